Context: an optimization exercise on an open-source flow, tuned for small area and a short achievable clock period. The choices shown serve that exercise and are no tape-out recipe. RTL that was checked went through simulation tests only; none was proved equivalent to the original. Order is by start time. A run may have started before the one above it ended, and the first run may already hold edits. Not every run is shown, and edits may drop behaviour that the tests do not exercise. The RTL of runs 3 to 6 was laid out without a check of its function. No activity file was given, so power comes from the tool's default toggle rates.

==> flow/design.v <==
`timescale 1ns/100ps
module sa_top
(
    input  logic        clk,
    input  logic        arst_n_i,
    input  logic        psel,
    input  logic        penable,
    input  logic        pwrite,
    input  logic [11:0] paddr,
    input  logic [31:0] pwdata,
    output logic [31:0] prdata,
    output logic        pready,
    output logic        pslverr
);
    localparam int CW = 19;
    logic [32*8-1:0] a_q;         
    logic [32*8-1:0] b_q;         
    logic [8*CW-1:0] r0_q;        
    logic [8*CW-1:0] r1_q;
    logic [8*16-1:0] p_q;
    logic [3:0]     len_q;
    logic           done_q;
    logic           cvalid_q;
    logic           phase_q;
    logic           mul_act_q;
    logic           add_act_q;
    logic           add_clr_q;
    logic [3:0]     mstep_q;
    logic           busy;
    assign busy = mul_act_q | add_act_q;
    logic       setup;
    logic       hit_ctrl, hit_status, hit_len, hit_a, hit_b, hit_c, mapped;
    logic       len_ok;
    logic       err;
    logic [4:0] idx;
    logic [7:0] ab_word;
    logic [CW-1:0] c_word;
    logic [CW-1:0] rdata;
    assign setup      = psel & ~penable;
    assign hit_ctrl   = paddr == 12'h000;
    assign hit_status = paddr == 12'h004;
    assign hit_len    = paddr == 12'h008;
    assign hit_a      = (paddr[11:7] == 5'b00010) & (paddr[1:0] == 2'b00);
    assign hit_b      = (paddr[11:7] == 5'b00100) & (paddr[1:0] == 2'b00);
    assign hit_c      = (paddr[11:6] == 6'b001100) & (paddr[1:0] == 2'b00);
    assign mapped     = hit_ctrl | hit_status | hit_len | hit_a | hit_b | hit_c;
    assign idx        = paddr[6:2];
    assign len_ok     = (pwdata[31:4] == 28'd0) & (pwdata[3:0] != 4'd0) & (pwdata[3:0] <= 4'd8);
    assign err = ~mapped
               | (pwrite & busy & (hit_a | hit_b | hit_len))
               | (pwrite & hit_len & ~len_ok)
               | (pwrite & hit_ctrl & pwdata[0] & busy);
    logic [2:0] c_mac;
    logic       c_in_r1;
    assign c_mac   = {paddr[5:4], paddr[2]};
    assign c_in_r1 = paddr[3] == phase_q;
    assign c_word  = c_in_r1 ? r1_q[c_mac*CW +: CW] : r0_q[c_mac*CW +: CW];
    assign ab_word = hit_a ? a_q[idx*8 +: 8] : b_q[idx*8 +: 8];
    always_comb begin
        rdata = '0;
        if (hit_status) rdata[1:0] = {done_q, busy};
        if (hit_len)    rdata[3:0] = len_q;
        if (hit_a | hit_b) rdata = {{(CW-8){ab_word[7]}}, ab_word};
        if (hit_c & cvalid_q) rdata = c_word;
    end
    logic [CW-1:0] rdata_q;
    logic          err_q;
    logic          we_a_q, we_b_q, we_len_q, start_q;
    logic [4:0]    idx_q;
    always_ff @(posedge clk) begin
        rdata_q <= rdata;
        err_q   <= err;
        idx_q   <= idx;
    end
    always_ff @(posedge clk or negedge arst_n_i) begin
        if (!arst_n_i) begin
            we_a_q   <= 1'b0;
            we_b_q   <= 1'b0;
            we_len_q <= 1'b0;
            start_q  <= 1'b0;
        end else begin
            we_a_q   <= setup & pwrite & hit_a & ~busy;
            we_b_q   <= setup & pwrite & hit_b & ~busy;
            we_len_q <= setup & pwrite & hit_len & ~busy & len_ok;
            start_q  <= setup & pwrite & hit_ctrl & pwdata[0] & ~busy;
        end
    end
    assign prdata  = {{(32-CW){rdata_q[CW-1]}}, rdata_q};
    assign pslverr = err_q;
    assign pready  = 1'b1;
    always_ff @(posedge clk) begin
        for (int i = 0; i < 32; i++) begin
            if (we_a_q && idx_q == 5'(i)) a_q[i*8 +: 8] <= pwdata[7:0];
            if (we_b_q && idx_q == 5'(i)) b_q[i*8 +: 8] <= pwdata[7:0];
        end
    end
    always_ff @(posedge clk or negedge arst_n_i) begin
        if (!arst_n_i) begin
            len_q     <= 4'd1;
            done_q    <= 1'b0;
            cvalid_q  <= 1'b0;
            phase_q   <= 1'b0;
            mul_act_q <= 1'b0;
            add_act_q <= 1'b0;
            add_clr_q <= 1'b0;
            mstep_q   <= 4'd0;
        end else begin
            phase_q   <= ~phase_q;
            add_act_q <= mul_act_q;
            add_clr_q <= mul_act_q & (mstep_q[3:1] == 3'd0);
            if (we_len_q) len_q <= pwdata[3:0];
            if (start_q) begin
                mul_act_q <= 1'b1;
                mstep_q   <= 4'd0;
                done_q    <= 1'b0;
                cvalid_q  <= 1'b1;
            end else begin
                if (mul_act_q) begin
                    mstep_q <= mstep_q + 4'd1;
                    if (mstep_q == {len_q[2:0] - 3'd1, 1'b1}) mul_act_q <= 1'b0;
                end
                if (add_act_q & ~mul_act_q) done_q <= 1'b1;
            end
        end
    end
    logic [2:0]        k;
    logic              s_next;
    logic [4*8-1:0]    a_op;
    logic [2*8-1:0]    b_op;
    logic [8*16-1:0]   prod;
    assign k      = mstep_q[3:1];
    assign s_next = ~phase_q;     
    always_comb begin
        for (int h = 0; h < 4; h++) begin
            a_op[h*8 +: 8] = mul_act_q ? a_q[(h*8 + int'(k))*8 +: 8] : 8'd0;
        end
        for (int j = 0; j < 2; j++) begin
            b_op[j*8 +: 8] = b_q[(int'(k)*4 + j + (s_next ? 2 : 0))*8 +: 8];
        end
    end
    genvar gh, gj;
    generate
        for (gh = 0; gh < 4; gh++) begin : g_h
            for (gj = 0; gj < 2; gj++) begin : g_j
                localparam int M = gh*2 + gj;
                logic signed [7:0]  am;
                logic signed [7:0]  bm;
                logic signed [15:0] pm;
                assign am = a_op[gh*8 +: 8];
                assign bm = b_op[gj*8 +: 8];
                assign pm = am * bm;
                assign prod[M*16 +: 16] = pm;
            end
        end
    endgenerate
    always_ff @(posedge clk) begin
        p_q <= prod;
        for (int m = 0; m < 8; m++) begin
            r0_q[m*CW +: CW] <= (add_clr_q ? CW'(0) : r1_q[m*CW +: CW])
                              + {{(CW-16){p_q[m*16+15]}}, p_q[m*16 +: 16]};
        end
        r1_q <= r0_q;
    end
endmodule
==> flow/run.sh <==
#!/bin/bash
# synth_recipe.tcl (not shown) runs the flow's synth.tcl, then flattens the netlist and writes it again
# the make line also repeats each setting of config.mk as NAME=value (left out here)
make -C /OpenROAD-flow-scripts/flow DESIGN_CONFIG=/design/flow/config.mk WORK_HOME=/design/flow/orfs CLKGATE_MAP_FILE= SYNTH_SCRIPT=/design/flow/synth_recipe.tcl finish
==> flow/config.mk <==
export PLATFORM = sky130hd
export DESIGN_NAME = sa_top
export DESIGN_NICKNAME = sa_top
export VERILOG_FILES = /design/flow/design.v
export SDC_FILE = /design/flow/constraint.sdc
export NUM_CORES = 4
export LEC_CHECK = 0
export CAP_MARGIN = 20
export CORE_MARGIN = 2
export CORE_UTILIZATION = 40
export SLEW_MARGIN = 20
==> flow/constraint.sdc <==
create_clock -name core_clock -period 10.0 [get_ports {clk}]
set_input_delay 2.0000 -clock core_clock [delete_from_list [all_inputs] [get_ports {clk}]]
set_output_delay 2.0000 -clock core_clock [all_outputs]
set_load 0.01 [all_outputs]
==> results.sh, run 1 <==
export IMPL_yosysUniqueCellTypes=84
export IMPL_ff2ff_setup_slack_ns=2.80
export IMPL_clk_pin_slew_ns=0.07
export IMPL_worst_path_buf_inv=5
export IMPL_worst_pin_slew_ns=1.194
export IMPL_drt_iter0_markers=4195
export IMPL_ys_dominant_reg_cell="edfxtp_1"
export IMPL_cts_tree="built"
export IMPL_ir_worst_vdd_v=0.0001485
export IMPL_end_kind="flop"
export IMPL_r2r_start="phase_q"
export IMPL_grt_pass1_vias=44120
export IMPL_num_vias=42990
export IMPL_synthArstFlopShare_pct=1.824
export IMPL_critPathMaxFanout=32
export IMPL_powerDensity_mw_per_mm2=151.4
export IMPL_design_area_mm2=0.07148
export IMPL_htree_num_levels=3
export IMPL_drt_wl_total_mm=180.0
export IMPL_slowest_delay_ns=0.91
export IMPL_post_cts_buffers=0
export IMPL_gp_congestion=0.9026
export IMPL_hold_path_class="flop to flop"
export IMPL_hold_viol_final=0
export IMPL_crit_top_cell="fa_1"
export IMPL_status="no timing/DRC/antenna violations"
export IMPL_critPathLaunchType="flop"
export IMPL_dr_pass1_iters=5
export IMPL_finClkSkew_ns=0.06777
export IMPL_rr_worst_depth=21
export IMPL_num_fill_cells=14750
export IMPL_synthTopCellsByCount="inv_1 (780), nor2_1 (554), edfxtp_1 (512)"
export IMPL_drv_slew=0
export IMPL_final_setup_viol_count=0
export IMPL_clock_latency_ns=0.77
export IMPL_clockBufferDepth=3
export IMPL_grt_pass1_wl_mm=274.3
export IMPL_cts_resized=0
export IMPL_overflow=0
export IMPL_synth_area_top_cells="edfxtp_1 (24%), dfxtp_1 (14%), fa_1 (14%)"
export IMPL_die_h_um=405.9
export IMPL_rows=147
export IMPL_synth_most_common_cell="inv_1"
export IMPL_netlist_instances=5624
export IMPL_viasPerCell=5.442
export IMPL_drc=0
export IMPL_p_leak_nw=29.09
export IMPL_drive_above_1_share_pct=13.40
export IMPL_synth_area_per_cell_um2=11.49
export IMPL_holdPathEnd="r1_q[135]"
export IMPL_syn_area_mm2=0.06462
export IMPL_yosysSeqAreaShare_pct=38.65
export IMPL_dp_hpwl_mm=130.3
export IMPL_hold_buffers=0
export IMPL_core_area_mm2=0.1606
export IMPL_cts_buffers=104
export IMPL_yosysTopAreaCell="edfxtp_1"
export IMPL_worst_hold_startpoint="r0_q[135]"
export IMPL_final_core_util_pct=44.51
export IMPL_maxCapViolations=0
export IMPL_clock_sinks=987
export IMPL_path_class="flop to flop"
export IMPL_relSlewSlack_pct=20.08
export IMPL_ioPinCount=83
export IMPL_start_util_pct=40.25
export IMPL_hold_path_depth=0
export IMPL_portBuffers=81
export IMPL_worstReg2RegEnd="p_q[14]"
export IMPL_placed_area_mm2=0.06783
export IMPL_area_growth_pct=10.60
export IMPL_grt_start_max_net_pins=84
export IMPL_fmax_ghz=0.1388
export IMPL_timing_final_crit_period_ns=7.205
export IMPL_dieWidth_um=405.9
export IMPL_wl_per_cell_um=22.79
export IMPL_root_buffer="clkbuf_16"
export IMPL_required_ns=10.60
export IMPL_netlist_area_leader_share_pct=23.79
export IMPL_grt_total_usage_pct=22.18
export IMPL_nets=6526
export IMPL_rsz0062_at_grt="false"
export IMPL_synth_seq_cells=987
export IMPL_cp_arrival_ns=7.81
export IMPL_synth_warnings=1
export IMPL_crit_chain="buf_4 > mux4_2 > mux2i_1 > nand2_1 > o21ai_2 > buf_4 > nand2b_1 > fa_1 > fa_1 > inv_1 > fa_1 > inv_1 > fa_1 > inv_1 > ha_1 > o21ai_0 > a21oi_1 > o21ai_0 > a21oi_1 > o31a_1 > o311ai_0"
export IMPL_crit_start="phase_q"
export IMPL_synth_edf_count=512
export IMPL_critPathTopFamily="adder cells"
export IMPL_antenna_found_initial=6
export IMPL_synthesis_nets=6499
export IMPL_crit_slowest_cell="dfrtp_4"
export IMPL_ant_nets=0
export IMPL_fin_setup_tns_ns=0
export IMPL_dieArea_mm2=0.1648
export IMPL_fin_crit_sh_pct=72.05
-- how the worst max path moves through the flow --
| stage | slack, ns | end | depth (start not counted) |
|---|---|---|---|
| 6_report | 2.80 | p_q[14] | 21 |
| 2_1_floorplan | 3.70 | p_q[94] | 23 |
| 5_1_grt | 2.34 | p_q[14] | 21 |
| 3_3_place_gp | 2.94 | p_q[94] | 19 |
| 3_5_place_dp | 2.85 | p_q[14] | 21 |
| 4_1_cts | 2.77 | p_q[31] | 20 |
-- cell type report --
cell class / instances / area (um^2) / share of cell area [%]
inverters: 782 / 2935 / 4.107
multi-input cells: 3605 / 35740 / 50.00
well taps: 2160 / 2703 / 3.781
repair buffers: 171 / 1490 / 2.085
clock inverters: 51 / 674.4 / 0.9435
clock buffers: 142 / 2938 / 4.110
flip-flops and latches: 987 / 25000 / 34.97
diodes: 2 / 5.005 / 0.007002
-- worst reg2reg max path, cell delays in order (launching register included) --
cell	delay, ns
dfrtp_4	0.91
buf_4	0.65
mux4_2	0.65
mux2i_1	0.15
nand2_1	0.24
o21ai_2	0.14
buf_4	0.40
nand2b_1	0.21
fa_1	0.43
fa_1	0.51
inv_1	0.05
fa_1	0.52
inv_1	0.05
fa_1	0.47
inv_1	0.04
ha_1	0.30
o21ai_0	0.11
a21oi_1	0.12
o21ai_0	0.26
a21oi_1	0.18
o31a_1	0.27
o311ai_0	0.37
-- state kept, by name, indices dropped and copies added, names as in the netlist, 4 cells and up --
register and flops:
idx_q 5, a_q 256, len_q 4, b_q 256
rdata_q 19, r0_q 152, mstep_q 4, p_q 128
r1_q 152
-- cells in the final DEF, fill, tap and decap left out, drive strengths merged, types with 12 or more instances in the layout --
cell type      instances
a2111oi               23
a21o                  51
a21oi                154
a221oi                17
a22oi                 12
a31o                  12
a31oi                 15
and2                  26
and3                  30
buf                  101
clkbuf               143
clkdlybuf4s50         69
clkinv                32
dfrtp                 17
dfxtp                457
edfxtp               512
fa                   448
ha                   378
inv                  787
mux2                  54
mux2i                 71
mux4                 307
nand2                217
nand2b                99
nand3                128
nand4                 44
nor2                 555
nor2b                172
nor3                  60
nor3b                 14
nor4                  16
o2111ai               20
o21a                  32
o21ai                148
o21bai                43
o22ai                 12
o31ai                 20
or2                   64
xnor2                188
xor2                  59
-- logic make-up after synthesis --
group / after synthesis / synth area share (%)
xor+xnor: 247 / 3.359
fa+ha+maj: 826 / 21.20
compound gates: 650 / 6.763
buf+inv: 1032 / 6.379
flops: 987 / 38.65
simple gates: 1449 / 10.86
mux: 432 / 12.79
other cells: 1 / 0.005803
-- through the flow --
| step | setup WS (ns) | cells | total power, mW | hold slack [ns] |
|---|---|---|---|---|
| after detailed placement | 2.845 | 7703 | 6.857 | 0.3309 |
| after CTS | 2.774 | 7896 | 10.90 | 0.3182 |
| after floorplan | 3.702 | 5624 | 6.276 | 0.3259 |
| final | 2.795 | 7900 | 10.82 | 0.3120 |
| after global placement | 2.939 | 7698 | 6.823 | 0.3289 |
| after global routing | 2.344 | 7898 | 11.29 | 0.3171 |
-- report_power, final --
group	total [mW]	switching, mW	internal [mW]
Sequential	4.82	0.173	4.64
Combinational	1.95	1.07	0.881
Clock	4.05	1.73	2.32
Total	10.8	2.98	7.84
-- per-layer routing --
metal / track usage (%) / vias to the layer above / share of wire (%)
li1: - / 19450 / -
met1: 30.53 / 21420 / 42
met2: 34.76 / 1809 / 45
met3: 4.877 / 313 / 9.0
met4: 7.285 / 0 / 3.3
met5: 0 / - / 0
==> run 2, diff against run 1 <==
--- a/flow/design.v
+++ b/flow/design.v
@@ -1,2 +1,307 @@
+module sa_mul8 (
+    input  logic [7:0]  a,
+    input  logic [7:0]  b,
+    output logic [18:0] x,
+    output logic [18:0] y
+);
+    logic c10;
+    logic c12;
+    logic c14;
+    logic c16;
+    logic c18;
+    logic c2;
+    logic c20;
+    logic c22;
+    logic c24;
+    logic c26;
+    logic c28;
+    logic c30;
+    logic c32;
+    logic c34;
+    logic c36;
+    logic c38;
+    logic c4;
+    logic c40;
+    logic c42;
+    logic c44;
+    logic c46;
+    logic c48;
+    logic c50;
+    logic c52;
+    logic c54;
+    logic c56;
+    logic c58;
+    logic c6;
+    logic c60;
+    logic c62;
+    logic c64;
+    logic c66;
+    logic c68;
+    logic c70;
+    logic c72;
+    logic c74;
+    logic c76;
+    logic c78;
+    logic c8;
+    logic c80;
+    logic c82;
+    logic c84;
+    logic pp_0_0;
+    logic pp_0_1;
+    logic pp_0_2;
+    logic pp_0_3;
+    logic pp_0_4;
+    logic pp_0_5;
+    logic pp_0_6;
+    logic pp_0_7;
+    logic pp_1_0;
+    logic pp_1_1;
+    logic pp_1_2;
+    logic pp_1_3;
+    logic pp_1_4;
+    logic pp_1_5;
+    logic pp_1_6;
+    logic pp_1_7;
+    logic pp_2_0;
+    logic pp_2_1;
+    logic pp_2_2;
+    logic pp_2_3;
+    logic pp_2_4;
+    logic pp_2_5;
+    logic pp_2_6;
+    logic pp_2_7;
+    logic pp_3_0;
+    logic pp_3_1;
+    logic pp_3_2;
+    logic pp_3_3;
+    logic pp_3_4;
+    logic pp_3_5;
+    logic pp_3_6;
+    logic pp_3_7;
+    logic pp_4_0;
+    logic pp_4_1;
+    logic pp_4_2;
+    logic pp_4_3;
+    logic pp_4_4;
+    logic pp_4_5;
+    logic pp_4_6;
+    logic pp_4_7;
+    logic pp_5_0;
+    logic pp_5_1;
+    logic pp_5_2;
+    logic pp_5_3;
+    logic pp_5_4;
+    logic pp_5_5;
+    logic pp_5_6;
+    logic pp_5_7;
+    logic pp_6_0;
+    logic pp_6_1;
+    logic pp_6_2;
+    logic pp_6_3;
+    logic pp_6_4;
+    logic pp_6_5;
+    logic pp_6_6;
+    logic pp_6_7;
+    logic pp_7_0;
+    logic pp_7_1;
+    logic pp_7_2;
+    logic pp_7_3;
+    logic pp_7_4;
+    logic pp_7_5;
+    logic pp_7_6;
+    logic pp_7_7;
+    logic s1;
+    logic s11;
+    logic s13;
+    logic s15;
+    logic s17;
+    logic s19;
+    logic s21;
+    logic s23;
+    logic s25;
+    logic s27;
+    logic s29;
+    logic s3;
+    logic s31;
+    logic s33;
+    logic s35;
+    logic s37;
+    logic s39;
+    logic s41;
+    logic s43;
+    logic s45;
+    logic s47;
+    logic s49;
+    logic s5;
+    logic s51;
+    logic s53;
+    logic s55;
+    logic s57;
+    logic s59;
+    logic s61;
+    logic s63;
+    logic s65;
+    logic s67;
+    logic s69;
+    logic s7;
+    logic s71;
+    logic s73;
+    logic s75;
+    logic s77;
+    logic s79;
+    logic s81;
+    logic s83;
+    logic s9;
+    assign pp_0_0 = a[0] & b[0];
+    assign pp_0_1 = a[0] & b[1];
+    assign pp_0_2 = a[0] & b[2];
+    assign pp_0_3 = a[0] & b[3];
+    assign pp_0_4 = a[0] & b[4];
+    assign pp_0_5 = a[0] & b[5];
+    assign pp_0_6 = a[0] & b[6];
+    assign pp_0_7 = ~(a[0] & b[7]);
+    assign pp_1_0 = a[1] & b[0];
+    assign pp_1_1 = a[1] & b[1];
+    assign pp_1_2 = a[1] & b[2];
+    assign pp_1_3 = a[1] & b[3];
+    assign pp_1_4 = a[1] & b[4];
+    assign pp_1_5 = a[1] & b[5];
+    assign pp_1_6 = a[1] & b[6];
+    assign pp_1_7 = ~(a[1] & b[7]);
+    assign pp_2_0 = a[2] & b[0];
+    assign pp_2_1 = a[2] & b[1];
+    assign pp_2_2 = a[2] & b[2];
+    assign pp_2_3 = a[2] & b[3];
+    assign pp_2_4 = a[2] & b[4];
+    assign pp_2_5 = a[2] & b[5];
+    assign pp_2_6 = a[2] & b[6];
+    assign pp_2_7 = ~(a[2] & b[7]);
+    assign pp_3_0 = a[3] & b[0];
+    assign pp_3_1 = a[3] & b[1];
+    assign pp_3_2 = a[3] & b[2];
+    assign pp_3_3 = a[3] & b[3];
+    assign pp_3_4 = a[3] & b[4];
+    assign pp_3_5 = a[3] & b[5];
+    assign pp_3_6 = a[3] & b[6];
+    assign pp_3_7 = ~(a[3] & b[7]);
+    assign pp_4_0 = a[4] & b[0];
+    assign pp_4_1 = a[4] & b[1];
+    assign pp_4_2 = a[4] & b[2];
+    assign pp_4_3 = a[4] & b[3];
+    assign pp_4_4 = a[4] & b[4];
+    assign pp_4_5 = a[4] & b[5];
+    assign pp_4_6 = a[4] & b[6];
+    assign pp_4_7 = ~(a[4] & b[7]);
+    assign pp_5_0 = a[5] & b[0];
+    assign pp_5_1 = a[5] & b[1];
+    assign pp_5_2 = a[5] & b[2];
+    assign pp_5_3 = a[5] & b[3];
+    assign pp_5_4 = a[5] & b[4];
+    assign pp_5_5 = a[5] & b[5];
+    assign pp_5_6 = a[5] & b[6];
+    assign pp_5_7 = ~(a[5] & b[7]);
+    assign pp_6_0 = a[6] & b[0];
+    assign pp_6_1 = a[6] & b[1];
+    assign pp_6_2 = a[6] & b[2];
+    assign pp_6_3 = a[6] & b[3];
+    assign pp_6_4 = a[6] & b[4];
+    assign pp_6_5 = a[6] & b[5];
+    assign pp_6_6 = a[6] & b[6];
+    assign pp_6_7 = ~(a[6] & b[7]);
+    assign pp_7_0 = ~(a[7] & b[0]);
+    assign pp_7_1 = ~(a[7] & b[1]);
+    assign pp_7_2 = ~(a[7] & b[2]);
+    assign pp_7_3 = ~(a[7] & b[3]);
+    assign pp_7_4 = ~(a[7] & b[4]);
+    assign pp_7_5 = ~(a[7] & b[5]);
+    assign pp_7_6 = ~(a[7] & b[6]);
+    assign pp_7_7 = a[7] & b[7];
+    assign s1 = pp_6_0 ^ pp_5_1;
+    assign c2 = pp_6_0 & pp_5_1;
+    assign s3 = pp_7_0 ^ pp_6_1 ^ pp_5_2;
+    assign c4 = (pp_7_0 & pp_6_1) | (pp_7_0 & pp_5_2) | (pp_6_1 & pp_5_2);
+    assign s5 = pp_4_3 ^ pp_3_4;
+    assign c6 = pp_4_3 & pp_3_4;
+    assign s7 = pp_7_1 ^ pp_6_2 ^ pp_5_3;
+    assign c8 = (pp_7_1 & pp_6_2) | (pp_7_1 & pp_5_3) | (pp_6_2 & pp_5_3);
+    assign s9 = pp_4_4 ^ pp_3_5 ^ pp_2_6;
+    assign c10 = (pp_4_4 & pp_3_5) | (pp_4_4 & pp_2_6) | (pp_3_5 & pp_2_6);
+    assign s11 = pp_7_2 ^ pp_6_3 ^ pp_5_4;
+    assign c12 = (pp_7_2 & pp_6_3) | (pp_7_2 & pp_5_4) | (pp_6_3 & pp_5_4);
+    assign s13 = pp_4_0 ^ pp_3_1;
+    assign c14 = pp_4_0 & pp_3_1;
+    assign s15 = pp_5_0 ^ pp_4_1 ^ pp_3_2;
+    assign c16 = (pp_5_0 & pp_4_1) | (pp_5_0 & pp_3_2) | (pp_4_1 & pp_3_2);
+    assign s17 = pp_2_3 ^ pp_1_4;
+    assign c18 = pp_2_3 & pp_1_4;
+    assign s19 = pp_4_2 ^ pp_3_3 ^ pp_2_4;
+    assign c20 = (pp_4_2 & pp_3_3) | (pp_4_2 & pp_2_4) | (pp_3_3 & pp_2_4);
+    assign s21 = pp_1_5 ^ pp_0_6 ^ s1;
+    assign c22 = (pp_1_5 & pp_0_6) | (pp_1_5 & s1) | (pp_0_6 & s1);
+    assign s23 = pp_2_5 ^ pp_1_6 ^ pp_0_7;
+    assign c24 = (pp_2_5 & pp_1_6) | (pp_2_5 & pp_0_7) | (pp_1_6 & pp_0_7);
+    assign s25 = s5 ^ s3 ^ c2;
+    assign c26 = (s5 & s3) | (s5 & c2) | (s3 & c2);
+    assign s27 = pp_1_7 ^ s9 ^ s7;
+    assign c28 = (pp_1_7 & s9) | (pp_1_7 & s7) | (s9 & s7);
+    assign s29 = ~(c6 ^ c4);
+    assign c30 = c6 | c4;
+    assign s31 = pp_4_5 ^ pp_3_6 ^ pp_2_7;
+    assign c32 = (pp_4_5 & pp_3_6) | (pp_4_5 & pp_2_7) | (pp_3_6 & pp_2_7);
+    assign s33 = s11 ^ c10 ^ c8;
+    assign c34 = (s11 & c10) | (s11 & c8) | (c10 & c8);
+    assign s35 = pp_7_3 ^ pp_6_4 ^ pp_5_5;
+    assign c36 = (pp_7_3 & pp_6_4) | (pp_7_3 & pp_5_5) | (pp_6_4 & pp_5_5);
+    assign s37 = pp_4_6 ^ pp_3_7 ^ c12;
+    assign c38 = (pp_4_6 & pp_3_7) | (pp_4_6 & c12) | (pp_3_7 & c12);
+    assign s39 = pp_7_4 ^ pp_6_5 ^ pp_5_6;
+    assign c40 = (pp_7_4 & pp_6_5) | (pp_7_4 & pp_5_6) | (pp_6_5 & pp_5_6);
+    assign s41 = pp_3_0 ^ pp_2_1;
+    assign c42 = pp_3_0 & pp_2_1;
+    assign s43 = pp_2_2 ^ pp_1_3 ^ pp_0_4;
+    assign c44 = (pp_2_2 & pp_1_3) | (pp_2_2 & pp_0_4) | (pp_1_3 & pp_0_4);
+    assign s45 = pp_0_5 ^ s17 ^ s15;
+    assign c46 = (pp_0_5 & s17) | (pp_0_5 & s15) | (s17 & s15);
+    assign s47 = s21 ^ s19 ^ c18;
+    assign c48 = (s21 & s19) | (s21 & c18) | (s19 & c18);
+    assign s49 = s25 ^ s23 ^ c22;
+    assign c50 = (s25 & s23) | (s25 & c22) | (s23 & c22);
+    assign s51 = s29 ^ s27 ^ c26;
+    assign c52 = (s29 & s27) | (s29 & c26) | (s27 & c26);
+    assign s53 = s33 ^ s31 ^ c30;
+    assign c54 = (s33 & s31) | (s33 & c30) | (s31 & c30);
+    assign s55 = s37 ^ s35 ^ c34;
+    assign c56 = (s37 & s35) | (s37 & c34) | (s35 & c34);
+    assign s57 = pp_4_7 ^ s39 ^ c38;
+    assign c58 = (pp_4_7 & s39) | (pp_4_7 & c38) | (s39 & c38);
+    assign s59 = pp_7_5 ^ pp_6_6 ^ pp_5_7;
+    assign c60 = (pp_7_5 & pp_6_6) | (pp_7_5 & pp_5_7) | (pp_6_6 & pp_5_7);
+    assign s61 = pp_2_0 ^ pp_1_1;
+    assign c62 = pp_2_0 & pp_1_1;
+    assign s63 = pp_1_2 ^ pp_0_3 ^ s41;
+    assign c64 = (pp_1_2 & pp_0_3) | (pp_1_2 & s41) | (pp_0_3 & s41);
+    assign s65 = s13 ^ s43 ^ c42;
+    assign c66 = (s13 & s43) | (s13 & c42) | (s43 & c42);
+    assign s67 = c14 ^ s45 ^ c44;
+    assign c68 = (c14 & s45) | (c14 & c44) | (s45 & c44);
+    assign s69 = c16 ^ s47 ^ c46;
+    assign c70 = (c16 & s47) | (c16 & c46) | (s47 & c46);
+    assign s71 = c20 ^ s49 ^ c48;
+    assign c72 = (c20 & s49) | (c20 & c48) | (s49 & c48);
+    assign s73 = c24 ^ s51 ^ c50;
+    assign c74 = (c24 & s51) | (c24 & c50) | (s51 & c50);
+    assign s75 = c28 ^ s53 ^ c52;
+    assign c76 = (c28 & s53) | (c28 & c52) | (s53 & c52);
+    assign s77 = c32 ^ s55 ^ c54;
+    assign c78 = (c32 & s55) | (c32 & c54) | (s55 & c54);
+    assign s79 = c36 ^ s57 ^ c56;
+    assign c80 = (c36 & s57) | (c36 & c56) | (s57 & c56);
+    assign s81 = c40 ^ s59 ^ c58;
+    assign c82 = (c40 & s59) | (c40 & c58) | (s59 & c58);
+    assign s83 = pp_7_6 ^ pp_6_7 ^ c60;
+    assign c84 = (pp_7_6 & pp_6_7) | (pp_7_6 & c60) | (pp_6_7 & c60);
+    assign x = {1'b1, 1'b1, 1'b1, 1'b1, c84, c82, c80, c78, c76, c74, c72, c70, c68, c66, c64, c62, s61, pp_0_1, pp_0_0};
+    assign y = {1'b0, 1'b0, 1'b0, 1'b0, pp_7_7, s83, s81, s79, s77, s75, s73, s71, s69, s67, s65, s63, pp_0_2, pp_1_0, 1'b0};
+endmodule
 `timescale 1ns/100ps
 module sa_top
@@ -18,15 +323,19 @@
     logic [8*CW-1:0] r0_q;        
     logic [8*CW-1:0] r1_q;
-    logic [8*16-1:0] p_q;
+    logic [8*CW-1:0] x_q;         
+    logic [8*CW-1:0] y_q;
+    logic [4*8-1:0]  a_op_q;
+    logic [2*8-1:0]  b_op_q;
+    logic            mul_act_q;
     logic [3:0]     len_q;
     logic           done_q;
     logic           cvalid_q;
     logic           phase_q;
-    logic           mul_act_q;
+    logic           sel_act_q;
     logic           add_act_q;
     logic           add_clr_q;
     logic [3:0]     mstep_q;
     logic           busy;
-    assign busy = mul_act_q | add_act_q;
+    assign busy = sel_act_q | mul_act_q | add_act_q;
     logic       setup;
     logic       hit_ctrl, hit_status, hit_len, hit_a, hit_b, hit_c, mapped;
@@ -101,4 +410,5 @@
             cvalid_q  <= 1'b0;
             phase_q   <= 1'b0;
+            sel_act_q <= 1'b0;
             mul_act_q <= 1'b0;
             add_act_q <= 1'b0;
@@ -107,16 +417,17 @@
         end else begin
             phase_q   <= ~phase_q;
+            mul_act_q <= sel_act_q;
             add_act_q <= mul_act_q;
-            add_clr_q <= mul_act_q & (mstep_q[3:1] == 3'd0);
+            add_clr_q <= mul_clr_q;
             if (we_len_q) len_q <= pwdata[3:0];
             if (start_q) begin
-                mul_act_q <= 1'b1;
+                sel_act_q <= 1'b1;
                 mstep_q   <= 4'd0;
                 done_q    <= 1'b0;
                 cvalid_q  <= 1'b1;
             end else begin
-                if (mul_act_q) begin
+                if (sel_act_q) begin
                     mstep_q <= mstep_q + 4'd1;
-                    if (mstep_q == {len_q[2:0] - 3'd1, 1'b1}) mul_act_q <= 1'b0;
+                    if (mstep_q == {len_q[2:0] - 3'd1, 1'b1}) sel_act_q <= 1'b0;
                 end
                 if (add_act_q & ~mul_act_q) done_q <= 1'b1;
@@ -124,17 +435,23 @@
         end
     end
-    logic [2:0]        k;
-    logic              s_next;
-    logic [4*8-1:0]    a_op;
-    logic [2*8-1:0]    b_op;
-    logic [8*16-1:0]   prod;
-    assign k      = mstep_q[3:1];
-    assign s_next = ~phase_q;     
+    logic mul_clr_q;
+    always_ff @(posedge clk or negedge arst_n_i) begin
+        if (!arst_n_i) mul_clr_q <= 1'b0;
+        else           mul_clr_q <= sel_act_q & (mstep_q[3:1] == 3'd0);
+    end
+    logic [2:0]      k;
+    logic            s_sel;
+    logic [4*8-1:0]  a_op;
+    logic [2*8-1:0]  b_op;
+    logic [8*CW-1:0] px;
+    logic [8*CW-1:0] py;
+    assign k     = mstep_q[3:1];
+    assign s_sel = phase_q;     
     always_comb begin
         for (int h = 0; h < 4; h++) begin
-            a_op[h*8 +: 8] = mul_act_q ? a_q[(h*8 + int'(k))*8 +: 8] : 8'd0;
+            a_op[h*8 +: 8] = sel_act_q ? a_q[(h*8 + int'(k))*8 +: 8] : 8'd0;
         end
         for (int j = 0; j < 2; j++) begin
-            b_op[j*8 +: 8] = b_q[(int'(k)*4 + j + (s_next ? 2 : 0))*8 +: 8];
+            b_op[j*8 +: 8] = b_q[(int'(k)*4 + j + (s_sel ? 2 : 0))*8 +: 8];
         end
     end
@@ -143,20 +460,21 @@
         for (gh = 0; gh < 4; gh++) begin : g_h
             for (gj = 0; gj < 2; gj++) begin : g_j
-                localparam int M = gh*2 + gj;
-                logic signed [7:0]  am;
-                logic signed [7:0]  bm;
-                logic signed [15:0] pm;
-                assign am = a_op[gh*8 +: 8];
-                assign bm = b_op[gj*8 +: 8];
-                assign pm = am * bm;
-                assign prod[M*16 +: 16] = pm;
+                sa_mul8 u_mul (
+                    .a (a_op_q[gh*8 +: 8]),
+                    .b (b_op_q[gj*8 +: 8]),
+                    .x (px[(gh*2+gj)*CW +: CW]),
+                    .y (py[(gh*2+gj)*CW +: CW])
+                );
             end
         end
     endgenerate
     always_ff @(posedge clk) begin
-        p_q <= prod;
+        a_op_q <= a_op;
+        b_op_q <= b_op;
+        x_q    <= px;
+        y_q    <= py;
         for (int m = 0; m < 8; m++) begin
             r0_q[m*CW +: CW] <= (add_clr_q ? CW'(0) : r1_q[m*CW +: CW])
-                              + {{(CW-16){p_q[m*16+15]}}, p_q[m*16 +: 16]};
+                              + x_q[m*CW +: CW] + y_q[m*CW +: CW];
         end
         r1_q <= r0_q;
==> run 2 against run 1 <==
Against the previous run:
- clock power increased by 15%
- clock-buffer cell count increased by 23
- cell count decreased by 15%
- global-route usage increased by 0.11 points
- non-clock buffer count increased by 6
- largest power group unchanged
- critical path depth decreased by 11
- utilization increased by 0.67 points
- total power increased by 17%
- area after synthesis decreased by 7.5%
- sequential power increased by 12%
- register-to-register slack improved by 1.6 ns
- still clean on timing, DRC and antenna
- via count decreased by 13%
==> results.sh, run 2 <==
export IMPL_status="no timing/DRC/antenna violations"
export IMPL_cts_resized=0
export IMPL_synth_most_common_cell="dfxtp_1"
export IMPL_clock_sinks=1141
export IMPL_combPwrFrac_pct=20.9
export IMPL_grt_pass1_wl_mm=251.4
export IMPL_placed_area_mm2=0.06275
export IMPL_fin_setup_tns_ns=0
export IMPL_drive_above_1_share_pct=13.41
export IMPL_timing_final_crit_period_ns=5.660
export IMPL_cts_tree="built"
export IMPL_met2_usage_pct=35.44
export IMPL_drv_slew=0
export IMPL_antenna_found_initial=4
export IMPL_drt_wl_total_mm=168.4
export IMPL_intPower_mw=9.188
export IMPL_num_vias=37290
export IMPL_top_regs="a_q (256), b_q (256)"
export IMPL_synth_edf_count=512
export IMPL_start_util_pct=40.41
export IMPL_ir_worst_vdd_v=0.0001409
export IMPL_hold_viol_final=0
export IMPL_portBuffers=81
export IMPL_final_cell_mix="dfxtp_1 (609), edfxtp_1 (512), inv_1 (402), fa_1 (400), and2_1 (349)"
export IMPL_drc=0
export IMPL_layout_commonest_cell="dfxtp_1"
export IMPL_fin_crit_sh_pct=56.60
export IMPL_synth_area_per_cell_um2=12.89
export IMPL_die_h_um=390.7
export IMPL_use_met3_pct=4.608
export IMPL_dieArea_mm2=0.1526
export IMPL_synth_warnings=1
export IMPL_area_growth_pct=11.82
export IMPL_hold_buffers=0
export IMPL_fmax_ghz=0.1767
export IMPL_synthArstFlopShare_pct=1.753
export IMPL_maxCapViolations=0
export IMPL_grt_use_met1_pct=30.02
export IMPL_clk_pin_slew_ns=0.06
export IMPL_synthesis_nets=5291
export IMPL_dp_hpwl_mm=113.9
export IMPL_synth_area_top_cells="edfxtp_1 (26%), dfxtp_1 (20%), fa_1 (13%)"
export IMPL_synth_seq_cells=1141
export IMPL_drt_iter0_markers=3220
export IMPL_dieWidth_um=390.7
export IMPL_nets=5343
export IMPL_critPathMaxFanout=48
export IMPL_yosysUniqueCellTypes=74
export IMPL_post_cts_buffers=0
export IMPL_syn_area_mm2=0.05981
export IMPL_synthTopCellsByCount="dfxtp_1 (609), edfxtp_1 (512), inv_1 (402)"
export IMPL_p_leak_nw=26.65
export IMPL_worst_hold_startpoint="r0_q[97]"
export IMPL_switching_power_mw=3.515
export IMPL_yosysSeqAreaShare_pct=46.93
export IMPL_worst_pin_slew_ns=1.220
export IMPL_wl_per_cell_um=25.04
export IMPL_cts_buffers=116
export IMPL_viasPerCell=5.545
export IMPL_end_kind="flop"
export IMPL_hold_path_class="flop to flop"
export IMPL_grt_total_usage_pct=22.29
export IMPL_yosysTopAreaCell="edfxtp_1"
export IMPL_rsz0062_at_grt="false"
export IMPL_finClkSkew_ns=0.03687
export IMPL_p_seq_share_pct=42.6
export IMPL_critPathLaunchType="input port"
export IMPL_netlist_instances=4640
export IMPL_overflow=0
export IMPL_rows=141
export IMPL_final_setup_viol_count=0
export IMPL_root_buffer="clkbuf_16"
export IMPL_grt_pass1_vias=38740
export IMPL_grt_start_max_net_pins=100
export IMPL_crit_start="paddr[10]"
export IMPL_gp_congestion=0.9551
export IMPL_clock_latency_ns=0.75
export IMPL_dr_pass1_iters=5
export IMPL_powerDensity_mw_per_mm2=189.9
export IMPL_htree_num_levels=3
export IMPL_relSlewSlack_pct=18.35
export IMPL_path_class="input port to flop"
export IMPL_swShare_pct=27.67
export IMPL_busiest_layer="met2"
export IMPL_required_ns=10.66
export IMPL_num_fill_cells=13230
export IMPL_ys_dominant_reg_cell="dfxtp_1"
export IMPL_clockBufferDepth=3
export IMPL_r2r_start="add_clr_q"
export IMPL_netlist_area_leader_share_pct=25.71
export IMPL_ioPinCount=83
export IMPL_cp_arrival_ns=6.32
export IMPL_power_frac_clock_pct=36.6
export IMPL_design_area_mm2=0.06688
export IMPL_ant_nets=0
export IMPL_core_area_mm2=0.1480
run 2: cell types whose count changed in the layout (fill, tap and decap cells not counted), moves of 74 or more:
cell	before	now
nand2_1	216	290
ha_1	378	202
inv_1	779	402
mux2i_1	71	150
dfxtp_1	457	609
nor2_1	536	193
and2_1	26	349
xnor2_1	188	90
run 2: area by class of cell:
| type | instances | area (um^2) | share of cell area [%] |
|---|---|---|---|
| antenna | 1 | 2.502 | 0.003742 |
| clock buffer | 165 | 3359 | 5.023 |
| clock inverter | 55 | 721.9 | 1.080 |
| inverter | 403 | 1513 | 2.262 |
| multi-input combinational | 2853 | 29270 | 43.77 |
| sequential | 1141 | 28090 | 42.00 |
| tap | 1930 | 2415 | 3.611 |
| timing repair buffer | 177 | 1504 | 2.249 |
run 2: worst paths after layout:
path                       depth (start not counted)  slack [ns]     endpoint
hold / removal                                     0        0.34     r1_q[97]
setup / recovery                                  10        4.34  rdata_q[17]
max in group asynchronous                          1        8.03   mstep_q[1]
hold reg to reg                                    0        0.34     r1_q[97]
setup reg to reg                                  15        4.44    r0_q[131]
min in group asynchronous                          1        1.35    mul_clr_q
run 2: cell families after synthesis:
kind of cell | share of synthesized area, %
simple gates | 11.05
xor+xnor | 1.860
fa+ha+maj | 17.61
other cells | 0.006270
compound gates | 4.586
buf+inv | 4.261
mux | 13.69
flops | 46.93
run 2: routing by layer:
| metal | wire (um) | vias up |
|---|---|---|
| met3 | 14010 | 336 |
| met2 | 77550 | 1553 |
| met4 | 7070 | 4 |
| met1 | 69770 | 19070 |
| li1 | - | 16330 |
| met5 | 22 | - |
run 2: stage by stage:
stage | setup WS, ns | power (mW) | hold slack [ns] | std cells | utilization, %
5_1_grt | 3.960 | 13.30 | 0.3446 | 6724 | 45.18
4_1_cts | 4.419 | 12.79 | 0.3337 | 6722 | 45.15
3_3_place_gp | 3.616 | 8.099 | 0.3275 | 6499 | 42.37
3_5_place_dp | 3.617 | 8.146 | 0.3337 | 6502 | 42.40
2_1_floorplan | 5.516 | 7.459 | 0.3259 | 4640 | -
6_report | 4.340 | 12.70 | 0.3405 | 6725 | 45.18
run 2: critical path, stage by stage:
cell	delay [ns]
clkdlybuf4s50_1	0.44
nor4_4	0.45
and3_4	0.90
buf_4	0.59
nand2_1	0.11
a311oi_1	0.43
nor2_1	0.09
o211ai_1	0.36
and4_1	0.74
a21o_1	0.16
run 2: power by group through the flow:
| stage | sequential (mW) | clock, mW | combinational, mW |
|---|---|---|---|
| finish | 5.41 | 4.65 | 2.65 |
| global route | 5.44 | 4.90 | 2.96 |
| CTS | 5.41 | 4.71 | 2.67 |
| detailed placement | 5.51 | 0 | 2.64 |
| global placement | 5.50 | 0 | 2.60 |
| floorplan | 5.44 | 0 | 2.02 |
==> run 3, diff against run 2 <==
--- a/flow/design.v
+++ b/flow/design.v
@@ -334,5 +334,4 @@
     logic           sel_act_q;
     logic           add_act_q;
-    logic           add_clr_q;
     logic [3:0]     mstep_q;
     logic           busy;
@@ -346,4 +345,5 @@
     logic [CW-1:0] c_word;
     logic [CW-1:0] rdata;
+    logic          mul_clr_q;
     assign setup      = psel & ~penable;
     assign hit_ctrl   = paddr == 12'h000;
@@ -360,17 +360,21 @@
                | (pwrite & hit_len & ~len_ok)
                | (pwrite & hit_ctrl & pwdata[0] & busy);
-    logic [2:0] c_mac;
-    logic       c_in_r1;
-    assign c_mac   = {paddr[5:4], paddr[2]};
-    assign c_in_r1 = paddr[3] == phase_q;
-    assign c_word  = c_in_r1 ? r1_q[c_mac*CW +: CW] : r0_q[c_mac*CW +: CW];
-    assign ab_word = hit_a ? a_q[idx*8 +: 8] : b_q[idx*8 +: 8];
-    always_comb begin
-        rdata = '0;
-        if (hit_status) rdata[1:0] = {done_q, busy};
-        if (hit_len)    rdata[3:0] = len_q;
-        if (hit_a | hit_b) rdata = {{(CW-8){ab_word[7]}}, ab_word};
-        if (hit_c & cvalid_q) rdata = c_word;
-    end
+    logic [3:0]      c_sel;
+    logic [16*CW-1:0] c_all;
+    logic [5:0]      ab_sel;
+    logic [64*8-1:0] ab_all;
+    assign c_sel   = {paddr[5:4], paddr[2], ~(paddr[3] ^ phase_q)};
+    assign c_all   = {r1_q[7*CW +: CW], r0_q[7*CW +: CW], r1_q[6*CW +: CW], r0_q[6*CW +: CW],
+                      r1_q[5*CW +: CW], r0_q[5*CW +: CW], r1_q[4*CW +: CW], r0_q[4*CW +: CW],
+                      r1_q[3*CW +: CW], r0_q[3*CW +: CW], r1_q[2*CW +: CW], r0_q[2*CW +: CW],
+                      r1_q[1*CW +: CW], r0_q[1*CW +: CW], r1_q[0*CW +: CW], r0_q[0*CW +: CW]};
+    assign c_word  = c_all[c_sel*CW +: CW];
+    assign ab_sel  = {paddr[9], idx};
+    assign ab_all  = {b_q, a_q};
+    assign ab_word = ab_all[ab_sel*8 +: 8];
+    assign rdata = ({CW{hit_a | hit_b}} & {{(CW-8){ab_word[7]}}, ab_word})
+                 | ({CW{hit_c & cvalid_q}} & c_word)
+                 | ({CW{hit_status}} & {{(CW-2){1'b0}}, done_q, busy})
+                 | ({CW{hit_len}} & {{(CW-4){1'b0}}, len_q});
     logic [CW-1:0] rdata_q;
     logic          err_q;
@@ -413,5 +417,4 @@
             mul_act_q <= 1'b0;
             add_act_q <= 1'b0;
-            add_clr_q <= 1'b0;
             mstep_q   <= 4'd0;
         end else begin
@@ -419,5 +422,4 @@
             mul_act_q <= sel_act_q;
             add_act_q <= mul_act_q;
-            add_clr_q <= mul_clr_q;
             if (we_len_q) len_q <= pwdata[3:0];
             if (start_q) begin
@@ -435,5 +437,4 @@
         end
     end
-    logic mul_clr_q;
     always_ff @(posedge clk or negedge arst_n_i) begin
         if (!arst_n_i) mul_clr_q <= 1'b0;
@@ -469,4 +470,8 @@
         end
     endgenerate
+    logic [8*CW-1:0] acc_s;
+    logic [8*CW-1:0] acc_c;
+    assign acc_s = r1_q ^ x_q ^ y_q;
+    assign acc_c = (r1_q & x_q) | (r1_q & y_q) | (x_q & y_q);
     always_ff @(posedge clk) begin
         a_op_q <= a_op;
@@ -475,8 +480,7 @@
         y_q    <= py;
         for (int m = 0; m < 8; m++) begin
-            r0_q[m*CW +: CW] <= (add_clr_q ? CW'(0) : r1_q[m*CW +: CW])
-                              + x_q[m*CW +: CW] + y_q[m*CW +: CW];
+            r0_q[m*CW +: CW] <= acc_s[m*CW +: CW] + {acc_c[m*CW +: CW-1], 1'b0};
         end
-        r1_q <= r0_q;
+        r1_q <= mul_clr_q ? '0 : r0_q;
     end
 endmodule
==> flow/flow/run.sh (new file) <==
#!/bin/bash
# Standard ORFS layout, with port buffers that can drive and a setup margin
# that makes repair_timing work below the 10 ns clock.
set -e
export BUFFER_PORTS_ARGS="-buffer_cell sky130_fd_sc_hd__buf_4"
export SETUP_SLACK_MARGIN=6.2
cp standard.sh standard_copy.txt
bash standard.sh > standard.log 2>&1
==> flow/standard.sh (new file) <==
#!/bin/bash
# synth_recipe.tcl (not shown) runs the flow's synth.tcl, then flattens the netlist and writes it again
# the make line also repeats each setting of config.mk as NAME=value (left out here)
make -C /OpenROAD-flow-scripts/flow DESIGN_CONFIG=/design/flow/config.mk WORK_HOME=/design/flow/orfs CLKGATE_MAP_FILE= SYNTH_SCRIPT=/design/flow/synth_recipe.tcl "${@:-finish}"
removed: flow/run.sh
==> run 3 against run 2 <==
Against the previous run:
- global-route usage fell by 0.72 points
- utilization barely moved
- wire length fell by 3.0%
- synthesized cell count fell by 3.3%
- via count fell by 3.2%
- area after synthesis fell by 0.14%
- final area barely moved
- hold slack improved by 0.061 ns
==> results.sh, run 3 <==
export IMPL_root_buffer="clkbuf_16"
export IMPL_htree_num_levels=3
export IMPL_multi_input_area_mm2=0.02934
export IMPL_diodes=0
export IMPL_timing_final_crit_period_ns=3.888
export IMPL_top_regs="a_q (256), b_q (256)"
export IMPL_synth_compound_area_share_pct=4.692
export IMPL_synth_area_top_cells="edfxtp_1 (26%), dfxtp_1 (20%), fa_1 (13%)"
export IMPL_critPathMaxFanout=66
export IMPL_num_fill_cells=13070
export IMPL_ioPinCount=83
export IMPL_grt_total_usage_pct=21.57
export IMPL_powerDensity_mw_per_mm2=193.8
export IMPL_drive_above_1_share_pct=16.13
export IMPL_drt_wl_total_mm=163.3
export IMPL_path_class="input port to flop"
export IMPL_synthTopCellsByCount="dfxtp_1 (609), edfxtp_1 (512), fa_1 (400)"
export IMPL_synth_warnings=1
export IMPL_grt_pass1_wl_mm=244.5
export IMPL_grt_pass1_vias=37430
export IMPL_synth_comb_area_leader="adder cells"
export IMPL_synthSimpleGateAreaFrac_pct=10.04
export IMPL_clk_pin_slew_ns=0.07
export IMPL_gp_congestion=0.8729
export IMPL_placed_area_mm2=0.06216
export IMPL_finClkSkew_ns=0.07948
export IMPL_netlist_instances=4486
export IMPL_synth_area_per_cell_um2=13.31
export IMPL_cts_tree="built"
export IMPL_fmax_ghz=0.2572
export IMPL_grt_start_max_net_pins=85
export IMPL_status="no timing/DRC/antenna violations"
export IMPL_yosysUniqueCellTypes=76
export IMPL_syn_area_mm2=0.05973
export IMPL_die_h_um=390.4
export IMPL_drc=0
export IMPL_hold_path_class="flop to flop"
export IMPL_maxCapViolations=0
export IMPL_netlist_area_leader_share_pct=25.74
export IMPL_antenna_found_initial=7
export IMPL_cp_arrival_ns=4.53
export IMPL_layout_commonest_cell="dfxtp_1"
export IMPL_synth_seq_cells=1140
export IMPL_drv_slew=0
export IMPL_yosysSeqAreaShare_pct=46.95
export IMPL_synthArstFlopShare_pct=1.667
export IMPL_synthesis_nets=5137
export IMPL_p_leak_nw=26.77
export IMPL_fin_setup_tns_ns=0
export IMPL_hold_buffers=0
export IMPL_final_setup_viol_count=0
export IMPL_dp_hpwl_mm=108.0
export IMPL_start_util_pct=40.35
export IMPL_core_area_mm2=0.1480
export IMPL_overflow=0
export IMPL_final_cell_mix="dfxtp_1 (608), edfxtp_1 (512), fa_1 (400), and2_1 (342)"
export IMPL_clock_latency_ns=0.77
export IMPL_fin_hold_ws_ns=0.4011
export IMPL_cts_buffers=117
export IMPL_yosysTopAreaCell="edfxtp_1"
export IMPL_num_vias=36100
export IMPL_rsz0062_at_grt="true"
export IMPL_dr_pass1_iters=7
export IMPL_hold_viol_final=0
export IMPL_synth_edf_count=512
export IMPL_drt_iter0_markers=3263
export IMPL_synth_fa_ha_area_share_pct=17.64
export IMPL_design_area_mm2=0.06687
export IMPL_relSlewSlack_pct=19.09
export IMPL_clockBufferDepth=3
export IMPL_clock_sinks=1140
export IMPL_synth_most_common_cell="dfxtp_1"
export IMPL_synth_xor_area_share_pct=1.670
export IMPL_area_growth_pct=11.96
export IMPL_synth_mux_area_share_pct=14.93
export IMPL_rows=141
export IMPL_wl_per_cell_um=24.91
export IMPL_dieWidth_um=390.4
export IMPL_ant_nets=0
export IMPL_critPathLaunchType="input port"
export IMPL_viasPerCell=5.507
export IMPL_dieArea_mm2=0.1524
export IMPL_portBuffers=81
export IMPL_fin_crit_sh_pct=38.88
export IMPL_nets=5172
export IMPL_worst_pin_slew_ns=1.209
export IMPL_end_kind="flop"
export IMPL_ff_latch_area_mm2=0.02806
export IMPL_required_ns=10.64
export IMPL_ys_dominant_reg_cell="dfxtp_1"
export IMPL_ir_worst_vdd_v=0.0002008
run 3: logic make-up after synthesis:
logic type      count (synthesis)
flops                        1140
compound gates                425
xor+xnor                      113
fa+ha+maj                     602
simple gates                 1154
other cells                     1
buf+inv                       582
mux                           469
run 3: per-layer routing:
layer | up-vias | global-route usage, % | share of wire, %
met1 | 18620 | 30.09 | 43
met4 | 2 | 6.522 | 3.3
met3 | 272 | 3.815 | 7.3
li1 | 15870 | - | -
met5 | - | 0 | 0.010
met2 | 1334 | 34.40 | 46
run 3: metrics by stage:
step                      power (mW)  instances  utilization [%]  setup slack, ns
final                          12.96       6555            45.18            6.112
after global routing           13.54       6555            45.18            6.101
after CTS                      13.03       6547            45.07            6.113
after detailed placement       8.248       6318            42.00            4.084
after global placement         8.215       6318            41.98            4.135
after floorplan                7.525       4486                -            6.140
run 3: layout make-up:
class	instances	area share [%]
Clock buffer	149	4.876
Clock inverter	74	1.495
Inverter	338	1.897
Tap cell	1930	3.611
Timing Repair Buffer	160	2.281
Sequential cell	1140	41.96
Multi-Input combinational cell	2764	43.88
run 3: path summary, 6_finish.rpt:
kind / start / to / slack (ns) / cells after the start
max: paddr[4] / rdata_q[4] / 6.11 / 8
min: mul_act_q / add_act_q / 0.40 / 0
max reg2reg: r1_q[39] / r0_q[55] / 6.37 / 10
min reg2reg: mul_act_q / add_act_q / 0.40 / 0
max in group asynchronous: arst_n_i / mul_clr_q / 8.60 / 1
min in group asynchronous: arst_n_i / phase_q / 1.11 / 1
run 3: what timing repair did:
item | in CTS | in global routing
cloned | 5 | 3
endpoints found under the setup margin | 19 | 21
resized for setup | 20 | 10
setup buffers | 1 | 1
pin swaps | 0 | 1
run 3: worst max-delay path, cell delays in order:
cell,delay [ns]
clkbuf_8,0.60
buf_6,0.53
mux4_2,0.40
nor2b_1,0.15
a211oi_1,0.25
a211o_1,0.18
a21oi_1,0.08
a221o_1,0.27
run 3: report_power, final:
| group | switching [mW] | internal, mW | total (mW) |
|---|---|---|---|
| Combinational | 1.41 | 1.27 | 2.69 |
| Clock | 1.97 | 2.79 | 4.76 |
| Sequential | 0.281 | 5.23 | 5.51 |
| Total | 3.67 | 9.29 | 13.0 |
==> run 4, diff against run 3 <==
==> flow/flow/run.sh (replaced) <==
#!/bin/bash
# Standard ORFS layout, with port buffers that can drive, free cell sizing and
# a setup margin that makes repair_timing work below the 10 ns clock.
set -e
export BUFFER_PORTS_ARGS="-buffer_cell sky130_fd_sc_hd__buf_4"
bash standard.sh MATCH_CELL_FOOTPRINT=0 SETUP_SLACK_MARGIN=6.4 finish > standard.log 2>&1
--- a/flow/config.mk
+++ b/flow/config.mk
@@ -8,4 +8,5 @@
 export CAP_MARGIN = 20
 export CORE_MARGIN = 2
-export CORE_UTILIZATION = 40
+export CORE_UTILIZATION = 55
+export CTS_BUF_LIST = sky130_fd_sc_hd__clkbuf_4 sky130_fd_sc_hd__clkbuf_8
 export SLEW_MARGIN = 20
==> run 4 against run 3 <==
Against the previous run:
- cell count fell by 5.8%
- wire length rose by 2.3%
- register-to-register slack improved by 0.15 ns
- combinational power barely moved
- still clean on timing, DRC and antenna
- largest cell class unchanged
==> results.sh, run 4 <==
export IMPL_clk_pin_slew_ns=0.06
export IMPL_netlist_instances=4486
export IMPL_drive_above_1_share_pct=18.69
export IMPL_hold_path_class="flop to flop"
export IMPL_num_vias=36460
export IMPL_netlist_area_leader_share_pct=25.74
export IMPL_synthArstFlopShare_pct=1.667
export IMPL_critPathMaxFanout=22
export IMPL_clockBufferDepth=3
export IMPL_portBuffers=81
export IMPL_rsz0062_at_grt="true"
export IMPL_dr_pass1_iters=7
export IMPL_synth_edf_count=512
export IMPL_synth_warnings=1
export IMPL_cp_arrival_ns=4.35
export IMPL_viasPerCell=5.906
export IMPL_synth_area_per_cell_um2=13.31
export IMPL_fmax_ghz=0.2796
export IMPL_drt_wl_total_mm=167.1
export IMPL_drv_slew=0
export IMPL_drc=0
export IMPL_fin_crit_sh_pct=35.76
export IMPL_htree_num_levels=4
export IMPL_grt_pass1_vias=37600
export IMPL_cts_tree="built"
export IMPL_cts_buffers=193
export IMPL_synthTopCellsByCount="dfxtp_1 (609), edfxtp_1 (512), fa_1 (400)"
export IMPL_relSlewSlack_pct=21.53
export IMPL_synthesis_nets=5137
export IMPL_rows=120
export IMPL_final_cell_mix="dfxtp_1 (605), edfxtp_1 (512), fa_1 (400), and2_1 (342)"
export IMPL_required_ns=10.77
export IMPL_clock_latency_ns=0.90
export IMPL_synth_seq_cells=1140
export IMPL_nets=5251
export IMPL_crit_chain="buf_16 > xor2_4 > buf_12 > mux4_2 > nor2b_1 > a211oi_1 > a21oi_1 > a221o_1"
export IMPL_area_growth_pct=10.92
export IMPL_powerDensity_mw_per_mm2=193.6
export IMPL_ant_nets=0
export IMPL_status="no timing/DRC/antenna violations"
export IMPL_crit_slowest_cell="mux4_2"
export IMPL_slowest_delay_ns=0.51
export IMPL_top_regs="a_q (256), b_q (256)"
export IMPL_maxCapViolations=0
export IMPL_die_h_um=333.5
export IMPL_path_class="input port to flop"
export IMPL_fin_cells=6174
export IMPL_drt_iter0_markers=2952
export IMPL_end_kind="flop"
export IMPL_overflow=0
export IMPL_ys_dominant_reg_cell="dfxtp_1"
export IMPL_start_util_pct=55.64
export IMPL_dieArea_mm2=0.1112
export IMPL_p_leak_nw=26.99
export IMPL_root_buffer="clkbuf_8"
export IMPL_grt_pass1_wl_mm=247.1
export IMPL_finClkSkew_ns=0.05283
export IMPL_place_inst=5795
export IMPL_gp_congestion=0.8653
export IMPL_grt_total_usage_pct=30.55
export IMPL_fin_setup_tns_ns=0
export IMPL_antenna_found_initial=6
export IMPL_core_area_mm2=0.1074
export IMPL_critPathLaunchType="input port"
export IMPL_yosysTopAreaCell="edfxtp_1"
export IMPL_dp_hpwl_mm=112.8
export IMPL_yosysSeqAreaShare_pct=46.95
export IMPL_layout_commonest_cell="dfxtp_1"
export IMPL_dieWidth_um=333.5
export IMPL_clock_sinks=1140
export IMPL_worst_pin_slew_ns=1.173
export IMPL_syn_area_mm2=0.05973
export IMPL_final_setup_viol_count=0
export IMPL_grt_start_max_net_pins=94
export IMPL_timing_final_crit_period_ns=3.576
export IMPL_yosysUniqueCellTypes=76
export IMPL_hold_viol_final=0
export IMPL_synth_area_top_cells="edfxtp_1 (26%), dfxtp_1 (20%), fa_1 (13%)"
export IMPL_wl_per_cell_um=27.07
export IMPL_synth_most_common_cell="dfxtp_1"
export IMPL_ir_worst_vdd_v=0.0001117
export IMPL_ioPinCount=83
## run 4: worst paths after layout
kind | from | to | slack (ns) | cells after the start
min | mul_act_q | add_act_q | 0.40 | 0
min reg2reg | mul_act_q | add_act_q | 0.40 | 0
max | paddr[3] | rdata_q[4] | 6.42 | 8
max reg2reg | r1_q[59] | r0_q[75] | 6.52 | 9
min in group asynchronous | arst_n_i | phase_q | 1.00 | 1
max in group asynchronous | arst_n_i | mstep_q[1] | 8.68 | 1
## run 4: cell type report
type | count | area [um^2]
clock inverter | 53 | 521.8
timing repair buffer | 163 | 1562
antenna | 9 | 22.52
clock buffer | 304 | 3709
sequential | 1140 | 28070
tap | 1403 | 1755
fill | 8503 | 41100
inverter | 338 | 1269
multi-input combinational | 2764 | 29350
## run 4: per-layer routing
metal  GRT usage [%]  part of all wire, %
met4           12.43                  4.2
met3           5.192                  6.4
met5               0                0.014
met2           51.56                   50
met1           39.36                   40
## run 4: cell families after synthesis
| logic type | count (synthesis) | synth area share (%) |
|---|---|---|
| other | 1 | 0.006279 |
| xor gates and xnor gates | 113 | 1.670 |
| adders and majority gates | 602 | 17.64 |
| buffers and inverters | 582 | 4.070 |
| DFF | 1140 | 46.95 |
| muxes | 469 | 14.93 |
| and+or+nand+nor | 1154 | 10.04 |
| AOI/OAI and AO/OA | 425 | 4.693 |
## run 4: critical path: cells and delay by family
family	cells	cell delay (ns)
and+or+nand+nor	1	0.14
muxes	1	0.51
buffers and inverters	2	0.47
xor gates and xnor gates	1	0.26
AOI/OAI and AO/OA	3	0.93
## run 4: through the flow
stage	area, um^2	worst slack [ns]	hold WS, ns	utilization [%]	total power [mW]
floorplan	59920	6.145	0.3519	-	7.528
global placement	61510	4.137	0.3717	57.30	8.327
detailed placement	61540	4.073	0.3894	57.32	8.347
CTS	66090	6.402	0.4027	61.57	12.89
global route	66240	6.322	0.4040	61.70	13.42
finish	66250	6.424	0.4027	61.71	12.82
## run 4: repair_timing
item	in CTS	in global routing
hold buffers	0	0
pin swaps	0	2
setup buffers	2	1
setup endpoints to repair	49	16
hold endpoints to repair	0	0
gates cloned	6	3
gates resized for setup	37	6
## run 4: where the power goes
group          internal, mW  total (mW)  switching (mW)
sequential             5.23        5.63           0.403
clock                  2.57        4.53            1.96
combinational          1.27        2.66            1.39
==> run 5, diff against run 4 <==
--- a/flow/config.mk
+++ b/flow/config.mk
@@ -8,5 +8,4 @@
 export CAP_MARGIN = 20
 export CORE_MARGIN = 2
-export CORE_UTILIZATION = 55
-export CTS_BUF_LIST = sky130_fd_sc_hd__clkbuf_4 sky130_fd_sc_hd__clkbuf_8
+export CORE_UTILIZATION = 40
 export SLEW_MARGIN = 20
==> run 5 against run 4 <==
Against the previous run:
- first-iteration DRC count increased by 8.4%
- still clean
- die area grew 37%
- highest routed layer unchanged
- via count is 0.69% lower
- wire length fell by 1.2%
- register-to-register slack hardly changed
- sequential cell count unchanged
- global-route usage fell by 8.6 points
- largest power group unchanged
- critical path depth fell by 1
- utilization is 17 points lower
- clock power fell by 4%
- cell count increased by 6.2%
- hold slack worse by 0.019 ns
==> results.sh, run 5 <==
export IMPL_status="no timing/DRC/antenna violations"
export IMPL_critPathTopFamily="multiplexers"
export IMPL_layout_commonest_cell="dfxtp_1"
export IMPL_synthArstFlopShare_pct=1.667
export IMPL_crit_chain="buf_16 > buf_16 > buf_16 > mux4_2 > mux4_2 > o211ai_1 > nand3_1"
export IMPL_clock_latency_ns=0.77
export IMPL_grt_pass1_wl_mm=247.4
export IMPL_worst_path_buf_inv=3
export IMPL_grt_pass1_vias=37420
export IMPL_cts_tree="built"
export IMPL_area_growth_pct=11.49
export IMPL_hold_buffers=0
export IMPL_gp_congestion=0.8866
export IMPL_synth_seq_cells=1140
export IMPL_synth_area_top_cells="edfxtp_1 (26%), dfxtp_1 (20%), fa_1 (13%)"
export IMPL_overflow=0
export IMPL_root_buffer="clkbuf_16"
export IMPL_yosysTopAreaCell="edfxtp_1"
export IMPL_die_h_um=390.4
export IMPL_rr_worst_depth=9
export IMPL_grt_total_usage_pct=21.95
export IMPL_netlist_instances=4486
export IMPL_clockBufferDepth=3
export IMPL_num_fill_cells=13110
export IMPL_finClkSkew_ns=0.05891
export IMPL_cp_arrival_ns=4.20
export IMPL_fin_cells=6558
export IMPL_drive_above_1_share_pct=15.67
export IMPL_start_util_pct=40.35
export IMPL_clk_pin_slew_ns=0.06
export IMPL_drv_slew=0
export IMPL_cp_num_cells=7
export IMPL_multi_input_area_mm2=0.02939
export IMPL_fin_setup_tns_ns=0
export IMPL_ys_dominant_reg_cell="dfxtp_1"
export IMPL_worst_pin_slew_ns=1.125
export IMPL_synth_area_per_cell_um2=13.31
export IMPL_ant_nets=0
export IMPL_fin_crit_sh_pct=35.85
export IMPL_final_core_util_pct=44.99
export IMPL_synth_warnings=1
export IMPL_total_power_mw=12.61
export IMPL_synth_most_common_cell="dfxtp_1"
export IMPL_rsz0062_at_grt="false"
export IMPL_yosysUniqueCellTypes=76
export IMPL_grt_start_max_net_pins=80
export IMPL_critPathLaunchType="input port"
export IMPL_ir_worst_vdd_v=0.0001595
export IMPL_relSlewSlack_pct=24.76
export IMPL_ioPinCount=83
export IMPL_drt_wl_total_mm=165.2
export IMPL_num_vias=36210
export IMPL_rows=141
export IMPL_final_cell_mix="dfxtp_1 (606), edfxtp_1 (512), fa_1 (400), and2_1 (341)"
export IMPL_netlist_area_leader_share_pct=25.74
export IMPL_cts_buffers=118
export IMPL_nets=5179
export IMPL_slowest_delay_ns=0.53
export IMPL_end_kind="flop"
export IMPL_ff2ff_setup_slack_ns=6.53
export IMPL_timing_final_crit_period_ns=3.585
export IMPL_htree_num_levels=3
export IMPL_final_setup_viol_count=0
export IMPL_yosysSeqAreaShare_pct=46.95
export IMPL_wl_per_cell_um=25.19
export IMPL_drc=0
export IMPL_clock_sinks=1140
export IMPL_p_leak_nw=26.63
export IMPL_worstReg2RegEnd="r0_q[132]"
export IMPL_drt_iter0_markers=3201
export IMPL_cp_endpoint="rdata_q[0]"
export IMPL_crit_top_cell="buf_16"
export IMPL_core_area_mm2=0.1480
export IMPL_r2r_start="r1_q[119]"
export IMPL_dp_hpwl_mm=110.2
export IMPL_dieArea_mm2=0.1524
export IMPL_crit_slowest_cell="mux4_2"
export IMPL_hold_viol_final=0
export IMPL_syn_area_mm2=0.05973
export IMPL_portBuffers=81
export IMPL_synthTopCellsByCount="dfxtp_1 (609), edfxtp_1 (512), fa_1 (400)"
export IMPL_synthesis_nets=5137
export IMPL_dr_pass1_iters=5
export IMPL_ff_latch_area_mm2=0.02806
export IMPL_fin_hold_ws_ns=0.3839
export IMPL_powerDensity_mw_per_mm2=189.4
export IMPL_top_regs="a_q (256), b_q (256)"
export IMPL_critPathMaxFanout=19
export IMPL_path_class="input port to flop"
export IMPL_antenna_found_initial=2
export IMPL_fmax_ghz=0.2790
export IMPL_hold_path_class="flop to flop"
export IMPL_place_inst=6324
export IMPL_required_ns=10.61
export IMPL_crit_start="paddr[3]"
export IMPL_viasPerCell=5.522
export IMPL_dieWidth_um=390.4
export IMPL_maxCapViolations=0
export IMPL_synth_edf_count=512
==> run 5: how the worst min path moves through the flow <==
stage	start	to	slack [ns]	depth (start not counted)
6_report	mul_act_q	add_act_q	0.38	0
5_1_grt	mul_act_q	add_act_q	0.38	0
4_1_cts	mul_act_q	add_act_q	0.38	0
3_5_place_dp	mul_act_q	add_act_q	0.38	0
3_3_place_gp	mul_act_q	add_act_q	0.39	0
2_1_floorplan	sel_act_q	mul_act_q	0.35	0
==> run 5: cell type report <==
class                           count  share of cell area (%)
Sequential cell                  1140                   42.14
Tap cell                         1930                   3.626
Clock buffer                      169                   4.992
Inverter                          338                   1.905
Clock inverter                     50                  0.7346
Multi-Input combinational cell   2764                   44.13
Timing Repair Buffer              166                   2.465
Antenna cell                        1                0.003758
==> run 5: metrics by stage <==
stage | setup slack [ns] | instance area, um^2
5_1_grt | 6.400 | 66590
3_5_place_dp | 4.305 | 62210
6_report | 6.415 | 66590
3_3_place_gp | 4.064 | 62170
4_1_cts | 6.408 | 66500
2_1_floorplan | 6.145 | 59920
==> run 5: metal layers <==
metal  wire length [um]  global-route usage, %  share of wire (%)
met2              76740                  34.68                 46
met1              70850                  30.58                 43
met3              11060                  3.484                6.7
met4               6522                  8.143                3.9
met5                 14                      0             0.0085
==> run 5: cell families (layout without fill, tap and decap cells) <==
group	after synthesis	count (layout)	synth area share (%)
adder cells (fa/ha/maj)	602	602	17.64
flip-flops	1140	1140	46.95
AND/OR/NAND/NOR	1154	1154	10.04
buffers and inverters	582	723	4.070
AO/OA/AOI/OAI	425	425	4.693
XOR/XNOR	113	113	1.670
multiplexers	469	469	14.93
other	1	2	0.006279
==> run 5: repair_timing <==
action | CTS | global route
endpoints found under the setup margin | 36 | 45
setup buffers | 3 | 0
gates resized for setup | 55 | 20
cloned | 9 | 0
pin swaps | 3 | 1
==> run 5: power breakdown <==
group / total [mW] / internal, mW / switching [mW]
Combinational: 2.70 / 1.28 / 1.42
Sequential: 5.56 / 5.23 / 0.329
Clock: 4.35 / 2.46 / 1.89
Total: 12.6 / 8.97 / 3.64
==> run 6, diff against run 5 <==
--- a/flow/flow/run.sh
+++ b/flow/flow/run.sh
@@ -4,3 +4,3 @@
 set -e
 export BUFFER_PORTS_ARGS="-buffer_cell sky130_fd_sc_hd__buf_4"
-bash standard.sh MATCH_CELL_FOOTPRINT=0 SETUP_SLACK_MARGIN=6.4 finish > standard.log 2>&1
+bash standard.sh MATCH_CELL_FOOTPRINT=0 SETUP_SLACK_MARGIN=6.8 finish > standard.log 2>&1
==> run 6 against run 5 <==
Against the previous run:
- cell count increased by 1.1%
- utilization increased by 1.3 points
- sequential cell count unchanged
- non-clock buffer count increased by 66
- clock-buffer cell count decreased by 5
- die area unchanged
- sequential share of layout area decreased by 1.1 points
- critical path type unchanged
- critical endpoint is now rdata_q[17]
- largest cell class unchanged
- highest routed layer unchanged
==> results.sh, run 6 <==
export IMPL_status="no timing/DRC/antenna violations"
export IMPL_clk_pin_slew_ns=0.06
export IMPL_timing_final_crit_period_ns=3.394
export IMPL_hold_buffers=0
export IMPL_placed_area_mm2=0.06218
export IMPL_critPathLaunchType="input port"
export IMPL_crit_slowest_cell="mux4_2"
export IMPL_antenna_found_initial=4
export IMPL_top_regs="a_q (256), b_q (256)"
export IMPL_rr_worst_depth=13
export IMPL_synth_edf_count=512
export IMPL_crit_top_cell="buf_12"
export IMPL_drc=0
export IMPL_fin_ws_ns=6.606
export IMPL_die_h_um=390.4
export IMPL_critPathTopFamily="buffers and inverters"
export IMPL_crit_chain="buf_16 > buf_12 > buf_16 > mux4_2 > mux2i_1 > a22oi_1 > nand3_1 > a31oi_4 > a41oi_4 > buf_12 > buf_12 > nand2_1"
export IMPL_synthesis_nets=5137
export IMPL_dieWidth_um=390.4
export IMPL_grt_pass1_vias=37240
export IMPL_synth_seq_cells=1140
export IMPL_relSlewSlack_pct=24.42
export IMPL_met2_usage_pct=35.70
export IMPL_ioPinCount=83
export IMPL_portBuffers=81
export IMPL_worst_pin_slew_ns=1.130
export IMPL_finClkSkew_ns=0.07689
export IMPL_yosysTopAreaCell="edfxtp_1"
export IMPL_synth_warnings=1
export IMPL_grt_total_usage_pct=22.42
export IMPL_required_ns=10.61
export IMPL_p_leak_nw=27.40
export IMPL_ff_latch_area_mm2=0.02816
export IMPL_synthArstFlopShare_pct=1.667
export IMPL_crit_start="paddr[3]"
export IMPL_clockBufferDepth=3
export IMPL_end_kind="flop"
export IMPL_syn_area_mm2=0.05973
export IMPL_drt_iter0_markers=3376
export IMPL_htree_num_levels=3
export IMPL_critPathMaxFanout=6
export IMPL_worstReg2RegEnd="r0_q[144]"
export IMPL_start_util_pct=40.35
export IMPL_fin_setup_tns_ns=0
export IMPL_final_cell_mix="dfxtp_1 (572), edfxtp_1 (512), fa_1 (397), and2_1 (341)"
export IMPL_worst_path_buf_inv=5
export IMPL_cp_num_cells=12
export IMPL_grt_use_met1_pct=31.20
export IMPL_cp_endpoint="rdata_q[17]"
export IMPL_use_met3_pct=4.014
export IMPL_synthTopCellsByCount="dfxtp_1 (609), edfxtp_1 (512), fa_1 (400)"
export IMPL_place_ws_ns=4.242
export IMPL_cts_buffers=119
export IMPL_hold_viol_final=0
export IMPL_hold_path_class="flop to flop"
export IMPL_root_buffer="clkbuf_16"
export IMPL_final_setup_viol_count=0
export IMPL_worst_hold_startpoint="mul_act_q"
export IMPL_gp_congestion=0.8722
export IMPL_dieArea_mm2=0.1524
export IMPL_slowest_delay_ns=0.48
export IMPL_ant_nets=0
export IMPL_ir_worst_vdd_v=0.0001582
export IMPL_ff2ff_setup_slack_ns=6.80
export IMPL_fmax_ghz=0.2947
export IMPL_busiest_layer="met2"
export IMPL_drt_wl_total_mm=171.3
export IMPL_rows=141
export IMPL_dr_pass1_iters=6
export IMPL_path_class="input port to flop"
export IMPL_netlist_area_leader_share_pct=25.74
export IMPL_overflow=0
export IMPL_grt_pass1_wl_mm=251.6
export IMPL_final_core_util_pct=46.32
export IMPL_layout_commonest_cell="dfxtp_1"
export IMPL_num_fill_cells=13050
export IMPL_wl_per_cell_um=25.82
export IMPL_cts_tree="built"
export IMPL_yosysSeqAreaShare_pct=46.95
export IMPL_grt_start_max_net_pins=76
export IMPL_rsz0062_at_grt="true"
export IMPL_synth_area_per_cell_um2=13.31
export IMPL_design_area_mm2=0.06855
export IMPL_fin_crit_sh_pct=33.94
export IMPL_num_vias=36940
export IMPL_yosysUniqueCellTypes=76
export IMPL_core_area_mm2=0.1480
export IMPL_synth_area_top_cells="edfxtp_1 (26%), dfxtp_1 (20%), fa_1 (13%)"
export IMPL_powerDensity_mw_per_mm2=189.4
export IMPL_area_growth_pct=14.78
export IMPL_netlist_instances=4486
export IMPL_nets=5246
export IMPL_clock_sinks=1140
export IMPL_drive_above_1_share_pct=19.72
export IMPL_clock_latency_ns=0.78
export IMPL_maxCapViolations=0
export IMPL_drv_slew=0
export IMPL_r2r_start="r1_q[134]"
export IMPL_cp_arrival_ns=4.00
export IMPL_viasPerCell=5.570
export IMPL_synth_most_common_cell="dfxtp_1"
export IMPL_ys_dominant_reg_cell="dfxtp_1"
export IMPL_multi_input_area_mm2=0.02985
export IMPL_dp_hpwl_mm=109.8
run 6: cell counts after synthesis:
No cell type changed its count.
run 6: through the flow:
step                hold WS [ns]  total power [mW]  std cells
floorplan                 0.3519             7.531       4486
global placement          0.3762             8.262       6318
detailed placement        0.3841             8.295       6319
CTS                       0.3969             12.98       6605
global route              0.4111             13.57       6631
finish                    0.4007             12.98       6633
run 6: area by class of cell:
type | instances | share of cell area [%]
Clock buffer | 164 | 5.030
Tap cell | 1930 | 3.522
Multi-Input combinational cell | 2764 | 43.55
Sequential cell | 1140 | 41.08
Inverter | 338 | 1.854
Antenna cell | 2 | 0.007300
Timing Repair Buffer | 232 | 4.032
Clock inverter | 63 | 0.9308
run 6: cell families (layout without fill, tap and decap cells):
group | count (synthesis) | in the layout | share of synthesized area [%]
mux | 469 | 469 | 14.93
other cells | 1 | 3 | 0.006279
xor+xnor | 113 | 113 | 1.670
flops | 1140 | 1140 | 46.95
simple gates | 1154 | 1154 | 10.04
buf+inv | 582 | 797 | 4.070
compound gates | 425 | 425 | 4.693
fa+ha+maj | 602 | 602 | 17.64
run 6: what timing repair did:
action | in CTS | in global routing
setup endpoints to repair | 136 | 116
setup buffers | 33 | 22
resized for setup | 208 | 95
cloned | 26 | 3
pin swaps | 35 | 36
run 6: report_power, final:
part	switching, mW	internal [mW]
registers	0.333	5.22
clock network	1.97	2.61
logic	1.49	1.36
run 6: how the worst min path moves through the flow:
stage,to,cells past startpoint
2_1_floorplan,mul_act_q,0
3_3_place_gp,add_act_q,0
3_5_place_dp,add_act_q,0
4_1_cts,add_act_q,0
5_1_grt,add_act_q,0
6_report,add_act_q,0
run 6: metal layers:
| metal | up-vias | wire length (um) |
|---|---|---|
| met1 | 19120 | 72170 |
| met3 | 296 | 12970 |
| met5 | - | 12 |
| li1 | 16040 | - |
| met2 | 1490 | 79990 |
| met4 | 2 | 6104 |
==> run 7, diff against run 6 <==
--- a/flow/design.v
+++ b/flow/design.v
@@ -335,4 +335,5 @@
     logic           add_act_q;
     logic [3:0]     mstep_q;
+    logic [7:0]     ksel_q;      
     logic           busy;
     assign busy = sel_act_q | mul_act_q | add_act_q;
@@ -369,8 +370,16 @@
                       r1_q[3*CW +: CW], r0_q[3*CW +: CW], r1_q[2*CW +: CW], r0_q[2*CW +: CW],
                       r1_q[1*CW +: CW], r0_q[1*CW +: CW], r1_q[0*CW +: CW], r0_q[0*CW +: CW]};
-    assign c_word  = c_all[c_sel*CW +: CW];
     assign ab_sel  = {paddr[9], idx};
     assign ab_all  = {b_q, a_q};
-    assign ab_word = ab_all[ab_sel*8 +: 8];
+    always_comb begin
+        c_word = '0;
+        for (int i = 0; i < 16; i++) begin
+            c_word = c_word | ({CW{c_sel == 4'(i)}} & c_all[i*CW +: CW]);
+        end
+        ab_word = '0;
+        for (int i = 0; i < 64; i++) begin
+            ab_word = ab_word | ({8{ab_sel == 6'(i)}} & ab_all[i*8 +: 8]);
+        end
+    end
     assign rdata = ({CW{hit_a | hit_b}} & {{(CW-8){ab_word[7]}}, ab_word})
                  | ({CW{hit_c & cvalid_q}} & c_word)
@@ -418,4 +427,5 @@
             add_act_q <= 1'b0;
             mstep_q   <= 4'd0;
+            ksel_q    <= 8'd0;
         end else begin
             phase_q   <= ~phase_q;
@@ -426,4 +436,5 @@
                 sel_act_q <= 1'b1;
                 mstep_q   <= 4'd0;
+                ksel_q    <= 8'd1;
                 done_q    <= 1'b0;
                 cvalid_q  <= 1'b1;
@@ -431,5 +442,9 @@
                 if (sel_act_q) begin
                     mstep_q <= mstep_q + 4'd1;
-                    if (mstep_q == {len_q[2:0] - 3'd1, 1'b1}) sel_act_q <= 1'b0;
+                    if (mstep_q[0]) ksel_q <= {ksel_q[6:0], 1'b0};
+                    if (mstep_q == {len_q[2:0] - 3'd1, 1'b1}) begin
+                        sel_act_q <= 1'b0;
+                        ksel_q    <= 8'd0;
+                    end
                 end
                 if (add_act_q & ~mul_act_q) done_q <= 1'b1;
@@ -441,5 +456,4 @@
         else           mul_clr_q <= sel_act_q & (mstep_q[3:1] == 3'd0);
     end
-    logic [2:0]      k;
     logic            s_sel;
     logic [4*8-1:0]  a_op;
@@ -447,12 +461,24 @@
     logic [8*CW-1:0] px;
     logic [8*CW-1:0] py;
-    assign k     = mstep_q[3:1];
     assign s_sel = phase_q;     
+    logic [15:0] bsel;
     always_comb begin
+        for (int kk = 0; kk < 8; kk++) begin
+            bsel[kk*2]   = ksel_q[kk] & ~s_sel;
+            bsel[kk*2+1] = ksel_q[kk] & s_sel;
+        end
+        a_op = '0;
+        b_op = '0;
         for (int h = 0; h < 4; h++) begin
-            a_op[h*8 +: 8] = sel_act_q ? a_q[(h*8 + int'(k))*8 +: 8] : 8'd0;
+            for (int kk = 0; kk < 8; kk++) begin
+                a_op[h*8 +: 8] = a_op[h*8 +: 8] | ({8{ksel_q[kk]}} & a_q[(h*8 + kk)*8 +: 8]);
+            end
         end
         for (int j = 0; j < 2; j++) begin
-            b_op[j*8 +: 8] = b_q[(int'(k)*4 + j + (s_sel ? 2 : 0))*8 +: 8];
+            for (int kk = 0; kk < 8; kk++) begin
+                b_op[j*8 +: 8] = b_op[j*8 +: 8]
+                               | ({8{bsel[kk*2]}}   & b_q[(kk*4 + j)*8 +: 8])
+                               | ({8{bsel[kk*2+1]}} & b_q[(kk*4 + j + 2)*8 +: 8]);
+            end
         end
     end
--- a/flow/flow/run.sh
+++ b/flow/flow/run.sh
@@ -4,3 +4,3 @@
 set -e
 export BUFFER_PORTS_ARGS="-buffer_cell sky130_fd_sc_hd__buf_4"
-bash standard.sh MATCH_CELL_FOOTPRINT=0 SETUP_SLACK_MARGIN=6.8 finish > standard.log 2>&1
+bash standard.sh MATCH_CELL_FOOTPRINT=0 SETUP_SLACK_MARGIN=6.4 finish > standard.log 2>&1
==> run 7 against run 6 <==
Against the previous run:
- still clean on timing, DRC and antenna
- critical path type unchanged
- synthesized cell count grew 7.7%
- sequential cell count rose by 8
- sequential share of layout area is 2.4 points higher
- largest cell class is now registers
- largest power group unchanged
- non-clock buffer count is 2 higher
==> results.sh, run 7 <==
export IMPL_status="no timing/DRC/antenna violations"
export IMPL_switching_power_mw=2.817
export IMPL_placed_area_mm2=0.05980
export IMPL_end_kind="flop"
export IMPL_ff_latch_area_mm2=0.02826
export IMPL_ioPinCount=83
export IMPL_worst_pin_slew_ns=1.237
export IMPL_multi_input_area_mm2=0.02706
export IMPL_grt_total_usage_pct=36.94
export IMPL_fin_ws_ns=6.275
export IMPL_synth_area_top_cells="edfxtp_1 (27%), dfxtp_1 (22%), fa_1 (14%)"
export IMPL_p_seq_share_pct=47.4
export IMPL_ant_nets=0
export IMPL_drc=0
export IMPL_clock_latency_ns=0.78
export IMPL_grt_pass1_wl_mm=363.2
export IMPL_drive_above_1_share_pct=12.02
export IMPL_num_fill_cells=12860
export IMPL_cp_arrival_ns=4.32
export IMPL_path_class="input port to flop"
export IMPL_clk_pin_slew_ns=0.06
export IMPL_timing_final_crit_period_ns=3.725
export IMPL_hold_buffers=0
export IMPL_syn_area_mm2=0.05667
export IMPL_drt_iter0_markers=5715
export IMPL_fin_setup_tns_ns=0
export IMPL_ys_dominant_reg_cell="dfxtp_1"
export IMPL_design_area_mm2=0.06501
export IMPL_combPwrFrac_pct=10.6
export IMPL_fin_crit_sh_pct=37.25
export IMPL_start_util_pct=40.17
export IMPL_clock_sinks=1148
export IMPL_root_buffer="clkbuf_16"
export IMPL_clockBufferDepth=3
export IMPL_rsz0062_at_grt="true"
export IMPL_critPathLaunchType="input port"
export IMPL_cts_buffers=121
export IMPL_grt_start_max_net_pins=76
export IMPL_fin_hold_ws_ns=0.4027
export IMPL_num_vias=42760
export IMPL_hold_viol_final=0
export IMPL_synth_most_common_cell="dfxtp_1"
export IMPL_gp_congestion=1.058
export IMPL_drt_wl_total_mm=270.2
export IMPL_hold_path_class="flop to flop"
export IMPL_synthTopCellsByCount="dfxtp_1 (609), a22oi_1 (575), edfxtp_1 (512)"
export IMPL_top_regs="a_q (256), b_q (256)"
export IMPL_required_ns=10.60
export IMPL_netlist_area_leader_share_pct=27.13
export IMPL_final_core_util_pct=46.08
export IMPL_viasPerCell=6.130
export IMPL_ir_worst_vdd_v=0.0001702
export IMPL_die_h_um=380.4
export IMPL_crit_start="paddr[9]"
export IMPL_portBuffers=81
export IMPL_dieArea_mm2=0.1447
export IMPL_rows=138
export IMPL_place_ws_ns=4.145
export IMPL_nets=5624
export IMPL_dp_hpwl_mm=204.3
export IMPL_yosysUniqueCellTypes=81
export IMPL_dr_pass1_iters=7
export IMPL_r2r_start="phase_q"
export IMPL_overflow=0
export IMPL_maxCapViolations=0
export IMPL_drv_slew=0
export IMPL_area_growth_pct=14.71
export IMPL_synthesis_nets=5484
export IMPL_synth_area_per_cell_um2=11.73
export IMPL_ff2ff_setup_slack_ns=6.38
export IMPL_synthArstFlopShare_pct=2.352
export IMPL_intPower_mw=8.300
export IMPL_yosysTopAreaCell="edfxtp_1"
export IMPL_synth_edf_count=512
export IMPL_yosysSeqAreaShare_pct=49.84
export IMPL_relSlewSlack_pct=17.20
export IMPL_grt_pass1_vias=42630
export IMPL_power_frac_clock_pct=42.0
export IMPL_wl_per_cell_um=38.74
export IMPL_swShare_pct=25.34
export IMPL_final_cell_mix="dfxtp_1 (606), a22oi_1 (549), edfxtp_1 (512), nand2_1 (407), fa_1 (400)"
export IMPL_core_area_mm2=0.1411
export IMPL_synth_warnings=1
export IMPL_synth_seq_cells=1148
export IMPL_fmax_ghz=0.2684
export IMPL_htree_num_levels=3
export IMPL_layout_commonest_cell="dfxtp_1"
export IMPL_powerDensity_mw_per_mm2=171.0
export IMPL_finClkSkew_ns=0.06235
export IMPL_final_setup_viol_count=0
export IMPL_netlist_instances=4833
export IMPL_critPathMaxFanout=20
export IMPL_dieWidth_um=380.4
export IMPL_cts_tree="built"
export IMPL_worst_hold_startpoint="mul_act_q"
export IMPL_p_leak_nw=25.97
export IMPL_antenna_found_initial=23
run 7: what timing repair did:
action / CTS / global route
endpoints found under the setup margin: 41 / 31
resized for setup: 102 / 58
pin swaps: 12 / 31
cloned: 6 / 0
setup buffers: 11 / 10
run 7: through the flow:
step / total power [mW] / instances
CTS: 11.13 / 6955
finish: 11.12 / 6975
global placement: 6.469 / 6709
detailed placement: 6.488 / 6712
floorplan: 6.111 / 4833
global route: 11.49 / 6966
run 7: cells by family (layout without fill, tap and decap cells):
| group | Yosys count | in the layout | share of synthesized area [%] |
|---|---|---|---|
| and+or+nand+nor | 1437 | 1439 | 13.01 |
| DFF | 1148 | 1148 | 49.84 |
| AOI/OAI and AO/OA | 961 | 961 | 12.48 |
| adders and majority gates | 602 | 602 | 18.59 |
| buffers and inverters | 539 | 780 | 3.764 |
| xor gates and xnor gates | 128 | 128 | 1.978 |
| muxes | 17 | 17 | 0.3356 |
| other | 1 | 10 | 0.006617 |
run 7: worst paths after layout:
| kind | endpoint | cells after the start |
|---|---|---|
| max in group asynchronous | len_q[0] | 1 |
| min in group asynchronous | cvalid_q | 1 |
| hold reg to reg | add_act_q | 0 |
| hold / removal | add_act_q | 0 |
| setup reg to reg | rdata_q[5] | 9 |
| setup / recovery | rdata_q[1] | 10 |
run 7: power by group through the flow:
stage	registers [mW]	logic [mW]	clock network, mW
floorplan	5.28	0.831	0
global placement	5.37	1.10	0
detailed placement	5.36	1.13	0
CTS	5.27	1.16	4.70
global route	5.29	1.31	4.89
finish	5.27	1.18	4.66
run 7: cell type report:
type,count,area share [%]
flip-flops and latches,1148,43.47
multi-input cells,3148,41.62
clock buffers,164,5.141
well taps,1890,3.638
repair buffers,234,3.087
inverters,320,1.848
clock inverters,62,1.155
diodes,9,0.03464
run 7: metal layers:
| layer | share of wire, % | vias to the layer above | GRT usage, % | wire length, um |
|---|---|---|---|---|
| li1 | - | 17440 | - | - |
| met1 | 36 | 21970 | 43.40 | 96360 |
| met2 | 47 | 2605 | 60.44 | 125900 |
| met3 | 8.1 | 732 | 6.706 | 21970 |
| met4 | 9.6 | 4 | 27.64 | 25920 |
| met5 | 0.0085 | - | 0 | 23 |
run 7: worst max-delay path, stage by stage:
cell and delay [ns]:
buf_8 0.16, or4b_4 0.25, nor2_1 0.04, buf_4 0.21, a22oi_2 0.37, nand4_1 0.67, nor3_2 0.29, nand4_1 0.12
nand2_1 0.09, o221ai_1 0.11
==> run 8, diff against run 7 <==
==> flow/design.v (replaced) <==
module sa_mul (
    input  logic [3:0]  one,
    input  logic [3:0]  two,
    input  logic [3:0]  neg,
    input  logic [7:0]  b,
    output logic [18:0] x,
    output logic [18:0] y
);
    logic c10;
    logic c12;
    logic c14;
    logic c16;
    logic c18;
    logic c2;
    logic c20;
    logic c22;
    logic c24;
    logic c26;
    logic c28;
    logic c30;
    logic c32;
    logic c34;
    logic c36;
    logic c38;
    logic c4;
    logic c40;
    logic c42;
    logic c44;
    logic c46;
    logic c48;
    logic c6;
    logic c8;
    logic pp_0_0;
    logic pp_0_1;
    logic pp_0_2;
    logic pp_0_3;
    logic pp_0_4;
    logic pp_0_5;
    logic pp_0_6;
    logic pp_0_7;
    logic pp_0_8;
    logic pp_1_0;
    logic pp_1_1;
    logic pp_1_2;
    logic pp_1_3;
    logic pp_1_4;
    logic pp_1_5;
    logic pp_1_6;
    logic pp_1_7;
    logic pp_1_8;
    logic pp_2_0;
    logic pp_2_1;
    logic pp_2_2;
    logic pp_2_3;
    logic pp_2_4;
    logic pp_2_5;
    logic pp_2_6;
    logic pp_2_7;
    logic pp_2_8;
    logic pp_3_0;
    logic pp_3_1;
    logic pp_3_2;
    logic pp_3_3;
    logic pp_3_4;
    logic pp_3_5;
    logic pp_3_6;
    logic pp_3_7;
    logic pp_3_8;
    logic s1;
    logic s11;
    logic s13;
    logic s15;
    logic s17;
    logic s19;
    logic s21;
    logic s23;
    logic s25;
    logic s27;
    logic s29;
    logic s3;
    logic s31;
    logic s33;
    logic s35;
    logic s37;
    logic s39;
    logic s41;
    logic s43;
    logic s45;
    logic s47;
    logic s5;
    logic s7;
    logic s9;
    assign pp_0_0 = (one[0] & b[0]) ^ neg[0];
    assign pp_0_1 = ((one[0] & b[1]) | (two[0] & b[0])) ^ neg[0];
    assign pp_0_2 = ((one[0] & b[2]) | (two[0] & b[1])) ^ neg[0];
    assign pp_0_3 = ((one[0] & b[3]) | (two[0] & b[2])) ^ neg[0];
    assign pp_0_4 = ((one[0] & b[4]) | (two[0] & b[3])) ^ neg[0];
    assign pp_0_5 = ((one[0] & b[5]) | (two[0] & b[4])) ^ neg[0];
    assign pp_0_6 = ((one[0] & b[6]) | (two[0] & b[5])) ^ neg[0];
    assign pp_0_7 = ((one[0] & b[7]) | (two[0] & b[6])) ^ neg[0];
    assign pp_0_8 = ~(((one[0] & b[7]) | (two[0] & b[7])) ^ neg[0]);
    assign pp_1_0 = (one[1] & b[0]) ^ neg[1];
    assign pp_1_1 = ((one[1] & b[1]) | (two[1] & b[0])) ^ neg[1];
    assign pp_1_2 = ((one[1] & b[2]) | (two[1] & b[1])) ^ neg[1];
    assign pp_1_3 = ((one[1] & b[3]) | (two[1] & b[2])) ^ neg[1];
    assign pp_1_4 = ((one[1] & b[4]) | (two[1] & b[3])) ^ neg[1];
    assign pp_1_5 = ((one[1] & b[5]) | (two[1] & b[4])) ^ neg[1];
    assign pp_1_6 = ((one[1] & b[6]) | (two[1] & b[5])) ^ neg[1];
    assign pp_1_7 = ((one[1] & b[7]) | (two[1] & b[6])) ^ neg[1];
    assign pp_1_8 = ~(((one[1] & b[7]) | (two[1] & b[7])) ^ neg[1]);
    assign pp_2_0 = (one[2] & b[0]) ^ neg[2];
    assign pp_2_1 = ((one[2] & b[1]) | (two[2] & b[0])) ^ neg[2];
    assign pp_2_2 = ((one[2] & b[2]) | (two[2] & b[1])) ^ neg[2];
    assign pp_2_3 = ((one[2] & b[3]) | (two[2] & b[2])) ^ neg[2];
    assign pp_2_4 = ((one[2] & b[4]) | (two[2] & b[3])) ^ neg[2];
    assign pp_2_5 = ((one[2] & b[5]) | (two[2] & b[4])) ^ neg[2];
    assign pp_2_6 = ((one[2] & b[6]) | (two[2] & b[5])) ^ neg[2];
    assign pp_2_7 = ((one[2] & b[7]) | (two[2] & b[6])) ^ neg[2];
    assign pp_2_8 = ~(((one[2] & b[7]) | (two[2] & b[7])) ^ neg[2]);
    assign pp_3_0 = (one[3] & b[0]) ^ neg[3];
    assign pp_3_1 = ((one[3] & b[1]) | (two[3] & b[0])) ^ neg[3];
    assign pp_3_2 = ((one[3] & b[2]) | (two[3] & b[1])) ^ neg[3];
    assign pp_3_3 = ((one[3] & b[3]) | (two[3] & b[2])) ^ neg[3];
    assign pp_3_4 = ((one[3] & b[4]) | (two[3] & b[3])) ^ neg[3];
    assign pp_3_5 = ((one[3] & b[5]) | (two[3] & b[4])) ^ neg[3];
    assign pp_3_6 = ((one[3] & b[6]) | (two[3] & b[5])) ^ neg[3];
    assign pp_3_7 = ((one[3] & b[7]) | (two[3] & b[6])) ^ neg[3];
    assign pp_3_8 = ~(((one[3] & b[7]) | (two[3] & b[7])) ^ neg[3]);
    assign s1 = neg[3] ^ pp_3_0;
    assign c2 = neg[3] & pp_3_0;
    assign s3 = pp_3_1 ^ pp_2_3;
    assign c4 = pp_3_1 & pp_2_3;
    assign s5 = pp_3_2 ^ pp_2_4 ^ pp_1_6;
    assign c6 = (pp_3_2 & pp_2_4) | (pp_3_2 & pp_1_6) | (pp_2_4 & pp_1_6);
    assign s7 = pp_3_3 ^ pp_2_5;
    assign c8 = pp_3_3 & pp_2_5;
    assign s9 = neg[2] ^ pp_2_0;
    assign c10 = neg[2] & pp_2_0;
    assign s11 = pp_2_1 ^ pp_1_3;
    assign c12 = pp_2_1 & pp_1_3;
    assign s13 = pp_2_2 ^ pp_1_4 ^ pp_0_6;
    assign c14 = (pp_2_2 & pp_1_4) | (pp_2_2 & pp_0_6) | (pp_1_4 & pp_0_6);
    assign s15 = pp_1_5 ^ pp_0_7 ^ s3;
    assign c16 = (pp_1_5 & pp_0_7) | (pp_1_5 & s3) | (pp_0_7 & s3);
    assign s17 = pp_0_8 ^ s5 ^ c4;
    assign c18 = (pp_0_8 & s5) | (pp_0_8 & c4) | (s5 & c4);
    assign s19 = pp_1_7 ^ s7 ^ c6;
    assign c20 = (pp_1_7 & s7) | (pp_1_7 & c6) | (s7 & c6);
    assign s21 = pp_3_4 ^ pp_2_6 ^ pp_1_8;
    assign c22 = (pp_3_4 & pp_2_6) | (pp_3_4 & pp_1_8) | (pp_2_6 & pp_1_8);
    assign s23 = pp_3_5 ^ pp_2_7;
    assign c24 = pp_3_5 & pp_2_7;
    assign s25 = neg[1] ^ pp_1_0;
    assign c26 = neg[1] & pp_1_0;
    assign s27 = pp_1_1 ^ pp_0_3;
    assign c28 = pp_1_1 & pp_0_3;
    assign s29 = pp_1_2 ^ pp_0_4 ^ s9;
    assign c30 = (pp_1_2 & pp_0_4) | (pp_1_2 & s9) | (pp_0_4 & s9);
    assign s31 = pp_0_5 ^ s11 ^ c10;
    assign c32 = (pp_0_5 & s11) | (pp_0_5 & c10) | (s11 & c10);
    assign s33 = s1 ^ s13 ^ c12;
    assign c34 = (s1 & s13) | (s1 & c12) | (s13 & c12);
    assign s35 = c2 ^ s15 ^ c14;
    assign c36 = (c2 & s15) | (c2 & c14) | (s15 & c14);
    assign s37 = ~(s17 ^ c16);
    assign c38 = s17 | c16;
    assign s39 = ~(s19 ^ c18);
    assign c40 = s19 | c18;
    assign s41 = c8 ^ s21 ^ c20;
    assign c42 = (c8 & s21) | (c8 & c20) | (s21 & c20);
    assign s43 = ~(s23 ^ c22);
    assign c44 = s23 | c22;
    assign s45 = pp_3_6 ^ pp_2_8 ^ c24;
    assign c46 = (pp_3_6 & pp_2_8) | (pp_3_6 & c24) | (pp_2_8 & c24);
    assign s47 = ~pp_3_7;
    assign c48 = pp_3_7;
    assign x = {1'b1, 1'b1, 1'b1, 1'b1, c48, c46, c44, c42, c40, c38, c36, c34, c32, c30, c28, c26, s25, pp_0_1, pp_0_0};
    assign y = {1'b0, 1'b0, 1'b0, 1'b0, pp_3_8, s47, s45, s43, s41, s39, s37, s35, s33, s31, s29, s27, pp_0_2, 1'b0, neg[0]};
endmodule
`timescale 1ns/100ps
module sa_top
(
    input  logic        clk,
    input  logic        arst_n_i,
    input  logic        psel,
    input  logic        penable,
    input  logic        pwrite,
    input  logic [11:0] paddr,
    input  logic [31:0] pwdata,
    output logic [31:0] prdata,
    output logic        pready,
    output logic        pslverr
);
    localparam int CW = 19;
    logic [32*8-1:0] a_q;         
    logic [32*8-1:0] b_q;         
    logic [8*CW-1:0] r0_q;        
    logic [8*CW-1:0] r1_q;
    logic [4*4-1:0]  one_q;       
    logic [4*4-1:0]  two_q;
    logic [4*4-1:0]  neg_q;
    logic [2*8-1:0]  b_op_q;      
    logic [3:0]      len_q;
    logic            done_q;
    logic            cvalid_q;
    logic            phase_q;
    logic            sel_act_q;   
    logic            mul_act_q;   
    logic            add_act_q;   
    logic            mul_clr_q;   
    logic [8*CW-1:0] x_q;         
    logic [8*CW-1:0] y_q;
    logic [3:0]      mstep_q;
    logic [7:0]      ksel_q;      
    logic            busy;
    assign busy = sel_act_q | mul_act_q | add_act_q;
    logic            setup;
    logic            hit_ctrl, hit_status, hit_len, hit_a, hit_b, hit_c, mapped;
    logic            len_ok;
    logic            err;
    logic [4:0]      idx;
    logic [7:0]      ab_word;
    logic [CW-1:0]   c_word;
    logic [CW-1:0]   rdata;
    assign setup      = psel & ~penable;
    assign hit_ctrl   = paddr == 12'h000;
    assign hit_status = paddr == 12'h004;
    assign hit_len    = paddr == 12'h008;
    assign hit_a      = (paddr[11:7] == 5'b00010) & (paddr[1:0] == 2'b00);
    assign hit_b      = (paddr[11:7] == 5'b00100) & (paddr[1:0] == 2'b00);
    assign hit_c      = (paddr[11:6] == 6'b001100) & (paddr[1:0] == 2'b00);
    assign mapped     = hit_ctrl | hit_status | hit_len | hit_a | hit_b | hit_c;
    assign idx        = paddr[6:2];
    assign len_ok     = (pwdata[31:4] == 28'd0) & (pwdata[3:0] != 4'd0) & (pwdata[3:0] <= 4'd8);
    assign err = ~mapped
               | (pwrite & busy & (hit_a | hit_b | hit_len))
               | (pwrite & hit_len & ~len_ok)
               | (pwrite & hit_ctrl & pwdata[0] & busy);
    logic [3:0]       c_sel;
    logic [16*CW-1:0] c_all;
    logic [5:0]       ab_sel;
    logic [64*8-1:0]  ab_all;
    assign c_sel  = {paddr[5:4], paddr[2], ~(paddr[3] ^ phase_q)};
    always_comb begin
        for (int m = 0; m < 8; m++) begin
            c_all[(2*m)*CW +: CW]   = r0_q[m*CW +: CW];
            c_all[(2*m+1)*CW +: CW] = r1_q[m*CW +: CW];
        end
    end
    assign ab_sel = {paddr[9], idx};
    assign ab_all = {b_q, a_q};
    always_comb begin
        c_word = '0;
        for (int i = 0; i < 16; i++) begin
            c_word = c_word | ({CW{c_sel == 4'(i)}} & c_all[i*CW +: CW]);
        end
        ab_word = '0;
        for (int i = 0; i < 64; i++) begin
            ab_word = ab_word | ({8{ab_sel == 6'(i)}} & ab_all[i*8 +: 8]);
        end
    end
    assign rdata = ({CW{hit_a | hit_b}} & {{(CW-8){ab_word[7]}}, ab_word})
                 | ({CW{hit_c & cvalid_q}} & c_word)
                 | ({CW{hit_status}} & {{(CW-2){1'b0}}, done_q, busy})
                 | ({CW{hit_len}} & {{(CW-4){1'b0}}, len_q});
    logic [CW-1:0] rdata_q;
    logic          err_q;
    logic          we_a_q, we_b_q, we_len_q, start_q;
    logic [4:0]    idx_q;
    always_ff @(posedge clk) begin
        rdata_q <= rdata;
        err_q   <= err;
        idx_q   <= idx;
    end
    always_ff @(posedge clk or negedge arst_n_i) begin
        if (!arst_n_i) begin
            we_a_q   <= 1'b0;
            we_b_q   <= 1'b0;
            we_len_q <= 1'b0;
            start_q  <= 1'b0;
        end else begin
            we_a_q   <= setup & pwrite & hit_a & ~busy;
            we_b_q   <= setup & pwrite & hit_b & ~busy;
            we_len_q <= setup & pwrite & hit_len & ~busy & len_ok;
            start_q  <= setup & pwrite & hit_ctrl & pwdata[0] & ~busy;
        end
    end
    assign prdata  = {{(32-CW){rdata_q[CW-1]}}, rdata_q};
    assign pslverr = err_q;
    assign pready  = 1'b1;
    always_ff @(posedge clk) begin
        for (int i = 0; i < 32; i++) begin
            if (we_a_q && idx_q == 5'(i)) a_q[i*8 +: 8] <= pwdata[7:0];
            if (we_b_q && idx_q == 5'(i)) b_q[i*8 +: 8] <= pwdata[7:0];
        end
    end
    always_ff @(posedge clk or negedge arst_n_i) begin
        if (!arst_n_i) begin
            len_q     <= 4'd1;
            done_q    <= 1'b0;
            cvalid_q  <= 1'b0;
            phase_q   <= 1'b0;
            sel_act_q <= 1'b0;
            mul_act_q <= 1'b0;
            add_act_q <= 1'b0;
            mul_clr_q <= 1'b0;
            mstep_q   <= 4'd0;
            ksel_q    <= 8'd0;
        end else begin
            phase_q   <= ~phase_q;
            mul_act_q <= sel_act_q;
            add_act_q <= mul_act_q;
            mul_clr_q <= ksel_q[0];
            if (we_len_q) len_q <= pwdata[3:0];
            if (start_q) begin
                sel_act_q <= 1'b1;
                mstep_q   <= 4'd0;
                ksel_q    <= 8'd1;
                done_q    <= 1'b0;
                cvalid_q  <= 1'b1;
            end else begin
                if (sel_act_q) begin
                    mstep_q <= mstep_q + 4'd1;
                    if (mstep_q[0]) ksel_q <= {ksel_q[6:0], 1'b0};
                    if (mstep_q == {len_q[2:0] - 3'd1, 1'b1}) begin
                        sel_act_q <= 1'b0;
                        ksel_q    <= 8'd0;
                    end
                end
                if (add_act_q & ~mul_act_q) done_q <= 1'b1;
            end
        end
    end
    logic            s_sel;
    logic [4*8-1:0]  a_op;
    logic [2*8-1:0]  b_op;
    logic [15:0]     bsel;
    logic [4*4-1:0]  one_d, two_d, neg_d;
    assign s_sel = phase_q;
    always_comb begin
        for (int kk = 0; kk < 8; kk++) begin
            bsel[kk*2]   = ksel_q[kk] & ~s_sel;
            bsel[kk*2+1] = ksel_q[kk] & s_sel;
        end
        a_op = '0;
        b_op = '0;
        for (int h = 0; h < 4; h++) begin
            for (int kk = 0; kk < 8; kk++) begin
                a_op[h*8 +: 8] = a_op[h*8 +: 8] | ({8{ksel_q[kk]}} & a_q[(h*8 + kk)*8 +: 8]);
            end
        end
        for (int j = 0; j < 2; j++) begin
            for (int kk = 0; kk < 8; kk++) begin
                b_op[j*8 +: 8] = b_op[j*8 +: 8]
                               | ({8{bsel[kk*2]}}   & b_q[(kk*4 + j)*8 +: 8])
                               | ({8{bsel[kk*2+1]}} & b_q[(kk*4 + j + 2)*8 +: 8]);
            end
        end
        for (int h = 0; h < 4; h++) begin
            for (int d = 0; d < 4; d++) begin
                logic lo, mid, hi;
                lo  = (d == 0) ? 1'b0 : a_op[h*8 + 2*d - 1];
                mid = a_op[h*8 + 2*d];
                hi  = a_op[h*8 + 2*d + 1];
                one_d[h*4 + d] = mid ^ lo;
                two_d[h*4 + d] = (hi & ~mid & ~lo) | (~hi & mid & lo);
                neg_d[h*4 + d] = hi;
            end
        end
    end
    logic [8*CW-1:0] px;
    logic [8*CW-1:0] py;
    logic [8*CW-1:0] acc_s;
    logic [8*CW-1:0] acc_c;
    genvar gh, gj;
    generate
        for (gh = 0; gh < 4; gh++) begin : g_h
            for (gj = 0; gj < 2; gj++) begin : g_j
                sa_mul u_mul (
                    .one (one_q[gh*4 +: 4]),
                    .two (two_q[gh*4 +: 4]),
                    .neg (neg_q[gh*4 +: 4]),
                    .b   (b_op_q[gj*8 +: 8]),
                    .x   (px[(gh*2+gj)*CW +: CW]),
                    .y   (py[(gh*2+gj)*CW +: CW])
                );
            end
        end
    endgenerate
    assign acc_s = r1_q ^ x_q ^ y_q;
    assign acc_c = (r1_q & x_q) | (r1_q & y_q) | (x_q & y_q);
    always_ff @(posedge clk) begin
        one_q  <= one_d;
        two_q  <= two_d;
        neg_q  <= neg_d;
        b_op_q <= b_op;
        x_q    <= px;
        y_q    <= py;
        for (int m = 0; m < 8; m++) begin
            r0_q[m*CW +: CW] <= acc_s[m*CW +: CW] + {acc_c[m*CW +: CW-1], 1'b0};
        end
        r1_q   <= mul_clr_q ? '0 : r0_q;
    end
endmodule
--- a/flow/flow/run.sh
+++ b/flow/flow/run.sh
@@ -4,3 +4,3 @@
 set -e
 export BUFFER_PORTS_ARGS="-buffer_cell sky130_fd_sc_hd__buf_4"
-bash standard.sh MATCH_CELL_FOOTPRINT=0 SETUP_SLACK_MARGIN=6.4 finish > standard.log 2>&1
+bash standard.sh MATCH_CELL_FOOTPRINT=0 SETUP_SLACK_MARGIN=6.8 finish > standard.log 2>&1
==> run 8 against run 7 <==
Against the previous run:
- sequential power up 6.1%
- clock skew down 0.043 ns
- sequential cell count up 12
- hold slack worse by 0.015 ns
- first-iteration DRC count up 0.51%
- still clean on timing, DRC and antenna
- total power up 16%
- combinational power up 99%
- non-clock buffer count up 140
==> results.sh, run 8 <==
export IMPL_status="no timing/DRC/antenna violations"
export IMPL_grt_pass1_wl_mm=355.3
export IMPL_worst_pin_slew_ns=1.181
export IMPL_overflow=0
export IMPL_clk_pin_slew_ns=0.06
export IMPL_synth_edf_count=512
export IMPL_drt_wl_total_mm=265.5
export IMPL_antenna_found_initial=12
export IMPL_layout_commonest_cell="a22oi_1"
export IMPL_critPathLaunchType="input port"
export IMPL_gp_congestion=1.101
export IMPL_path_class="input port to flop"
export IMPL_final_cell_mix="a22oi_1 (616), dfxtp_1 (588), edfxtp_1 (512), buf_4 (272), xnor2_1 (266)"
export IMPL_fin_ws_ns=6.484
export IMPL_dr_pass1_iters=9
export IMPL_slowest_delay_ns=0.48
export IMPL_viasPerCell=6.155
export IMPL_num_fill_cells=12460
export IMPL_p_leak_nw=25.55
export IMPL_wl_per_cell_um=37.75
export IMPL_hold_viol_final=0
export IMPL_fin_setup_tns_ns=0
export IMPL_place_inst=6603
export IMPL_yosysSeqAreaShare_pct=50.98
export IMPL_cp_arrival_ns=4.18
export IMPL_fin_crit_sh_pct=35.16
export IMPL_netlist_area_leader_share_pct=27.52
export IMPL_netlist_instances=4814
export IMPL_area_growth_pct=20.11
export IMPL_dp_hpwl_mm=196.9
export IMPL_maxCapViolations=0
export IMPL_grt_pass1_vias=41990
export IMPL_ys_dominant_reg_cell="dfxtp_1"
export IMPL_relSlewSlack_pct=21.00
export IMPL_cts_tree="built"
export IMPL_num_vias=43300
export IMPL_fin_hold_ws_ns=0.3879
export IMPL_fmax_ghz=0.2844
export IMPL_nets=5528
export IMPL_clock_sinks=1160
export IMPL_ant_nets=0
export IMPL_die_h_um=377.7
export IMPL_dieArea_mm2=0.1427
export IMPL_drive_above_1_share_pct=18.69
export IMPL_drv_slew=0
export IMPL_clock_latency_ns=0.78
export IMPL_synth_warnings=1
export IMPL_synthesis_nets=5292
export IMPL_final_setup_viol_count=0
export IMPL_htree_num_levels=4
export IMPL_synth_area_top_cells="edfxtp_1 (28%), dfxtp_1 (22%), a22oi_1 (9.4%)"
export IMPL_place_ws_ns=4.281
export IMPL_end_kind="flop"
export IMPL_synthArstFlopShare_pct=2.328
export IMPL_grt_total_usage_pct=36.87
export IMPL_portBuffers=81
export IMPL_rows=137
export IMPL_critPathMaxFanout=13
export IMPL_hold_path_class="flop to flop"
export IMPL_powerDensity_mw_per_mm2=192.1
export IMPL_crit_slowest_cell="a22oi_2"
export IMPL_dieWidth_um=377.7
export IMPL_clockBufferDepth=3
export IMPL_finClkSkew_ns=0.01943
export IMPL_required_ns=10.66
export IMPL_critPathTopFamily="simple AND/OR/NAND/NOR gates"
export IMPL_cts_buffers=130
export IMPL_core_area_mm2=0.1390
export IMPL_synthTopCellsByCount="a22oi_1 (701), dfxtp_1 (621), edfxtp_1 (512)"
export IMPL_drt_iter0_markers=5744
export IMPL_yosysTopAreaCell="edfxtp_1"
export IMPL_rsz0062_at_grt="true"
export IMPL_fin_cells=7035
export IMPL_hold_buffers=0
export IMPL_drc=0
export IMPL_timing_final_crit_period_ns=3.516
export IMPL_yosysUniqueCellTypes=90
export IMPL_crit_chain="clkbuf_16 > nand4b_1 > nor2_1 > buf_4 > a22oi_2 > nand4_1 > nor2_1 > nand4_1 > a221o_1"
export IMPL_top_regs="a_q (256), b_q (256)"
export IMPL_grt_start_max_net_pins=88
export IMPL_synth_most_common_cell="a22oi_1"
export IMPL_synth_area_per_cell_um2=11.61
export IMPL_ioPinCount=83
export IMPL_synth_seq_cells=1160
export IMPL_syn_area_mm2=0.05587
export IMPL_ir_worst_vdd_v=0.0001435
export IMPL_worst_path_buf_inv=2
export IMPL_start_util_pct=40.19
export IMPL_root_buffer="clkbuf_16"
[run 8: cell type report]
| cell class | instances | area [um^2] | area share, % |
|---|---|---|---|
| flip-flops and latches | 1160 | 28560 | 42.56 |
| multi-input cells | 3162 | 27170 | 40.49 |
| repair buffers | 374 | 3774 | 5.624 |
| clock buffers | 176 | 3692 | 5.502 |
| well taps | 1876 | 2347 | 3.498 |
| inverters | 222 | 833.3 | 1.242 |
| clock inverters | 59 | 709.4 | 1.057 |
| diodes | 6 | 15.01 | 0.02237 |
[run 8: worst paths after layout]
kind	start	end	slack, ns	cells past startpoint
max in group asynchronous	arst_n_i	mul_clr_q	8.51	1
min in group asynchronous	arst_n_i	ksel_q[6]	1.15	1
worst max-delay path	paddr[3]	rdata_q[1]	6.48	9
worst max register to register	one_q[3]	y_q[8]	6.85	8
worst min register to register	mul_act_q	add_act_q	0.39	0
worst min-delay path	mul_act_q	add_act_q	0.39	0
[run 8: kinds of logic (layout without fill, tap and decap cells)]
group | count (synthesis) | in the layout | synth area share, %
compound gates | 1254 | 1254 | 16.35
flops | 1160 | 1160 | 50.98
simple gates | 1038 | 1040 | 9.514
buf+inv | 494 | 831 | 3.586
fa+ha+maj | 429 | 429 | 12.51
xor+xnor | 402 | 402 | 6.369
mux | 36 | 36 | 0.6831
other cells | 1 | 7 | 0.006712
[run 8: where the power goes]
group | internal [mW] | switching [mW]
registers | 5.29 | 0.295
clock network | 2.94 | 2.01
logic | 1.12 | 1.23
[run 8: layer usage]
layer  global-route usage, %  routed length [um]
met5                       0                  11
met2                   58.03              120000
met3                   7.266               21710
met1                   43.16               96060
met4                   31.77               27710
[run 8: repair_timing]
| item | 4_1_cts | 5_1_grt |
|---|---|---|
| pin swaps | 99 | 96 |
| gates cloned | 12 | 3 |
| setup endpoints to repair | 73 | 76 |
| setup buffers | 121 | 54 |
| gates resized for setup | 334 | 149 |
[run 8: through the flow]
step	total power, mW	util, %	instance area, um^2
after global routing	13.39	48.26	67090
after CTS	12.86	47.43	65940
after global placement	7.795	42.10	58530
after floorplan	7.187	-	56040
final	12.89	48.27	67100
after detailed placement	7.821	42.18	58640
==> run 9, diff against run 8 <==
--- a/flow/config.mk
+++ b/flow/config.mk
@@ -9,3 +9,5 @@
 export CORE_MARGIN = 2
 export CORE_UTILIZATION = 40
+export CTS_CLUSTER_DIAMETER = 60
+export CTS_CLUSTER_SIZE = 30
 export SLEW_MARGIN = 20
==> run 9 against run 8 <==
Against the previous run:
- critical endpoint unchanged
- worst setup slack worse by 0.033 ns
- area after synthesis unchanged
- non-clock buffer count fell by 43
- sequential share of layout area is 0.79 points higher
- highest routed layer unchanged
- combinational power hardly changed
- synthesized cell count unchanged
- largest cell class unchanged
- final area fell by 1.9%
- sequential power about the same
- register-to-register slack hardly changed
- critical path depth stayed put
- hold slack improved by 0.015 ns
==> results.sh, run 9 <==
export IMPL_hold_path_class="flop to flop"
export IMPL_ant_nets=0
export IMPL_netlist_instances=4814
export IMPL_total_power_mw=12.48
export IMPL_syn_area_mm2=0.05587
export IMPL_critPathLaunchType="input port"
export IMPL_design_area_mm2=0.06586
export IMPL_worst_pin_slew_ns=1.189
export IMPL_viasPerCell=6.126
export IMPL_portBuffers=81
export IMPL_start_util_pct=40.19
export IMPL_ioPinCount=83
export IMPL_htree_num_levels=3
export IMPL_num_vias=42610
export IMPL_netlist_area_leader_share_pct=27.52
export IMPL_switching_power_mw=3.709
export IMPL_crit_slowest_cell="a22oi_2"
export IMPL_swShare_pct=29.71
export IMPL_synthesis_nets=5292
export IMPL_grt_pass1_vias=41370
export IMPL_grt_pass1_wl_mm=351.7
export IMPL_hold_viol_final=0
export IMPL_status="no timing/DRC/antenna violations"
export IMPL_dp_hpwl_mm=196.9
export IMPL_required_ns=10.66
export IMPL_drv_slew=0
export IMPL_drt_wl_total_mm=262.5
export IMPL_relSlewSlack_pct=20.61
export IMPL_clock_sinks=1160
export IMPL_slowest_delay_ns=0.40
export IMPL_end_kind="flop"
export IMPL_cts_tree="built"
export IMPL_synth_warnings=1
export IMPL_rows=137
export IMPL_grt_total_usage_pct=36.40
export IMPL_synth_most_common_cell="a22oi_1"
export IMPL_dr_pass1_iters=9
export IMPL_clockBufferDepth=3
export IMPL_drc=0
export IMPL_gp_congestion=1.101
export IMPL_nets=5458
export IMPL_fin_crit_sh_pct=35.49
export IMPL_dieArea_mm2=0.1427
export IMPL_crit_chain="buf_12 > nand2b_4 > buf_12 > nor2_4 > a22oi_2 > nand2_1 > nor4_4 > nand4_1 > a221o_1"
export IMPL_synthArstFlopShare_pct=2.328
export IMPL_num_fill_cells=12600
export IMPL_p_leak_nw=24.96
export IMPL_hold_buffers=0
export IMPL_fin_setup_tns_ns=0
export IMPL_clock_latency_ns=0.79
export IMPL_synth_seq_cells=1160
export IMPL_p_seq_share_pct=44.7
export IMPL_synth_edf_count=512
export IMPL_rr_worst_depth=8
export IMPL_top_regs="a_q (256), b_q (256)"
export IMPL_antenna_found_initial=14
export IMPL_fin_cells=6956
export IMPL_fmax_ghz=0.2818
export IMPL_power_frac_clock_pct=36.4
export IMPL_grt_start_max_net_pins=88
export IMPL_path_class="input port to flop"
export IMPL_dieWidth_um=377.7
export IMPL_hold_path_depth=0
export IMPL_yosysTopAreaCell="edfxtp_1"
export IMPL_core_area_mm2=0.1390
export IMPL_final_cell_mix="a22oi_1 (635), dfxtp_1 (592), edfxtp_1 (512), xnor2_1 (266), buf_4 (251)"
export IMPL_intPower_mw=8.774
export IMPL_clk_pin_slew_ns=0.08
export IMPL_combPwrFrac_pct=18.9
export IMPL_synthTopCellsByCount="a22oi_1 (701), dfxtp_1 (621), edfxtp_1 (512)"
export IMPL_rsz0062_at_grt="true"
export IMPL_placed_area_mm2=0.05864
export IMPL_ys_dominant_reg_cell="dfxtp_1"
export IMPL_drt_iter0_markers=5719
export IMPL_wl_per_cell_um=37.73
export IMPL_synth_area_top_cells="edfxtp_1 (28%), dfxtp_1 (22%), a22oi_1 (9.4%)"
export IMPL_maxCapViolations=0
export IMPL_cp_arrival_ns=4.21
export IMPL_drive_above_1_share_pct=17.18
export IMPL_crit_top_cell="buf_12"
export IMPL_overflow=0
export IMPL_cts_buffers=104
export IMPL_timing_final_crit_period_ns=3.549
export IMPL_yosysSeqAreaShare_pct=50.98
export IMPL_final_setup_viol_count=0
export IMPL_die_h_um=377.7
export IMPL_ir_worst_vdd_v=0.0001416
export IMPL_layout_commonest_cell="a22oi_1"
export IMPL_powerDensity_mw_per_mm2=189.5
export IMPL_finClkSkew_ns=0.04583
export IMPL_root_buffer="clkbuf_16"
export IMPL_synth_area_per_cell_um2=11.61
export IMPL_place_inst=6603
export IMPL_critPathMaxFanout=6
export IMPL_yosysUniqueCellTypes=90
export IMPL_area_growth_pct=17.89
## run 9: cell counts after synthesis
No cell type changed its count.
## run 9: layout make-up
class,count,area [um^2],area share (%)
clock buffer,115,2726,4.140
antenna,9,22.52,0.03420
sequential,1160,28550,43.35
tap,1876,2347,3.564
clock inverter,82,1220,1.852
timing repair buffer,331,3251,4.936
inverter,222,833.3,1.265
multi-input combinational,3161,26910,40.86
## run 9: worst max-delay path, delay by kind of cell
kind | cells | cell delay, ns
and+or+nand+nor | 5 | 1.13
AOI/OAI and AO/OA | 2 | 0.78
buffers and inverters | 2 | 0.27
## run 9: cell families after synthesis
family	share of synthesized area, %
other	0.006712
buffers and inverters	3.586
xor gates and xnor gates	6.369
and+or+nand+nor	9.514
AOI/OAI and AO/OA	16.35
DFF	50.98
muxes	0.6831
adders and majority gates	12.51
## run 9: routing by layer
metal | vias up | share of wire (%) | GRT usage (%)
met5 | - | 0.026 | 0
met4 | 8 | 11 | 31.27
met3 | 700 | 7.6 | 6.265
met2 | 2577 | 45 | 57.66
met1 | 21250 | 36 | 42.93
li1 | 18080 | - | -
## run 9: final timing paths
path / from / endpoint / slack [ns]
min in group asynchronous: arst_n_i / ksel_q[7] / 1.14
max reg2reg: one_q[3] / y_q[8] / 6.86
max in group asynchronous: arst_n_i / mul_clr_q / 8.51
max: paddr[9] / rdata_q[1] / 6.45
min reg2reg: mul_act_q / add_act_q / 0.40
min: mul_act_q / add_act_q / 0.40
## run 9: stage by stage
step           util [%]  hold slack [ns]  setup slack (ns)
2_1_floorplan         -           0.3290             6.376
3_3_place_gp      42.10           0.3782             4.260
3_5_place_dp      42.18           0.3867             4.281
4_1_cts           46.70           0.4095             6.600
5_1_grt           47.36           0.4244             6.559
6_report          47.38           0.4028             6.451
## run 9: repair_timing
item,CTS,global route
resized for setup,278,129
endpoints found under the setup margin,74,78
setup buffers,98,36
pin swaps,75,70
cloned,9,3
## run 9: power groups by stage
| stage | clock [mW] | combinational, mW | sequential [mW] |
|---|---|---|---|
| detailed placement | 0 | 2.13 | 5.69 |
| finish | 4.55 | 2.36 | 5.58 |
| floorplan | 0 | 1.66 | 5.53 |
| CTS | 4.59 | 2.27 | 5.59 |
| global route | 4.78 | 2.60 | 5.60 |
| global placement | 0 | 2.10 | 5.69 |
==> run 10, diff against run 9 <==
--- a/flow/flow/run.sh
+++ b/flow/flow/run.sh
@@ -4,3 +4,3 @@
 set -e
 export BUFFER_PORTS_ARGS="-buffer_cell sky130_fd_sc_hd__buf_4"
-bash standard.sh MATCH_CELL_FOOTPRINT=0 SETUP_SLACK_MARGIN=6.8 finish > standard.log 2>&1
+bash standard.sh MATCH_CELL_FOOTPRINT=0 SETUP_SLACK_MARGIN=7.0 finish > standard.log 2>&1
--- a/flow/config.mk
+++ b/flow/config.mk
@@ -12,2 +12,3 @@
 export CTS_CLUSTER_SIZE = 30
 export SLEW_MARGIN = 20
+export TNS_END_PERCENT = 20
==> run 10 against run 9 <==
Against the previous run:
- first-iteration DRC count is 5.9% lower
- non-clock buffer count is 2 higher
- clock power is 2% lower
- sequential power hardly changed
- die area stayed put
- worst setup slack better by 0.00055 ns
- total power is 0.69% lower
- area after synthesis stayed put
- critical path depth is 1 higher
- sequential share of layout area is 0.083 points lower
- utilization is 0.093 points higher
- largest cell class unchanged
==> results.sh, run 10 <==
export IMPL_status="no timing/DRC/antenna violations"
export IMPL_synth_mux_area_share_pct=0.6831
export IMPL_rsz0062_at_grt="true"
export IMPL_synth_most_common_cell="a22oi_1"
export IMPL_critPathLaunchType="input port"
export IMPL_end_kind="flop"
export IMPL_maxCapViolations=0
export IMPL_hold_path_class="flop to flop"
export IMPL_clk_pin_slew_ns=0.09
export IMPL_fin_crit_sh_pct=35.49
export IMPL_fin_ws_ns=6.451
export IMPL_place_inst=6608
export IMPL_die_h_um=377.7
export IMPL_yosysSeqAreaShare_pct=50.98
export IMPL_drive_above_1_share_pct=17.79
export IMPL_start_util_pct=40.19
export IMPL_crit_chain="buf_16 > or2_4 > buf_12 > buf_12 > nor2_8 > a22oi_2 > nand4_1 > nor3_4 > nand4_1 > a221o_1"
export IMPL_ys_dominant_reg_cell="dfxtp_1"
export IMPL_antenna_found_initial=25
export IMPL_synthSimpleGateAreaFrac_pct=9.514
export IMPL_top_regs="a_q (256), b_q (256)"
export IMPL_power_frac_clock_pct=35.8
export IMPL_ant_nets=0
export IMPL_finClkSkew_ns=0.05434
export IMPL_synth_compound_area_share_pct=16.35
export IMPL_path_class="input port to flop"
export IMPL_grt_pass1_wl_mm=353.3
export IMPL_r2r_start="y_q[21]"
export IMPL_dieWidth_um=377.7
export IMPL_grt_total_usage_pct=36.61
export IMPL_p_seq_share_pct=45.0
export IMPL_num_vias=42850
export IMPL_core_area_mm2=0.1390
export IMPL_cts_tree="built"
export IMPL_required_ns=10.67
export IMPL_intPower_mw=8.557
export IMPL_overflow=0
export IMPL_dp_hpwl_mm=196.5
export IMPL_fin_setup_tns_ns=0
export IMPL_hold_buffers=0
export IMPL_p_leak_nw=24.95
export IMPL_wl_met1_mm=96.85
export IMPL_crit_start="paddr[2]"
export IMPL_portBuffers=81
export IMPL_yosysUniqueCellTypes=90
export IMPL_nets=5460
export IMPL_final_setup_viol_count=0
export IMPL_root_buffer="clkbuf_16"
export IMPL_synthesis_nets=5292
export IMPL_hold_viol_final=0
export IMPL_cp_arrival_ns=4.22
export IMPL_clock_sinks=1160
export IMPL_viasPerCell=6.159
export IMPL_grt_start_max_net_pins=73
export IMPL_ioPinCount=83
export IMPL_dr_wl_met3_mm=20.07
export IMPL_synthArstFlopShare_pct=2.328
export IMPL_combPwrFrac_pct=19.1
export IMPL_fin_cells=6958
export IMPL_wl_per_cell_um=38.01
export IMPL_dieArea_mm2=0.1427
export IMPL_rows=137
export IMPL_grt_pass1_vias=41180
export IMPL_switching_power_mw=3.839
export IMPL_drv_slew=0
export IMPL_drt_wl_total_mm=264.5
export IMPL_powerDensity_mw_per_mm2=187.9
export IMPL_synth_seq_cells=1160
export IMPL_worst_pin_slew_ns=1.165
export IMPL_fmax_ghz=0.2818
export IMPL_wl_met2_mm=120.1
export IMPL_maxUsedRoutingLayer="met5"
export IMPL_layout_commonest_cell="a22oi_1"
export IMPL_drt_iter0_markers=5384
export IMPL_yosysTopAreaCell="edfxtp_1"
export IMPL_gp_congestion=1.085
export IMPL_crit_slowest_cell="a221o_1"
export IMPL_dr_pass1_iters=9
export IMPL_synth_area_top_cells="edfxtp_1 (28%), dfxtp_1 (22%), a22oi_1 (9.4%)"
export IMPL_synthTopCellsByCount="a22oi_1 (701), dfxtp_1 (621), edfxtp_1 (512)"
export IMPL_area_growth_pct=18.12
export IMPL_timing_final_crit_period_ns=3.549
export IMPL_synth_warnings=1
export IMPL_final_cell_mix="a22oi_1 (626), dfxtp_1 (591), edfxtp_1 (512), xnor2_1 (266), buf_4 (265)"
export IMPL_slowest_delay_ns=0.39
export IMPL_worst_hold_startpoint="mul_act_q"
export IMPL_htree_num_levels=3
export IMPL_swShare_pct=30.97
export IMPL_ir_worst_vdd_v=0.0001564
export IMPL_synth_area_per_cell_um2=11.61
export IMPL_clock_latency_ns=0.79
export IMPL_syn_area_mm2=0.05587
export IMPL_place_ws_ns=4.421
export IMPL_synth_edf_count=512
export IMPL_synth_comb_area_leader="compound AO/OA/AOI/OAI gates"
export IMPL_cts_buffers=102
export IMPL_synth_fa_ha_area_share_pct=12.51
export IMPL_relSlewSlack_pct=22.03
export IMPL_netlist_area_leader_share_pct=27.52
export IMPL_drc=0
export IMPL_critPathMaxFanout=8
export IMPL_num_fill_cells=12520
export IMPL_synth_xor_area_share_pct=6.369
export IMPL_clockBufferDepth=3
export IMPL_netlist_instances=4814
## run 10: changes by cell type in the layout (fill, tap and decap cells not counted), sizes merged
cell,change
clkbuf,-4
clkinvlp,+1
inv,+17
clkinv,-8
bufinv,-8
diode,+2
nor2,+1
nand2b,+1
## run 10: power by group through the flow
stage               clock [mW]  combinational, mW  sequential (mW)
floorplan                    0               1.66             5.53
global placement             0               2.11             5.69
detailed placement           0               2.14             5.69
CTS                       4.49               2.26             5.59
global route              4.68               2.61             5.60
finish                    4.44               2.37             5.58
## run 10: kinds of logic (layout without fill, tap and decap cells)
logic type | Yosys count | count (layout)
adders and majority gates | 429 | 429
DFF | 1160 | 1160
other | 1 | 12
buffers and inverters | 494 | 748
muxes | 36 | 36
xor gates and xnor gates | 402 | 402
AOI/OAI and AO/OA | 1254 | 1254
and+or+nand+nor | 1038 | 1041
## run 10: final timing paths
path / end / slack (ns) / cells past startpoint
max in group asynchronous: len_q[0] / 8.55 / 1
setup / recovery: rdata_q[3] / 6.45 / 10
hold / removal: add_act_q / 0.41 / 0
hold reg to reg: add_act_q / 0.41 / 0
setup reg to reg: r0_q[37] / 6.70 / 10
min in group asynchronous: ksel_q[6] / 1.11 / 1
## run 10: layer usage
metal,global-route usage (%),up-vias
met5,0,-
met4,30.43,14
met3,7.380,718
met2,58.14,2502
met1,42.76,21520
li1,-,18100
## run 10: final cells by class
type,instances,area (um^2),share of cell area [%]
Multi-Input combinational cell,3163,27170,41.17
Tap cell,1876,2347,3.557
Clock inverter,84,1200,1.818
Timing Repair Buffer,333,3229,4.894
Sequential cell,1160,28550,43.27
Clock buffer,109,2631,3.987
Inverter,222,833.3,1.263
Antenna cell,11,27.53,0.04171
## run 10: through the flow
step	total power, mW	util, %	cell area (um^2)	hold WS [ns]
after floorplan	7.184	-	55970	0.3290
after global placement	7.799	42.11	58540	0.3775
after detailed placement	7.832	42.14	58590	0.3842
after CTS	12.34	46.83	65100	0.4007
after global routing	12.89	47.45	65960	0.4238
final	12.40	47.47	65990	0.4051
## run 10: worst max-delay path, delay by kind of cell
| family | cells | cell delay [ns] |
|---|---|---|
| AOI/OAI and AO/OA | 2 | 0.71 |
| buffers and inverters | 3 | 0.36 |
| and+or+nand+nor | 5 | 1.12 |
## run 10: what timing repair did
item / 4_1_cts / 5_1_grt
setup buffers: 103 / 28
gates cloned: 15 / 0
resized for setup: 289 / 166
endpoints found under the setup margin: 92 / 114
pin swaps: 95 / 89
==> run 11, diff against run 10 <==
--- a/flow/config.mk
+++ b/flow/config.mk
@@ -8,5 +8,5 @@
 export CAP_MARGIN = 20
 export CORE_MARGIN = 2
-export CORE_UTILIZATION = 40
+export CORE_UTILIZATION = 50
 export CTS_CLUSTER_DIAMETER = 60
 export CTS_CLUSTER_SIZE = 30
==> run 11 against run 10 <==
Against the previous run:
- still clean on timing, DRC and antenna
- clock skew fell by 0.020 ns
- combinational power shrank 3%
- die area decreased by 20%
- sequential cell count is the same
- cell count is 5.2% lower
- sequential share of layout area increased by 0.36 points
- maximum frequency rose by 1.0%
- register-to-register slack worse by 0.09 ns
- non-clock buffer count is 21 higher
- critical path depth is 1 lower
- clock power is 1% lower
- clock-buffer cell count rose by 4
==> results.sh, run 11 <==
export IMPL_crit_chain="buf_16 > or4bb_4 > buf_6 > nor2_4 > a22oi_1 > nand2_1 > nor4_4 > nand4_1 > a221o_1"
export IMPL_netlist_instances=4814
export IMPL_ioPinCount=83
export IMPL_place_inst=6220
export IMPL_overflow=0
export IMPL_start_util_pct=50.41
export IMPL_worst_hold_startpoint="mul_act_q"
export IMPL_nets=5480
export IMPL_crit_slowest_cell="or4bb_4"
export IMPL_fin_hold_ws_ns=0.3879
export IMPL_status="no timing/DRC/antenna violations"
export IMPL_layout_commonest_cell="a22oi_1"
export IMPL_worst_pin_slew_ns=1.224
export IMPL_synthesis_nets=5292
export IMPL_r2r_start="idx_q[0]"
export IMPL_yosysSeqAreaShare_pct=50.98
export IMPL_finClkSkew_ns=0.03472
export IMPL_final_setup_viol_count=0
export IMPL_portBuffers=81
export IMPL_p_seq_share_pct=45.6
export IMPL_synthArstFlopShare_pct=2.328
export IMPL_area_growth_pct=17.07
export IMPL_end_kind="flop"
export IMPL_hold_path_class="flop to flop"
export IMPL_clock_sinks=1160
export IMPL_required_ns=10.68
export IMPL_synth_area_per_cell_um2=11.61
export IMPL_netlist_area_leader_share_pct=27.52
export IMPL_critPathLaunchType="input port"
export IMPL_top_regs="a_q (256), b_q (256)"
export IMPL_fin_cells=6599
export IMPL_clockBufferDepth=3
export IMPL_rsz0062_at_grt="true"
export IMPL_grt_pass1_vias=42470
export IMPL_drv_slew=0
export IMPL_synth_seq_cells=1160
export IMPL_synth_most_common_cell="a22oi_1"
export IMPL_ant_nets=0
export IMPL_root_buffer="clkbuf_16"
export IMPL_critPathTopFamily="simple AND/OR/NAND/NOR gates"
export IMPL_hold_path_depth=0
export IMPL_cp_arrival_ns=4.19
export IMPL_grt_pass1_wl_mm=359.2
export IMPL_clk_pin_slew_ns=0.08
export IMPL_critPathMaxFanout=8
export IMPL_final_cell_mix="a22oi_1 (651), dfxtp_1 (601), edfxtp_1 (512), buf_4 (277), xnor2_1 (266)"
export IMPL_intPower_mw=8.694
export IMPL_dieArea_mm2=0.1144
export IMPL_synth_edf_count=512
export IMPL_p_leak_nw=25.02
export IMPL_hold_viol_final=0
export IMPL_die_h_um=338.3
export IMPL_viasPerCell=6.748
export IMPL_synthTopCellsByCount="a22oi_1 (701), dfxtp_1 (621), edfxtp_1 (512)"
export IMPL_clock_latency_ns=0.75
export IMPL_grt_total_usage_pct=45.95
export IMPL_dieWidth_um=338.3
export IMPL_fmax_ghz=0.2847
export IMPL_rr_worst_depth=3
export IMPL_drc=0
export IMPL_ir_worst_vdd_v=0.0001730
export IMPL_power_frac_clock_pct=35.7
export IMPL_cts_tree="built"
export IMPL_path_class="input port to flop"
export IMPL_yosysUniqueCellTypes=90
export IMPL_htree_num_levels=3
export IMPL_num_vias=44530
export IMPL_yosysTopAreaCell="edfxtp_1"
export IMPL_syn_area_mm2=0.05587
export IMPL_combPwrFrac_pct=18.7
export IMPL_timing_final_crit_period_ns=3.512
export IMPL_ys_dominant_reg_cell="dfxtp_1"
export IMPL_rows=122
export IMPL_slowest_delay_ns=0.60
export IMPL_switching_power_mw=3.612
export IMPL_relSlewSlack_pct=18.13
export IMPL_worstReg2RegEnd="b_q[109]"
export IMPL_fin_crit_sh_pct=35.12
export IMPL_synth_warnings=1
export IMPL_fin_setup_tns_ns=0
export IMPL_cts_buffers=102
export IMPL_drt_wl_total_mm=266.5
export IMPL_wl_per_cell_um=40.38
export IMPL_synth_area_top_cells="edfxtp_1 (28%), dfxtp_1 (22%), a22oi_1 (9.4%)"
export IMPL_holdPathEnd="add_act_q"
export IMPL_antenna_found_initial=24
export IMPL_swShare_pct=29.35
export IMPL_dp_hpwl_mm=189.2
export IMPL_placed_area_mm2=0.05814
export IMPL_drive_above_1_share_pct=17.11
export IMPL_dr_pass1_iters=7
export IMPL_powerDensity_mw_per_mm2=188.1
export IMPL_worst_path_buf_inv=2
export IMPL_design_area_mm2=0.06541
export IMPL_hold_buffers=0
export IMPL_maxCapViolations=0
export IMPL_core_area_mm2=0.1108
export IMPL_drt_iter0_markers=6286
export IMPL_ff2ff_setup_slack_ns=6.61
export IMPL_gp_congestion=1.188
export IMPL_grt_start_max_net_pins=67
[run 11: logic make-up (layout without fill, tap and decap cells)]
group / count (synthesis) / in the layout / synth area share, %
adder cells (fa/ha/maj): 429 / 429 / 12.51
AND/OR/NAND/NOR: 1038 / 1040 / 9.514
flip-flops: 1160 / 1160 / 50.98
XOR/XNOR: 402 / 402 / 6.369
buffers and inverters: 494 / 769 / 3.586
multiplexers: 36 / 36 / 0.6831
AO/OA/AOI/OAI: 1254 / 1254 / 16.35
other: 1 / 21 / 0.006712
[run 11: area by class of cell]
| class | count | area (um^2) |
|---|---|---|
| Multi-Input combinational cell | 3162 | 26910 |
| Tap cell | 1488 | 1862 |
| Inverter | 222 | 833.3 |
| Sequential cell | 1160 | 28540 |
| Clock buffer | 113 | 2688 |
| Clock inverter | 80 | 1044 |
| Antenna cell | 20 | 50.05 |
| Fill cell | 9134 | 45420 |
| Timing Repair Buffer | 354 | 3481 |
[run 11: how the worst max path moves through the flow]
stage	from	end	slack (ns)	cells past startpoint
2_1_floorplan	paddr[9]	rdata_q[2]	6.38	10
3_3_place_gp	paddr[9]	rdata_q[16]	4.41	9
3_5_place_dp	paddr[9]	rdata_q[7]	4.61	9
4_1_cts	rdata_q[4]	prdata[4]	6.56	1
5_1_grt	paddr[3]	rdata_q[16]	6.52	13
6_report	paddr[5]	rdata_q[3]	6.49	9
[run 11: timing repair]
item | CTS | global route
pin swaps | 78 | 82
setup endpoints to repair | 86 | 118
setup buffers | 110 | 37
cloned | 14 | 3
resized for setup | 232 | 141
[run 11: worst reg2reg max path: cells and delay by family (launching register included)]
| family | cells | cell delay (ns) |
|---|---|---|
| and+or+nand+nor | 3 | 2.43 |
| DFF | 1 | 0.58 |
[run 11: per-stage QoR]
step	worst slack, ns	power (mW)	util [%]
2_1_floorplan	6.376	7.184	-
3_3_place_gp	4.409	7.781	52.42
3_5_place_dp	4.612	7.816	52.46
4_1_cts	6.556	12.22	58.08
5_1_grt	6.515	12.76	58.97
6_report	6.488	12.31	59.02
[run 11: power groups by stage]
stage / Combinational (mW) / Sequential [mW] / Clock, mW
final: 2.30 / 5.61 / 4.39
after global routing: 2.54 / 5.63 / 4.59
after CTS: 2.20 / 5.62 / 4.41
after detailed placement: 2.10 / 5.72 / 0
after global placement: 2.06 / 5.72 / 0
after floorplan: 1.66 / 5.53 / 0
[run 11: per-layer routing]
layer	vias to the layer above	global-route usage, %	wire length, um
li1	18120	-	-
met1	21950	51.16	89620
met2	3389	69.16	116700
met3	1063	14.18	27380
met4	6	45.20	32720
met5	-	0	46
==> run 12, diff against run 11 <==
--- a/flow/design.v
+++ b/flow/design.v
@@ -266,20 +266,24 @@
     logic [CW-1:0] rdata_q;
     logic          err_q;
-    logic          we_a_q, we_b_q, we_len_q, start_q;
-    logic [4:0]    idx_q;
+    logic          we_len_q, start_q;
+    logic [3:0]    we_a_hi_q;     
+    logic [3:0]    we_b_hi_q;
+    logic [7:0]    idx_lo_q;      
     always_ff @(posedge clk) begin
         rdata_q <= rdata;
         err_q   <= err;
-        idx_q   <= idx;
+        for (int i = 0; i < 8; i++) idx_lo_q[i] <= idx[2:0] == 3'(i);
     end
     always_ff @(posedge clk or negedge arst_n_i) begin
         if (!arst_n_i) begin
-            we_a_q   <= 1'b0;
-            we_b_q   <= 1'b0;
+            we_a_hi_q <= 4'd0;
+            we_b_hi_q <= 4'd0;
             we_len_q <= 1'b0;
             start_q  <= 1'b0;
         end else begin
-            we_a_q   <= setup & pwrite & hit_a & ~busy;
-            we_b_q   <= setup & pwrite & hit_b & ~busy;
+            for (int i = 0; i < 4; i++) begin
+                we_a_hi_q[i] <= setup & pwrite & hit_a & ~busy & (idx[4:3] == 2'(i));
+                we_b_hi_q[i] <= setup & pwrite & hit_b & ~busy & (idx[4:3] == 2'(i));
+            end
             we_len_q <= setup & pwrite & hit_len & ~busy & len_ok;
             start_q  <= setup & pwrite & hit_ctrl & pwdata[0] & ~busy;
@@ -291,6 +295,6 @@
     always_ff @(posedge clk) begin
         for (int i = 0; i < 32; i++) begin
-            if (we_a_q && idx_q == 5'(i)) a_q[i*8 +: 8] <= pwdata[7:0];
-            if (we_b_q && idx_q == 5'(i)) b_q[i*8 +: 8] <= pwdata[7:0];
+            if (we_a_hi_q[i/8] && idx_lo_q[i%8]) a_q[i*8 +: 8] <= pwdata[7:0];
+            if (we_b_hi_q[i/8] && idx_lo_q[i%8]) b_q[i*8 +: 8] <= pwdata[7:0];
         end
     end
==> run 12 against run 11 <==
Against the previous run:
- utilization fell by 0.77 points
- first-iteration DRC count fell by 7.8%
- wire length is 3.2% lower
- critical path type unchanged
- worst setup slack got worse by 0.16 ns
- still clean on timing, DRC and antenna
- hold slack improved by 0.015 ns
- combinational power increased by 8%
- largest cell class unchanged
- maximum frequency fell by 4.3%
- die area increased by 0.36%
- clock power decreased by 4%
- sequential cell count is 9 higher
- global-route usage down 1.7 points
- via count decreased by 3.3%
==> results.sh, run 12 <==
export IMPL_status="no timing/DRC/antenna violations"
export IMPL_slowest_delay_ns=0.48
export IMPL_final_setup_viol_count=0
export IMPL_synthArstFlopShare_pct=2.823
export IMPL_cts_buffers=91
export IMPL_ir_worst_vdd_v=0.0002291
export IMPL_fmax_ghz=0.2726
export IMPL_crit_start="paddr[2]"
export IMPL_syn_area_mm2=0.05607
export IMPL_ys_dominant_reg_cell="dfxtp_1"
export IMPL_critPathLaunchType="input port"
export IMPL_fin_ws_ns=6.332
export IMPL_drc=0
export IMPL_relSlewSlack_pct=16.97
export IMPL_clk_pin_slew_ns=0.09
export IMPL_cp_num_cells=10
export IMPL_ioPinCount=83
export IMPL_ant_nets=0
export IMPL_synth_area_per_cell_um2=11.66
export IMPL_r2r_start="r1_q[135]"
export IMPL_grt_total_usage_pct=44.25
export IMPL_drt_wl_total_mm=258.0
export IMPL_path_class="input port to flop"
export IMPL_dr_pass1_iters=8
export IMPL_hold_viol_final=0
export IMPL_gp_congestion=1.108
export IMPL_synth_warnings=1
export IMPL_ff2ff_setup_slack_ns=6.66
export IMPL_drive_above_1_share_pct=15.51
export IMPL_yosysSeqAreaShare_pct=51.17
export IMPL_critPathTopFamily="simple AND/OR/NAND/NOR gates"
export IMPL_dp_hpwl_mm=194.7
export IMPL_netlist_instances=4807
export IMPL_fin_crit_sh_pct=36.68
export IMPL_viasPerCell=6.618
export IMPL_multi_input_area_mm2=0.02664
export IMPL_ff_latch_area_mm2=0.02876
export IMPL_yosysUniqueCellTypes=88
export IMPL_worstReg2RegEnd="r0_q[151]"
export IMPL_rsz0062_at_grt="true"
export IMPL_wl_per_cell_um=39.67
export IMPL_total_power_mw=12.38
export IMPL_nets=5402
export IMPL_drv_slew=0
export IMPL_end_kind="flop"
export IMPL_rr_worst_depth=10
export IMPL_crit_top_cell="nand4_1"
export IMPL_p_leak_nw=24.80
export IMPL_synth_edf_count=512
export IMPL_core_area_mm2=0.1110
export IMPL_dieWidth_um=338.9
export IMPL_yosysTopAreaCell="edfxtp_1"
export IMPL_num_fill_cells=8995
export IMPL_worst_path_buf_inv=3
export IMPL_portBuffers=81
export IMPL_synth_area_top_cells="edfxtp_1 (27%), dfxtp_1 (22%), a22oi_1 (9.6%)"
export IMPL_grt_pass1_wl_mm=347.3
export IMPL_grt_pass1_vias=41710
export IMPL_finClkSkew_ns=0.04948
export IMPL_worst_pin_slew_ns=1.244
export IMPL_placed_area_mm2=0.05822
export IMPL_timing_final_crit_period_ns=3.668
export IMPL_powerDensity_mw_per_mm2=191.6
export IMPL_fin_setup_tns_ns=0
export IMPL_required_ns=10.62
export IMPL_antenna_found_initial=19
export IMPL_cp_arrival_ns=4.29
export IMPL_crit_slowest_cell="a22oi_2"
export IMPL_cts_tree="built"
export IMPL_dieArea_mm2=0.1148
export IMPL_place_ws_ns=4.304
export IMPL_crit_chain="buf_16 > or2_4 > buf_12 > clkbuf_16 > nor2_4 > a22oi_2 > nand4_1 > nor3_2 > nand4_1 > a221o_1"
export IMPL_synth_most_common_cell="a22oi_1"
export IMPL_rows=122
export IMPL_critPathMaxFanout=8
export IMPL_clock_latency_ns=0.76
export IMPL_htree_num_levels=3
export IMPL_drt_iter0_markers=5796
export IMPL_die_h_um=338.9
export IMPL_maxCapViolations=0
export IMPL_clock_sinks=1169
export IMPL_layout_commonest_cell="a22oi_1"
export IMPL_grt_start_max_net_pins=66
export IMPL_cp_endpoint="rdata_q[2]"
export IMPL_start_util_pct=50.53
export IMPL_synthesis_nets=5285
export IMPL_area_growth_pct=15.29
export IMPL_num_vias=43040
export IMPL_root_buffer="clkbuf_16"
export IMPL_netlist_area_leader_share_pct=27.42
export IMPL_design_area_mm2=0.06464
export IMPL_overflow=0
export IMPL_synthTopCellsByCount="a22oi_1 (716), dfxtp_1 (624), edfxtp_1 (512)"
export IMPL_clockBufferDepth=3
export IMPL_synth_seq_cells=1169
export IMPL_final_cell_mix="a22oi_1 (645), dfxtp_1 (601), edfxtp_1 (512), xnor2_1 (273), inv_1 (240)"
export IMPL_fin_hold_ws_ns=0.4024
export IMPL_hold_path_class="flop to flop"
export IMPL_top_regs="a_q (256), b_q (256)"
==> run 12: cell count changes in the layout (fill, tap and decap cells not counted), sizes merged, moves of 13 or more <==
cell / before / now
nor2: 273 / 198
and2: 27 / 96
buf: 337 / 285
nand3: 58 / 79
clkbuf: 130 / 112
inv: 254 / 272
o21ai: 116 / 99
a211oi: 28 / 12
a21oi: 110 / 126
a22oi: 702 / 716
a221oi: 50 / 37
==> run 12: what timing repair did <==
item,CTS,global route
hold buffers,0,0
setup buffers,77,28
pin swaps,57,77
endpoints found under the hold margin,0,0
endpoints found under the setup margin,101,111
gates cloned,10,1
resized for setup,223,140
==> run 12: worst register-to-register path, stage by stage (launching register included) <==
cell and delay (ns):
dfxtp_2 0.43, fa_1 0.50, ha_1 0.32, a21oi_1 0.20, o211ai_1 0.19, o311ai_1 0.31
nand3_1 0.16, o41a_1 0.42, a211o_1 0.35, a21oi_1 0.23, xnor2_1 0.13
==> run 12: through the flow <==
step                utilization [%]  instances
floorplan                         -       4807
global placement              52.45       6203
detailed placement            52.46       6203
CTS                           57.51       6461
global route                  58.22       6491
finish                        58.25       6503
==> run 12: layout make-up <==
type                       instances  area share [%]
inverter                         244           1.417
multi-input combinational       3122           41.21
sequential                      1169           44.49
antenna                           13         0.05032
clock buffer                     101           3.666
tap                             1488           2.880
timing repair buffer             296           4.465
clock inverter                    70           1.827
==> run 12: worst min path at each step <==
stage	startpoint	to	slack, ns	cells after the start
detailed placement	mul_act_q	add_act_q	0.39	0
finish	mul_act_q	add_act_q	0.40	0
global placement	mul_act_q	add_act_q	0.37	0
floorplan	neg_q[12]	y_q[133]	0.33	0
global route	mul_act_q	add_act_q	0.42	0
CTS	mul_act_q	add_act_q	0.41	0
==> run 12: logic make-up after synthesis <==
kind of cell | share of synthesized area [%]
and+or+nand+nor | 9.707
other | 0.006688
AOI/OAI and AO/OA | 15.76
buffers and inverters | 3.704
adders and majority gates | 12.46
muxes | 0.7074
DFF | 51.17
xor gates and xnor gates | 6.480
==> run 12: per-layer routing <==
metal  GRT usage [%]  up-vias  routed length [um]
li1                -    17890                   -
met1           50.07    21330               88280
met2           70.25     2877              116900
met3           10.57      922               23630
met4           38.66       18               29000
met5               0        -                 133
==> run 12: power by group <==
| group | internal [mW] | switching, mW | leakage [nW] | total [mW] |
|---|---|---|---|---|
| Sequential | 5.32 | 0.371 | 10.1 | 5.69 |
| Combinational | 1.12 | 1.36 | 13.0 | 2.48 |
| Clock | 2.07 | 2.13 | 1.69 | 4.21 |
| Total | 8.52 | 3.87 | 24.8 | 12.4 |
==> run 13, diff against run 12 <==
--- a/flow/flow/run.sh
+++ b/flow/flow/run.sh
@@ -4,3 +4,3 @@
 set -e
 export BUFFER_PORTS_ARGS="-buffer_cell sky130_fd_sc_hd__buf_4"
-bash standard.sh MATCH_CELL_FOOTPRINT=0 SETUP_SLACK_MARGIN=7.0 finish > standard.log 2>&1
+bash standard.sh MATCH_CELL_FOOTPRINT=0 SETUP_SLACK_MARGIN=7.2 finish > standard.log 2>&1
--- a/flow/config.mk
+++ b/flow/config.mk
@@ -8,5 +8,5 @@
 export CAP_MARGIN = 20
 export CORE_MARGIN = 2
-export CORE_UTILIZATION = 50
+export CORE_UTILIZATION = 55
 export CTS_CLUSTER_DIAMETER = 60
 export CTS_CLUSTER_SIZE = 30
==> run 13 against run 12 <==
Against the previous run:
- sequential share of layout area fell by 0.73 points
- worst setup slack better by 0.19 ns
- final area rose by 1.7%
- register-to-register slack better by 0.11 ns
- critical path depth up 3
- largest power group unchanged
==> results.sh, run 13 <==
export IMPL_final_setup_viol_count=0
export IMPL_num_fill_cells=7557
export IMPL_synthTopCellsByCount="a22oi_1 (716), dfxtp_1 (624), edfxtp_1 (512)"
export IMPL_finClkSkew_ns=0.05863
export IMPL_start_util_pct=55.27
export IMPL_drive_above_1_share_pct=18.38
export IMPL_fin_setup_tns_ns=0
export IMPL_crit_chain="buf_12 > or2_4 > buf_12 > buf_6 > buf_12 > nor2_4 > buf_4 > a22oi_2 > nand2_2 > nor4_4 > nand4_1 > nand2_1 > o221ai_1"
export IMPL_hold_path_class="flop to flop"
export IMPL_root_buffer="clkbuf_16"
export IMPL_ff_latch_area_mm2=0.02876
export IMPL_wl_per_cell_um=39.00
export IMPL_synth_area_top_cells="edfxtp_1 (27%), dfxtp_1 (22%), a22oi_1 (9.6%)"
export IMPL_ir_worst_vdd_v=0.0002229
export IMPL_clk_pin_slew_ns=0.09
export IMPL_dieWidth_um=323.3
export IMPL_yosysSeqAreaShare_pct=51.17
export IMPL_cts_buffers=90
export IMPL_area_growth_pct=17.23
export IMPL_dieArea_mm2=0.1045
export IMPL_drc=0
export IMPL_synth_edf_count=512
export IMPL_gp_congestion=1.103
export IMPL_end_kind="flop"
export IMPL_synthesis_nets=5285
export IMPL_p_leak_nw=25.26
export IMPL_worst_pin_slew_ns=1.219
export IMPL_crit_top_cell="buf_12"
export IMPL_critPathLaunchType="input port"
export IMPL_status="no timing/DRC/antenna violations"
export IMPL_ant_nets=0
export IMPL_drt_wl_total_mm=251.9
export IMPL_rows=117
export IMPL_die_h_um=323.3
export IMPL_clock_latency_ns=0.75
export IMPL_netlist_instances=4807
export IMPL_netlist_area_leader_share_pct=27.42
export IMPL_overflow=0
export IMPL_nets=5480
export IMPL_fmax_ghz=0.2872
export IMPL_antenna_found_initial=16
export IMPL_path_class="input port to flop"
export IMPL_hold_viol_final=0
export IMPL_clock_sinks=1169
export IMPL_final_cell_mix="a22oi_1 (634), dfxtp_1 (600), edfxtp_1 (512), xnor2_1 (273), buf_4 (263)"
export IMPL_timing_final_crit_period_ns=3.482
export IMPL_required_ns=10.57
export IMPL_synth_most_common_cell="a22oi_1"
export IMPL_slowest_delay_ns=0.43
export IMPL_grt_total_usage_pct=47.52
export IMPL_grt_pass1_vias=42160
export IMPL_dr_pass1_iters=10
export IMPL_ioPinCount=83
export IMPL_core_area_mm2=0.1014
export IMPL_clockBufferDepth=3
export IMPL_num_vias=44160
export IMPL_cts_tree="built"
export IMPL_portBuffers=81
export IMPL_top_regs="a_q (256), b_q (256)"
export IMPL_cp_arrival_ns=4.05
export IMPL_hold_buffers=0
export IMPL_synth_seq_cells=1169
export IMPL_grt_pass1_wl_mm=337.6
export IMPL_ys_dominant_reg_cell="dfxtp_1"
export IMPL_synthArstFlopShare_pct=2.823
export IMPL_yosysTopAreaCell="edfxtp_1"
export IMPL_rsz0062_at_grt="true"
export IMPL_layout_commonest_cell="a22oi_1"
export IMPL_drv_slew=0
export IMPL_syn_area_mm2=0.05607
export IMPL_dp_hpwl_mm=182.4
export IMPL_synth_warnings=1
export IMPL_drt_iter0_markers=6165
export IMPL_fin_crit_sh_pct=34.82
export IMPL_critPathMaxFanout=7
export IMPL_viasPerCell=6.837
export IMPL_multi_input_area_mm2=0.02718
export IMPL_synth_area_per_cell_um2=11.66
export IMPL_powerDensity_mw_per_mm2=185.5
export IMPL_final_core_util_pct=64.79
export IMPL_htree_num_levels=3
export IMPL_maxCapViolations=0
export IMPL_yosysUniqueCellTypes=88
export IMPL_grt_start_max_net_pins=82
export IMPL_crit_slowest_cell="a22oi_2"
export IMPL_relSlewSlack_pct=18.61
-- run 13: kinds of logic (layout without fill, tap and decap cells) --
group / count (synthesis) / in the layout / synth area share [%]
AO/OA/AOI/OAI: 1208 / 1208 / 15.76
flip-flops: 1169 / 1169 / 51.17
AND/OR/NAND/NOR: 1034 / 1035 / 9.707
buffers and inverters: 516 / 785 / 3.704
adder cells (fa/ha/maj): 429 / 429 / 12.46
XOR/XNOR: 414 / 414 / 6.480
multiplexers: 36 / 36 / 0.7074
other: 1 / 15 / 0.006688
-- run 13: area by class of cell --
cell class,instances,share of cell area [%]
repair buffers,374,5.777
inverters,244,1.393
multi-input cells,3123,41.35
flip-flops and latches,1169,43.76
diodes,14,0.05330
clock inverters,71,1.527
well taps,1368,2.604
clock buffers,96,3.541
-- run 13: what timing repair did --
action / CTS / global route
setup buffers: 107 / 72
setup endpoints to repair: 107 / 162
cloned: 15 / 2
resized for setup: 320 / 197
pin swaps: 109 / 136
-- run 13: worst max-delay path: cells and delay by family --
family	cells	cell delay (ns)
AOI/OAI and AO/OA	2	0.55
buffers and inverters	5	0.59
and+or+nand+nor	6	0.88
-- run 13: path summary, 6_finish.rpt --
kind                       startpoint         end  slack (ns)  cells past startpoint
min in group asynchronous    arst_n_i      done_q        1.22                      1
hold reg to reg             mul_act_q   add_act_q        0.41                      0
setup / recovery             paddr[9]  rdata_q[0]        6.52                     13
max in group asynchronous    arst_n_i   ksel_q[6]        8.36                      1
hold / removal              mul_act_q   add_act_q        0.41                      0
setup reg to reg             r1_q[61]    r0_q[73]        6.77                     10
-- run 13: power breakdown --
part,switching [mW],internal [mW]
registers,0.367,5.32
logic,1.33,1.15
clock network,2.13,1.89
-- run 13: stage by stage --
| stage | worst slack (ns) | instance area [um^2] | total power, mW | std cells | hold slack [ns] |
|---|---|---|---|---|---|
| 2_1_floorplan | 6.314 | 56140 | 7.288 | 4807 | 0.3290 |
| 3_3_place_gp | 4.209 | 58040 | 7.907 | 6081 | 0.3772 |
| 3_5_place_dp | 4.229 | 58070 | 7.970 | 6082 | 0.3936 |
| 4_1_cts | 6.612 | 64280 | 12.02 | 6371 | 0.4082 |
| 5_1_grt | 6.584 | 65710 | 12.62 | 6450 | 0.4354 |
| 6_report | 6.518 | 65730 | 12.19 | 6459 | 0.4079 |
-- run 13: routing by layer --
| metal | vias to the layer above | global-route usage [%] | routed length, um |
|---|---|---|---|
| met1 | 21710 | 54.28 | 83910 |
| met5 | - | 0 | 26 |
| met2 | 3299 | 73.51 | 111600 |
| met3 | 1072 | 11.17 | 24910 |
| met4 | 4 | 44.89 | 31470 |
| li1 | 18070 | - | - |
==> run 14, diff against run 13 <==
--- a/flow/config.mk
+++ b/flow/config.mk
@@ -9,6 +9,6 @@
 export CORE_MARGIN = 2
 export CORE_UTILIZATION = 55
-export CTS_CLUSTER_DIAMETER = 60
-export CTS_CLUSTER_SIZE = 30
+export CTS_CLUSTER_DIAMETER = 80
+export CTS_CLUSTER_SIZE = 22
 export SLEW_MARGIN = 20
 export TNS_END_PERCENT = 20
==> run 14 against run 13 <==
Against the previous run:
- critical endpoint is now rdata_q[2]
- still clean
- final area decreased by 2.4%
- utilization decreased by 1.6 points
- highest routed layer unchanged
- total power decreased by 8.4%
- wire length decreased by 0.41%
- critical path type unchanged
==> results.sh, run 14 <==
export IMPL_cts_tree="built"
export IMPL_maxCapViolations=0
export IMPL_hold_viol_final=0
export IMPL_powerDensity_mw_per_mm2=174.0
export IMPL_ioPinCount=83
export IMPL_clk_pin_slew_ns=0.09
export IMPL_critPathLaunchType="input port"
export IMPL_final_cell_mix="a22oi_1 (648), dfxtp_1 (597), edfxtp_1 (512), xnor2_1 (273), buf_4 (267)"
export IMPL_clock_sinks=1169
export IMPL_dieArea_mm2=0.1045
export IMPL_yosysUniqueCellTypes=88
export IMPL_fmax_ghz=0.2841
export IMPL_yosysTopAreaCell="edfxtp_1"
export IMPL_fin_hold_ws_ns=0.4073
export IMPL_nets=5452
export IMPL_path_class="input port to flop"
export IMPL_overflow=0
export IMPL_wl_per_cell_um=39.18
export IMPL_required_ns=10.59
export IMPL_drt_iter0_markers=6074
export IMPL_die_h_um=323.3
export IMPL_fin_crit_sh_pct=35.20
export IMPL_drc=0
export IMPL_clockBufferDepth=3
export IMPL_ir_worst_vdd_v=0.0001927
export IMPL_ys_dominant_reg_cell="dfxtp_1"
export IMPL_grt_pass1_wl_mm=336.7
export IMPL_root_buffer="clkbuf_16"
export IMPL_synth_area_top_cells="edfxtp_1 (27%), dfxtp_1 (22%), a22oi_1 (9.6%)"
export IMPL_relSlewSlack_pct=17.81
export IMPL_p_leak_nw=24.55
export IMPL_start_util_pct=55.27
export IMPL_end_kind="flop"
export IMPL_cts_buffers=66
export IMPL_hold_buffers=0
export IMPL_placed_area_mm2=0.05807
export IMPL_synth_edf_count=512
export IMPL_status="no timing/DRC/antenna violations"
export IMPL_place_ws_ns=4.229
export IMPL_total_power_mw=11.16
export IMPL_synthesis_nets=5285
export IMPL_worst_pin_slew_ns=1.231
export IMPL_ant_nets=0
export IMPL_synth_area_per_cell_um2=11.66
export IMPL_layout_commonest_cell="a22oi_1"
export IMPL_area_growth_pct=14.40
export IMPL_synthTopCellsByCount="a22oi_1 (716), dfxtp_1 (624), edfxtp_1 (512)"
export IMPL_hold_path_class="flop to flop"
export IMPL_synth_seq_cells=1169
export IMPL_syn_area_mm2=0.05607
export IMPL_top_regs="a_q (256), b_q (256)"
export IMPL_fin_ws_ns=6.480
export IMPL_final_setup_viol_count=0
export IMPL_rsz0062_at_grt="true"
export IMPL_synth_warnings=1
export IMPL_num_vias=44200
export IMPL_netlist_instances=4807
export IMPL_grt_total_usage_pct=47.40
export IMPL_htree_num_levels=3
export IMPL_design_area_mm2=0.06415
export IMPL_core_area_mm2=0.1014
export IMPL_drt_wl_total_mm=250.9
export IMPL_grt_pass1_vias=42000
export IMPL_dr_pass1_iters=9
export IMPL_grt_start_max_net_pins=82
export IMPL_clock_latency_ns=0.71
export IMPL_rows=117
export IMPL_drv_slew=0
export IMPL_yosysSeqAreaShare_pct=51.17
export IMPL_fin_setup_tns_ns=0
export IMPL_gp_congestion=1.103
export IMPL_cp_arrival_ns=4.11
export IMPL_dieWidth_um=323.3
export IMPL_drive_above_1_share_pct=16.39
export IMPL_dp_hpwl_mm=182.4
export IMPL_finClkSkew_ns=0.03088
export IMPL_critPathMaxFanout=6
export IMPL_synth_most_common_cell="a22oi_1"
export IMPL_antenna_found_initial=18
export IMPL_timing_final_crit_period_ns=3.520
export IMPL_portBuffers=81
export IMPL_viasPerCell=6.903
export IMPL_synthArstFlopShare_pct=2.823
export IMPL_netlist_area_leader_share_pct=27.42
[run 14: cell count changes in the layout (fill, tap and decap cells not counted), moves of 5 or more]
| cell | previous run | this run |
|---|---|---|
| inv_8 | 10 | 1 |
| clkbuf_16 | 107 | 83 |
| inv_12 | 11 | 2 |
| diode_2 | 14 | 20 |
| a22oi_1 | 634 | 648 |
| clkinvlp_4 | 6 | 0 |
| inv_6 | 11 | 1 |
| nor4_1 | 10 | 15 |
| nor2_2 | 21 | 15 |
| nor2_1 | 132 | 139 |
| a22oi_2 | 82 | 68 |
| inv_16 | 15 | 2 |
| clkinv_8 | 8 | 3 |
| clkbuf_1 | 3 | 26 |
[run 14: power breakdown]
part | internal, mW | total, mW | switching (mW)
Clock | 1.36 | 3.01 | 1.65
Combinational | 1.14 | 2.46 | 1.33
Sequential | 5.32 | 5.69 | 0.368
[run 14: through the flow]
stage                     util [%]  std cells
after floorplan                  -       4807
after global placement       57.21       6081
after detailed placement     57.24       6082
after CTS                    61.79       6308
after global routing         63.18       6383
final                        63.23       6403
[run 14: routing by layer]
metal / wire length, um / vias to the layer above / share of wire [%] / track usage, %
met3: 25380 / 1074 / 10 / 12.14
li1: - / 17980 / - / -
met4: 31020 / 4 / 12 / 45.55
met5: 21 / - / 0.0084 / 0
met2: 111200 / 3374 / 44 / 73.10
met1: 83220 / 21770 / 33 / 53.36
[run 14: repair_timing]
action | CTS | global route
setup buffers | 102 | 72
endpoints found under the setup margin | 105 | 163
pin swaps | 79 | 123
gates resized for setup | 268 | 208
cloned | 15 | 2
[run 14: path summary, 6_finish.rpt]
path	start	to	slack, ns	depth (start not counted)
max in group asynchronous	arst_n_i	phase_q	8.36	1
min	mul_act_q	add_act_q	0.41	0
max	paddr[9]	rdata_q[2]	6.48	11
min in group asynchronous	arst_n_i	we_b_hi_q[3]	1.26	1
min reg2reg	mul_act_q	add_act_q	0.41	0
max reg2reg	x_q[62]	r0_q[73]	6.78	10
[run 14: cell families (layout without fill, tap and decap cells)]
kind of cell | after synthesis | in the layout | share of synthesized area [%]
compound gates | 1208 | 1208 | 15.76
flops | 1169 | 1169 | 51.17
simple gates | 1034 | 1035 | 9.707
buf+inv | 516 | 723 | 3.704
fa+ha+maj | 429 | 429 | 12.46
xor+xnor | 414 | 414 | 6.480
mux | 36 | 36 | 0.7074
other cells | 1 | 21 | 0.006688
[run 14: layout make-up]
cell class              instances  area [um^2]
inverters                     244        915.9
repair buffers                370         3690
clock inverters                10        171.4
well taps                    1368         1712
clock buffers                  99         1879
multi-input cells            3123        26960
fillers                      7785        37300
diodes                         20        50.05
flip-flops and latches       1169        28770
[run 14: critical path, stage by stage]
cell and delay [ns]:
buf_12 0.11, or2_4 0.20, buf_6 0.12, buf_6 0.12, nor2_4 0.06, buf_12 0.12
a22oi_2 0.38, nand4_1 0.32, nor3_2 0.20, nand4_1 0.13, a221o_1 0.34
==> run 15, diff against run 14 <==
--- a/flow/config.mk
+++ b/flow/config.mk
@@ -10,5 +10,5 @@
 export CORE_UTILIZATION = 55
 export CTS_CLUSTER_DIAMETER = 80
-export CTS_CLUSTER_SIZE = 22
+export CTS_CLUSTER_SIZE = 26
 export SLEW_MARGIN = 20
 export TNS_END_PERCENT = 20
==> run 15 against run 14 <==
Against the previous run:
- via count shrank 1.2%
- area after synthesis is the same
- combinational power is essentially flat
- global-route usage shrank 0.30 points
- first-iteration DRC count is essentially flat
- clock power shrank 8.0%
==> results.sh, run 15 <==
export IMPL_core_area_mm2=0.1014
export IMPL_grt_total_usage_pct=47.10
export IMPL_grt_pass1_wl_mm=334.9
export IMPL_syn_area_mm2=0.05607
export IMPL_drive_above_1_share_pct=15.72
export IMPL_clock_latency_ns=0.76
export IMPL_total_power_mw=10.89
export IMPL_multi_input_area_mm2=0.02685
export IMPL_ff2ff_setup_slack_ns=6.79
export IMPL_start_util_pct=55.27
export IMPL_synth_seq_cells=1169
export IMPL_critPathTopFamily="simple AND/OR/NAND/NOR gates"
export IMPL_grt_pass1_vias=41790
export IMPL_critPathMaxFanout=7
export IMPL_yosysUniqueCellTypes=88
export IMPL_final_cell_mix="a22oi_1 (650), dfxtp_1 (599), edfxtp_1 (512), xnor2_1 (273), buf_4 (265)"
export IMPL_relSlewSlack_pct=20.17
export IMPL_rsz0062_at_grt="true"
export IMPL_timing_final_crit_period_ns=3.468
export IMPL_hold_path_class="flop to flop"
export IMPL_ys_dominant_reg_cell="dfxtp_1"
export IMPL_synthArstFlopShare_pct=2.823
export IMPL_powerDensity_mw_per_mm2=171.3
export IMPL_htree_num_levels=2
export IMPL_nets=5431
export IMPL_worst_path_buf_inv=3
export IMPL_slowest_delay_ns=0.44
export IMPL_drt_wl_total_mm=248.8
export IMPL_dieArea_mm2=0.1045
export IMPL_final_setup_viol_count=0
export IMPL_clk_pin_slew_ns=0.10
export IMPL_num_vias=43680
export IMPL_hold_buffers=0
export IMPL_dieWidth_um=323.3
export IMPL_required_ns=10.62
export IMPL_root_buffer="clkbuf_16"
export IMPL_top_regs="a_q (256), b_q (256)"
export IMPL_path_class="input port to flop"
export IMPL_drv_slew=0
export IMPL_drc=0
export IMPL_yosysSeqAreaShare_pct=51.17
export IMPL_ir_worst_vdd_v=0.0002145
export IMPL_synth_most_common_cell="a22oi_1"
export IMPL_end_kind="flop"
export IMPL_antenna_found_initial=23
export IMPL_fin_crit_sh_pct=34.68
export IMPL_cts_buffers=56
export IMPL_netlist_instances=4807
export IMPL_area_growth_pct=13.39
export IMPL_wl_per_cell_um=39.03
export IMPL_critPathLaunchType="input port"
export IMPL_rows=117
export IMPL_status="no timing/DRC/antenna violations"
export IMPL_dr_pass1_iters=9
export IMPL_finClkSkew_ns=0.04139
export IMPL_portBuffers=81
export IMPL_num_fill_cells=7881
export IMPL_cts_tree="built"
export IMPL_fin_setup_tns_ns=0
export IMPL_ff_latch_area_mm2=0.02877
export IMPL_crit_slowest_cell="a22oi_2"
export IMPL_worst_pin_slew_ns=1.196
export IMPL_overflow=0
export IMPL_synth_area_per_cell_um2=11.66
export IMPL_synthesis_nets=5285
export IMPL_maxCapViolations=0
export IMPL_viasPerCell=6.851
export IMPL_ioPinCount=83
export IMPL_gp_congestion=1.103
export IMPL_netlist_area_leader_share_pct=27.42
export IMPL_drt_iter0_markers=6069
export IMPL_synthTopCellsByCount="a22oi_1 (716), dfxtp_1 (624), edfxtp_1 (512)"
export IMPL_dp_hpwl_mm=182.4
export IMPL_die_h_um=323.3
export IMPL_synth_warnings=1
export IMPL_p_leak_nw=24.31
export IMPL_fmax_ghz=0.2883
export IMPL_layout_commonest_cell="a22oi_1"
export IMPL_synth_edf_count=512
export IMPL_clock_sinks=1169
export IMPL_cp_arrival_ns=4.09
export IMPL_synth_area_top_cells="edfxtp_1 (27%), dfxtp_1 (22%), a22oi_1 (9.6%)"
export IMPL_crit_chain="buf_12 > nand2b_4 > buf_12 > nor2_4 > buf_6 > a22oi_2 > nand4_1 > nor3_2 > nand4_1 > a221o_1"
export IMPL_ant_nets=0
export IMPL_yosysTopAreaCell="edfxtp_1"
export IMPL_grt_start_max_net_pins=82
export IMPL_clockBufferDepth=3
export IMPL_hold_viol_final=0
-- run 15: cell count changes in the layout (fill, tap and decap cells not counted), sizes merged --
cell | previous run | this run
buf | 356 | 349
bufinv | 1 | 0
clkbuf | 113 | 93
clkinv | 4 | 8
clkinvlp | 0 | 2
diode | 20 | 15
inv | 249 | 250
or2 | 10 | 9
-- run 15: final timing paths --
| check | endpoint | depth (start not counted) | start |
|---|---|---|---|
| max | rdata_q[2] | 10 | paddr[9] |
| min | add_act_q | 0 | mul_act_q |
| max reg2reg | r0_q[73] | 10 | r1_q[61] |
| min reg2reg | add_act_q | 0 | mul_act_q |
| max in group asynchronous | phase_q | 1 | arst_n_i |
| min in group asynchronous | we_b_hi_q[3] | 1 | arst_n_i |
-- run 15: area by class of cell --
type                       count  area share [%]
sequential                  1169           45.25
multi-input combinational   3122           42.23
timing repair buffer         360           5.499
tap                         1368           2.692
clock buffer                  82           2.456
inverter                     244           1.441
clock inverter                16          0.3700
antenna                       15         0.05904
-- run 15: logic make-up after synthesis --
group                      Yosys count  share of synthesized area [%]
AOI/OAI and AO/OA                 1208                          15.76
DFF                               1169                          51.17
and+or+nand+nor                   1034                          9.707
buffers and inverters              516                          3.704
adders and majority gates          429                          12.46
xor gates and xnor gates           414                          6.480
muxes                               36                         0.7074
other                                1                       0.006688
-- run 15: repair_timing --
item,4_1_cts,5_1_grt
setup buffers,107,62
resized for setup,312,135
hold endpoints to repair,0,0
endpoints found under the setup margin,112,165
pin swaps,91,108
gates cloned,11,1
-- run 15: through the flow --
step	utilization (%)	worst slack [ns]	instances	cell area, um^2	hold slack [ns]
finish	62.67	6.532	6376	63580	0.4078
global route	62.65	6.557	6367	63550	0.4348
CTS	61.62	6.562	6298	62510	0.4120
detailed placement	57.24	4.229	6082	58070	0.3936
global placement	57.21	4.209	6081	58040	0.3772
floorplan	-	6.314	4807	56140	0.3290
-- run 15: power by group --
group,switching (mW),total (mW),internal (mW)
clock network,1.64,2.77,1.13
logic,1.31,2.43,1.12
registers,0.363,5.69,5.32
total,3.31,10.9,7.58
-- run 15: routing by layer --
layer	vias up	track usage, %	part of all wire [%]
met5	-	0	0.051
li1	17910	-	-
met2	3229	73.17	45
met3	1054	11.34	9.7
met4	12	44.79	12
met1	21470	53.23	34
-- run 15: worst reg2reg max path, delay by kind of cell (launching register included) --
family / cells / cell delay, ns
AOI/OAI and AO/OA: 4 / 0.93
xor gates and xnor gates: 1 / 0.15
adders and majority gates: 2 / 0.80
DFF: 1 / 0.43
and+or+nand+nor: 3 / 0.79

re-timing with driven ports:
In the flow no input, the clock included, has a driving cell. The finished layouts below were timed again as built, in two steps.
Step 1 sets driving cells, clkbuf_16 on the clock port and buf_2 on the other inputs (assumed; they add their load-dependent delay and slew).
Step 2, shift: input delay + t, output delay - t, t = (earliest + latest rising clock arrival at the registers) / 2. This alone moves slack from input paths to output paths.
a / b / c = no drivers / after step 1 / after step 2; a / b = the first two.
| run | t (ns) | slack for setup (ns) | hold WS [ns] | worst setup path at the end |
|---|---|---|---|---|
| run 1 | 0.809 | 2.795 / 2.795 / 2.795 | 0.312 / 0.312 / 0.312 | register to register |
| run 2 | 0.805 | 4.340 / 4.396 / 3.591 | 0.340 / 0.340 / 0.340 | input to register |
| run 3 | 0.810 | 6.112 / 6.150 / 5.339 | 0.401 / 0.401 / 0.401 | input to register |
| run 4 | 0.957 | 6.424 / 6.314 / 5.357 | 0.403 / 0.403 / 0.403 | input to register |
| run 5 | 0.817 | 6.415 / 6.293 / 5.476 | 0.384 / 0.384 / 0.384 | input to register |
| run 6 | 0.819 | 6.606 / 6.340 / 5.521 | 0.401 / 0.401 / 0.401 | input to register |
| run 7 | 0.827 | 6.275 / 6.299 / 5.472 | 0.403 / 0.403 / 0.403 | input to register |
| run 8 | 0.849 | 6.484 / 6.242 / 5.393 | 0.388 / 0.388 / 0.388 | input to register |
| run 9 | 0.841 | 6.451 / 6.316 / 5.475 | 0.403 / 0.403 / 0.403 | input to register |
| run 10 | 0.844 | 6.451 / 6.265 / 5.421 | 0.405 / 0.405 / 0.405 | input to register |
| run 11 | 0.817 | 6.488 / 6.299 / 5.482 | 0.388 / 0.388 / 0.388 | input to register |
| run 12 | 0.811 | 6.332 / 6.126 / 5.314 | 0.402 / 0.402 / 0.402 | input to register |
| run 13 | 0.800 | 6.518 / 6.284 / 5.484 | 0.408 / 0.408 / 0.408 | input to register |
| run 14 | 0.774 | 6.480 / 6.238 / 5.464 | 0.407 / 0.407 / 0.407 | input to register |
| run 15 | 0.813 | 6.532 / 6.329 / 5.516 | 0.408 / 0.408 / 0.408 | input to register |
After both steps every run listed still meets setup and hold. The setup slack of run 8, which loses most, moves by -0.242 ns with the drivers and by -1.091 ns with both steps.
